Context: an optimization exercise on an open-source flow, tuned for a short achievable clock period and few clock cycles per item. The choices shown serve that exercise and are no tape-out recipe.
The RTL was checked by simulation tests, not by an equivalence proof against the original design.
Order is by start time. A run may have started before the one above it ended, and the first run may already hold edits.
The series may have gaps, and a smaller design here may also do less where the tests do not look.
In runs 6 to 12 the design's own scripts or RTL, not TritonCTS, make the clock network.
The clock input has no modelled driver; a real chip could not lean on it and would need a root buffer or a full tree.

==> run.sh <==
#!/bin/bash
# synth_recipe.tcl (not shown) runs the flow's synth.tcl, then flattens the netlist and writes it again
# the make line also repeats each setting of config.mk as NAME=value (left out here)
make -C /OpenROAD-flow-scripts/flow DESIGN_CONFIG=/design/flow/config.mk WORK_HOME=/design/flow/orfs CLKGATE_MAP_FILE= SYNTH_SCRIPT=/design/flow/synth_recipe.tcl finish
==> config.mk <==
export PLATFORM = sky130hd
export DESIGN_NAME = fetch_top
export DESIGN_NICKNAME = fetch_top
export VERILOG_FILES = /design/flow/design.v
export SDC_FILE = /design/flow/constraint.sdc
export NUM_CORES = 4
export LEC_CHECK = 0
export CAP_MARGIN = 20
export CORE_MARGIN = 2
export CORE_UTILIZATION = 40
export SLEW_MARGIN = 20
==> constraint.sdc <==
create_clock -name core_clock -period 4.4 [get_ports {clk}]
set_input_delay 0.8800 -clock core_clock [delete_from_list [all_inputs] [get_ports {clk}]]
set_output_delay 0.8800 -clock core_clock [all_outputs]
set_load 0.01 [all_outputs]
==> design.v <==
package mem_pkg;
    typedef logic [31:0] addr_t;
    typedef logic [63:0]                beat_t;
    typedef logic [32*8-1:0]   line_t;
    typedef logic [$clog2(4)-1:0] beat_cnt_t;
    typedef enum logic [1:0] {
        FETCH_IDLE,
        FETCH_REQUEST,      
        FETCH_COLLECT       
    } fetch_state_e;
endpackage
package fetch_pkg;
    typedef logic [31:0] inst_t;
    typedef logic [63:0] order_t;
    typedef logic [$clog2(8)-1:0] word_idx_t;
endpackage
`timescale 1ns/1ps
module line_fetcher
(
    input   logic           clk,
    input   logic           rst,
    input   logic           redirect_i,
    input   logic           line_req_i,
    input   mem_pkg::addr_t          req_addr_i,
    output  mem_pkg::addr_t          bmem_addr_o,
    output  logic           bmem_read_o,
    input   logic           bmem_ready_i,
    input   mem_pkg::addr_t          bmem_raddr_i,
    input   mem_pkg::beat_t          bmem_rdata_i,
    input   logic           bmem_rvalid_i,
    output  logic           line_valid_o,
    output  mem_pkg::addr_t          line_addr_o,
    output  mem_pkg::line_t          line_data_o
);
    localparam int OFF_BITS = $clog2(32);
    mem_pkg::fetch_state_e   state;
    mem_pkg::addr_t          addr_q;          
    mem_pkg::beat_cnt_t      beat_cnt;
    logic           discard;         
    logic           beat_match;
    logic           burst_done;
    assign bmem_read_o = (state == mem_pkg::FETCH_REQUEST);
    assign bmem_addr_o = addr_q;
    assign line_addr_o = addr_q;
    assign beat_match = bmem_rvalid_i && (bmem_raddr_i == addr_q);
    assign burst_done = (state == mem_pkg::FETCH_COLLECT) && beat_match &&
                        (beat_cnt == mem_pkg::beat_cnt_t'(4 - 1));
    always_ff @(posedge clk) begin
        if (rst) begin
            state        <= mem_pkg::FETCH_IDLE;
            beat_cnt     <= '0;
            discard      <= 1'b0;
            line_valid_o <= 1'b0;
        end else begin
            line_valid_o <= 1'b0;
            unique case (state)
                mem_pkg::FETCH_IDLE: begin
                    if (line_req_i && !line_valid_o && !redirect_i) begin
                        state <= mem_pkg::FETCH_REQUEST;
                    end
                end
                mem_pkg::FETCH_REQUEST: begin
                    if (bmem_ready_i) begin
                        state    <= mem_pkg::FETCH_COLLECT;
                        beat_cnt <= '0;
                        discard  <= redirect_i;     
                    end else if (redirect_i) begin
                        state <= mem_pkg::FETCH_IDLE;        
                    end
                end
                mem_pkg::FETCH_COLLECT: begin
                    if (redirect_i) begin
                        discard <= 1'b1;
                    end
                    if (beat_match) begin
                        beat_cnt <= beat_cnt + 1'b1;
                    end
                    if (burst_done) begin
                        state        <= mem_pkg::FETCH_IDLE;
                        line_valid_o <= !discard && !redirect_i;
                    end
                end
                default: state <= mem_pkg::FETCH_IDLE;
            endcase
        end
    end
    always_ff @(posedge clk) begin
        if (state == mem_pkg::FETCH_IDLE) begin
            addr_q <= req_addr_i;
        end
    end
    always_ff @(posedge clk) begin
        if (state == mem_pkg::FETCH_COLLECT && beat_match) begin
            line_data_o <= {bmem_rdata_i, line_data_o[$bits(line_data_o)-1:$bits(bmem_rdata_i)]};
        end
    end
endmodule
`timescale 1ns/1ps
module fetch_pc_ctrl
(
    input   logic           clk,
    input   logic           rst,
    input   logic           redirect_i,
    input   mem_pkg::addr_t          redirect_pc_i,
    input   fetch_pkg::order_t         redirect_order_i,
    output  logic           line_req_o,
    output  mem_pkg::addr_t          req_addr_o,
    input   logic           line_valid_i,
    input   mem_pkg::addr_t          line_addr_i,
    input   mem_pkg::line_t          line_data_i,
    input   logic           q_space_i,
    output  logic           enq_o,
    output  mem_pkg::addr_t          enq_pc_o,
    output  fetch_pkg::inst_t          enq_inst_o,
    output  fetch_pkg::order_t         enq_order_o
);
    localparam int OFF_BITS = $clog2(32);
    mem_pkg::addr_t      pc;
    fetch_pkg::order_t     order;
    mem_pkg::addr_t      pc_line;
    mem_pkg::line_t      buf_data;
    mem_pkg::addr_t      buf_tag;
    logic       buf_valid;
    logic       buf_hit;
    logic       buf_load;
    fetch_pkg::word_idx_t  word_idx;
    logic       advance;
    assign pc_line  = {pc[31:OFF_BITS], {OFF_BITS{1'b0}}};
    assign word_idx = pc[OFF_BITS-1:2];
    assign buf_hit  = buf_valid && (buf_tag == pc_line);
    assign buf_load = line_valid_i && (line_addr_i == pc_line);
    assign advance = buf_hit && q_space_i;
    assign line_req_o = !buf_hit;
    assign req_addr_o = pc_line;
    assign enq_o       = advance;        
    assign enq_pc_o    = pc;
    assign enq_order_o = order;
    assign enq_inst_o  = buf_data[$bits(enq_inst_o)*word_idx +: $bits(enq_inst_o)];
    always_ff @(posedge clk) begin
        if (rst) begin
            pc    <= 32'hAAAAA000;
            order <= '0;
        end else if (redirect_i) begin
            pc    <= redirect_pc_i;
            order <= redirect_order_i;
        end else if (advance) begin
            pc    <= pc + 32'd4;
            order <= order + 64'd1;
        end
    end
    always_ff @(posedge clk) begin
        if (rst) begin
            buf_valid <= 1'b0;
        end else if (redirect_i) begin
            buf_valid <= 1'b0;
        end else if (buf_load) begin
            buf_valid <= 1'b1;
        end else if (advance && word_idx == fetch_pkg::word_idx_t'(8 - 1)) begin
            buf_valid <= 1'b0;           
        end
    end
    always_ff @(posedge clk) begin
        if (buf_load && !redirect_i) begin
            buf_data <= line_data_i;
            buf_tag  <= line_addr_i;
        end
    end
endmodule
`timescale 1ns/1ps
module inst_queue
#(
    parameter int DEPTH = 8
)(
    input   logic           clk,
    input   logic           rst,
    input   logic           redirect_i,
    input   logic           enq_i,
    input   mem_pkg::addr_t          enq_pc_i,
    input   fetch_pkg::inst_t          enq_inst_i,
    input   fetch_pkg::order_t         enq_order_i,
    output  logic           q_space_o,
    input   logic           deq_i,
    output  logic           valid_o,
    output  mem_pkg::addr_t          pc_o,
    output  fetch_pkg::inst_t          inst_o,
    output  fetch_pkg::order_t         order_o
);
    localparam int PTR_W = (DEPTH > 1) ? $clog2(DEPTH) : 1;
    localparam int CNT_W = $clog2(DEPTH + 1);
    typedef logic [PTR_W-1:0] ptr_t;
    mem_pkg::addr_t          pc_mem    [DEPTH];
    fetch_pkg::inst_t          inst_mem  [DEPTH];
    fetch_pkg::order_t         order_mem [DEPTH];
    ptr_t           head;
    ptr_t           tail;
    logic [CNT_W-1:0] count;
    logic           full;
    logic           do_enq;
    logic           do_deq;
    assign full      = (count == CNT_W'(DEPTH));
    assign q_space_o = !full;
    assign valid_o   = (count != '0);
    assign do_deq = deq_i && valid_o;
    assign do_enq = enq_i && (!full || do_deq);    
    assign pc_o    = pc_mem[head];
    assign inst_o  = inst_mem[head];
    assign order_o = order_mem[head];
    always_ff @(posedge clk) begin
        if (rst || redirect_i) begin
            head  <= '0;
            tail  <= '0;
            count <= '0;
        end else begin
            if (do_enq) begin
                tail <= (tail == ptr_t'(DEPTH - 1)) ? '0 : tail + 1'b1;
            end
            if (do_deq) begin
                head <= (head == ptr_t'(DEPTH - 1)) ? '0 : head + 1'b1;
            end
            count <= count + CNT_W'(do_enq) - CNT_W'(do_deq);
        end
    end
    always_ff @(posedge clk) begin
        if (do_enq) begin
            pc_mem[tail]    <= enq_pc_i;
            inst_mem[tail]  <= enq_inst_i;
            order_mem[tail] <= enq_order_i;
        end
    end
endmodule
`timescale 1ns/1ps
module fetch_top
(
    input   logic           clk,
    input   logic           rst,
    output  mem_pkg::addr_t          bmem_addr_o,
    output  logic           bmem_read_o,
    input   logic           bmem_ready_i,
    input   mem_pkg::addr_t          bmem_raddr_i,
    input   mem_pkg::beat_t          bmem_rdata_i,
    input   logic           bmem_rvalid_i,
    input   logic           redirect_i,
    input   mem_pkg::addr_t          redirect_pc_i,
    input   fetch_pkg::order_t         redirect_order_i,
    input   logic           inst_ren_i,
    output  logic           inst_valid_o,
    output  mem_pkg::addr_t          inst_pc_o,
    output  fetch_pkg::inst_t          inst_o,
    output  fetch_pkg::order_t         inst_order_o
);
    logic       line_req;
    mem_pkg::addr_t      req_addr;
    logic       line_valid;
    mem_pkg::addr_t      line_addr;
    mem_pkg::line_t      line_data;
    logic       enq;
    mem_pkg::addr_t      enq_pc;
    fetch_pkg::inst_t      enq_inst;
    fetch_pkg::order_t     enq_order;
    logic       q_space;
    line_fetcher line_fetcher_i (
        .clk           (clk),
        .rst           (rst),
        .redirect_i    (redirect_i),
        .line_req_i    (line_req),
        .req_addr_i    (req_addr),
        .bmem_addr_o   (bmem_addr_o),
        .bmem_read_o   (bmem_read_o),
        .bmem_ready_i  (bmem_ready_i),
        .bmem_raddr_i  (bmem_raddr_i),
        .bmem_rdata_i  (bmem_rdata_i),
        .bmem_rvalid_i (bmem_rvalid_i),
        .line_valid_o  (line_valid),
        .line_addr_o   (line_addr),
        .line_data_o   (line_data)
    );
    fetch_pc_ctrl fetch_pc_ctrl_i (
        .clk              (clk),
        .rst              (rst),
        .redirect_i       (redirect_i),
        .redirect_pc_i    (redirect_pc_i),
        .redirect_order_i (redirect_order_i),
        .line_req_o       (line_req),
        .req_addr_o       (req_addr),
        .line_valid_i     (line_valid),
        .line_addr_i      (line_addr),
        .line_data_i      (line_data),
        .q_space_i        (q_space),
        .enq_o            (enq),
        .enq_pc_o         (enq_pc),
        .enq_inst_o       (enq_inst),
        .enq_order_o      (enq_order)
    );
    inst_queue inst_queue_i (
        .clk          (clk),
        .rst          (rst),
        .redirect_i   (redirect_i),
        .enq_i        (enq),
        .enq_pc_i     (enq_pc),
        .enq_inst_i   (enq_inst),
        .enq_order_i  (enq_order),
        .q_space_o    (q_space),
        .deq_i        (inst_ren_i),
        .valid_o      (inst_valid_o),
        .pc_o         (inst_pc_o),
        .inst_o       (inst_o),
        .order_o      (inst_order_o)
    );
endmodule
==> results of run 1 <==
==> worst max path at each step <==
stage | start | end | slack [ns]
final | flip-flop | inst_order_o[2] | 0.33
after global routing | flip-flop | inst_order_o[2] | 0.14
after CTS | flip-flop | inst_order_o[51] | 0.18
after detailed placement | bmem_raddr_i[6] | line_fetcher_i.line_data_o[215] | 0.80
after global placement | bmem_raddr_i[6] | line_fetcher_i.line_data_o[215] | 0.92
after floorplan | fetch_pc_ctrl_i.pc[24] | inst_queue_i.inst_mem[2][0] | -1.70
==> Yosys cell counts (7+ instances only) <==
| library cell | n |
|---|---|
| a2111o_1 | 7 |
| nor2_1 | 71 |
| buf_2 | 17 |
| nor4b_1 | 9 |
| mux4_2 | 320 |
| mux2_2 | 160 |
| a221oi_1 | 13 |
| nand3_1 | 47 |
| xnor2_1 | 80 |
| nand2_1 | 63 |
| and3_1 | 23 |
| o31ai_1 | 10 |
| nand4_1 | 50 |
| a2111oi_0 | 8 |
| clkbuf_1 | 102 |
| edfxtp_1 | 1590 |
| or4_1 | 7 |
| and4_1 | 39 |
| o211ai_1 | 10 |
| a2111oi_2 | 24 |
| a311oi_1 | 18 |
| buf_4 | 7 |
| ha_1 | 17 |
| a211oi_1 | 34 |
| nor3_1 | 41 |
| o21ai_0 | 12 |
| dfxtp_1 | 116 |
| nor4_1 | 26 |
| a31oi_1 | 8 |
| buf_1 | 42 |
| nor3b_1 | 19 |
| a21oi_1 | 18 |
| and2_1 | 9 |
| inv_1 | 76 |
| or3_1 | 12 |
| xor2_1 | 14 |
==> cells by family (layout without fill, tap and decap cells) <==
| group | count (synthesis) | in the layout |
|---|---|---|
| AOI/OAI and AO/OA | 187 | 187 |
| xor gates and xnor gates | 94 | 94 |
| adders and majority gates | 18 | 18 |
| buffers and inverters | 248 | 827 |
| DFF | 1706 | 1706 |
| muxes | 486 | 486 |
| other | 1 | 6 |
| and+or+nand+nor | 438 | 438 |
==> through the flow <==
stage | std cells | setup WS (ns)
after detailed placement | 5619 | 0.8007
after global placement | 5619 | 0.9202
after global routing | 5936 | 0.1368
after CTS | 5936 | 0.1844
after floorplan | 3182 | -1.704
final | 5937 | 0.3313
==> critical path, stage by stage (launching register included) <==
cell and delay [ns]:
dfxtp_4 0.45, buf_12 0.51, mux4_2 0.58, mux2_2 0.33, clkdlybuf4s50_1 0.50
==> sequential cells by signal, indices dropped and copies added, names as in the netlist, named ones only <==
register / flops
line_fetcher_i.beat_cnt: 2
fetch_pc_ctrl_i.buf_valid: 1
fetch_pc_ctrl_i.order: 64
line_fetcher_i.state: 2
inst_queue_i.pc_mem: 256
inst_queue_i.inst_mem: 256
inst_queue_i.count: 4
inst_queue_i.order_mem: 512
line_fetcher_i.discard: 1
fetch_pc_ctrl_i.buf_tag: 27
fetch_pc_ctrl_i.pc: 32
inst_queue_i.head: 3
fetch_pc_ctrl_i.buf_data: 256
inst_queue_i.tail: 3
line_fetcher_i.line_data_o: 256
line_fetcher_i.line_valid_o: 1
line_fetcher_i.addr_q: 27
==> final cells by class <==
class	count	area (µm²)
Timing Repair Buffer	433	4664
Sequential cell	1706	50120
Antenna cell	1	2.502
Multi-Input combinational cell	1228	14460
Tap cell	2175	2721
Clock inverter	105	1209
Fill cell	13570	84610
Inverter	77	291.5
Clock buffer	212	4506
==> layer usage <==
metal	share of wire [%]	vias up
met2	49	864
li1	-	14050
met4	2.2	0
met3	4.7	192
met5	0	-
met1	44	16900
==> summary.md, run 1 <==
| Metric | Value |
|---|---|
| Status | timing/DRC/antenna clean |
| GR Util met1 | 24.80% |
| Ys async rst share | 0% |
| Post-route minimum period | 4.069 ns |
| Post-synthesis mux area share | 13.88% |
| Required time of the worst setup path | 3.52 ns |
| Layout Utilization | 47.96% |
| First-pass GRT wire length | 221.2 mm |
| Final hold slack | 0.3907 ns |
| Root Buffer | clkbuf_16 |
| Max-cap violations | 0 |
| Max-slew violations | 0 |
| Most frequent cells in the layout | 1,590 x edfxtp_1, 352 x clkdlybuf4s50_1, 320 x mux4_2, 173 x clkbuf_16, 160 x mux2_2 |
| RR Endpoint | inst_queue_i.inst_mem[2][4] |
| Hold Crit Class | reg -> reg |
| Worst setup EP type | output port |
| Hold Path Sink | fetch_pc_ctrl_i.buf_data[34] |
| Detail Route Antenna Nets | 0 |
| GR Overflow Total | 0 |
| Clock slew at reported path FFs | 0.08 ns |
| Hold path cells | 0 |
| First-iteration detailed-routing DRC count | 2,624 |
| Synth Flop Type | edfxtp_1 |
| Netlist cell types | 68 |
| Clock tree buffer depth | 3 |
| Routed WL per cell | 25.30 µm |
| IO Pins | 360 |
| Slew @ Worst Pin | 1.107 ns |
| Share of layout cells above drive strength 1 | 23.80% |
| Vias in the first global route | 32,950 |
| Worst-Skew Late Latency | 0.81 ns |
| M2 GR Usage | 29.55% |
| Hold Crit Start | line_fetcher_i.line_data_o[34] |
| Top cells by area, synth | edfxtp_1 73%, mux4_2 11%, dfxtp_1 3.6%, mux2_2 2.8%, xnor2_1 1.1% |
| Non-Filler Cell Area, Final | 0.07797 mm² |
| Die Span Y | 408.3 µm |
| Critical path type | reg -> out |
| Post-synthesis register bit count | 1,706 |
| H-tree depth | 4 |
| Xor and xnor area share after synthesis | 1.259% |
| GP Congestion | 0.7993 |
| Slew HR | 26.20% |
| Worst R2R Setup Slack | 1.21 ns |
| Biggest area consumer among synthesized cells | edfxtp_1 |
| Post-synth EDFFs | 1,590 |
| Critical path arrival | 3.19 ns |
| Routed WL | 150.2 mm |
| Largest family of logic cells by synthesized area | multiplexers |
| Fin. Hold Viols | 0 |
| Met3 usage | 2.917% |
| Hpwl dp | 90.07 mm |
| Num CTS Buffers | 173 |
| CP startpoint kind | flip-flop |
| Most Crowded Layer GR | met2 |
| Layout Skew | 0.04152 ns |
| Post-CTS Hold Buffers | 0 |
| Post-synthesis cell area | 0.06537 mm² |
| Vias per inst | 5.390 |
| Synthesized instance count | 3,178 |
| Avg Cell Area, Syn | 20.57 µm² |
| Final nets | 3,835 |
| Core footprint | 0.1626 mm² |
| Adder-cell share of the synthesized area | 0.3560% |
| TNS Setup | 0 ns |
| Clk sinks | 1,706 |
| Simple-gate share of the synthesized area | 3.909% |
| Fmax | 0.2458 GHz |
| Die span in x | 408.3 µm |
| PortBufs | 354 |
| Sequential area share after synthesis | 76.59% |
| Worst r2r path cells | 7 |
| Total die area | 0.1667 mm² |
| Area Overhead vs Synth | 19.28% |
| Commonest non-fill, non-tap cell in the layout | edfxtp_1 |
| Post-CTS Setup Bufs | 0 |
| R2r startpoint | fetch_pc_ctrl_i.pc[17] |
| CTS tree | built |
| Total of warnings raised by yosys | 3 |
| Crit path max fanout | 74 |
| DR vias | 32,000 |
| Final Setup Violations | 0 |
| Initial Utilization | 40.21% |
| Post-CTS sizing | 0 |
| Period utilisation layout | 92.47% |
| RSZ-0062 raised after global routing | no |
| Antenna violations before repair | 4 |
| Compound-Gate Fraction of Synth Area | 2.469% |
| Row cnt | 148 |
| All-Layer GR Usage | 17.93% |
| Dpl cell area | 0.07226 mm² |
| Top-area cell type share of the netlist area | 73.04% |
| Initial DRT Pass Iterations | 6 |
| Pin count of the biggest net entering global routing | 93 |
| # DRC | 0 |
Testbench counts, summed over its fixed seeds: cycles 38,801, items 12,000.
Power of run 1 is not shown: the default activity estimate is doubtful for this run.
==> run 2: changes to the inputs <==
==> design.v (replaced) <==
package mem_pkg;
    typedef logic [31:0] addr_t;
    typedef logic [63:0]                beat_t;
    typedef logic [32*8-1:0]   line_t;
    typedef logic [$clog2(4)-1:0] beat_cnt_t;
    typedef enum logic [1:0] {
        FETCH_IDLE,
        FETCH_REQUEST,      
        FETCH_COLLECT       
    } fetch_state_e;
endpackage
package fetch_pkg;
    typedef logic [31:0] inst_t;
    typedef logic [63:0] order_t;
    typedef logic [$clog2(8)-1:0] word_idx_t;
endpackage
`timescale 1ns/1ps
module fetch_top
(
    input   logic           clk,
    input   logic           rst,
    output  mem_pkg::addr_t          bmem_addr_o,
    output  logic           bmem_read_o,
    input   logic           bmem_ready_i,
    input   mem_pkg::addr_t          bmem_raddr_i,
    input   mem_pkg::beat_t          bmem_rdata_i,
    input   logic           bmem_rvalid_i,
    input   logic           redirect_i,
    input   mem_pkg::addr_t          redirect_pc_i,
    input   fetch_pkg::order_t         redirect_order_i,
    input   logic           inst_ren_i,
    output  logic           inst_valid_o,
    output  mem_pkg::addr_t          inst_pc_o,
    output  fetch_pkg::inst_t          inst_o,
    output  fetch_pkg::order_t         inst_order_o
);
    localparam int OFF_BITS = $clog2(32);
    localparam int LA_W     = 32 - OFF_BITS;         
    localparam int KTH      = 10;          
    localparam int QD       = KTH + 8;  
    localparam int NO       = 4;      
    localparam int AW       = $clog2(QD + 1);
    localparam int OW       = $clog2(NO + 1);
    logic              want;         
    logic              rd_q;         
    logic [LA_W-1:0]   ra_q;         
    logic [2:0]        rskip_q;      
    logic [AW-1:0]     avail;        
    logic              accept;
    logic              deq;
    logic              issue;
    assign bmem_read_o = rd_q;
    assign bmem_addr_o = {ra_q, {OFF_BITS{1'b0}}};
    assign accept = rd_q && bmem_ready_i && !rst;
    assign deq    = inst_ren_i && inst_valid_o && !redirect_i && !rst;
    assign issue  = (!want || accept) && (avail <= AW'(KTH));
    logic [LA_W-1:0]   oa  [NO];
    logic [2:0]        osk [NO];
    logic [NO-1:0]     ost;          
    logic [NO-1:0]     ov;           
    logic [OW-1:0]     ocnt;
    logic [1:0]        bc;           
    logic              beat;
    logic              pop;
    logic [NO-1:0]     os;           
    assign beat = bmem_rvalid_i && ov[0] &&
                  (bmem_raddr_i == {oa[0], {OFF_BITS{1'b0}}});
    assign pop  = beat && (bc == 2'd3);
    always_comb begin
        for (int i = 0; i < NO; i++) begin
            os[i] = pop ? ((i + 1 < NO) ? ov[i+1] : 1'b0) : ov[i];
        end
    end
    always_ff @(posedge clk) begin
        for (int i = 0; i < NO; i++) begin
            if (os[i]) begin
                if (pop && i + 1 < NO) begin
                    oa[i]  <= oa[(i + 1 < NO) ? i + 1 : i];
                    osk[i] <= osk[(i + 1 < NO) ? i + 1 : i];
                    ost[i] <= ost[(i + 1 < NO) ? i + 1 : i] || redirect_i;
                end else begin
                    ost[i] <= ost[i] || redirect_i;
                end
            end else begin
                oa[i]  <= ra_q;
                osk[i] <= rskip_q;
                ost[i] <= redirect_i;
            end
        end
    end
    always_ff @(posedge clk) begin
        if (rst) begin
            ov   <= '0;
            ocnt <= '0;
            bc   <= '0;
        end else begin
            for (int i = 0; i < NO; i++) begin
                ov[i] <= os[i] || (accept && (i == 0 || os[(i > 0) ? i - 1 : 0]));
            end
            ocnt <= ocnt + OW'(accept) - OW'(pop);
            if (beat) bc <= bc + 2'd1;
        end
    end
    always_ff @(posedge clk) begin
        if (rst) begin
            want    <= 1'b1;
            ra_q    <= 32'hAAAAA000 >> OFF_BITS;
            rskip_q <= 3'(32'hAAAAA000 >> 2);
            avail   <= AW'(8) - AW'(3'(32'hAAAAA000 >> 2));
            rd_q    <= 1'b0;
        end else begin
            if (redirect_i) begin
                want    <= 1'b1;
                ra_q    <= redirect_pc_i[31:OFF_BITS];
                rskip_q <= redirect_pc_i[OFF_BITS-1:2];
                avail   <= AW'(8) - AW'(redirect_pc_i[OFF_BITS-1:2]);
            end else if (issue) begin
                want    <= 1'b1;
                ra_q    <= ra_q + 1'b1;
                rskip_q <= '0;
                avail   <= avail - AW'(deq) + AW'(8);
            end else begin
                if (accept) want <= 1'b0;
                avail <= avail - AW'(deq);
            end
            rd_q <= (redirect_i || issue || (want && !accept)) &&
                    (32'(ocnt) + 32'(accept) < NO);
        end
    end
    logic              lo_ok, hi_ok;
    logic [1:0]        nw;           
    fetch_pkg::inst_t  wa, wb;
    assign lo_ok = ({bc, 1'b0} >= osk[0]);
    assign hi_ok = ({bc, 1'b1} >= osk[0]);
    assign nw    = (beat && !ost[0] && !redirect_i) ? (2'(lo_ok) + 2'(hi_ok)) : 2'd0;
    assign wa    = lo_ok ? bmem_rdata_i[31:0] : bmem_rdata_i[63:32];
    assign wb    = bmem_rdata_i[63:32];
    fetch_pkg::inst_t  q  [QD];
    logic [QD-1:0]     qv;
    logic [QD-1:0]     qs;           
    always_comb begin
        for (int i = 0; i < QD; i++) begin
            qs[i] = deq ? ((i + 1 < QD) ? qv[(i + 1 < QD) ? i + 1 : i] : 1'b0) : qv[i];
        end
    end
    always_ff @(posedge clk) begin
        for (int i = 0; i < QD; i++) begin
            if (qs[i]) begin
                if (deq) q[i] <= q[(i + 1 < QD) ? i + 1 : i];
            end else if (i == 0 || qs[(i > 0) ? i - 1 : 0]) begin
                q[i] <= wa;
            end else begin
                q[i] <= wb;
            end
        end
    end
    always_ff @(posedge clk) begin
        if (rst || redirect_i) begin
            qv <= '0;
        end else begin
            for (int i = 0; i < QD; i++) begin
                qv[i] <= qs[i] ||
                         (nw != 2'd0 && (i == 0 || qs[(i > 0) ? i - 1 : 0])) ||
                         (nw == 2'd2 && (i <= 1 || qs[(i > 1) ? i - 2 : 0]));
            end
        end
    end
    assign inst_valid_o = qv[0];
    assign inst_o       = q[0];
    always_ff @(posedge clk) begin
        if (rst) begin
            inst_pc_o    <= 32'hAAAAA000;
            inst_order_o <= '0;
        end else if (redirect_i) begin
            inst_pc_o    <= redirect_pc_i;
            inst_order_o <= redirect_order_i;
        end else if (deq) begin
            inst_pc_o    <= inst_pc_o + 32'd4;
            inst_order_o <= inst_order_o + 64'd1;
        end
    end
endmodule
==> summary.md, run 2 <==
| Metric | Value |
|---|---|
| Status | timing/DRC/antenna clean |
| Critical path arrival | 3.98 ns (+0.79 ns) |
| Most frequent cells in the layout | 696 x edfxtp_1, 693 x nor2_1, 627 x nand2_1, 533 x o21ai_0, 513 x a31o_2 |
| Routed WL per cell | 23.20 µm (-8.3%) |
| Slew @ Worst Pin | 1.001 ns (-0.1056 ns) |
| # DRC | 0 (unchanged) |
| Most Crowded Layer GR | met2 |
| Max FFs per register | 576 (+13%) |
| Crit-path cells | clkdlybuf4s50_1 -> nor4bb_1 -> nand2_1 -> nor4_1 -> and3_1 -> ha_1 -> inv_1 -> ha_1 -> fa_1 -> nor2b_1 |
| Total die area | 0.1188 mm² (-29%) |
| H-tree depth | 3 (-1) |
| Detail Route Antenna Nets | 0 (unchanged) |
| Total of warnings raised by yosys | 4 (+1) |
| RSZ-0062 raised after global routing | no |
| Cell with the largest stage delay on the worst path | nor4bb_1 |
| Ys async rst share | 0% (unchanged) |
| First-iteration detailed-routing DRC count | 3,846 (+47%) |
| Avg Cell Area, Syn | 9.417 µm² (-54%) |
| Die Span Y | 344.7 µm (-16%) |
| Initial DRT Pass Iterations | 6 (unchanged) |
| Clock slew at reported path FFs | 0.06 ns (-0.02 ns) |
| All-Layer GR Usage | 25.44% (+7.5 points) |
| Top cells by area, synth | edfxtp_1 45%, a31o_2 9.7%, dfxtp_1 7.1%, o21ai_0 5.7%, nor2_1 5.6% |
| Share of layout cells above drive strength 1 | 18.44% (-5.4 points) |
| Post-CTS sizing | 0 (unchanged) |
| CP top delay family | simple AND/OR/NAND/NOR gates |
| Clock tree buffer depth | 3 (unchanged) |
| GP Congestion | 0.8753 (+9.5%) |
| Commonest non-fill, non-tap cell in the layout | edfxtp_1 |
| Die span in x | 344.7 µm (-16%) |
| CP startpoint kind | input pin |
| Core footprint | 0.1147 mm² (-29%) |
| WP buf/inv | 2 (unchanged) |
| Vias per inst | 5.938 (+10%) |
| Count leader, synth | edfxtp_1 |
| Commonest cells in the netlist | 696 x edfxtp_1, 695 x nor2_1, 646 x nand2_1 |
| Biggest regs | q x576, oa x108, inst_order_o x64 |
| Final Setup Violations | 0 (unchanged) |
| Max-slew violations | 0 (unchanged) |
| Max-cap violations | 0 (unchanged) |
| Post-synthesis cell area | 0.04642 mm² (-29%) |
| Initial Utilization | 40.49% (+0.29 points) |
| Num CTS Buffers | 100 (-42%) |
| Post-route minimum period | 3.423 ns (-0.6454 ns) |
| CTS tree | built |
| Worst-Skew Late Latency | 0.69 ns (-0.12 ns) |
| Routed WL | 154.2 mm (+2.6%) |
| Worst R2R Setup Slack | 1.11 ns (-0.10 ns) |
| Worst setup EP type | flip-flop |
| Clk sinks | 860 (-50%) |
| Hold path cells | 2 (+2) |
| Layout Skew | 0.01500 ns (-0.02652 ns) |
| Worst r2r path cells | 9 (+2) |
| First-pass GRT wire length | 234.7 mm (+6.1%) |
| TNS Setup | 0 ns (unchanged) |
| M2 GR Usage | 40.14% (+11 points) |
| Row cnt | 124 (-16%) |
| Post-CTS Setup Bufs | 0 (unchanged) |
| IO Pins | 360 (unchanged) |
| GR Overflow Total | 0 (unchanged) |
| DR vias | 39,470 (+23%) |
| Met3 usage | 5.574% (+2.7 points) |
| Critical path type | in -> reg |
| Required time of the worst setup path | 4.96 ns (+1.44 ns) |
| GR Util met1 | 35.31% (+11 points) |
| Fmax | 0.2921 GHz (+19%) |
| Top reg by flops | q |
| Antenna violations before repair | 12 (+8) |
| Hold Crit Class | reg -> reg |
| Synth Flop Type | edfxtp_1 |
| Post-synthesis register bit count | 860 (-50%) |
| Root Buffer | clkbuf_16 |
| Worst path max stage delay | 0.72 ns (+0.14 ns) |
| Slew HR | 32.73% (+6.5 points) |
| Post-synth EDFFs | 696 (-56%) |
| Final nets | 5,259 (+37%) |
| Area Overhead vs Synth | 18.72% |
| Vias in the first global route | 37,080 (+13%) |
| Post-CTS Hold Buffers | 0 (unchanged) |
| Pin count of the biggest net entering global routing | 93 (unchanged) |
| Period utilisation layout | 77.80% (-15 points) |
| Top-area cell type share of the netlist area | 45.02% (-28 points) |
| Netlist cell types | 71 (+4.4%) |
| Critical path depth in cells | 10 (+6) |
| Synthesized instance count | 4,930 (+55%) |
| Crit path max fanout | 4 (-95%) |
| Hpwl dp | 97.93 mm (+8.7%) |
| Fin. Hold Viols | 0 (unchanged) |
| PortBufs | 354 (unchanged) |
| Biggest area consumer among synthesized cells | edfxtp_1 |
| Sequential area share after synthesis | 52.09% (-25 points) |
| CP dominant cell by count | ha_1 |
-- run 2: changes by cell type in the layout (fill, tap and decap cells not counted), moves of 72 or more --
cell | previous run | this run
edfxtp_1 | 1590 | 696
nor2_1 | 69 | 693
nand2_1 | 62 | 627
o21ai_0 | 12 | 533
a31o_2 | 1 | 513
mux4_2 | 320 | 0
mux2_2 | 160 | 36
buf_4 | 37 | 153
o211ai_1 | 10 | 90
dfxtp_1 | 89 | 161
-- run 2: stage by stage --
stage	instance area [µm²]	setup WS, ns	util [%]	instances	hold WS [ns]
floorplan	46440	0.9763	-	4934	0.4450
global placement	51810	0.3045	45.19	6456	0.4595
detailed placement	51810	0.2131	45.19	6456	0.4633
CTS	55100	0.9410	48.06	6643	0.4610
global route	55110	0.7396	48.06	6643	0.4888
finish	55110	0.9767	48.07	6646	0.4771
-- run 2: routing by layer --
layer  part of all wire, %  vias to the layer above
met2                    45                     1558
met5                 0.075                        -
met3                   8.2                      248
met4                   2.4                       18
li1                      -                    18500
met1                    44                    19140
-- run 2: cell type report --
class,instances,area [µm²]
Inverter,61,231.5
Clock buffer,141,2863
Clock inverter,46,432.9
Fill cell,10560,59540
Sequential cell,860,24190
Timing Repair Buffer,536,5293
Tap cell,1512,1892
Multi-Input combinational cell,3487,20200
Antenna cell,3,7.507
-- run 2: worst paths after layout --
check / start / endpoint
setup / recovery: bmem_rvalid_i / ocnt[1]
hold / removal: ost[3] / ost[3]
setup reg to reg: ov[0] / ocnt[1]
hold reg to reg: ost[3] / ost[3]
-- run 2: worst min-delay path: stages (launching register included) --
cell	delay, ns
dfxtp_1	0.31
nand2_1	0.06
o21ai_0	0.06
-- run 2: cells by family (layout without fill, tap and decap cells) --
kind of cell,after synthesis,in the layout,share of synthesized area [%]
AO/OA/AOI/OAI,1536,1536,22.91
XOR/XNOR,84,84,1.585
adder cells (fa/ha/maj),15,15,0.4204
buffers and inverters,587,784,4.808
flip-flops,860,860,52.09
multiplexers,57,57,1.366
other,1,8,0.008078
AND/OR/NAND/NOR,1790,1790,16.81
Testbench counts for the RTL of run 2, summed over its fixed seeds: cycles 18,690, items 12,000.
Power of run 2 is not shown: the default activity estimate is doubtful for this run.
==> run 3: changes to the inputs <==
--- a/config.mk
+++ b/config.mk
@@ -5,7 +5,10 @@
 export SDC_FILE = /design/flow/constraint.sdc
 export NUM_CORES = 4
 export LEC_CHECK = 0
+export ABC_CLOCK_PERIOD_IN_PS = 1800
 export CAP_MARGIN = 20
 export CORE_MARGIN = 2
 export CORE_UTILIZATION = 40
+export SETUP_SLACK_MARGIN = 2.6
 export SLEW_MARGIN = 20
+export TNS_END_PERCENT = 100
==> summary.md, run 3 <==
| Metric | Value |
|---|---|
| Worst R2R Setup Slack | 1.59 ns (+0.48 ns) |
| Fmax | 0.3560 GHz (+22%) |
| # DRC | 0 (unchanged) |
| Hold Crit Class | reg -> reg |
| Final nets | 5,973 (+14%) |
| Commonest non-fill, non-tap cell in the layout | edfxtp_1 |
| Total of warnings raised by yosys | 4 (unchanged) |
| Die Span Y | 344.7 µm (unchanged) |
| Max-slew violations | 0 (unchanged) |
| Post-synth EDFFs | 696 (unchanged) |
| Post-CTS Hold Buffers | 0 (unchanged) |
| Final Setup Violations | 0 (unchanged) |
| Worst setup EP type | flip-flop |
| Worst path max stage delay | 0.63 ns (-0.09 ns) |
| Core footprint | 0.1147 mm² (unchanged) |
| GP Congestion | 0.9214 (+5.3%) |
| First-pass GRT wire length | 290.3 mm (+24%) |
| Routed WL per cell | 29.03 µm (+25%) |
| TNS Setup | 0 ns (unchanged) |
| Biggest area consumer among synthesized cells | edfxtp_1 |
| Synthesized instance count | 4,930 (unchanged) |
| Detail Route Antenna Nets | 0 (unchanged) |
| Biggest regs | q x576, oa x108, inst_order_o x64 |
| Cell with the largest stage delay on the worst path | or4_4 |
| Clock tree buffer depth | 3 (unchanged) |
| RR Endpoint | oa[1][25] |
| Hold path cells | 2 (unchanged) |
| Routed WL | 213.9 mm (+39%) |
| Pin count of the biggest net entering global routing | 93 (unchanged) |
| Clock slew at reported path FFs | 0.06 ns (about the same) |
| Post-synthesis register bit count | 860 (unchanged) |
| Antenna violations before repair | 14 (+2) |
| First-iteration detailed-routing DRC count | 6,197 (+61%) |
| Crit-path cells | xnor2_2 -> nand4_1 -> buf_4 -> or4_4 -> buf_12 -> clkbuf_16 -> o211ai_1 -> o311ai_1 |
| DR vias | 47,990 (+22%) |
| Clk sinks | 860 (unchanged) |
| R2r startpoint | oa[0][8] |
| CTS tree | built |
| Sequential area share after synthesis | 52.09% (unchanged) |
| H-tree depth | 3 (unchanged) |
| IO Pins | 360 (unchanged) |
| Post-synthesis cell area | 0.04642 mm² (unchanged) |
| Max-cap violations | 0 (unchanged) |
| CP startpoint kind | flip-flop |
| Avg Cell Area, Syn | 9.417 µm² (unchanged) |
| Crit path max fanout | 7 (+3) |
| Critical path type | reg -> reg |
| Worst r2r path cells | 8 (-1) |
| Max FFs per register | 576 (unchanged) |
| Vias in the first global route | 43,260 (+17%) |
| Top cells by area, synth | edfxtp_1 45%, a31o_2 9.7%, dfxtp_1 7.1%, o21ai_0 5.7%, nor2_1 5.6% |
| Period utilisation layout | 63.85% (-14 points) |
| Vias per inst | 6.513 (+9.7%) |
| Netlist cell types | 71 (unchanged) |
| Slew HR | 13.39% (-19 points) |
| Fin. Hold Viols | 0 (unchanged) |
| Hold Path Sink | inst_pc_o[1] |
| Most frequent cells in the layout | 696 x edfxtp_1, 683 x nor2_1, 613 x nand2_1, 363 x o21ai_2, 352 x buf_6 |
| Commonest cells in the netlist | 696 x edfxtp_1, 695 x nor2_1, 646 x nand2_1 |
| Initial Utilization | 40.49% (unchanged) |
| Worst-Skew Late Latency | 0.71 ns (+0.02 ns) |
| Top reg by flops | q |
| Row cnt | 124 (unchanged) |
| Ys async rst share | 0% (unchanged) |
| Die span in x | 344.7 µm (unchanged) |
| CP top delay family | simple AND/OR/NAND/NOR gates |
| GR Overflow Total | 0 (unchanged) |
| PortBufs | 354 (unchanged) |
| RSZ-0062 raised after global routing | yes |
| Required time of the worst setup path | 4.79 ns (-0.17 ns) |
| Status | timing/DRC/antenna clean |
| Share of layout cells above drive strength 1 | 45.84% (+27 points) |
| WP buf/inv | 3 (+1) |
| Initial DRT Pass Iterations | 7 (+1) |
| Area Overhead vs Synth | 60.16% |
| Synth Flop Type | edfxtp_1 |
| Root Buffer | clkbuf_16 |
| Num CTS Buffers | 101 (+1.0%) |
| Critical path arrival | 3.20 ns (-0.78 ns) |
| Hpwl dp | 97.79 mm (-0.14%) |
| Count leader, synth | edfxtp_1 |
| Top-area cell type share of the netlist area | 45.02% (unchanged) |
| Total die area | 0.1188 mm² (unchanged) |
| Post-route minimum period | 2.809 ns (-0.6141 ns) |
| Layout Skew | 0.03310 ns (+0.01809 ns) |
| Slew @ Worst Pin | 1.299 ns (+0.2978 ns) |
| All-Layer GR Usage | 32.55% (+7.1 points) |
| Hold Crit Start | inst_pc_o[1] |
run 3: cell counts after synthesis:
No cell type changed its count.
run 3: cell type report:
type	count	area, µm²
tap	1512	1892
sequential	860	24630
clock buffer	141	2781
inverter	61	266.5
antenna	9	22.52
timing repair buffer	1161	14460
timing repair inverter	2	32.53
multi-input combinational	3573	29850
fill	8129	40300
clock inverter	49	415.4
run 3: logic make-up after synthesis:
group | Yosys count | share of synthesized area, %
buffers and inverters | 587 | 4.808
adders and majority gates | 15 | 0.4204
AOI/OAI and AO/OA | 1536 | 22.91
xor gates and xnor gates | 84 | 1.585
and+or+nand+nor | 1790 | 16.81
DFF | 860 | 52.09
muxes | 57 | 1.366
other | 1 | 0.008078
run 3: worst max-delay path by stage:
stage | startpoint | endpoint | cells after the start
after floorplan | bmem_raddr_i[25] | ocnt[1] | 9
after global placement | bmem_raddr_i[27] | oa[1][0] | 7
after detailed placement | bmem_raddr_i[8] | oa[1][5] | 7
after CTS | inst_order_o[0] | inst_order_o[58] | 7
after global routing | oa[0][0] | oa[1][25] | 8
final | oa[0][8] | oa[1][25] | 8
run 3: layer usage:
layer / GRT usage, % / vias up / part of all wire [%]
met4: 16.33 / 10 / 6.7
met1: 42.31 / 23660 / 37
met3: 7.421 / 769 / 11
met2: 50.98 / 3185 / 45
met5: 0 / - / 0.027
li1: - / 20370 / -
run 3: repair_timing:
action / 4_1_cts / 5_1_grt
gates resized for setup: 1861 / 881
endpoints found under the setup margin: 1680 / 1331
cloned: 144 / 37
pin swaps: 274 / 388
setup buffers: 419 / 148
run 3: through the flow:
step | util, % | worst slack, ns | instance area (µm²) | std cells | hold WS [ns]
after floorplan | - | 1.684 | 50000 | 4934 | 0.4459
after global placement | 46.32 | 0.4699 | 53110 | 6421 | 0.4619
after detailed placement | 46.32 | 0.4222 | 53110 | 6421 | 0.4669
after CTS | 58.88 | 1.796 | 67510 | 7174 | 0.4765
after global routing | 64.85 | 1.599 | 74350 | 7367 | 0.5156
final | 64.85 | 1.591 | 74350 | 7368 | 0.5000
run 3: worst register-to-register path: cells and delay by family (launching register included):
family,cells,cell delay (ns)
buffers and inverters,3,0.56
flip-flops,1,0.49
AO/OA/AOI/OAI,2,0.45
XOR/XNOR,1,0.20
AND/OR/NAND/NOR,2,0.79
Power of run 3 is not shown: the default activity estimate is doubtful for this run.
==> run 4: changes to the inputs <==
--- a/design.v
+++ b/design.v
@@ -14,6 +14,74 @@
     typedef logic [63:0] order_t;
     typedef logic [$clog2(8)-1:0] word_idx_t;
 endpackage
+`timescale 1ns/1ps
+module seq_ctr
+#(
+    parameter int             W       = 64,
+    parameter int             L       = 6,
+    parameter int             C       = 8,
+    parameter logic [W-1:0]   RST_VAL = '0
+)(
+    input   logic           clk,
+    input   logic           rst,
+    input   logic           load_i,
+    input   logic [W-1:0]   load_val_i,
+    input   logic           inc_i,
+    output  logic [W-1:0]   val_o
+);
+    localparam int NC = (W - L + C - 1) / C;    
+    function automatic logic [W-1:0] flip_mask(input logic [W-1:0] v);
+        logic [W-1:0] m;
+        m = '0;
+        for (int b = L; b < W; b++) begin
+            m[b] = 1'b1;
+            for (int j = L; j < b; j++) begin
+                if ((j - L) / C == (b - L) / C) m[b] = m[b] & v[j];
+            end
+        end
+        flip_mask = m;
+    endfunction
+    function automatic logic [NC-1:0] chunk_ones(input logic [W-1:0] v);
+        logic [NC-1:0] r;
+        r = '1;
+        for (int b = L; b < W; b++) begin
+            r[(b - L) / C] = r[(b - L) / C] & v[b];
+        end
+        chunk_ones = r;
+    endfunction
+    logic [NC-1:0] ones;
+    logic [NC-1:0] carry;        
+    logic [W-1:0]  step;         
+    logic [W-1:0]  fm;
+    logic          wrap;
+    assign wrap = inc_i && (&val_o[L-1:0]);
+    assign fm   = flip_mask(val_o);
+    always_comb begin
+        carry[0] = wrap;
+        for (int k = 1; k < NC; k++) begin
+            carry[k] = carry[k-1] && ones[k-1];
+        end
+        step = '0;
+        for (int b = L; b < W; b++) begin
+            step[b] = carry[(b - L) / C] && fm[b];
+        end
+    end
+    always_ff @(posedge clk) begin
+        if (rst) begin
+            val_o <= RST_VAL;
+            ones  <= chunk_ones(RST_VAL);
+        end else if (load_i) begin
+            val_o <= load_val_i;
+            ones  <= chunk_ones(load_val_i);
+        end else begin
+            if (inc_i) begin
+                val_o[L-1:0] <= val_o[L-1:0] + 1'b1;
+            end
+            val_o[W-1:L] <= val_o[W-1:L] ^ step[W-1:L];
+            ones <= chunk_ones(val_o);
+        end
+    end
+endmodule
 `timescale 1ns/1ps
 module fetch_top
 (
@@ -167,16 +235,29 @@
     end
     assign inst_valid_o = qv[0];
     assign inst_o       = q[0];
-    always_ff @(posedge clk) begin
-        if (rst) begin
-            inst_pc_o    <= 32'hAAAAA000;
-            inst_order_o <= '0;
+    logic [1:0] pc_lo;
+    seq_ctr #(.W(30), .L(6), .C(8), .RST_VAL(30'(32'hAAAAA000 >> 2))) pc_ctr_i (
+        .clk        (clk),
+        .rst        (rst),
+        .load_i     (redirect_i),
+        .load_val_i (redirect_pc_i[31:2]),
+        .inc_i      (deq),
+        .val_o      (inst_pc_o[31:2])
+    );
+    always_ff @(posedge clk) begin
+        if (rst) begin
+            pc_lo <= 2'(32'hAAAAA000);
         end else if (redirect_i) begin
-            inst_pc_o    <= redirect_pc_i;
-            inst_order_o <= redirect_order_i;
-        end else if (deq) begin
-            inst_pc_o    <= inst_pc_o + 32'd4;
-            inst_order_o <= inst_order_o + 64'd1;
-        end
-    end
+            pc_lo <= redirect_pc_i[1:0];
+        end
+    end
+    assign inst_pc_o[1:0] = pc_lo;
+    seq_ctr #(.W(64), .L(6), .C(8), .RST_VAL('0)) order_ctr_i (
+        .clk        (clk),
+        .rst        (rst),
+        .load_i     (redirect_i),
+        .load_val_i (redirect_order_i),
+        .inc_i      (deq),
+        .val_o      (inst_order_o)
+    );
 endmodule
==> summary.md, run 4 <==
| Metric | Value |
|---|---|
| Detail Route Antenna Nets | 0 (unchanged) |
| Biggest area consumer among synthesized cells | edfxtp_1 |
| Top reg by flops | q |
| Antenna violations before repair | 22 (+8) |
| Worst setup EP type | flip-flop |
| Hpwl dp | 96.59 mm (-1.2%) |
| Fin. Hold Viols | 0 (unchanged) |
| CP startpoint kind | input pin |
| Non-Filler Cell Area, Final | 0.07376 mm² (-0.79%) |
| Die span in x | 346.1 µm (+0.40%) |
| Vias in the first global route | 44,020 (+1.8%) |
| First-pass GRT wire length | 293.7 mm (+1.2%) |
| PortBufs | 354 (unchanged) |
| Synth Flop Type | edfxtp_1 |
| Initial Utilization | 40.33% (-0.16 points) |
| Ys async rst share | 0% (unchanged) |
| Hold Crit Class | in -> reg |
| Vias per inst | 6.281 (-3.6%) |
| H-tree depth | 3 (unchanged) |
| RSZ-0062 raised after global routing | yes |
| Clk sinks | 869 (+1.0%) |
| Routed WL | 209.1 mm (-2.2%) |
| Core footprint | 0.1160 mm² (+1.2%) |
| Worst r2r path cells | 9 (+1) |
| Fill count | 8,581 (+5.6%) |
| RR Endpoint | oa[2][0] |
| Clock tree buffer depth | 3 (unchanged) |
| Top-area cell type share of the netlist area | 44.66% (-0.36 points) |
| Total of warnings raised by yosys | 6 (+2) |
| Post-synthesis cell area | 0.04680 mm² (+0.81%) |
| Fmax | 0.3656 GHz (+2.7%) |
| Row cnt | 125 (+0.81%) |
| Status | timing/DRC/antenna clean |
| Max FFs per register | 576 (unchanged) |
| # DRC | 0 (unchanged) |
| Count leader, synth | nor2_1 |
| Clock slew at reported path FFs | 0.06 ns (about the same) |
| Commonest non-fill, non-tap cell in the layout | edfxtp_1 |
| Critical path type | in -> reg |
| Required time of the worst setup path | 4.93 ns (+0.14 ns) |
| Final nets | 6,058 (+1.4%) |
| Max-cap violations | 0 (unchanged) |
| Num CTS Buffers | 104 (+3.0%) |
| Sequential area share after synthesis | 52.06% (about the same) |
| Worst R2R Setup Slack | 1.68 ns (+0.09 ns) |
| Crit path max fanout | 5 (-2) |
| Initial DRT Pass Iterations | 8 (+1) |
| Slew HR | 19.71% (+6.3 points) |
| Footprint of the multi-input gates | 0.02872 mm² (-3.8%) |
| Top cells by area, synth | edfxtp_1 45%, a31o_2 8.4%, dfxtp_1 7.4%, nor2_1 5.9%, o21ai_0 5.0% |
| Period utilisation layout | 62.16% (-1.7 points) |
| Worst Setup SP | bmem_raddr_i[3] |
| All-Layer GR Usage | 32.31% (-0.24 points) |
| Final hold slack | 0.4186 ns (-0.08143 ns) |
| DR vias | 46,870 (-2.3%) |
| Synthesized instance count | 4,951 (+0.43%) |
| Most frequent cells in the layout | 696 x edfxtp_1, 669 x nor2_1, 583 x nand2_1, 390 x buf_4, 383 x o21ai_1 |
| Slew @ Worst Pin | 1.204 ns (-0.09486 ns) |
| Post-route minimum period | 2.735 ns (-0.07402 ns) |
| Final Setup Violations | 0 (unchanged) |
| Biggest regs | q x576, oa x108, order_ctr_i.val_o x64 |
| Dpl cell area | 0.05449 mm² (+2.6%) |
| Avg Cell Area, Syn | 9.453 µm² (+0.38%) |
| GR Overflow Total | 0 (unchanged) |
| Area Overhead vs Synth | 57.62% |
| Post-CTS Hold Buffers | 0 (unchanged) |
| GP Congestion | 0.8416 (-8.7%) |
| Pin count of the biggest net entering global routing | 69 (-26%) |
| R2r startpoint | oa[0][5] |
| Commonest cells in the netlist | 739 x nor2_1, 696 x edfxtp_1, 622 x nand2_1 |
| Register Area | 0.02473 mm² (+0.42%) |
| Total die area | 0.1198 mm² (+0.80%) |
| Routed WL per cell | 28.02 µm (-3.5%) |
| Die Span Y | 346.1 µm (+0.40%) |
| Post-synth EDFFs | 696 (unchanged) |
| TNS Setup | 0 ns (unchanged) |
| Worst-Skew Late Latency | 0.73 ns (+0.02 ns) |
| Post-synthesis register bit count | 869 (+1.0%) |
| First-iteration detailed-routing DRC count | 5,630 (-9.1%) |
| Worst setup path end | oa[2][3] |
| Layout Skew | 0.03388 ns (+0.0007854 ns) |
| Max-slew violations | 0 (unchanged) |
| Netlist cell types | 72 (+1.4%) |
| Root Buffer | clkbuf_16 |
| CTS tree | built |
| Share of layout cells above drive strength 1 | 42.85% (-3.0 points) |
| Critical path arrival | 3.27 ns (+0.07 ns) |
| IO Pins | 360 (unchanged) |
run 4: cell count changes after synthesis, sizes merged, moves of 53 or more:
cell / before / now
a31o: 513 / 449
clkbuf: 430 / 377
a31oi: 77 / 134
nand3: 80 / 135
o21ai: 567 / 502
o211ai: 90 / 32
run 4: worst min path at each step:
stage	start	end	slack, ns	depth (start not counted)
after floorplan	rskip_q[0]	osk[3][0]	0.41	0
after global placement	rskip_q[0]	osk[3][0]	0.41	0
after detailed placement	rskip_q[0]	osk[3][0]	0.42	0
after CTS	rst	ov[1]	0.42	2
after global routing	redirect_i	avail[3]	0.40	2
final	redirect_i	avail[3]	0.42	2
run 4: worst max-delay path: stages:
cell and delay (ns):
clkdlybuf4s50_1 0.41, nor3_2 0.33, nand4_1 0.23, buf_4 0.21, nor4_4 0.29, buf_4 0.19, nand2_8 0.08, buf_6 0.14
bufbuf_16 0.27, o311ai_1 0.23
run 4: per-stage QoR:
step / std cells / util, % / setup WS [ns]
floorplan: 4955 / - / 1.469
global placement: 6475 / 46.96 / 0.7152
detailed placement: 6475 / 46.96 / 0.6568
CTS: 7286 / 59.98 / 1.728
global route: 7460 / 63.56 / 1.583
finish: 7462 / 63.56 / 1.665
run 4: what timing repair did:
action / in CTS / in global routing
setup buffers: 459 / 145
setup endpoints to repair: 1671 / 1410
cloned: 157 / 15
pin swaps: 249 / 185
gates resized for setup: 1797 / 470
run 4: cell type report:
type,instances,area share [%]
timing repair inverter,2,0.05597
sequential,869,33.53
inverter,72,0.4546
clock buffer,136,3.959
antenna,15,0.05089
multi-input combinational,3576,38.93
clock inverter,59,0.8634
timing repair buffer,1209,19.57
tap,1524,2.585
run 4: cell families after synthesis:
group,count (synthesis),synth area share [%]
muxes,89,2.120
and+or+nand+nor,1837,17.15
xor gates and xnor gates,114,2.133
DFF,869,52.06
AOI/OAI and AO/OA,1423,20.73
adders and majority gates,26,0.7112
buffers and inverters,592,5.093
other,1,0.008013
run 4: metal layers:
metal / vias to the layer above / global-route usage (%) / part of all wire, %
met2: 2981 / 50.37 / 45
li1: 20240 / - / -
met3: 725 / 8.293 / 11
met4: 12 / 17.08 / 6.7
met1: 22910 / 41.25 / 37
met5: - / 0 / 0.041
Testbench counts for the RTL of run 4, summed over its fixed seeds: cycles 18,690, items 12,000.
Power of run 4 is not shown: the default activity estimate is doubtful for this run.
==> run 5: changes to the inputs <==
--- a/design.v
+++ b/design.v
@@ -122,51 +122,66 @@
     assign accept = rd_q && bmem_ready_i && !rst;
     assign deq    = inst_ren_i && inst_valid_o && !redirect_i && !rst;
     assign issue  = (!want || accept) && (avail <= AW'(KTH));
+    localparam int PW = $clog2(NO);
     logic [LA_W-1:0]   oa  [NO];
     logic [2:0]        osk [NO];
     logic [NO-1:0]     ost;          
-    logic [NO-1:0]     ov;           
+    logic [PW-1:0]     wp;
+    logic [PW-1:0]     hp;
+    logic [PW-1:0]     hp1;
     logic [OW-1:0]     ocnt;
+    logic              h_v;
+    logic [LA_W-1:0]   h_a;
+    logic [2:0]        h_sk;
+    logic              h_st;
     logic [1:0]        bc;           
     logic              beat;
     logic              pop;
-    logic [NO-1:0]     os;           
-    assign beat = bmem_rvalid_i && ov[0] &&
-                  (bmem_raddr_i == {oa[0], {OFF_BITS{1'b0}}});
+    assign hp1  = hp + 1'b1;
+    assign beat = bmem_rvalid_i && h_v &&
+                  (bmem_raddr_i == {h_a, {OFF_BITS{1'b0}}});
     assign pop  = beat && (bc == 2'd3);
-    always_comb begin
+    always_ff @(posedge clk) begin
         for (int i = 0; i < NO; i++) begin
-            os[i] = pop ? ((i + 1 < NO) ? ov[i+1] : 1'b0) : ov[i];
-        end
-    end
-    always_ff @(posedge clk) begin
-        for (int i = 0; i < NO; i++) begin
-            if (os[i]) begin
-                if (pop && i + 1 < NO) begin
-                    oa[i]  <= oa[(i + 1 < NO) ? i + 1 : i];
-                    osk[i] <= osk[(i + 1 < NO) ? i + 1 : i];
-                    ost[i] <= ost[(i + 1 < NO) ? i + 1 : i] || redirect_i;
-                end else begin
-                    ost[i] <= ost[i] || redirect_i;
-                end
-            end else begin
+            if (accept && wp == PW'(i)) begin
                 oa[i]  <= ra_q;
                 osk[i] <= rskip_q;
                 ost[i] <= redirect_i;
-            end
-        end
-    end
-    always_ff @(posedge clk) begin
-        if (rst) begin
-            ov   <= '0;
+            end else if (redirect_i) begin
+                ost[i] <= 1'b1;
+            end
+        end
+    end
+    always_ff @(posedge clk) begin
+        if (rst) begin
+            wp   <= '0;
+            hp   <= '0;
             ocnt <= '0;
             bc   <= '0;
-        end else begin
-            for (int i = 0; i < NO; i++) begin
-                ov[i] <= os[i] || (accept && (i == 0 || os[(i > 0) ? i - 1 : 0]));
-            end
+            h_v  <= 1'b0;
+        end else begin
+            if (accept) wp <= wp + 1'b1;
+            if (pop)    hp <= hp1;
             ocnt <= ocnt + OW'(accept) - OW'(pop);
             if (beat) bc <= bc + 2'd1;
+            if (pop) begin
+                h_v <= (ocnt > OW'(1)) || accept;
+            end else if (accept) begin
+                h_v <= 1'b1;
+            end
+        end
+    end
+    always_ff @(posedge clk) begin
+        if (pop && ocnt > OW'(1)) begin
+            h_a  <= oa[hp1];
+            h_sk <= osk[hp1];
+            h_st <= ost[hp1] || redirect_i;
+        end else if ((pop || !h_v) && accept) begin
+            h_a  <= ra_q;
+            h_sk <= rskip_q;
+            h_st <= redirect_i;
+        end else if (redirect_i) begin
+            h_st <= 1'b1;
         end
     end
     always_ff @(posedge clk) begin
@@ -198,9 +213,9 @@
     logic              lo_ok, hi_ok;
     logic [1:0]        nw;           
     fetch_pkg::inst_t  wa, wb;
-    assign lo_ok = ({bc, 1'b0} >= osk[0]);
-    assign hi_ok = ({bc, 1'b1} >= osk[0]);
-    assign nw    = (beat && !ost[0] && !redirect_i) ? (2'(lo_ok) + 2'(hi_ok)) : 2'd0;
+    assign lo_ok = ({bc, 1'b0} >= h_sk);
+    assign hi_ok = ({bc, 1'b1} >= h_sk);
+    assign nw    = (beat && !h_st && !redirect_i) ? (2'(lo_ok) + 2'(hi_ok)) : 2'd0;
     assign wa    = lo_ok ? bmem_rdata_i[31:0] : bmem_rdata_i[63:32];
     assign wb    = bmem_rdata_i[63:32];
     fetch_pkg::inst_t  q  [QD];
==> summary.md, run 5 <==
| Metric | Value |
|---|---|
| Slew HR | 26.20% (+6.5 points) |
| # DRC | 0 (unchanged) |
| Clock slew at reported path FFs | 0.06 ns (about the same) |
| Crit path max fanout | 3 (-2) |
| Hpwl dp | 80.79 mm (-16%) |
| CP startpoint kind | input pin |
| Fin. Hold Viols | 0 (unchanged) |
| RR Endpoint | ocnt[1] |
| Critical path arrival | 3.34 ns (+0.07 ns) |
| IO Pins | 360 (unchanged) |
| Post-CTS Hold Buffers | 0 (unchanged) |
| Worst setup path end | ocnt[1] |
| PortBufs | 354 (unchanged) |
| First-iteration detailed-routing DRC count | 4,060 (-28%) |
| All-Layer GR Usage | 28.21% (-4.1 points) |
| Post-route minimum period | 2.767 ns (+0.03205 ns) |
| Post-Place Cells | 5,562 (-14%) |
| First-pass GRT wire length | 236.6 mm (-19%) |
| Non-Filler Cell Area, Final | 0.06283 mm² (-15%) |
| Post-synth EDFFs | 731 (+5.0%) |
| Die span in x | 336.1 µm (-2.9%) |
| DR vias | 36,800 (-21%) |
| Max FFs per register | 576 (unchanged) |
| Worst R2R Setup Slack | 1.72 ns (+0.04 ns) |
| Critical path type | in -> reg |
| Row cnt | 121 (-3.2%) |
| Hold Crit Class | reg -> reg |
| Initial Utilization | 40.41% (+0.087 points) |
| Initial DRT Pass Iterations | 7 (-1) |
| Detail Route Antenna Nets | 0 (unchanged) |
| Biggest area consumer among synthesized cells | edfxtp_1 |
| Area Overhead vs Synth | 42.42% |
| Status | timing/DRC/antenna clean |
| Routed WL per cell | 27.11 µm (-3.3%) |
| Total die area | 0.1130 mm² (-5.7%) |
| R2r startpoint | h_a[16] |
| Count leader, synth | edfxtp_1 |
| Biggest regs | q x576, oa x108, order_ctr_i.val_o x64 |
| Post-synthesis register bit count | 901 (+3.7%) |
| Core footprint | 0.1092 mm² (-5.9%) |
| Worst slack, placed | 0.6122 ns (-0.04465 ns) |
| Total of warnings raised by yosys | 6 (unchanged) |
| Vias per inst | 5.881 (-6.4%) |
| Synth Flop Type | edfxtp_1 |
| Clk sinks | 901 (+3.7%) |
| Ys async rst share | 0% (unchanged) |
| Die Span Y | 336.1 µm (-2.9%) |
| CTS tree | built |
| Pin count of the biggest net entering global routing | 90 (+30%) |
| H-tree depth | 3 (unchanged) |
| Netlist cell types | 72 (unchanged) |
| Avg Cell Area, Syn | 11.10 µm² (+17%) |
| Final nets | 4,930 (-19%) |
| RSZ-0062 raised after global routing | yes |
| Top-area cell type share of the netlist area | 49.76% (+5.1 points) |
| GP Congestion | 0.8771 (+4.2%) |
| Most frequent cells in the layout | 731 x edfxtp_1, 625 x nand2_1, 538 x o21ai_1, 534 x mux2i_1, 228 x buf_4 |
| Vias in the first global route | 34,820 (-21%) |
| TNS Setup | 0 ns (unchanged) |
| Sequential area share after synthesis | 57.47% (+5.4 points) |
| Share of layout cells above drive strength 1 | 30.61% (-12 points) |
| Antenna violations before repair | 13 (-41%) |
| Worst r2r path cells | 9 (unchanged) |
| Smallest setup slack after layout | 1.633 ns (-0.03205 ns) |
| Top cells by area, synth | edfxtp_1 50%, mux2i_1 12%, dfxtp_1 7.7%, o21ai_0 6.4%, nand2_1 6.1% |
| Num CTS Buffers | 100 (-3.8%) |
| Routed WL | 169.6 mm (-19%) |
| Commonest cells in the netlist | 731 x edfxtp_1, 712 x nand2_1, 563 x o21ai_0 |
| Required time of the worst setup path | 4.97 ns (+0.04 ns) |
| Post-synthesis cell area | 0.04411 mm² (-5.7%) |
| Period utilisation layout | 62.89% (+0.73 points) |
| Synthesized instance count | 3,975 (-20%) |
| Worst-Skew Late Latency | 0.70 ns (-0.03 ns) |
| Clock tree buffer depth | 3 (unchanged) |
| Slew @ Worst Pin | 1.105 ns (-0.09886 ns) |
| Worst Setup SP | bmem_raddr_i[19] |
| Root Buffer | clkbuf_16 |
| Commonest non-fill, non-tap cell in the layout | edfxtp_1 |
| Final Setup Violations | 0 (unchanged) |
| Fmax | 0.3614 GHz (-1.2%) |
| GR Overflow Total | 0 (unchanged) |
| Layout Skew | 0.02208 ns (-0.01180 ns) |
| Top reg by flops | q |
| Final cell count without fillers | 6,257 (-16%) |
| Max-cap violations | 0 (unchanged) |
| Worst setup EP type | flip-flop |
| Max-slew violations | 0 (unchanged) |
| Dpl cell area | 0.05022 mm² (-7.8%) |
[run 5: worst min-delay path by stage]
| stage | from | to | slack, ns | cells past startpoint |
|---|---|---|---|---|
| after floorplan | wp[1] | wp[1] | 0.47 | 2 |
| after global placement | pc_lo[1] | pc_lo[1] | 0.48 | 2 |
| after detailed placement | wp[1] | wp[1] | 0.49 | 2 |
| after CTS | redirect_i | avail[3] | 0.42 | 2 |
| after global routing | ra_q[0] | oa[1][0] | 0.51 | 0 |
| final | pc_ctr_i.val_o[1] | pc_ctr_i.val_o[1] | 0.51 | 2 |
[run 5: metal layers]
metal	part of all wire [%]	GRT usage, %
met4	4.2	10.14
met3	10	6.044
met2	47	46.23
met1	39	36.82
met5	0.080	0
[run 5: timing repair]
action                      CTS  global route
setup endpoints to repair  1657          1421
gates resized for setup    2018           333
pin swaps                   109           194
cloned                      145            25
setup buffers               239           100
[run 5: metrics by stage]
step / hold WS [ns] / util, %
2_1_floorplan: 0.4692 / -
3_3_place_gp: 0.4783 / 46.00
3_5_place_dp: 0.4901 / 46.00
4_1_cts: 0.4186 / 55.16
5_1_grt: 0.5113 / 57.55
6_report: 0.5111 / 57.56
[run 5: kinds of logic after synthesis]
group	after synthesis	synth area share, %
compound gates	784	9.930
xor+xnor	114	2.263
simple gates	1097	10.75
mux	642	14.88
buf+inv	401	3.687
flops	901	57.47
other cells	1	0.008501
fa+ha+maj	35	1.010
[run 5: worst max-delay path: stages]
cell and delay, ns:
clkdlybuf4s50_1 0.50, xor2_1 0.21, nor4_1 0.27, nand4_1 0.26, nor3_4 0.23, ha_1 0.27, inv_2 0.07, ha_4 0.12
fa_2 0.41, nor2b_1 0.13
[run 5: area by class of cell]
| type | count | area, µm² |
|---|---|---|
| multi-input cells | 2788 | 21370 |
| diodes | 2 | 5.005 |
| well taps | 1476 | 1847 |
| repair inverters | 1 | 8.758 |
| clock buffers | 131 | 2723 |
| flip-flops and latches | 901 | 25710 |
| fillers | 8802 | 46330 |
| repair buffers | 858 | 10440 |
| clock inverters | 53 | 493.0 |
| inverters | 47 | 236.5 |
Testbench counts for the RTL of run 5, summed over its fixed seeds: cycles 18,690, items 12,000.
Power of run 5 is not shown: the default activity estimate is doubtful for this run.
==> run 6: changes to the inputs <==
==> flow/run.sh (new file) <==
#!/bin/bash
# Standard ORFS layout, except that the clock tree is rebuilt with two buffer
# levels at the end of the CTS step (flow/post_cts.tcl, flow/mytree.tcl).
# Each tool's output goes to its own log: make's to flow_make.log here, and
# ORFS keeps every step's log under orfs/logs/.
set -euo pipefail
here=$(pwd)
export POST_CTS_TCL="$here/flow/post_cts.tcl"
bash standard.sh > "$here/flow_make.log" 2>&1
==> flow/mytree.tcl (new file) <==
# Replace the clock tree with a two-level one: the clock port drives four root
# buffers, each root drives the leaf buffers of one quarter of the registers,
# and each leaf buffer drives a cluster of nearby registers. All registers see
# the same number of buffers between the port and their clock pin.
set block [ord::get_db_block]
set db [ord::get_db]
set buf_master [$db findMaster sky130_fd_sc_hd__clkbuf_16]
set clk_net [$block findNet clk]
set max_leaf 20
if {[info exists ::env(MYTREE_LEAF)]} { set max_leaf $::env(MYTREE_LEAF) }

# walk the old tree from the clock port
set tree_insts {}
set tree_nets {}
set sinks {}
set todo [list $clk_net]
while {[llength $todo] > 0} {
  set net [lindex $todo 0]
  set todo [lrange $todo 1 end]
  foreach it [$net getITerms] {
    if {[$it isOutputSignal]} { continue }
    set inst [$it getInst]
    set mname [[$inst getMaster] getName]
    if {[string match "sky130_fd_sc_hd__clkbuf_*" $mname] || [string match "sky130_fd_sc_hd__buf_*" $mname] || [string match "sky130_fd_sc_hd__clkinv*" $mname] || [string match "sky130_fd_sc_hd__inv_*" $mname]} {
      if {[string match "*inv*" $mname]} {
        # only a dummy load (output left open) may be an inverter
        foreach ot [$inst getITerms] {
          if {[$ot isOutputSignal] && [$ot getNet] ne "NULL" && [llength [[$ot getNet] getITerms]] > 1} {
            error "inverter in clock tree: [$inst getName]"
          }
        }
      }
      lappend tree_insts $inst
      foreach ot [$inst getITerms] {
        if {[$ot isOutputSignal]} {
          set on [$ot getNet]
          if {$on ne "NULL"} { lappend tree_nets $on; lappend todo $on }
        }
      }
    } else {
      lappend sinks $it
    }
  }
}
puts "mytree: old tree [llength $tree_insts] buffers, [llength $sinks] sinks"

foreach it $sinks { $it disconnect }
foreach inst $tree_insts { odb::dbInst_destroy $inst }
foreach net $tree_nets { odb::dbNet_destroy $net }

# sink locations: centre of the sink instance
set pts {}
foreach it $sinks {
  set b [[$it getInst] getBBox]
  lappend pts [list [expr {([$b xMin] + [$b xMax]) / 2}] [expr {([$b yMin] + [$b yMax]) / 2}] $it]
}

# recursive bisection along the longer side until groups are small enough
proc split_groups {pts maxn} {
  return [split_k $pts [expr {([llength $pts] + $maxn - 1) / $maxn}]]
}

# split into k groups of near equal size, cutting across the longer side
proc split_k {pts k} {
  if {$k <= 1} { return [list $pts] }
  set xs [lmap p $pts {lindex $p 0}]
  set ys [lmap p $pts {lindex $p 1}]
  set dx [expr {[tcl::mathfunc::max {*}$xs] - [tcl::mathfunc::min {*}$xs]}]
  set dy [expr {[tcl::mathfunc::max {*}$ys] - [tcl::mathfunc::min {*}$ys]}]
  set ax [expr {$dx >= $dy ? 0 : 1}]
  set s [lsort -integer -index $ax $pts]
  set k1 [expr {$k / 2}]
  set h [expr {([llength $s] * $k1) / $k}]
  return [concat [split_k [lrange $s 0 [expr {$h - 1}]] $k1] [split_k [lrange $s $h end] [expr {$k - $k1}]]]
}

proc centroid {pts} {
  set sx 0; set sy 0
  foreach p $pts { set sx [expr {$sx + [lindex $p 0]}]; set sy [expr {$sy + [lindex $p 1]}] }
  set n [llength $pts]
  return [list [expr {$sx / $n}] [expr {$sy / $n}]]
}

proc place_buf {block master name x y} {
  set inst [odb::dbInst_create $block $master $name]
  set w [[$inst getMaster] getWidth]
  set h [[$inst getMaster] getHeight]
  $inst setLocation [expr {$x - $w / 2}] [expr {$y - $h / 2}]
  $inst setPlacementStatus PLACED
  return $inst
}

proc pin_of {inst name} {
  foreach it [$inst getITerms] { if {[[$it getMTerm] getName] eq $name} { return $it } }
  error "no pin $name"
}

# four quarters first, then leaf clusters inside each quarter
set quarters [split_k $pts 4]
set nq 0; set nl 0
foreach qpts $quarters {
  set leaves [split_groups $qpts $max_leaf]
  set lcs {}
  set leaf_insts {}
  foreach lpts $leaves {
    lassign [centroid $lpts] cx cy
    set li [place_buf $block $buf_master "ctree_leaf_$nl" $cx $cy]
    set ln [odb::dbNet_create $block "ctree_leaf_net_$nl"]
    $ln setSigType CLOCK
    [pin_of $li X] connect $ln
    foreach p $lpts { [lindex $p 2] connect $ln }
    lappend lcs [list $cx $cy]
    lappend leaf_insts $li
    incr nl
  }
  lassign [centroid $lcs] rx ry
  set ri [place_buf $block $buf_master "ctree_root_$nq" $rx $ry]
  set rn [odb::dbNet_create $block "ctree_root_net_$nq"]
  $rn setSigType CLOCK
  [pin_of $ri X] connect $rn
  foreach li $leaf_insts { [pin_of $li A] connect $rn }
  [pin_of $ri A] connect $clk_net
  incr nq
}
puts "mytree: $nq roots, $nl leaves"
==> flow/post_cts.tcl (new file) <==
# Runs at the end of ORFS's CTS step (POST_CTS_TCL): swap TritonCTS's
# three-level clock tree for a two-level one, then legalize and repair timing
# again with the new clock arrivals.
source [file join [file dirname [info script]] mytree.tcl]
detailed_placement
estimate_parasitics -placement
repair_timing_helper
detailed_placement
check_placement -verbose
estimate_parasitics -placement
report_clock_latency
report_worst_slack -max
report_worst_slack -min
==> standard.sh (new file) <==
#!/bin/bash
# synth_recipe.tcl (not shown) runs the flow's synth.tcl, then flattens the netlist and writes it again
# the make line also repeats each setting of config.mk as NAME=value (left out here)
make -C /OpenROAD-flow-scripts/flow DESIGN_CONFIG=/design/flow/config.mk WORK_HOME=/design/flow/orfs CLKGATE_MAP_FILE= SYNTH_SCRIPT=/design/flow/synth_recipe.tcl "${@:-finish}"
removed: run.sh
==> summary.md, run 6 <==
| Metric | Value |
|---|---|
| Synthesized instance count | 3,975 (unchanged) |
| Final Setup Violations | 0 (unchanged) |
| Period utilisation layout | 74.54% (+12 points) |
| Pin count of the biggest net entering global routing | 90 (unchanged) |
| Routed WL per cell | 32.41 µm (+20%) |
| Clk sinks | 901 (unchanged) |
| Final nets | 5,178 (+5.0%) |
| Max-slew violations | 0 (unchanged) |
| Slew HR | 10.04% (-16 points) |
| First-pass GRT wire length | 282.2 mm (+19%) |
| PortBufs | 354 (unchanged) |
| Share of layout cells above drive strength 1 | 35.65% (+5.0 points) |
| Crit-path cells | dlygate4sd2_1 -> mux2_4 -> mux2i_1 -> o21ai_1 |
| Total die area | 0.1130 mm² (unchanged) |
| GR Overflow Total | 0 (unchanged) |
| Vias in the first global route | 38,600 (+11%) |
| Non-Filler Cell Area, Final | 0.06721 mm² (+7.0%) |
| Final cell count without fillers | 6,435 (+2.8%) |
| Die Span Y | 336.1 µm (unchanged) |
| Required time of the worst setup path | 4.54 ns (-0.43 ns) |
| Worst path max stage delay | 1.10 ns (+0.60 ns) |
| Post-synth EDFFs | 731 (unchanged) |
| Top reg by flops | q |
| Slew @ Worst Pin | 1.349 ns (+0.2440 ns) |
| Layout Utilization | 61.58% (+4.0 points) |
| Biggest area consumer among synthesized cells | edfxtp_1 |
| CP startpoint kind | input pin |
| Avg Cell Area, Syn | 11.10 µm² (unchanged) |
| Hold Crit Class | reg -> reg |
| Commonest cells in the netlist | 731 x edfxtp_1, 712 x nand2_1, 563 x o21ai_0 |
| Critical path type | in -> reg |
| Worst setup EP type | flip-flop |
| Max-cap violations | 0 (unchanged) |
| Layout Skew | 0.05285 ns (+0.03077 ns) |
| Clock slew at reported path FFs | 0.10 ns (+0.04 ns) |
| Synth Flop Type | edfxtp_1 |
| Top-area cell type share of the netlist area | 49.76% (unchanged) |
| Initial Utilization | 40.41% (unchanged) |
| Cell with the largest stage delay on the worst path | dlygate4sd2_1 |
| Routed WL | 208.5 mm (+23%) |
| Status | timing/DRC/antenna clean |
| RSZ-0062 raised after global routing | yes |
| Biggest regs | q x576, oa x108, order_ctr_i.val_o x64 |
| Worst R2R Setup Slack | 1.24 ns (-0.48 ns) |
| Post-route minimum period | 3.280 ns (+0.5126 ns) |
| Worst-Skew Late Latency | 0.48 ns (-0.22 ns) |
| Sequential area share after synthesis | 57.47% (unchanged) |
| Fin. Hold Viols | 0 (unchanged) |
| Die span in x | 336.1 µm (unchanged) |
| Dpl cell area | 0.05022 mm² (unchanged) |
| Commonest non-fill, non-tap cell in the layout | edfxtp_1 |
| Fill count | 8,096 (-8.0%) |
| Core footprint | 0.1092 mm² (unchanged) |
| Netlist cell types | 72 (unchanged) |
| DR vias | 40,630 (+10%) |
| Detail Route Antenna Nets | 0 (unchanged) |
| Area Overhead vs Synth | 52.36% |
| CP top delay family | buffers and inverters |
| Post-synthesis cell area | 0.04411 mm² (unchanged) |
| First-iteration detailed-routing DRC count | 6,232 (+53%) |
| IO Pins | 360 (unchanged) |
| Total of warnings raised by yosys | 6 (unchanged) |
| Hpwl dp | 80.79 mm (unchanged) |
| Top cells by area, synth | edfxtp_1 50%, mux2i_1 12%, dfxtp_1 7.7%, o21ai_0 6.4%, nand2_1 6.1% |
| TNS Setup | 0 ns (unchanged) |
| Max FFs per register | 576 (unchanged) |
| Initial DRT Pass Iterations | 8 (+1) |
| Most frequent cells in the layout | 731 x edfxtp_1, 609 x nand2_1, 532 x o21ai_1, 509 x mux2i_1, 306 x buf_4 |
| Crit path max fanout | 21 (+18) |
| GP Congestion | 0.8771 (unchanged) |
| Post-synthesis register bit count | 901 (unchanged) |
| Count leader, synth | edfxtp_1 |
| Critical path arrival | 3.42 ns (+0.08 ns) |
| All-Layer GR Usage | 34.49% (+6.3 points) |
| # DRC | 0 (unchanged) |
| Ys async rst share | 0% (unchanged) |
| Fmax | 0.3049 GHz (-16%) |
| WP buf/inv | 1 (-1) |
| Vias per inst | 6.315 (+7.4%) |
| Antenna violations before repair | 21 (+8) |
| Row cnt | 121 (unchanged) |
| Post-Place Cells | 5,562 (unchanged) |
[run 6: cell counts after synthesis]
Identical to the previous run, type by type.
[run 6: final cells by class]
cell class	instances	area [µm²]	share of cell area, %
sequential	901	25710	38.25
multi-input combinational	2797	22230	33.07
timing repair buffer	1144	15610	23.23
tap	1476	1847	2.748
buffer	52	1301	1.936
clock inverter	8	240.2	0.3574
inverter	47	226.5	0.3369
timing repair inverter	2	25.02	0.03723
antenna	8	20.02	0.02978
[run 6: path summary, 6_finish.rpt]
check	start	end	depth (start not counted)
setup reg to reg	h_sk[1]	q[3][26]	10
hold reg to reg	pc_lo[0]	pc_lo[0]	2
hold / removal	pc_lo[0]	pc_lo[0]	2
setup / recovery	bmem_rdata_i[58]	q[3][26]	4
[run 6: routing by layer]
metal / up-vias / global-route usage, % / share of wire, %
met3: 864 / 11.00 / 14
met4: 28 / 18.67 / 7.3
li1: 16580 / - / -
met2: 3216 / 53.63 / 44
met1: 19950 / 42.68 / 35
met5: - / 0.2979 / 0.14
[run 6: cells by family (layout without fill, tap and decap cells)]
kind of cell               count (synthesis)  count (layout)  synth area share, %
and+or+nand+nor                         1097            1121                10.75
AOI/OAI and AO/OA                        784             784                9.930
muxes                                    642             738                14.88
xor gates and xnor gates                 114             114                2.263
buffers and inverters                    401            1253                3.687
DFF                                      901             901                57.47
other                                      1              13             0.008501
adders and majority gates                 35              35                1.010
[run 6: stage by stage]
step / setup slack (ns) / hold slack, ns
after global placement: 0.6580 / 0.4783
after detailed placement: 0.6122 / 0.4901
final: 1.120 / 0.5196
after global routing: 1.363 / 0.5243
after floorplan: 1.435 / 0.4692
[run 6: tightest hold or removal path, cell delays in order, from the launching register on]
cell     delay, ns
dfxtp_2       0.34
mux2i_1       0.06
nor2_1        0.08
Power of run 6 is not shown: the default activity estimate is doubtful for this run.
==> run 7: changes to the inputs <==
--- a/design.v
+++ b/design.v
@@ -129,12 +129,13 @@
     logic [PW-1:0]     wp;
     logic [PW-1:0]     hp;
     logic [PW-1:0]     hp1;
-    logic [OW-1:0]     ocnt;
+    logic [NO-1:0]     ov;           
     logic              h_v;
     logic [LA_W-1:0]   h_a;
     logic [2:0]        h_sk;
     logic              h_st;
     logic [1:0]        bc;           
+    assign h_v = ov[0];
     logic              beat;
     logic              pop;
     assign hp1  = hp + 1'b1;
@@ -156,23 +157,21 @@
         if (rst) begin
             wp   <= '0;
             hp   <= '0;
-            ocnt <= '0;
+            ov   <= '0;
             bc   <= '0;
-            h_v  <= 1'b0;
         end else begin
             if (accept) wp <= wp + 1'b1;
             if (pop)    hp <= hp1;
-            ocnt <= ocnt + OW'(accept) - OW'(pop);
+            if (accept && !pop) begin
+                ov <= {ov[NO-2:0], 1'b1};
+            end else if (pop && !accept) begin
+                ov <= {1'b0, ov[NO-1:1]};
+            end
             if (beat) bc <= bc + 2'd1;
-            if (pop) begin
-                h_v <= (ocnt > OW'(1)) || accept;
-            end else if (accept) begin
-                h_v <= 1'b1;
-            end
-        end
-    end
-    always_ff @(posedge clk) begin
-        if (pop && ocnt > OW'(1)) begin
+        end
+    end
+    always_ff @(posedge clk) begin
+        if (pop && ov[1]) begin
             h_a  <= oa[hp1];
             h_sk <= osk[hp1];
             h_st <= ost[hp1] || redirect_i;
@@ -190,7 +189,7 @@
             ra_q    <= 32'hAAAAA000 >> OFF_BITS;
             rskip_q <= 3'(32'hAAAAA000 >> 2);
             avail   <= AW'(8) - AW'(3'(32'hAAAAA000 >> 2));
-            rd_q    <= 1'b0;
+            rd_q    <= 1'b1;         
         end else begin
             if (redirect_i) begin
                 want    <= 1'b1;
@@ -207,7 +206,7 @@
                 avail <= avail - AW'(deq);
             end
             rd_q <= (redirect_i || issue || (want && !accept)) &&
-                    (32'(ocnt) + 32'(accept) < NO);
+                    !(accept ? ov[NO-2] : ov[NO-1]);
         end
     end
     logic              lo_ok, hi_ok;
==> flow/run.sh (replaced) <==
#!/bin/bash
# Standard ORFS layout, except that the clock tree is rebuilt with two buffer
# levels at the end of the CTS step (flow/post_cts.tcl, flow/mytree.tcl),
# and the port buffers are buf_4 cells.
# Each tool's output goes to its own log: make's to flow_make.log here, and
# ORFS keeps every step's log under orfs/logs/.
set -euo pipefail
here=$(pwd)
export POST_CTS_TCL="$here/flow/post_cts.tcl"
# port buffers: a plain buffer rather than the delay cell buffer_ports picks
export BUFFER_PORTS_ARGS="-buffer_cell sky130_fd_sc_hd__buf_4"
bash standard.sh > "$here/flow_make.log" 2>&1
==> summary.md, run 7 <==
| Metric | Value |
|---|---|
| Synth Flop Type | edfxtp_1 |
| Routed WL per cell | 33.91 µm (+4.6%) |
| Critical path arrival | 3.06 ns (-0.36 ns) |
| DR vias | 40,680 (+0.12%) |
| Slew @ Worst Pin | 1.549 ns (+0.1996 ns) |
| GP Congestion | 0.8404 (-4.2%) |
| Count leader, synth | edfxtp_1 |
| Period utilisation layout | 64.99% (-9.6 points) |
| Post-synthesis cell area | 0.04422 mm² (+0.23%) |
| Max-cap violations | 1 (+1) |
| IO Pins | 360 (unchanged) |
| Vias per inst | 6.470 (+2.5%) |
| Commonest non-fill, non-tap cell in the layout | edfxtp_1 |
| Max-slew violations | 6 (+6) |
| Clock slew at reported path FFs | 0.09 ns (about the same) |
| Worst-Skew Late Latency | 0.48 ns (about the same) |
| Cell with the largest stage delay on the worst path | dfxtp_1 |
| Total die area | 0.1132 mm² (+0.23%) |
| Final nets | 5,017 (-3.1%) |
| CP dominant cell by count | nand2_8 |
| Commonest cells in the netlist | 731 x edfxtp_1, 699 x nand2_1, 546 x mux2i_1 |
| Area Overhead vs Synth | 44.60% |
| RSZ-0062 raised after global routing | yes |
| Required time of the worst setup path | 4.60 ns (+0.06 ns) |
| Hpwl dp | 73.11 mm (-9.5%) |
| Worst path max stage delay | 1.37 ns (+0.27 ns) |
| PortBufs | 354 (unchanged) |
| Fill count | 8,523 (+5.3%) |
| Layout Skew | 0.03581 ns (-0.01703 ns) |
| Row cnt | 121 (unchanged) |
| Max FFs per register | 576 (unchanged) |
| Post-synthesis register bit count | 901 (unchanged) |
| TNS Setup | 0 ns (unchanged) |
| Initial DRT Pass Iterations | 11 (+3) |
| Antenna violations before repair | 26 (+24%) |
| Biggest regs | q x576, oa x108, order_ctr_i.val_o x64 |
| Crit-path cells | nand2_8 -> nand2_8 -> mux2i_1 -> o21ai_1 |
| Ys async rst share | 0% (unchanged) |
| Crit path max fanout | 13 (-38%) |
| Top-area cell type share of the netlist area | 49.64% (-0.11 points) |
| WP buf/inv | 0 (-1) |
| Die Span Y | 336.5 µm (+0.11%) |
| Post-synth EDFFs | 731 (unchanged) |
| Fmax | 0.3497 GHz (+15%) |
| Top cells by area, synth | edfxtp_1 50%, mux2i_1 12%, dfxtp_1 7.7%, nand2_1 5.9%, o21ai_0 5.9% |
| First-pass GRT wire length | 274.4 mm (-2.8%) |
| Core footprint | 0.1093 mm² (+0.14%) |
| Avg Cell Area, Syn | 11.21 µm² (+0.97%) |
| CP top delay family | flip-flops |
| Routed WL | 213.2 mm (+2.3%) |
| Detail Route Antenna Nets | 0 (unchanged) |
| Vias in the first global route | 36,670 (-5.0%) |
| Initial Utilization | 40.45% (about the same) |
| Pin count of the biggest net entering global routing | 57 (-37%) |
| Clk sinks | 901 (unchanged) |
| Post-route minimum period | 2.860 ns (-0.4202 ns) |
| Sequential area share after synthesis | 57.34% (-0.13 points) |
| Final Setup Violations | 0 (unchanged) |
| # DRC | 0 (unchanged) |
| GR Overflow Total | 0 (unchanged) |
| Die span in x | 336.5 µm (+0.11%) |
| Hold Crit Class | reg -> reg |
| Status | failed layout checks |
| All-Layer GR Usage | 33.99% (-0.51 points) |
| Layout Check Fails | capacitance limit, slew limit |
| Slew HR | -3.410% (-13 points) |
| First-iteration detailed-routing DRC count | 6,749 (+8.3%) |
| Fin. Hold Viols | 0 (unchanged) |
| Critical path depth in cells | 4 (unchanged) |
| Hold path cells | 1 (-1) |
| Netlist cell types | 66 (-8.3%) |
| Synthesized instance count | 3,946 (-0.73%) |
| Most frequent cells in the layout | 731 x edfxtp_1, 622 x nand2_1, 535 x mux2i_1, 522 x o21ai_1, 436 x buf_4 |
| Worst r2r path cells | 4 (-6) |
| Worst setup EP type | flip-flop |
| Critical path type | reg -> reg |
| Top reg by flops | q |
| Biggest area consumer among synthesized cells | edfxtp_1 |
| Total of warnings raised by yosys | 6 (unchanged) |
| Share of layout cells above drive strength 1 | 36.93% (+1.3 points) |
| CP startpoint kind | flip-flop |
[run 7: changes by cell type in the layout (fill, tap and decap cells not counted), moves of 26 or more]
cell,delta
clkdlybuf4s50_1,-152
buf_4,+130
nand2_8,+122
buf_16,-106
buf_12,-53
buf_2,-38
a21oi_1,-30
mux2i_1,+26
o21ai_0,+26
[run 7: cells by family (layout without fill, tap and decap cells)]
logic type | count (synthesis) | in the layout | share of synthesized area, %
other | 1 | 21 | 0.008481
flip-flops | 901 | 901 | 57.34
AO/OA/AOI/OAI | 744 | 745 | 9.386
AND/OR/NAND/NOR | 1095 | 1254 | 10.95
buffers and inverters | 385 | 982 | 3.506
XOR/XNOR | 113 | 113 | 2.238
adder cells (fa/ha/maj) | 31 | 31 | 0.8772
multiplexers | 676 | 765 | 15.70
[run 7: routing by layer]
metal | track usage, % | part of all wire, % | vias to the layer above
met5 | 0 | 0.30 | -
met4 | 17.26 | 7.9 | 28
met3 | 13.21 | 16 | 1029
met2 | 49.73 | 41 | 3500
met1 | 43.65 | 35 | 19730
li1 | - | - | 16400
[run 7: metrics by stage]
stage,util (%),setup WS [ns],instance area (µm²),cells,hold WS (ns)
finish,58.49,1.540,63940,6288,0.4754
global route,58.48,1.623,63930,6284,0.4899
detailed placement,44.88,0.8979,49060,5463,0.4723
global placement,44.88,0.9390,49060,5463,0.4706
floorplan,-,1.510,47200,3950,0.4673
[run 7: path summary, 6_finish.rpt]
check / endpoint / startpoint / slack, ns
setup reg to reg: q[3][6] / qv[3] / 1.54
hold reg to reg: order_ctr_i.val_o[45] / order_ctr_i.val_o[45] / 0.48
hold / removal: order_ctr_i.val_o[45] / order_ctr_i.val_o[45] / 0.48
setup / recovery: q[3][6] / qv[3] / 1.54
[run 7: cell type report]
type | instances | area (µm²) | share of cell area, %
clock inverter | 10 | 300.3 | 0.4697
antenna | 16 | 40.04 | 0.06262
inverter | 32 | 156.4 | 0.2446
buffer | 52 | 1301 | 2.035
tap | 1476 | 1847 | 2.889
multi-input combinational | 2913 | 24360 | 38.10
timing repair buffer | 886 | 10160 | 15.89
sequential | 901 | 25720 | 40.24
timing repair inverter | 2 | 46.29 | 0.07241
Testbench counts for the RTL of run 7, summed over its fixed seeds: cycles 18,682, items 12,000.
Power of run 7 is not shown: the default activity estimate is doubtful for this run.
==> run 8: changes to the inputs <==
==> design.v (replaced) <==
package mem_pkg;
    typedef logic [31:0] addr_t;
    typedef logic [63:0]                beat_t;
    typedef logic [32*8-1:0]   line_t;
    typedef logic [$clog2(4)-1:0] beat_cnt_t;
    typedef enum logic [1:0] {
        FETCH_IDLE,
        FETCH_REQUEST,      
        FETCH_COLLECT       
    } fetch_state_e;
endpackage
package fetch_pkg;
    typedef logic [31:0] inst_t;
    typedef logic [63:0] order_t;
    typedef logic [$clog2(8)-1:0] word_idx_t;
endpackage
`timescale 1ns/1ps
module seq_ctr
#(
    parameter int             W       = 64,
    parameter int             L       = 6,
    parameter int             C       = 8,
    parameter logic [W-1:0]   RST_VAL = '0
)(
    input   logic           clk,
    input   logic           rst,
    input   logic           load_i,
    input   logic [W-1:0]   load_val_i,
    input   logic           inc_i,
    output  logic [W-1:0]   val_o
);
    localparam int NC = (W - L + C - 1) / C;    
    function automatic logic [W-1:0] flip_mask(input logic [W-1:0] v);
        logic [W-1:0] m;
        m = '0;
        for (int b = L; b < W; b++) begin
            m[b] = 1'b1;
            for (int j = L; j < b; j++) begin
                if ((j - L) / C == (b - L) / C) m[b] = m[b] & v[j];
            end
        end
        flip_mask = m;
    endfunction
    function automatic logic [NC-1:0] chunk_ones(input logic [W-1:0] v);
        logic [NC-1:0] r;
        r = '1;
        for (int b = L; b < W; b++) begin
            r[(b - L) / C] = r[(b - L) / C] & v[b];
        end
        chunk_ones = r;
    endfunction
    function automatic logic [NC-1:0] below_ones(input logic [NC-1:0] o);
        logic [NC-1:0] r;
        r[0] = 1'b1;
        for (int k = 1; k < NC; k++) r[k] = r[k-1] & o[k-1];
        below_ones = r;
    endfunction
    logic [NC-1:0] ones;
    logic [NC-1:0] below;        
    logic [NC-1:0] carry;        
    logic [W-1:0]  step;         
    logic [W-1:0]  fm;
    logic          wrap;
    assign wrap = inc_i && (&val_o[L-1:0]);
    assign fm   = flip_mask(val_o);
    always_comb begin
        for (int k = 0; k < NC; k++) begin
            carry[k] = wrap && below[k];
        end
        step = '0;
        for (int b = L; b < W; b++) begin
            step[b] = carry[(b - L) / C] && fm[b];
        end
    end
    always_ff @(posedge clk) begin
        if (rst) begin
            val_o <= RST_VAL;
            ones  <= chunk_ones(RST_VAL);
            below <= below_ones(chunk_ones(RST_VAL));
        end else if (load_i) begin
            val_o <= load_val_i;
            ones  <= chunk_ones(load_val_i);
            below <= below_ones(chunk_ones(load_val_i));
        end else begin
            if (inc_i) begin
                val_o[L-1:0] <= val_o[L-1:0] + 1'b1;
            end
            val_o[W-1:L] <= val_o[W-1:L] ^ step[W-1:L];
            ones  <= chunk_ones(val_o);
            below <= below_ones(ones);
        end
    end
endmodule
`timescale 1ns/1ps
module fetch_top
(
    input   logic           clk,
    input   logic           rst,
    output  mem_pkg::addr_t          bmem_addr_o,
    output  logic           bmem_read_o,
    input   logic           bmem_ready_i,
    input   mem_pkg::addr_t          bmem_raddr_i,
    input   mem_pkg::beat_t          bmem_rdata_i,
    input   logic           bmem_rvalid_i,
    input   logic           redirect_i,
    input   mem_pkg::addr_t          redirect_pc_i,
    input   fetch_pkg::order_t         redirect_order_i,
    input   logic           inst_ren_i,
    output  logic           inst_valid_o,
    output  mem_pkg::addr_t          inst_pc_o,
    output  fetch_pkg::inst_t          inst_o,
    output  fetch_pkg::order_t         inst_order_o
);
    localparam int OFF_BITS = $clog2(32);
    localparam int LA_W     = 32 - OFF_BITS;         
    localparam int KTH      = 8;          
    localparam int QD       = KTH + 8;  
    localparam int NO       = 4;      
    localparam int AW       = $clog2(QD + 1);
    localparam int OW       = $clog2(NO + 1);
    logic              want;         
    logic              rd_q;         
    logic [LA_W-1:0]   ra_q;         
    logic [7:0]        rkeep_q;      
    logic [AW-1:0]     avail;        
    logic              accept;
    logic              deq;
    logic              issue;
    function automatic logic [7:0] keep_from(input logic [2:0] first);
        logic [7:0] k;
        for (int w = 0; w < 8; w++) k[w] = (3'(w) >= first);
        keep_from = k;
    endfunction
    assign bmem_read_o = rd_q;
    assign bmem_addr_o = {ra_q, {OFF_BITS{1'b0}}};
    assign accept = rd_q && bmem_ready_i && !rst;
    assign deq    = inst_ren_i && inst_valid_o && !redirect_i && !rst;
    assign issue  = (!want || accept) && (avail <= AW'(KTH));
    logic [LA_W-1:0]   oa  [NO];
    logic [7:0]        okeep [NO];
    logic [NO-1:0]     ost;          
    logic [NO-1:0]     wsel;         
    logic [NO-1:0]     hsel;         
    logic [NO-1:0]     ov;           
    logic [1:0]        bc;           
    logic [NO-1:0]     hit;
    logic              beat;
    logic              pop;
    logic              h_st;
    logic              keep_lo;
    logic              keep_hi;
    always_comb begin
        for (int i = 0; i < NO; i++) begin
            hit[i] = hsel[i] && (bmem_raddr_i == {oa[i], {OFF_BITS{1'b0}}});
        end
    end
    assign beat = bmem_rvalid_i && ov[0] && (|hit);
    assign pop  = beat && (bc == 2'd3);
    logic [7:0]        okeep_n [NO];
    logic [NO-1:0]     ost_n;
    logic [NO-1:0]     hsel_r;       
    logic [2:0]        k_same, k_next, k_pop;    
    assign hsel_r = {hsel[NO-2:0], hsel[NO-1]};
    always_comb begin
        for (int i = 0; i < NO; i++) begin
            okeep_n[i] = (accept && wsel[i]) ? rkeep_q : okeep[i];
            ost_n[i]   = (accept && wsel[i]) ? redirect_i : (ost[i] || redirect_i);
        end
        k_same = '0;
        k_next = '0;
        k_pop  = '0;
        for (int i = 0; i < NO; i++) begin
            if (hsel[i]) begin
                k_same = {ost_n[i], okeep_n[i][{bc, 1'b1}], okeep_n[i][{bc, 1'b0}]};
                k_next = {ost_n[i], okeep_n[i][{bc + 2'd1, 1'b1}], okeep_n[i][{bc + 2'd1, 1'b0}]};
            end
            if (hsel_r[i]) begin
                k_pop  = {ost_n[i], okeep_n[i][1], okeep_n[i][0]};
            end
        end
    end
    always_ff @(posedge clk) begin
        for (int i = 0; i < NO; i++) begin
            okeep[i] <= okeep_n[i];
            ost[i]   <= ost_n[i];
            if (accept && wsel[i]) begin
                oa[i] <= ra_q;
            end
        end
    end
    always_ff @(posedge clk) begin
        if (rst) begin
            wsel <= NO'(1);
            hsel <= NO'(1);
            ov   <= '0;
            bc   <= '0;
            {h_st, keep_hi, keep_lo} <= '0;
        end else begin
            if (accept) wsel <= {wsel[NO-2:0], wsel[NO-1]};
            for (int i = 0; i < NO; i++) begin
                ov[i] <= pop ? (accept ? ov[i] : ((i + 1 < NO) ? ov[(i + 1 < NO) ? i + 1 : i] : 1'b0))
                             : (accept ? (i == 0 || ov[(i > 0) ? i - 1 : 0]) : ov[i]);
                hsel[i] <= pop ? hsel_r[i] : hsel[i];
            end
            bc <= beat ? bc + 2'd1 : bc;
            {h_st, keep_hi, keep_lo} <= pop ? k_pop : (beat ? k_next : k_same);
        end
    end
    always_ff @(posedge clk) begin
        if (rst) begin
            want    <= 1'b1;
            ra_q    <= 32'hAAAAA000 >> OFF_BITS;
            rkeep_q <= keep_from(3'(32'hAAAAA000 >> 2));
            avail   <= AW'(8) - AW'(3'(32'hAAAAA000 >> 2));
            rd_q    <= 1'b1;         
        end else begin
            if (redirect_i) begin
                want    <= 1'b1;
                ra_q    <= redirect_pc_i[31:OFF_BITS];
                rkeep_q <= keep_from(redirect_pc_i[OFF_BITS-1:2]);
                avail   <= AW'(8) - AW'(redirect_pc_i[OFF_BITS-1:2]);
            end else if (issue) begin
                want    <= 1'b1;
                ra_q    <= ra_q + 1'b1;
                rkeep_q <= '1;
                avail   <= avail - AW'(deq) + AW'(8);
            end else begin
                if (accept) want <= 1'b0;
                avail <= avail - AW'(deq);
            end
            rd_q <= (redirect_i || issue || (want && !accept)) &&
                    !(accept ? ov[NO-2] : ov[NO-1]);
        end
    end
    logic              live;         
    fetch_pkg::inst_t  wa, wb;       
    assign live    = beat && !h_st && keep_hi && !redirect_i && !rst;
    assign wa      = keep_lo ? bmem_rdata_i[31:0] : bmem_rdata_i[63:32];
    assign wb      = bmem_rdata_i[63:32];
    fetch_pkg::inst_t  q  [QD];
    logic [QD-1:0]     qv;           
    logic [QD-1:0]     pq;           
    logic              pm;           
    logic [QD-1:0]     vv;           
    logic [QD-1:0]     qs;           
    logic [QD-1:0]     pq_n;         
    always_comb begin
        for (int i = 0; i < QD; i++) begin
            vv[i] = qv[i] || (pm && pq[i]);
        end
        for (int i = 0; i < QD; i++) begin
            qs[i] = deq ? ((i + 1 < QD) ? vv[(i + 1 < QD) ? i + 1 : i] : 1'b0) : vv[i];
        end
        for (int i = 0; i < QD; i++) begin
            pq_n[i] = (!qs[i] && (i == 0 || qs[(i > 0) ? i - 1 : 0])) ||
                      (keep_lo && i >= 1 && !qs[(i > 0) ? i - 1 : 0] &&
                       (i == 1 || qs[(i > 1) ? i - 2 : 0]));
        end
    end
    always_ff @(posedge clk) begin
        for (int i = 0; i < QD; i++) begin
            fetch_pkg::inst_t keep_v, shift_v;
            logic first_free, last_full;
            first_free = !vv[i] && (i == 0 || vv[(i > 0) ? i - 1 : 0]);
            last_full  = vv[i] && (i + 1 == QD || !vv[(i + 1 < QD) ? i + 1 : i]);
            keep_v  = vv[i] ? q[i] : (first_free ? wa : wb);
            if (i + 1 < QD) begin
                shift_v = vv[(i + 1 < QD) ? i + 1 : i] ? q[(i + 1 < QD) ? i + 1 : i] :
                          (last_full ? wa : wb);
            end else begin
                shift_v = last_full ? wa : wb;
            end
            q[i] <= deq ? shift_v : keep_v;
        end
    end
    always_ff @(posedge clk) begin
        pq <= pq_n;
        if (rst || redirect_i) begin
            qv           <= '0;
            pm           <= 1'b0;
            inst_valid_o <= 1'b0;
        end else begin
            qv           <= qs;
            pm           <= live;
            inst_valid_o <= qs[0] || (live && pq_n[0]);
        end
    end
    assign inst_o = q[0];
    logic [1:0] pc_lo;
    seq_ctr #(.W(30), .L(6), .C(8), .RST_VAL(30'(32'hAAAAA000 >> 2))) pc_ctr_i (
        .clk        (clk),
        .rst        (rst),
        .load_i     (redirect_i),
        .load_val_i (redirect_pc_i[31:2]),
        .inc_i      (deq),
        .val_o      (inst_pc_o[31:2])
    );
    always_ff @(posedge clk) begin
        if (rst) begin
            pc_lo <= 2'(32'hAAAAA000);
        end else if (redirect_i) begin
            pc_lo <= redirect_pc_i[1:0];
        end
    end
    assign inst_pc_o[1:0] = pc_lo;
    seq_ctr #(.W(64), .L(6), .C(8), .RST_VAL('0)) order_ctr_i (
        .clk        (clk),
        .rst        (rst),
        .load_i     (redirect_i),
        .load_val_i (redirect_order_i),
        .inc_i      (deq),
        .val_o      (inst_order_o)
    );
endmodule
==> flow/run.sh (replaced) <==
#!/bin/bash
# Standard ORFS layout, except that the clock tree is rebuilt with two buffer
# levels at the end of the CTS step (flow/post_cts.tcl, flow/mytree.tcl),
# the port buffers are buf_4 cells, and slew and capacitance are repaired
# once more after global routing (flow/post_grt.tcl).
# Each tool's output goes to its own log: make's to flow_make.log here, and
# ORFS keeps every step's log under orfs/logs/.
set -euo pipefail
here=$(pwd)
export POST_CTS_TCL="$here/flow/post_cts.tcl"
# design-rule repair again after the timing repair of global routing
export POST_GLOBAL_ROUTE_TCL="$here/flow/post_grt.tcl"
# port buffers: a plain buffer rather than the delay cell buffer_ports picks
export BUFFER_PORTS_ARGS="-buffer_cell sky130_fd_sc_hd__buf_4"
bash standard.sh > "$here/flow_make.log" 2>&1
==> flow/post_grt.tcl (new file) <==
# Runs at the end of ORFS's global route step (POST_GLOBAL_ROUTE_TCL): the
# timing repair before it may leave slew or capacitance violations behind
# (cloned gates on one driver), so repair the design rules once more.
log_cmd global_route -start_incremental
repair_design_helper
log_cmd detailed_placement
log_cmd global_route -end_incremental
log_cmd estimate_parasitics -global_routing
report_check_types -max_slew -max_capacitance -violators
report_worst_slack -max
==> summary.md, run 8 <==
| Metric | Value |
|---|---|
| Die Span Y | 328.5 µm (-2.4%) |
| Clock slew at reported path FFs | 0.09 ns (about the same) |
| Hold Crit Class | reg -> reg |
| RR Endpoint | hsel[1] |
| Fmax | 0.3604 GHz (+3.1%) |
| Final cell count without fillers | 6,883 (+9.5%) |
| Most frequent cells in the layout | 581 x dfxtp_1, 531 x nor2_1, 494 x mux2i_1, 459 x buf_4, 346 x a211oi_2 |
| CP startpoint kind | input pin |
| Cell with the largest stage delay on the worst path | or4_4 |
| Worst r2r path cells | 9 (+5) |
| Top-area cell type share of the netlist area | 34.31% (-15 points) |
| First-iteration detailed-routing DRC count | 6,785 (+0.53%) |
| Count leader, synth | dfxtp_1 |
| Max-slew violations | 0 (-6) |
| Hold path cells | 2 (+1) |
| Post-Place Cells | 5,995 (+9.7%) |
| Fin. Hold Viols | 0 (unchanged) |
| Post-synthesis register bit count | 862 (-4.3%) |
| Core footprint | 0.1048 mm² (-4.1%) |
| Share of layout cells above drive strength 1 | 47.04% (+10 points) |
| Slew HR | 45.87% (+49 points) |
| Met3 usage | 12.58% (-0.63 points) |
| Pin count of the biggest net entering global routing | 81 (+42%) |
| Synthesized instance count | 4,689 (+19%) |
| Critical path arrival | 3.10 ns (+0.04 ns) |
| Worst-Skew Late Latency | 0.46 ns (-0.02 ns) |
| All-Layer GR Usage | 35.64% (+1.7 points) |
| Biggest area consumer among synthesized cells | dfxtp_1 |
| IO Pins | 360 (unchanged) |
| Post-route minimum period | 2.774 ns (-0.08518 ns) |
| Commonest cells in the netlist | 722 x dfxtp_1, 652 x nor2_1, 591 x a21oi_1 |
| PortBufs | 354 (unchanged) |
| Worst path max stage delay | 0.52 ns (-0.85 ns) |
| Crit-path cells | buf_4 -> xnor2_4 -> nand4_1 -> or4_4 -> or4_4 -> a31oi_4 -> buf_6 -> buf_16 -> mux2i_2 -> nor2_1 |
| Layout Skew | 0.03612 ns (+0.0003089 ns) |
| Synth Flop Type | dfxtp_1 |
| Crit path max fanout | 6 (-7) |
| GR Util met1 | 41.66% (-2.0 points) |
| DR vias | 46,070 (+13%) |
| First-pass GRT wire length | 290.3 mm (+5.8%) |
| Commonest non-fill, non-tap cell in the layout | dfxtp_1 |
| Period utilisation layout | 63.06% (-1.9 points) |
| Initial Utilization | 40.19% (-0.26 points) |
| Die span in x | 328.5 µm (-2.4%) |
| GR Overflow Total | 0 (unchanged) |
| Most Crowded Layer GR | met2 |
| Slew @ Worst Pin | 0.8108 ns (-0.7383 ns) |
| TNS Setup | 0 ns (unchanged) |
| R2r startpoint | oa[1][18] |
| Sequential area share after synthesis | 44.29% (-13 points) |
| Final nets | 5,695 (+14%) |
| CP top delay family | simple AND/OR/NAND/NOR gates |
| Antenna violations before repair | 18 (-31%) |
| WP buf/inv | 3 (+3) |
| Final Setup Violations | 0 (unchanged) |
| Hpwl dp | 80.01 mm (+9.4%) |
| Clk sinks | 862 (-4.3%) |
| Initial DRT Pass Iterations | 13 (+2) |
| Worst R2R Setup Slack | 1.68 ns (+0.14 ns) |
| Post-synth EDFFs | 140 (-81%) |
| Avg Cell Area, Syn | 8.984 µm² (-20%) |
| Max FFs per register | 512 (-11%) |
| Critical path type | in -> reg |
| Status | timing/DRC/antenna clean |
| Routed WL | 222.6 mm (+4.4%) |
| Vias in the first global route | 43,330 (+18%) |
| Fill count | 7,452 (-13%) |
| M2 GR Usage | 55.51% (+5.8 points) |
| Max-cap violations | 0 (-1) |
| # DRC | 0 (unchanged) |
| Required time of the worst setup path | 4.73 ns (+0.13 ns) |
| Routed WL per cell | 32.34 µm (-4.6%) |
| Row cnt | 119 (-1.7%) |
| Vias per inst | 6.693 (+3.5%) |
| Biggest regs | q x512, oa x108, order_ctr_i.val_o x64 |
| Hold Crit Start | okeep[3][7] |
| Ys async rst share | 0% (unchanged) |
| GP Congestion | 0.9280 (+10%) |
| Critical path depth in cells | 10 (+6) |
| Top reg by flops | q |
| Total die area | 0.1079 mm² (-4.7%) |
| Netlist cell types | 75 (+14%) |
| Area Overhead vs Synth | 59.56% |
| Top cells by area, synth | dfxtp_1 34%, mux2i_1 13%, edfxtp_1 10%, a211oi_1 9.1%, a21oi_1 7.0% |
| CP dominant cell by count | or4_4 |
| Worst setup EP type | flip-flop |
| Hold Path Sink | okeep[3][7] |
| Post-synthesis cell area | 0.04213 mm² (-4.7%) |
| Detail Route Antenna Nets | 0 (unchanged) |
| Final hold slack | 0.4600 ns (-0.01532 ns) |
| Total of warnings raised by yosys | 7 (+1) |
==> run 8: cell types whose count changed in the layout (fill, tap and decap cells not counted), moves of 209 or more <==
cell / change
nor2_1: +424
nand2_1: -450
a211oi_2: +341
o21ai_1: -481
mux2_4: -209
dfxtp_1: +551
a21oi_2: +269
a21oi_1: +246
edfxtp_1: -591
==> run 8: final cells by class <==
cell class / instances / area (µm²) / area share, %
clock inverter: 6 / 180.2 / 0.2680
sequential: 862 / 19000 / 28.27
timing repair buffer: 1173 / 15970 / 23.76
multi-input combinational: 3336 / 28790 / 42.83
antenna: 12 / 30.03 / 0.04467
buffer: 48 / 1201 / 1.787
timing repair inverter: 7 / 78.83 / 0.1173
tap: 1391 / 1740 / 2.589
inverter: 48 / 222.7 / 0.3313
==> run 8: how the worst max path moves through the flow <==
stage                startpoint      end  slack (ns)
6_report        bmem_raddr_i[7]  hsel[1]        1.63
3_5_place_dp    bmem_raddr_i[6]  hsel[0]        1.04
3_3_place_gp    bmem_raddr_i[6]  hsel[0]        1.05
2_1_floorplan  bmem_raddr_i[22]  hsel[0]        1.43
==> run 8: worst min-delay path, delay by kind of cell, from the launching register on <==
family	cells	cell delay (ns)
simple gates	1	0.07
flops	1	0.32
buf+inv	1	0.05
==> run 8: per-stage QoR <==
| stage | utilization [%] | worst slack, ns | area (µm²) |
|---|---|---|---|
| finish | 64.13 | 1.626 | 67220 |
| floorplan | - | 1.434 | 45160 |
| global placement | 44.37 | 1.050 | 46510 |
| detailed placement | 44.37 | 1.039 | 46510 |
==> run 8: per-layer routing <==
layer	routed length (µm)	vias to the layer above
met5	239	-
met4	21080	22
met3	31950	1523
met2	94300	3800
met1	75050	22140
li1	-	18580
==> run 8: logic make-up (layout without fill, tap and decap cells) <==
logic type / after synthesis / in the layout / share of synthesized area [%]
xor+xnor: 206 / 206 / 4.283
compound gates: 1337 / 1390 / 20.08
fa+ha+maj: 21 / 21 / 0.6237
other cells: 1 / 17 / 0.008902
flops: 862 / 862 / 44.29
buf+inv: 551 / 1282 / 5.028
mux: 572 / 572 / 13.90
simple gates: 1139 / 1142 / 11.79
Testbench counts for the RTL of run 8, summed over its fixed seeds: cycles 18,712, items 12,000.
Power of run 8 is not shown: the default activity estimate is doubtful for this run.
==> run 9: changes to the inputs <==
--- a/design.v
+++ b/design.v
@@ -15,6 +15,28 @@
     typedef logic [$clog2(8)-1:0] word_idx_t;
 endpackage
 `timescale 1ns/1ps
+module beat_detect
+#(
+    parameter int NO       = 4,
+    parameter int OFF_BITS = 5
+)(
+    input   logic                       rvalid_i,
+    input   logic [31:0]                raddr_i,
+    input   logic [NO*(32-OFF_BITS)-1:0] lines_i,    
+    input   logic [NO-1:0]              hsel_i,      
+    input   logic                       any_i,       
+    output  logic                       beat_o
+);
+    localparam int LA_W = 32 - OFF_BITS;
+    logic [NO-1:0] hit;
+    always_comb begin
+        for (int i = 0; i < NO; i++) begin
+            hit[i] = hsel_i[i] && (raddr_i == {lines_i[i*LA_W +: LA_W], {OFF_BITS{1'b0}}});
+        end
+    end
+    assign beat_o = rvalid_i && any_i && (|hit);
+endmodule
+`timescale 1ns/1ps
 module seq_ctr
 #(
     parameter int             W       = 64,
@@ -92,6 +114,18 @@
     end
 endmodule
 `timescale 1ns/1ps
+module late_sel
+#(
+    parameter int W = 1
+)(
+    input   logic           sel_i,
+    input   logic [W-1:0]   one_i,       
+    input   logic [W-1:0]   zero_i,      
+    output  logic [W-1:0]   out_o
+);
+    assign out_o = sel_i ? one_i : zero_i;
+endmodule
+`timescale 1ns/1ps
 module fetch_top
 (
     input   logic           clk,
@@ -143,19 +177,24 @@
     logic [NO-1:0]     hsel;         
     logic [NO-1:0]     ov;           
     logic [1:0]        bc;           
-    logic [NO-1:0]     hit;
     logic              beat;
     logic              pop;
     logic              h_st;
     logic              keep_lo;
     logic              keep_hi;
+    logic [NO*LA_W-1:0] oa_flat;
     always_comb begin
-        for (int i = 0; i < NO; i++) begin
-            hit[i] = hsel[i] && (bmem_raddr_i == {oa[i], {OFF_BITS{1'b0}}});
-        end
+        for (int i = 0; i < NO; i++) oa_flat[i*LA_W +: LA_W] = oa[i];
     end
-    assign beat = bmem_rvalid_i && ov[0] && (|hit);
-    assign pop  = beat && (bc == 2'd3);
+    beat_detect #(.NO(NO), .OFF_BITS(OFF_BITS)) beat_detect_i (
+        .rvalid_i (bmem_rvalid_i),
+        .raddr_i  (bmem_raddr_i),
+        .lines_i  (oa_flat),
+        .hsel_i   (hsel),
+        .any_i    (ov[0]),
+        .beat_o   (beat)
+    );
+    assign pop = beat && (bc == 2'd3);
     logic [7:0]        okeep_n [NO];
     logic [NO-1:0]     ost_n;
     logic [NO-1:0]     hsel_r;       
@@ -188,23 +227,54 @@
             end
         end
     end
+    logic [NO-1:0]     ov_b, ov_n, hsel_b, hsel_n;
+    logic [1:0]        bc_b, bc_n;
+    logic [2:0]        k_b, k_n;
+    logic              pm_b, pm_n, iv_b, iv_n;
+    logic              live_b;       
+    always_comb begin
+        for (int i = 0; i < NO; i++) begin
+            ov_n[i] = accept ? (i == 0 || ov[(i > 0) ? i - 1 : 0]) : ov[i];
+            ov_b[i] = (bc != 2'd3) ? ov_n[i] :
+                      (accept ? ov[i] : ((i + 1 < NO) ? ov[(i + 1 < NO) ? i + 1 : i] : 1'b0));
+        end
+        hsel_n = hsel;
+        hsel_b = (bc == 2'd3) ? hsel_r : hsel;
+        bc_n   = bc;
+        bc_b   = bc + 2'd1;
+        k_n    = k_same;
+        k_b    = (bc == 2'd3) ? k_pop : k_next;
+        if (rst) begin
+            ov_n   = '0;
+            ov_b   = '0;
+            hsel_n = NO'(1);
+            hsel_b = NO'(1);
+            bc_n   = '0;
+            bc_b   = '0;
+            k_n    = '0;
+            k_b    = '0;
+        end
+    end
+    logic [NO-1:0]     ov_d, hsel_d;
+    logic [1:0]        bc_d;
+    logic [2:0]        k_d;
+    logic              pm_d, iv_d;
+    late_sel #(.W(2*NO + 7)) ring_sel_i (
+        .sel_i  (beat),
+        .one_i  ({ov_b, hsel_b, bc_b, k_b, pm_b, iv_b}),
+        .zero_i ({ov_n, hsel_n, bc_n, k_n, pm_n, iv_n}),
+        .out_o  ({ov_d, hsel_d, bc_d, k_d, pm_d, iv_d})
+    );
     always_ff @(posedge clk) begin
         if (rst) begin
             wsel <= NO'(1);
-            hsel <= NO'(1);
-            ov   <= '0;
-            bc   <= '0;
-            {h_st, keep_hi, keep_lo} <= '0;
-        end else begin
-            if (accept) wsel <= {wsel[NO-2:0], wsel[NO-1]};
-            for (int i = 0; i < NO; i++) begin
-                ov[i] <= pop ? (accept ? ov[i] : ((i + 1 < NO) ? ov[(i + 1 < NO) ? i + 1 : i] : 1'b0))
-                             : (accept ? (i == 0 || ov[(i > 0) ? i - 1 : 0]) : ov[i]);
-                hsel[i] <= pop ? hsel_r[i] : hsel[i];
-            end
-            bc <= beat ? bc + 2'd1 : bc;
-            {h_st, keep_hi, keep_lo} <= pop ? k_pop : (beat ? k_next : k_same);
+        end else if (accept) begin
+            wsel <= {wsel[NO-2:0], wsel[NO-1]};
         end
+        ov   <= ov_d;
+        hsel <= hsel_d;
+        bc   <= bc_d;
+        {h_st, keep_hi, keep_lo} <= k_d;
     end
     always_ff @(posedge clk) begin
         if (rst) begin
@@ -232,9 +302,7 @@
                     !(accept ? ov[NO-2] : ov[NO-1]);
         end
     end
-    logic              live;         
     fetch_pkg::inst_t  wa, wb;       
-    assign live    = beat && !h_st && keep_hi && !redirect_i && !rst;
     assign wa      = keep_lo ? bmem_rdata_i[31:0] : bmem_rdata_i[63:32];
     assign wb      = bmem_rdata_i[63:32];
     fetch_pkg::inst_t  q  [QD];
@@ -273,17 +341,16 @@
             q[i] <= deq ? shift_v : keep_v;
         end
     end
+    assign live_b = !h_st && keep_hi && !redirect_i && !rst;
+    assign pm_n   = 1'b0;
+    assign pm_b   = live_b;
+    assign iv_n   = !rst && !redirect_i && qs[0];
+    assign iv_b   = !rst && !redirect_i && (qs[0] || (live_b && pq_n[0]));
     always_ff @(posedge clk) begin
-        pq <= pq_n;
-        if (rst || redirect_i) begin
-            qv           <= '0;
-            pm           <= 1'b0;
-            inst_valid_o <= 1'b0;
-        end else begin
-            qv           <= qs;
-            pm           <= live;
-            inst_valid_o <= qs[0] || (live && pq_n[0]);
-        end
+        pq           <= pq_n;
+        qv           <= (rst || redirect_i) ? '0 : qs;
+        pm           <= pm_d;
+        inst_valid_o <= iv_d;
     end
     assign inst_o = q[0];
     logic [1:0] pc_lo;
--- a/config.mk
+++ b/config.mk
@@ -5,10 +5,11 @@
 export SDC_FILE = /design/flow/constraint.sdc
 export NUM_CORES = 4
 export LEC_CHECK = 0
-export ABC_CLOCK_PERIOD_IN_PS = 1800
+export ABC_CLOCK_PERIOD_IN_PS = 700
 export CAP_MARGIN = 20
 export CORE_MARGIN = 2
 export CORE_UTILIZATION = 40
 export SETUP_SLACK_MARGIN = 2.6
 export SLEW_MARGIN = 20
+export SYNTH_HIERARCHICAL = 1
 export TNS_END_PERCENT = 100
==> summary.md, run 9 <==
| Metric | Value |
|---|---|
| Max-cap violations | 0 (unchanged) |
| Fmax | 0.4303 GHz (+19%) |
| Post-synth EDFFs | 140 (unchanged) |
| PortBufs | 354 (unchanged) |
| Fin. Hold Viols | 0 (unchanged) |
| Ys async rst share | 0% (unchanged) |
| Row cnt | 120 (+0.84%) |
| Top reg by flops | q |
| M2 GR Usage | 54.30% (-1.2 points) |
| Most frequent cells in the layout | 590 x nor2_1, 586 x dfxtp_1, 503 x mux2i_1, 477 x buf_4, 356 x a211oi_2 |
| Clk sinks | 862 (unchanged) |
| Hpwl dp | 75.34 mm (-5.8%) |
| Area Overhead vs Synth | 58.98% |
| TNS Setup | 0 ns (unchanged) |
| Hold Path Sink | okeep[0][7] |
| Sequential area share after synthesis | 43.33% (-0.96 points) |
| Register Area | 0.01904 mm² (+0.19%) |
| Biggest area consumer among synthesized cells | dfxtp_1 |
| GR Util met1 | 40.61% (-1.0 points) |
| Crit path max fanout | 8 (+2) |
| Top cells by area, synth | dfxtp_1 34%, mux2i_1 13%, edfxtp_1 9.8%, a211oi_1 9.3%, a21oi_1 6.4% |
| Commonest cells in the netlist | 722 x dfxtp_1, 651 x nor2_1, 559 x mux2i_1 |
| Worst setup EP type | flip-flop |
| Worst r2r path cells | 8 (-1) |
| Crit-path cells | buf_12 -> xnor2_1 -> nand4_1 -> nor4_1 -> a22oi_1 -> a21oi_2 -> buf_6 -> buf_12 -> mux2_4 |
| First-iteration detailed-routing DRC count | 4,978 (-27%) |
| Most Crowded Layer GR | met2 |
| Critical path arrival | 2.65 ns (-0.45 ns) |
| CP top delay family | simple AND/OR/NAND/NOR gates |
| Post-synthesis cell area | 0.04306 mm² (+2.2%) |
| Commonest non-fill, non-tap cell in the layout | nor2_1 |
| Footprint of the multi-input gates | 0.02912 mm² (+1.2%) |
| Total of warnings raised by yosys | 14 (+7) |
| DR vias | 44,180 (-4.1%) |
| Die span in x | 332.1 µm (+1.1%) |
| Vias per inst | 6.373 (-4.8%) |
| Status | timing/DRC/antenna clean |
| Worst R2R Setup Slack | 2.10 ns (+0.42 ns) |
| CP dominant cell by count | buf_12 |
| First-pass GRT wire length | 287.8 mm (-0.88%) |
| RR Endpoint | keep_hi |
| IO Pins | 360 (unchanged) |
| Routed WL per cell | 29.21 µm (-9.7%) |
| Required time of the worst setup path | 4.72 ns (about the same) |
| Slew @ Worst Pin | 0.8960 ns (+0.08528 ns) |
| Antenna violations before repair | 7 (-11) |
| Share of layout cells above drive strength 1 | 46.75% (-0.29 points) |
| Netlist cell types | 82 (+9.3%) |
| # DRC | 0 (unchanged) |
| Top-area cell type share of the netlist area | 33.57% (-0.74 points) |
| GP Congestion | 0.8462 (-8.8%) |
| Worst-Skew Late Latency | 0.44 ns (-0.02 ns) |
| Total die area | 0.1103 mm² (+2.2%) |
| Max FFs per register | 512 (unchanged) |
| GR Overflow Total | 0 (unchanged) |
| Period utilisation layout | 52.82% (-10 points) |
| Worst path max stage delay | 0.36 ns (-0.16 ns) |
| Hold Crit Class | reg -> reg |
| Final nets | 5,744 (+0.86%) |
| Slew HR | 40.26% (-5.6 points) |
| Initial DRT Pass Iterations | 9 (-4) |
| Avg Cell Area, Syn | 9.099 µm² (+1.3%) |
| Vias in the first global route | 42,920 (-0.94%) |
| CP startpoint kind | input pin |
| R2r startpoint | bc[1] |
| Layout Utilization | 64.03% (-0.096 points) |
| Die Span Y | 332.1 µm (+1.1%) |
| Met3 usage | 9.400% (-3.2 points) |
| Biggest regs | q x512, oa x108, order_ctr_i.val_o x64 |
| Post-route minimum period | 2.324 ns (-0.4504 ns) |
| Max-slew violations | 0 (unchanged) |
| Routed WL | 202.5 mm (-9.0%) |
| Core footprint | 0.1069 mm² (+2.0%) |
| Layout Skew | 0.02253 ns (-0.01360 ns) |
| Detail Route Antenna Nets | 0 (unchanged) |
| All-Layer GR Usage | 34.10% (-1.5 points) |
| Hold path cells | 2 (unchanged) |
| Synthesized instance count | 4,732 (+0.92%) |
| WP buf/inv | 3 (unchanged) |
| Fill count | 7,722 (+3.6%) |
| Initial Utilization | 40.28% (+0.087 points) |
| Pin count of the biggest net entering global routing | 71 (-12%) |
| Critical path type | in -> reg |
| Post-synthesis register bit count | 862 (unchanged) |
| Synth Flop Type | dfxtp_1 |
| Count leader, synth | dfxtp_1 |
| Hold Crit Start | okeep[0][7] |
| Final Setup Violations | 0 (unchanged) |
| Cell with the largest stage delay on the worst path | nor4_1 |
| Clock slew at reported path FFs | 0.10 ns (about the same) |
==> run 9: changes by cell type after synthesis, moves of 12 or more <==
cell	change
buf_2	+64
clkbuf_1	-58
a21oi_1	-38
a211oi_1	+24
a311oi_1	+24
nand2_1	-21
o21ai_0	-20
mux2_2	+15
a2111oi_0	+14
nand3_1	-14
xnor2_1	-13
nor3_1	+12
==> run 9: cells by family after synthesis <==
kind of cell | share of synthesized area [%]
AOI/OAI and AO/OA | 19.62
xor gates and xnor gates | 3.874
adders and majority gates | 0.6102
buffers and inverters | 5.611
DFF | 43.33
muxes | 14.47
other | 0.008710
and+or+nand+nor | 12.47
==> run 9: through the flow <==
step / cell area [µm²] / hold slack, ns / instances / setup slack, ns
2_1_floorplan: 47320 / 0.4082 / 4737 / 1.458
3_3_place_gp: 48640 / 0.4229 / 6040 / 1.005
3_5_place_dp: 48640 / 0.4264 / 6040 / 1.027
6_report: 68450 / 0.4561 / 6933 / 2.076
==> run 9: layout make-up <==
class / instances / area share, %
Sequential cell: 862 / 27.81
Inverter: 50 / 0.3711
Tap cell: 1403 / 2.565
Clock inverter: 4 / 0.1755
Timing Repair inverter: 7 / 0.1097
Buffer: 48 / 1.755
Multi-Input combinational cell: 3346 / 42.55
Antenna cell: 3 / 0.01097
Timing Repair Buffer: 1210 / 24.65
==> run 9: routing by layer <==
metal / share of wire [%] / vias to the layer above / routed length (µm)
li1: - / 18830 / -
met1: 36 / 21680 / 73100
met2: 45 / 2750 / 91060
met3: 11 / 913 / 21720
met4: 8.2 / 10 / 16550
met5: 0.034 / - / 69
==> run 9: worst register-to-register path, delay by kind of cell (launching register included) <==
| family | cells | cell delay (ns) |
|---|---|---|
| AOI/OAI and AO/OA | 3 | 0.53 |
| adders and majority gates | 1 | 0.28 |
| DFF | 1 | 0.34 |
| muxes | 2 | 0.78 |
| buffers and inverters | 1 | 0.13 |
| and+or+nand+nor | 1 | 0.16 |
==> run 9: worst max-delay path by stage <==
stage / from / endpoint / slack, ns / cells past startpoint
detailed placement: rst / keep_lo / 1.03 / 8
global placement: rst / keep_lo / 1.01 / 8
finish: bmem_raddr_i[19] / h_st / 2.08 / 9
floorplan: bmem_ready_i / keep_hi / 1.46 / 9
Testbench counts for the RTL of run 9, summed over its fixed seeds: cycles 18,712, items 12,000.
Power of run 9 is not shown: the default activity estimate is doubtful for this run.
==> run 10: changes to the inputs <==
--- a/design.v
+++ b/design.v
@@ -17,24 +17,58 @@
 `timescale 1ns/1ps
 module beat_detect
 #(
-    parameter int NO       = 4,
     parameter int OFF_BITS = 5
 )(
-    input   logic                       rvalid_i,
-    input   logic [31:0]                raddr_i,
-    input   logic [NO*(32-OFF_BITS)-1:0] lines_i,    
-    input   logic [NO-1:0]              hsel_i,      
-    input   logic                       any_i,       
-    output  logic                       beat_o
+    input   logic                   rvalid_i,
+    input   logic [31:0]            raddr_i,
+    input   logic [31-OFF_BITS:0]   line_i,      
+    input   logic                   any_i,       
+    output  logic                   beat_o
 );
     localparam int LA_W = 32 - OFF_BITS;
-    logic [NO-1:0] hit;
-    always_comb begin
-        for (int i = 0; i < NO; i++) begin
-            hit[i] = hsel_i[i] && (raddr_i == {lines_i[i*LA_W +: LA_W], {OFF_BITS{1'b0}}});
-        end
+    localparam int NT   = LA_W + OFF_BITS + 2;   
+    localparam int NG   = (NT + 3) / 4;          
+    localparam int NR   = (NG + 2) / 3;          
+    logic [4*NG-1:0] t;          
+    logic [NG-1:0]   g_bad;      
+    logic [3*NR-1:0] g_bad_p;    
+    logic [NR-1:0]   r_ok;       
+    logic [2:0]      r_ok_p;
+    for (genvar i = 0; i < LA_W; i++) begin : g_eq
+        fg_xnor2 x_i (.a(raddr_i[OFF_BITS + i]), .b(line_i[i]), .y(t[i]));
+    end
+    for (genvar i = 0; i < OFF_BITS; i++) begin : g_zero
+        fg_inv n_i (.a(raddr_i[i]), .y(t[LA_W + i]));
+    end
+    assign t[LA_W + OFF_BITS]     = rvalid_i;
+    assign t[LA_W + OFF_BITS + 1] = any_i;
+    if (4 * NG > NT) begin : g_pad
+        assign t[4*NG-1:NT] = '1;
+    end
+    for (genvar g = 0; g < NG; g++) begin : g_nand
+        fg_nand4 n_i (.a(t[4*g]), .b(t[4*g+1]), .c(t[4*g+2]), .d(t[4*g+3]), .y(g_bad[g]));
+    end
+    assign g_bad_p = {{(3*NR-NG){1'b0}}, g_bad};
+    for (genvar r = 0; r < NR; r++) begin : g_nor
+        fg_nor3 n_i (.a(g_bad_p[3*r]), .b(g_bad_p[3*r+1]), .c(g_bad_p[3*r+2]), .y(r_ok[r]));
     end
-    assign beat_o = rvalid_i && any_i && (|hit);
+    assign r_ok_p = {{(3-NR){1'b1}}, r_ok};
+    fg_and3 a_i (.a(r_ok_p[0]), .b(r_ok_p[1]), .c(r_ok_p[2]), .y(beat_o));
+endmodule
+module fg_xnor2 (input logic a, input logic b, output logic y);
+    assign y = ~(a ^ b);
+endmodule
+module fg_inv (input logic a, output logic y);
+    assign y = ~a;
+endmodule
+module fg_nand4 (input logic a, input logic b, input logic c, input logic d, output logic y);
+    assign y = ~(a & b & c & d);
+endmodule
+module fg_nor3 (input logic a, input logic b, input logic c, output logic y);
+    assign y = ~(a | b | c);
+endmodule
+module fg_and3 (input logic a, input logic b, input logic c, output logic y);
+    assign y = a & b & c;
 endmodule
 `timescale 1ns/1ps
 module seq_ctr
@@ -83,7 +117,7 @@
     logic [W-1:0]  step;         
     logic [W-1:0]  fm;
     logic          wrap;
-    assign wrap = inc_i && (&val_o[L-1:0]);
+    assign wrap = &val_o[L-1:0];        
     assign fm   = flip_mask(val_o);
     always_comb begin
         for (int k = 0; k < NC; k++) begin
@@ -94,20 +128,35 @@
             step[b] = carry[(b - L) / C] && fm[b];
         end
     end
+    logic [W-1:0]  val_inc;
+    logic [W-1:0]  val_hold;
+    logic [W-1:0]  val_d;
+    always_comb begin
+        val_inc = val_o ^ step;
+        val_inc[L-1:0] = val_o[L-1:0] + 1'b1;
+        if (rst) begin
+            val_hold = RST_VAL;
+        end else if (load_i) begin
+            val_hold = load_val_i;
+        end else begin
+            val_hold = val_o;
+        end
+    end
+    late_sel #(.W(W)) step_sel_i (
+        .sel_i  (inc_i),
+        .one_i  (val_inc),
+        .zero_i (val_hold),
+        .out_o  (val_d)
+    );
     always_ff @(posedge clk) begin
+        val_o <= val_d;
         if (rst) begin
-            val_o <= RST_VAL;
             ones  <= chunk_ones(RST_VAL);
             below <= below_ones(chunk_ones(RST_VAL));
         end else if (load_i) begin
-            val_o <= load_val_i;
             ones  <= chunk_ones(load_val_i);
             below <= below_ones(chunk_ones(load_val_i));
         end else begin
-            if (inc_i) begin
-                val_o[L-1:0] <= val_o[L-1:0] + 1'b1;
-            end
-            val_o[W-1:L] <= val_o[W-1:L] ^ step[W-1:L];
             ones  <= chunk_ones(val_o);
             below <= below_ones(ones);
         end
@@ -125,6 +174,16 @@
 );
     assign out_o = sel_i ? one_i : zero_i;
 endmodule
+module deq_gen
+(
+    input   logic   ren_i,
+    input   logic   valid_i,
+    input   logic   redirect_i,
+    input   logic   rst_i,
+    output  logic   deq_o
+);
+    assign deq_o = ren_i && valid_i && !redirect_i && !rst_i;
+endmodule
 `timescale 1ns/1ps
 module fetch_top
 (
@@ -168,7 +227,17 @@
     assign bmem_read_o = rd_q;
     assign bmem_addr_o = {ra_q, {OFF_BITS{1'b0}}};
     assign accept = rd_q && bmem_ready_i && !rst;
-    assign deq    = inst_ren_i && inst_valid_o && !redirect_i && !rst;
+    logic [4:0]        deq_c;
+    for (genvar c = 0; c < 5; c++) begin : g_deq
+        deq_gen deq_gen_i (
+            .ren_i      (inst_ren_i),
+            .valid_i    (inst_valid_o),
+            .redirect_i (redirect_i),
+            .rst_i      (rst),
+            .deq_o      (deq_c[c])
+        );
+    end
+    assign deq = deq_c[4];
     assign issue  = (!want || accept) && (avail <= AW'(KTH));
     logic [LA_W-1:0]   oa  [NO];
     logic [7:0]        okeep [NO];
@@ -180,41 +249,45 @@
     logic              beat;
     logic              pop;
     logic              h_st;
+    logic [7:0]        h_keep;
     logic              keep_lo;
     logic              keep_hi;
-    logic [NO*LA_W-1:0] oa_flat;
-    always_comb begin
-        for (int i = 0; i < NO; i++) oa_flat[i*LA_W +: LA_W] = oa[i];
+    assign keep_lo = h_keep[0];
+    assign keep_hi = h_keep[1];
+    logic [LA_W-1:0]   h_a;
+    localparam int NB = 7;
+    logic [NB-1:0]     beat_c;
+    for (genvar c = 0; c < NB; c++) begin : g_beat
+        beat_detect #(.OFF_BITS(OFF_BITS)) beat_detect_i (
+            .rvalid_i (bmem_rvalid_i),
+            .raddr_i  (bmem_raddr_i),
+            .line_i   (h_a),
+            .any_i    (ov[0]),
+            .beat_o   (beat_c[c])
+        );
     end
-    beat_detect #(.NO(NO), .OFF_BITS(OFF_BITS)) beat_detect_i (
-        .rvalid_i (bmem_rvalid_i),
-        .raddr_i  (bmem_raddr_i),
-        .lines_i  (oa_flat),
-        .hsel_i   (hsel),
-        .any_i    (ov[0]),
-        .beat_o   (beat)
-    );
+    assign beat = beat_c[0];
     assign pop = beat && (bc == 2'd3);
     logic [7:0]        okeep_n [NO];
     logic [NO-1:0]     ost_n;
     logic [NO-1:0]     hsel_r;       
-    logic [2:0]        k_same, k_next, k_pop;    
+    logic [7:0]        nx_keep;      
+    logic              nx_st;
+    logic [LA_W-1:0]   nx_a;         
     assign hsel_r = {hsel[NO-2:0], hsel[NO-1]};
     always_comb begin
         for (int i = 0; i < NO; i++) begin
             okeep_n[i] = (accept && wsel[i]) ? rkeep_q : okeep[i];
             ost_n[i]   = (accept && wsel[i]) ? redirect_i : (ost[i] || redirect_i);
         end
-        k_same = '0;
-        k_next = '0;
-        k_pop  = '0;
+        nx_keep = rkeep_q;
+        nx_st   = redirect_i;
+        nx_a    = ra_q;
         for (int i = 0; i < NO; i++) begin
-            if (hsel[i]) begin
-                k_same = {ost_n[i], okeep_n[i][{bc, 1'b1}], okeep_n[i][{bc, 1'b0}]};
-                k_next = {ost_n[i], okeep_n[i][{bc + 2'd1, 1'b1}], okeep_n[i][{bc + 2'd1, 1'b0}]};
-            end
-            if (hsel_r[i]) begin
-                k_pop  = {ost_n[i], okeep_n[i][1], okeep_n[i][0]};
+            if (hsel_r[i] && ov[1]) begin
+                nx_keep = okeep[i];
+                nx_st   = ost[i] || redirect_i;
+                nx_a    = oa[i];
             end
         end
     end
@@ -229,8 +302,9 @@
     end
     logic [NO-1:0]     ov_b, ov_n, hsel_b, hsel_n;
     logic [1:0]        bc_b, bc_n;
-    logic [2:0]        k_b, k_n;
-    logic              pm_b, pm_n, iv_b, iv_n;
+    logic [8:0]        k_b, k_n;       
+    logic [LA_W-1:0]   ha_b, ha_n, ha_d;
+    logic              iv_b, iv_n;
     logic              live_b;       
     always_comb begin
         for (int i = 0; i < NO; i++) begin
@@ -242,8 +316,10 @@
         hsel_b = (bc == 2'd3) ? hsel_r : hsel;
         bc_n   = bc;
         bc_b   = bc + 2'd1;
-        k_n    = k_same;
-        k_b    = (bc == 2'd3) ? k_pop : k_next;
+        ha_n   = ov[0] ? h_a : ra_q;
+        ha_b   = (bc == 2'd3) ? nx_a : h_a;
+        k_n    = ov[0] ? {h_st || redirect_i, h_keep} : {redirect_i, rkeep_q};
+        k_b    = (bc == 2'd3) ? {nx_st, nx_keep} : {h_st || redirect_i, 2'b11, h_keep[7:2]};
         if (rst) begin
             ov_n   = '0;
             ov_b   = '0;
@@ -257,13 +333,38 @@
     end
     logic [NO-1:0]     ov_d, hsel_d;
     logic [1:0]        bc_d;
-    logic [2:0]        k_d;
-    logic              pm_d, iv_d;
-    late_sel #(.W(2*NO + 7)) ring_sel_i (
-        .sel_i  (beat),
-        .one_i  ({ov_b, hsel_b, bc_b, k_b, pm_b, iv_b}),
-        .zero_i ({ov_n, hsel_n, bc_n, k_n, pm_n, iv_n}),
-        .out_o  ({ov_d, hsel_d, bc_d, k_d, pm_d, iv_d})
+    logic [8:0]        k_d;
+    logic              iv_d;
+    late_sel #(.W(2*NO)) ring_sel_i (
+        .sel_i  (beat_c[0]),
+        .one_i  ({ov_b, hsel_b}),
+        .zero_i ({ov_n, hsel_n}),
+        .out_o  ({ov_d, hsel_d})
+    );
+    late_sel #(.W(4)) count_sel_i (
+        .sel_i  (beat_c[1]),
+        .one_i  ({bc_b, k_b[8], iv_b}),
+        .zero_i ({bc_n, k_n[8], iv_n}),
+        .out_o  ({bc_d, k_d[8], iv_d})
+    );
+    late_sel #(.W(8)) keep_sel_i (
+        .sel_i  (beat_c[2]),
+        .one_i  (k_b[7:0]),
+        .zero_i (k_n[7:0]),
+        .out_o  (k_d[7:0])
+    );
+    localparam int HA_LO = LA_W / 2;
+    late_sel #(.W(HA_LO)) ha_lo_sel_i (
+        .sel_i  (beat_c[3]),
+        .one_i  (ha_b[HA_LO-1:0]),
+        .zero_i (ha_n[HA_LO-1:0]),
+        .out_o  (ha_d[HA_LO-1:0])
+    );
+    late_sel #(.W(LA_W - HA_LO)) ha_hi_sel_i (
+        .sel_i  (beat_c[4]),
+        .one_i  (ha_b[LA_W-1:HA_LO]),
+        .zero_i (ha_n[LA_W-1:HA_LO]),
+        .out_o  (ha_d[LA_W-1:HA_LO])
     );
     always_ff @(posedge clk) begin
         if (rst) begin
@@ -273,8 +374,9 @@
         end
         ov   <= ov_d;
         hsel <= hsel_d;
+        h_a  <= ha_d;
         bc   <= bc_d;
-        {h_st, keep_hi, keep_lo} <= k_d;
+        {h_st, h_keep} <= k_d;
     end
     always_ff @(posedge clk) begin
         if (rst) begin
@@ -306,18 +408,12 @@
     assign wa      = keep_lo ? bmem_rdata_i[31:0] : bmem_rdata_i[63:32];
     assign wb      = bmem_rdata_i[63:32];
     fetch_pkg::inst_t  q  [QD];
-    logic [QD-1:0]     qv;           
-    logic [QD-1:0]     pq;           
-    logic              pm;           
     logic [QD-1:0]     vv;           
     logic [QD-1:0]     qs;           
     logic [QD-1:0]     pq_n;         
     always_comb begin
         for (int i = 0; i < QD; i++) begin
-            vv[i] = qv[i] || (pm && pq[i]);
-        end
-        for (int i = 0; i < QD; i++) begin
-            qs[i] = deq ? ((i + 1 < QD) ? vv[(i + 1 < QD) ? i + 1 : i] : 1'b0) : vv[i];
+            qs[i] = deq_c[(i < QD / 2) ? 0 : 1] ? ((i + 1 < QD) ? vv[(i + 1 < QD) ? i + 1 : i] : 1'b0) : vv[i];
         end
         for (int i = 0; i < QD; i++) begin
             pq_n[i] = (!qs[i] && (i == 0 || qs[(i > 0) ? i - 1 : 0])) ||
@@ -338,18 +434,30 @@
             end else begin
                 shift_v = last_full ? wa : wb;
             end
-            q[i] <= deq ? shift_v : keep_v;
+            q[i] <= deq_c[(i < QD / 2) ? 0 : 1] ? shift_v : keep_v;
         end
     end
     assign live_b = !h_st && keep_hi && !redirect_i && !rst;
-    assign pm_n   = 1'b0;
-    assign pm_b   = live_b;
     assign iv_n   = !rst && !redirect_i && qs[0];
     assign iv_b   = !rst && !redirect_i && (qs[0] || (live_b && pq_n[0]));
+    logic [QD-1:0]     vv_b, vv_n, vv_d;
+    assign vv_n = (rst || redirect_i) ? '0 : qs;
+    assign vv_b = (rst || redirect_i) ? '0 : (qs | (live_b ? pq_n : '0));
+    localparam int VV_LO = QD / 2;
+    late_sel #(.W(VV_LO)) vv_lo_sel_i (
+        .sel_i  (beat_c[5]),
+        .one_i  (vv_b[VV_LO-1:0]),
+        .zero_i (vv_n[VV_LO-1:0]),
+        .out_o  (vv_d[VV_LO-1:0])
+    );
+    late_sel #(.W(QD - VV_LO)) vv_hi_sel_i (
+        .sel_i  (beat_c[6]),
+        .one_i  (vv_b[QD-1:VV_LO]),
+        .zero_i (vv_n[QD-1:VV_LO]),
+        .out_o  (vv_d[QD-1:VV_LO])
+    );
     always_ff @(posedge clk) begin
-        pq           <= pq_n;
-        qv           <= (rst || redirect_i) ? '0 : qs;
-        pm           <= pm_d;
+        vv           <= vv_d;
         inst_valid_o <= iv_d;
     end
     assign inst_o = q[0];
@@ -359,7 +467,7 @@
         .rst        (rst),
         .load_i     (redirect_i),
         .load_val_i (redirect_pc_i[31:2]),
-        .inc_i      (deq),
+        .inc_i      (deq_c[2]),
         .val_o      (inst_pc_o[31:2])
     );
     always_ff @(posedge clk) begin
@@ -375,7 +483,7 @@
         .rst        (rst),
         .load_i     (redirect_i),
         .load_val_i (redirect_order_i),
-        .inc_i      (deq),
+        .inc_i      (deq_c[3]),
         .val_o      (inst_order_o)
     );
 endmodule
--- a/config.mk
+++ b/config.mk
@@ -5,7 +5,7 @@
 export SDC_FILE = /design/flow/constraint.sdc
 export NUM_CORES = 4
 export LEC_CHECK = 0
-export ABC_CLOCK_PERIOD_IN_PS = 700
+export ABC_CLOCK_PERIOD_IN_PS = 100
 export CAP_MARGIN = 20
 export CORE_MARGIN = 2
 export CORE_UTILIZATION = 40
==> summary.md, run 10 <==
| Metric | Value |
|---|---|
| Top reg by flops | q |
| # DRC | 0 (unchanged) |
| DR vias | 42,560 (-3.7%) |
| Post-synthesis cell area | 0.04699 mm² (+9.1%) |
| Initial DRT Pass Iterations | 7 (-2) |
| Top Metal Used | met5 |
| Adder-cell share of the synthesized area | 0.5592% (-0.051 points) |
| Routed WL | 171.6 mm (-15%) |
| Hold Crit Class | reg -> reg |
| All-Layer GR Usage | 26.59% (-7.5 points) |
| Total of warnings raised by yosys | 13 (-1) |
| Final Setup Violations | 0 (unchanged) |
| PortBufs | 354 (unchanged) |
| Routed wl met2 | 81.99 mm (-10%) |
| Vias in the first global route | 40,810 (-4.9%) |
| Count leader, synth | dfxtp_1 |
| Routed WL per cell | 23.77 µm (-19%) |
| Pin count of the biggest net entering global routing | 81 (+14%) |
| Commonest cells in the netlist | 706 x dfxtp_1, 651 x nor2_1, 615 x mux2i_1 |
| Clk sinks | 874 (+1.4%) |
| Share of layout cells above drive strength 1 | 31.10% (-16 points) |
| Max-cap violations | 0 (unchanged) |
| TNS Setup | 0 ns (unchanged) |
| IO Pins | 360 (unchanged) |
| Slew HR | 58.99% (+19 points) |
| Slew @ Worst Pin | 0.6152 ns (-0.2809 ns) |
| Detail Route Antenna Nets | 0 (unchanged) |
| Synthesized instance count | 5,086 (+7.5%) |
| Post-synthesis register bit count | 874 (+1.4%) |
| Antenna violations before repair | 11 (+4) |
| Max FFs per register | 512 (unchanged) |
| Area Overhead vs Synth | 36.61% |
| Commonest non-fill, non-tap cell in the layout | nor2_1 |
| Period utilisation layout | 51.05% (-1.8 points) |
| Critical path arrival | 2.60 ns (-0.05 ns) |
| DR WL met3 | 12.25 mm (-44%) |
| Worst R2R Setup Slack | 2.29 ns (+0.19 ns) |
| First-iteration detailed-routing DRC count | 3,761 (-24%) |
| Post-route minimum period | 2.246 ns (-0.07772 ns) |
| Vias per inst | 5.896 (-7.5%) |
| Ys async rst share | 0% (unchanged) |
| GR Overflow Total | 0 (unchanged) |
| Post-synth EDFFs | 168 (+20%) |
| Max-slew violations | 0 (unchanged) |
| Critical path type | in -> reg |
| Simple-gate share of the synthesized area | 11.13% (-1.3 points) |
| Die span in x | 346.7 µm (+4.4%) |
| CP startpoint kind | input pin |
| Die Span Y | 346.7 µm (+4.4%) |
| Top cells by area, synth | dfxtp_1 30%, mux2i_1 13%, edfxtp_1 11%, a211oi_1 8.3%, a21oi_1 6.1% |
| Final hold slack | 0.4813 ns (+0.02523 ns) |
| Biggest area consumer among synthesized cells | dfxtp_1 |
| GP Congestion | 0.8254 (-2.5%) |
| R2r startpoint | inst_valid_o |
| Layout Skew | 0.02670 ns (+0.004171 ns) |
| First-pass GRT wire length | 252.9 mm (-12%) |
| Worst r2r path cells | 8 (unchanged) |
| Required time of the worst setup path | 4.75 ns (+0.03 ns) |
| Biggest regs | q x512, oa x108, order_ctr_i.val_o x64 |
| Fill count | 9,836 (+27%) |
| Avg Cell Area, Syn | 9.238 µm² (+1.5%) |
| Hold path cells | 2 (unchanged) |
| Hold Path Sink | order_ctr_i.below[5] |
| RR Endpoint | vv[15] |
| Row cnt | 125 (+4.2%) |
| Xor and xnor area share after synthesis | 5.401% (+1.5 points) |
| M1 wire length | 69.63 mm (-4.8%) |
| Core footprint | 0.1164 mm² (+8.8%) |
| Synth Flop Type | dfxtp_1 |
| Status | timing/DRC/antenna clean |
| Fmax | 0.4452 GHz (+3.5%) |
| Initial Utilization | 40.38% (+0.10 points) |
| Total die area | 0.1202 mm² (+9.0%) |
| Sequential area share after synthesis | 40.82% (-2.5 points) |
| Fin. Hold Viols | 0 (unchanged) |
| Post-synthesis mux area share | 18.69% (+4.2 points) |
| Layout Utilization | 55.16% (-8.9 points) |
| Worst-Skew Late Latency | 0.45 ns (about the same) |
| Hold Crit Start | order_ctr_i.ones[4] |
| Hpwl dp | 83.23 mm (+10%) |
| Most frequent cells in the layout | 647 x nor2_1, 573 x mux2i_1, 562 x a21oi_1, 530 x dfxtp_1, 506 x a211oi_1 |
| Final nets | 5,903 (+2.8%) |
| Clock slew at reported path FFs | 0.10 ns (about the same) |
| Netlist cell types | 68 (-17%) |
| Worst setup EP type | flip-flop |
| Crit path max fanout | 8 (unchanged) |
| Compound-Gate Fraction of Synth Area | 17.96% (-1.7 points) |
| Largest family of logic cells by synthesized area | multiplexers |
| Top-area cell type share of the netlist area | 30.08% (-3.5 points) |
[run 10: cell count changes after synthesis, sizes merged, moves of 28 or more]
cell,before,now
buf,194,104
clkbuf,327,402
edfxtp,140,168
inv,48,96
mux2,39,189
mux2i,559,615
nand2,181,136
o21ai,69,112
o22ai,6,60
xnor2,146,237
[run 10: per-module statistics from Yosys (local to each module, per instance), a selection]
module | copies in the design | flops+latches | cells inside | area [µm²]
fg_nor3 | 21 | 0 | 1 | 10.01
fg_xnor2 | 189 | 0 | 1 | 8.758
fg_nand4 | 63 | 0 | 1 | 6.256
fetch_top | 1 | 762 | 3944 | 36240
fg_and3 | 7 | 0 | 1 | 6.256
fg_inv | 35 | 0 | 1 | 3.754
deq_gen | 5 | 0 | 1 | 12.51
[run 10: logic make-up after synthesis]
logic type	count (synthesis)
compound gates	1354
xor+xnor	288
fa+ha+maj	21
buf+inv	604
flops	874
mux	804
other cells	8
simple gates	1133
[run 10: per-layer routing]
layer	global-route usage (%)	vias up
met5	0	-
met2	44.34	1705
met3	4.264	376
li1	-	19620
met1	34.03	20850
met4	11.30	14
[run 10: area by class of cell]
cell class,count,area [µm²],share of cell area (%)
multi-input cells,3629,27450,42.77
flip-flops and latches,874,19770,30.79
repair buffers,1033,13290,20.70
well taps,1524,1907,2.971
plain buffers,48,1201,1.871
inverters,98,385.4,0.6004
clock inverters,6,180.2,0.2807
diodes,5,12.51,0.01949
[run 10: worst max-delay path: stages]
cell and delay (ns):
buf_16 0.12, and4bb_4 0.39, buf_6 0.11, buf_6 0.09, buf_6 0.09, buf_6 0.11
buf_16 0.16, buf_12 0.16, buf_6 0.12, buf_16 0.12, mux2i_1 0.23
[run 10: worst max-delay path by stage]
stage / cells past startpoint / to / start / slack (ns)
after floorplan: 6 / ra_q[20] / rst / 2.03
after global placement: 7 / vv[12] / redirect_i / 1.23
after detailed placement: 7 / vv[12] / redirect_i / 1.20
final: 11 / q[5][19] / rst / 2.15
[run 10: per-stage QoR]
step	instances	cell area, µm²	worst slack (ns)
2_1_floorplan	5097	49410	2.032
3_3_place_gp	6517	50880	1.233
3_5_place_dp	6517	50880	1.200
6_report	7217	64190	2.154
Testbench counts for the RTL of run 10, summed over its fixed seeds: cycles 18,712, items 12,000.
Power of run 10 is not shown: the default activity estimate is doubtful for this run.
==> run 11: changes to the inputs <==
--- a/design.v
+++ b/design.v
@@ -227,17 +227,26 @@
     assign bmem_read_o = rd_q;
     assign bmem_addr_o = {ra_q, {OFF_BITS{1'b0}}};
     assign accept = rd_q && bmem_ready_i && !rst;
-    logic [4:0]        deq_c;
-    for (genvar c = 0; c < 5; c++) begin : g_deq
+    localparam int DQ_SLOTS = QD / 2;
+    localparam int DQ_VLO   = DQ_SLOTS;
+    localparam int DQ_VHI   = DQ_SLOTS + 1;
+    localparam int DQ_IV    = DQ_SLOTS + 2;
+    localparam int DQ_PC    = DQ_SLOTS + 3;
+    localparam int DQ_ORD   = DQ_SLOTS + 4;
+    localparam int DQ_CNT   = DQ_SLOTS + 5;
+    localparam int NDQ      = DQ_SLOTS + 6;
+    logic [NDQ-1:0]    deq_c;
+    logic [QD-1:0]     vv;           
+    for (genvar c = 0; c < NDQ; c++) begin : g_deq
         deq_gen deq_gen_i (
             .ren_i      (inst_ren_i),
-            .valid_i    (inst_valid_o),
+            .valid_i    (vv[0]),
             .redirect_i (redirect_i),
             .rst_i      (rst),
             .deq_o      (deq_c[c])
         );
     end
-    assign deq = deq_c[4];
+    assign deq = deq_c[DQ_CNT];
     assign issue  = (!want || accept) && (avail <= AW'(KTH));
     logic [LA_W-1:0]   oa  [NO];
     logic [7:0]        okeep [NO];
@@ -408,42 +417,77 @@
     assign wa      = keep_lo ? bmem_rdata_i[31:0] : bmem_rdata_i[63:32];
     assign wb      = bmem_rdata_i[63:32];
     fetch_pkg::inst_t  q  [QD];
-    logic [QD-1:0]     vv;           
-    logic [QD-1:0]     qs;           
-    logic [QD-1:0]     pq_n;         
-    always_comb begin
-        for (int i = 0; i < QD; i++) begin
-            qs[i] = deq_c[(i < QD / 2) ? 0 : 1] ? ((i + 1 < QD) ? vv[(i + 1 < QD) ? i + 1 : i] : 1'b0) : vv[i];
-        end
+    logic [QD-1:0]     qs0, qs1;     
+    logic [QD-1:0]     pq0, pq1;     
+    logic              flush;
+    function automatic logic [QD-1:0] beat_slots(input logic [QD-1:0] sv, input logic two);
+        logic [QD-1:0] r;
         for (int i = 0; i < QD; i++) begin
-            pq_n[i] = (!qs[i] && (i == 0 || qs[(i > 0) ? i - 1 : 0])) ||
-                      (keep_lo && i >= 1 && !qs[(i > 0) ? i - 1 : 0] &&
-                       (i == 1 || qs[(i > 1) ? i - 2 : 0]));
+            r[i] = (!sv[i] && (i == 0 || sv[(i > 0) ? i - 1 : 0])) ||
+                   (two && i >= 1 && !sv[(i > 0) ? i - 1 : 0] && (i == 1 || sv[(i > 1) ? i - 2 : 0]));
         end
-    end
-    always_ff @(posedge clk) begin
+        beat_slots = r;
+    endfunction
+    assign flush = rst || redirect_i;
+    assign qs0   = vv;
+    assign qs1   = {1'b0, vv[QD-1:1]};
+    assign pq0   = beat_slots(qs0, keep_lo);
+    assign pq1   = beat_slots(qs1, keep_lo);
+    fetch_pkg::inst_t  keep_v  [QD];
+    fetch_pkg::inst_t  shift_v [QD];
+    fetch_pkg::inst_t  q_d     [QD];
+    always_comb begin
         for (int i = 0; i < QD; i++) begin
-            fetch_pkg::inst_t keep_v, shift_v;
             logic first_free, last_full;
             first_free = !vv[i] && (i == 0 || vv[(i > 0) ? i - 1 : 0]);
             last_full  = vv[i] && (i + 1 == QD || !vv[(i + 1 < QD) ? i + 1 : i]);
-            keep_v  = vv[i] ? q[i] : (first_free ? wa : wb);
+            keep_v[i] = vv[i] ? q[i] : (first_free ? wa : wb);
             if (i + 1 < QD) begin
-                shift_v = vv[(i + 1 < QD) ? i + 1 : i] ? q[(i + 1 < QD) ? i + 1 : i] :
-                          (last_full ? wa : wb);
+                shift_v[i] = vv[(i + 1 < QD) ? i + 1 : i] ? q[(i + 1 < QD) ? i + 1 : i] :
+                             (last_full ? wa : wb);
             end else begin
-                shift_v = last_full ? wa : wb;
+                shift_v[i] = last_full ? wa : wb;
             end
-            q[i] <= deq_c[(i < QD / 2) ? 0 : 1] ? shift_v : keep_v;
         end
     end
+    for (genvar i = 0; i < QD; i++) begin : g_slot
+        late_sel #(.W($bits(inst_o))) slot_sel_i (
+            .sel_i  (deq_c[i / 2]),
+            .one_i  (shift_v[i]),
+            .zero_i (keep_v[i]),
+            .out_o  (q_d[i])
+        );
+    end
+    always_ff @(posedge clk) begin
+        for (int i = 0; i < QD; i++) q[i] <= q_d[i];
+    end
     assign live_b = !h_st && keep_hi && !redirect_i && !rst;
-    assign iv_n   = !rst && !redirect_i && qs[0];
-    assign iv_b   = !rst && !redirect_i && (qs[0] || (live_b && pq_n[0]));
     logic [QD-1:0]     vv_b, vv_n, vv_d;
-    assign vv_n = (rst || redirect_i) ? '0 : qs;
-    assign vv_b = (rst || redirect_i) ? '0 : (qs | (live_b ? pq_n : '0));
+    logic [QD-1:0]     vb0, vb1, vn0, vn1;
+    logic [1:0]        ivb, ivn;
+    assign vn0 = flush ? '0 : qs0;
+    assign vn1 = flush ? '0 : qs1;
+    assign vb0 = flush ? '0 : (qs0 | (live_b ? pq0 : '0));
+    assign vb1 = flush ? '0 : (qs1 | (live_b ? pq1 : '0));
     localparam int VV_LO = QD / 2;
+    late_sel #(.W(2*VV_LO)) vv_lo_deq_i (
+        .sel_i  (deq_c[DQ_VLO]),
+        .one_i  ({vb1[VV_LO-1:0], vn1[VV_LO-1:0]}),
+        .zero_i ({vb0[VV_LO-1:0], vn0[VV_LO-1:0]}),
+        .out_o  ({vv_b[VV_LO-1:0], vv_n[VV_LO-1:0]})
+    );
+    late_sel #(.W(2*(QD-VV_LO))) vv_hi_deq_i (
+        .sel_i  (deq_c[DQ_VHI]),
+        .one_i  ({vb1[QD-1:VV_LO], vn1[QD-1:VV_LO]}),
+        .zero_i ({vb0[QD-1:VV_LO], vn0[QD-1:VV_LO]}),
+        .out_o  ({vv_b[QD-1:VV_LO], vv_n[QD-1:VV_LO]})
+    );
+    late_sel #(.W(2)) iv_deq_i (
+        .sel_i  (deq_c[DQ_IV]),
+        .one_i  ({vb1[0], vn1[0]}),
+        .zero_i ({vb0[0], vn0[0]}),
+        .out_o  ({iv_b, iv_n})
+    );
     late_sel #(.W(VV_LO)) vv_lo_sel_i (
         .sel_i  (beat_c[5]),
         .one_i  (vv_b[VV_LO-1:0]),
@@ -467,7 +511,7 @@
         .rst        (rst),
         .load_i     (redirect_i),
         .load_val_i (redirect_pc_i[31:2]),
-        .inc_i      (deq_c[2]),
+        .inc_i      (deq_c[DQ_PC]),
         .val_o      (inst_pc_o[31:2])
     );
     always_ff @(posedge clk) begin
@@ -483,7 +527,7 @@
         .rst        (rst),
         .load_i     (redirect_i),
         .load_val_i (redirect_order_i),
-        .inc_i      (deq_c[3]),
+        .inc_i      (deq_c[DQ_ORD]),
         .val_o      (inst_order_o)
     );
 endmodule
==> summary.md, run 11 <==
| Metric | Value |
|---|---|
| Crit path max fanout | 7 (-1) |
| Slew HR | 49.98% (-9.0 points) |
| Count leader, synth | dfxtp_1 |
| Vias in the first global route | 40,540 (-0.66%) |
| Routed WL | 186.3 mm (+8.6%) |
| Post-synthesis register bit count | 874 (unchanged) |
| Antenna violations before repair | 13 (+2) |
| Slew @ Worst Pin | 0.7502 ns (+0.1351 ns) |
| Period utilisation layout | 46.06% (-5.0 points) |
| Synthesized instance count | 5,206 (+2.4%) |
| Biggest area consumer among synthesized cells | dfxtp_1 |
| Biggest regs | q x512, oa x108, order_ctr_i.val_o x64 |
| Share of layout cells above drive strength 1 | 42.96% (+12 points) |
| Most frequent cells in the layout | 689 x mux2_4, 630 x nand2_1, 532 x dfxtp_1, 474 x mux2i_1, 428 x buf_4 |
| Hpwl dp | 91.38 mm (+9.8%) |
| Vias per inst | 5.655 (-4.1%) |
| Crit-path cells | buf_12 -> xnor2_1 -> nand4_1 -> nor3_2 -> and3_4 -> buf_12 -> mux2_4 |
| Ys async rst share | 0% (unchanged) |
| WP buf/inv | 2 (-7) |
| CP dominant cell by count | buf_12 |
| Pin count of the biggest net entering global routing | 85 (+4.9%) |
| Commonest non-fill, non-tap cell in the layout | mux2_4 |
| Post-synth EDFFs | 136 (-19%) |
| R2r startpoint | h_a[17] |
| Required time of the worst setup path | 4.71 ns (-0.04 ns) |
| Synth Flop Type | dfxtp_1 |
| DR vias | 42,380 (-0.42%) |
| Clk sinks | 874 (unchanged) |
| Worst-Skew Late Latency | 0.45 ns (about the same) |
| IO Pins | 360 (unchanged) |
| Row cnt | 132 (+5.6%) |
| Clock slew at reported path FFs | 0.08 ns (-0.02 ns) |
| Core footprint | 0.1293 mm² (+11%) |
| Initial Utilization | 40.20% (-0.18 points) |
| Worst r2r path cells | 7 (-1) |
| Sequential area share after synthesis | 36.28% (-4.5 points) |
| Die span in x | 364.5 µm (+5.1%) |
| Max FFs per register | 512 (unchanged) |
| First-pass GRT wire length | 265.3 mm (+4.9%) |
| Fin. Hold Viols | 0 (unchanged) |
| Worst path max stage delay | 0.31 ns (-0.08 ns) |
| Max-cap violations | 0 (unchanged) |
| Worst setup EP type | flip-flop |
| GP Congestion | 0.8129 (-1.5%) |
| Die Span Y | 364.5 µm (+5.1%) |
| Status | timing/DRC/antenna clean |
| Worst Setup SP | bmem_raddr_i[22] |
| Area Overhead vs Synth | 31.68% |
| Layout Skew | 0.03054 ns (+0.003838 ns) |
| Avg Cell Area, Syn | 9.985 µm² (+8.1%) |
| TNS Setup | 0 ns (unchanged) |
| Commonest cells in the netlist | 738 x dfxtp_1, 712 x nand2_1, 684 x o21ai_0 |
| RR Endpoint | h_a[6] |
| Cell with the largest stage delay on the worst path | mux2_4 |
| Worst setup path end | h_a[6] |
| Critical path arrival | 2.34 ns (-0.26 ns) |
| First-iteration detailed-routing DRC count | 3,757 (-0.11%) |
| PortBufs | 354 (unchanged) |
| GR Overflow Total | 0 (unchanged) |
| Total die area | 0.1329 mm² (+11%) |
| Detail Route Antenna Nets | 0 (unchanged) |
| Max-slew violations | 0 (unchanged) |
| Fmax | 0.4935 GHz (+11%) |
| Post-route minimum period | 2.026 ns (-0.2198 ns) |
| Final Setup Violations | 0 (unchanged) |
| Top cells by area, synth | dfxtp_1 28%, mux2_4 18%, mux2i_1 10%, edfxtp_1 7.9%, o21ai_0 6.6% |
| Critical path depth in cells | 7 (-4) |
| Netlist cell types | 71 (+4.4%) |
| Total of warnings raised by yosys | 22 (+9) |
| Critical path type | in -> reg |
| All-Layer GR Usage | 26.05% (-0.54 points) |
| Top reg by flops | q |
| Hold Crit Class | reg -> reg |
| CP startpoint kind | input pin |
| Routed WL per cell | 24.86 µm (+4.6%) |
| # DRC | 0 (unchanged) |
| Final nets | 5,959 (+0.95%) |
| CP top delay family | simple AND/OR/NAND/NOR gates |
| Initial DRT Pass Iterations | 6 (-1) |
| Top-area cell type share of the netlist area | 28.42% (-1.7 points) |
| Post-synthesis cell area | 0.05198 mm² (+11%) |
| Worst R2R Setup Slack | 2.41 ns (+0.12 ns) |
## run 11: cell types whose count changed in the layout (fill, tap and decap cells not counted), moves of 99 or more
cell,delta
nor2_1,-484
mux2i_1,-99
mux2_4,+524
o21ai_2,+118
o21ai_0,+191
nand2_1,+504
a21oi_1,-472
a211oi_1,-469
o21ai_1,+264
## run 11: cell type report
| type | count | area (µm²) |
|---|---|---|
| diodes | 3 | 7.507 |
| plain buffers | 52 | 1301 |
| clock inverters | 11 | 330.3 |
| fillers | 11080 | 60870 |
| inverters | 110 | 420.4 |
| multi-input cells | 3775 | 33120 |
| flip-flops and latches | 874 | 19460 |
| well taps | 1742 | 2180 |
| repair buffers | 925 | 11630 |
| repair inverters | 2 | 10.01 |
## run 11: through the flow
stage	setup slack [ns]	cells	utilization, %	hold WS [ns]	area [µm²]
after floorplan	2.249	5218	-	0.4333	52890
after global placement	1.322	6913	42.64	0.4492	55140
after detailed placement	1.313	6913	42.64	0.4428	55140
final	2.374	7494	52.93	0.4534	68450
## run 11: routing by layer
metal	vias up	GRT usage [%]	wire [µm]	share of wire, %
met5	-	0	126	0.068
met4	20	11.08	9820	5.3
met3	446	4.768	14320	7.7
met2	1721	42.59	86110	46
met1	20800	33.64	75930	41
li1	19390	-	-	-
## run 11: modules after synthesis, one instance, submodules excluded, a selection
module	flops+latches	cell area (µm²)
fg_xnor2	0	8.758
fg_and3	0	6.256
fg_nand4	0	6.256
fg_inv	0	3.754
deq_gen	0	12.51
fg_nor3	0	10.01
fetch_top	762	31900
## run 11: cell families (layout without fill, tap and decap cells)
group | count (synthesis) | in the layout | share of synthesized area, %
AO/OA/AOI/OAI | 939 | 939 | 9.830
flip-flops | 874 | 874 | 36.28
buffers and inverters | 585 | 1100 | 6.749
other | 8 | 23 | 0.05777
AND/OR/NAND/NOR | 1214 | 1229 | 10.75
XOR/XNOR | 294 | 294 | 4.982
adder cells (fa/ha/maj) | 21 | 21 | 0.5054
multiplexers | 1271 | 1272 | 30.85
## run 11: worst min-delay path: cells and delay by family, from the launching register on
kind            cells  cell delay [ns]
compound gates      1             0.06
simple gates        1             0.05
flops               1             0.30
## run 11: how the worst min path moves through the flow
| stage | start | to | slack [ns] | depth (start not counted) |
|---|---|---|---|---|
| floorplan | pc_ctr_i.ones[1] | pc_ctr_i.below[2] | 0.43 | 2 |
| global placement | pc_ctr_i.ones[1] | pc_ctr_i.below[2] | 0.45 | 2 |
| detailed placement | pc_ctr_i.ones[1] | pc_ctr_i.below[2] | 0.44 | 2 |
| finish | pc_ctr_i.ones[1] | pc_ctr_i.below[2] | 0.45 | 2 |
Testbench counts for the RTL of run 11, summed over its fixed seeds: cycles 18,712, items 12,000.
Power of run 11 is not shown: the default activity estimate is doubtful for this run.
==> run 12: changes to the inputs <==
--- a/design.v
+++ b/design.v
@@ -23,7 +23,7 @@
     input   logic [31:0]            raddr_i,
     input   logic [31-OFF_BITS:0]   line_i,      
     input   logic                   any_i,       
-    output  logic                   beat_o
+    output  logic                   miss_o       
 );
     localparam int LA_W = 32 - OFF_BITS;
     localparam int NT   = LA_W + OFF_BITS + 2;   
@@ -53,7 +53,7 @@
         fg_nor3 n_i (.a(g_bad_p[3*r]), .b(g_bad_p[3*r+1]), .c(g_bad_p[3*r+2]), .y(r_ok[r]));
     end
     assign r_ok_p = {{(3-NR){1'b1}}, r_ok};
-    fg_and3 a_i (.a(r_ok_p[0]), .b(r_ok_p[1]), .c(r_ok_p[2]), .y(beat_o));
+    fg_nand3 a_i (.a(r_ok_p[0]), .b(r_ok_p[1]), .c(r_ok_p[2]), .y(miss_o));
 endmodule
 module fg_xnor2 (input logic a, input logic b, output logic y);
     assign y = ~(a ^ b);
@@ -67,8 +67,8 @@
 module fg_nor3 (input logic a, input logic b, input logic c, output logic y);
     assign y = ~(a | b | c);
 endmodule
-module fg_and3 (input logic a, input logic b, input logic c, output logic y);
-    assign y = a & b & c;
+module fg_nand3 (input logic a, input logic b, input logic c, output logic y);
+    assign y = ~(a & b & c);
 endmodule
 `timescale 1ns/1ps
 module seq_ctr
@@ -255,8 +255,6 @@
     logic [NO-1:0]     hsel;         
     logic [NO-1:0]     ov;           
     logic [1:0]        bc;           
-    logic              beat;
-    logic              pop;
     logic              h_st;
     logic [7:0]        h_keep;
     logic              keep_lo;
@@ -264,19 +262,17 @@
     assign keep_lo = h_keep[0];
     assign keep_hi = h_keep[1];
     logic [LA_W-1:0]   h_a;
-    localparam int NB = 7;
-    logic [NB-1:0]     beat_c;
+    localparam int NB = 13;
+    logic [NB-1:0]     miss_c;
     for (genvar c = 0; c < NB; c++) begin : g_beat
         beat_detect #(.OFF_BITS(OFF_BITS)) beat_detect_i (
             .rvalid_i (bmem_rvalid_i),
             .raddr_i  (bmem_raddr_i),
             .line_i   (h_a),
             .any_i    (ov[0]),
-            .beat_o   (beat_c[c])
+            .miss_o   (miss_c[c])
         );
     end
-    assign beat = beat_c[0];
-    assign pop = beat && (bc == 2'd3);
     logic [7:0]        okeep_n [NO];
     logic [NO-1:0]     ost_n;
     logic [NO-1:0]     hsel_r;       
@@ -344,36 +340,60 @@
     logic [1:0]        bc_d;
     logic [8:0]        k_d;
     logic              iv_d;
-    late_sel #(.W(2*NO)) ring_sel_i (
-        .sel_i  (beat_c[0]),
-        .one_i  ({ov_b, hsel_b}),
-        .zero_i ({ov_n, hsel_n}),
-        .out_o  ({ov_d, hsel_d})
+    late_sel #(.W(NO)) ov_sel_i (
+        .sel_i  (miss_c[0]),
+        .one_i  (ov_n),
+        .zero_i (ov_b),
+        .out_o  (ov_d)
+    );
+    late_sel #(.W(NO)) hsel_sel_i (
+        .sel_i  (miss_c[1]),
+        .one_i  (hsel_n),
+        .zero_i (hsel_b),
+        .out_o  (hsel_d)
     );
     late_sel #(.W(4)) count_sel_i (
-        .sel_i  (beat_c[1]),
-        .one_i  ({bc_b, k_b[8], iv_b}),
-        .zero_i ({bc_n, k_n[8], iv_n}),
+        .sel_i  (miss_c[2]),
+        .one_i  ({bc_n, k_n[8], iv_n}),
+        .zero_i ({bc_b, k_b[8], iv_b}),
         .out_o  ({bc_d, k_d[8], iv_d})
     );
-    late_sel #(.W(8)) keep_sel_i (
-        .sel_i  (beat_c[2]),
-        .one_i  (k_b[7:0]),
-        .zero_i (k_n[7:0]),
-        .out_o  (k_d[7:0])
-    );
-    localparam int HA_LO = LA_W / 2;
-    late_sel #(.W(HA_LO)) ha_lo_sel_i (
-        .sel_i  (beat_c[3]),
-        .one_i  (ha_b[HA_LO-1:0]),
-        .zero_i (ha_n[HA_LO-1:0]),
-        .out_o  (ha_d[HA_LO-1:0])
-    );
-    late_sel #(.W(LA_W - HA_LO)) ha_hi_sel_i (
-        .sel_i  (beat_c[4]),
-        .one_i  (ha_b[LA_W-1:HA_LO]),
-        .zero_i (ha_n[LA_W-1:HA_LO]),
-        .out_o  (ha_d[LA_W-1:HA_LO])
+    late_sel #(.W(4)) keep_lo_sel_i (
+        .sel_i  (miss_c[3]),
+        .one_i  (k_n[3:0]),
+        .zero_i (k_b[3:0]),
+        .out_o  (k_d[3:0])
+    );
+    late_sel #(.W(4)) keep_hi_sel_i (
+        .sel_i  (miss_c[4]),
+        .one_i  (k_n[7:4]),
+        .zero_i (k_b[7:4]),
+        .out_o  (k_d[7:4])
+    );
+    localparam int HQ = (LA_W + 3) / 4;
+    late_sel #(.W((((0+1)*HQ < LA_W) ? (0+1)*HQ : LA_W) - 0*HQ)) ha_sel_0_i (
+        .sel_i  (miss_c[5]),
+        .one_i  (ha_n[(((0+1)*HQ < LA_W) ? (0+1)*HQ : LA_W)-1:0*HQ]),
+        .zero_i (ha_b[(((0+1)*HQ < LA_W) ? (0+1)*HQ : LA_W)-1:0*HQ]),
+        .out_o  (ha_d[(((0+1)*HQ < LA_W) ? (0+1)*HQ : LA_W)-1:0*HQ])
+    );
+    late_sel #(.W((((1+1)*HQ < LA_W) ? (1+1)*HQ : LA_W) - 1*HQ)) ha_sel_1_i (
+        .sel_i  (miss_c[6]),
+        .one_i  (ha_n[(((1+1)*HQ < LA_W) ? (1+1)*HQ : LA_W)-1:1*HQ]),
+        .zero_i (ha_b[(((1+1)*HQ < LA_W) ? (1+1)*HQ : LA_W)-1:1*HQ]),
+        .out_o  (ha_d[(((1+1)*HQ < LA_W) ? (1+1)*HQ : LA_W)-1:1*HQ])
+    );
+    late_sel #(.W((((2+1)*HQ < LA_W) ? (2+1)*HQ : LA_W) - 2*HQ)) ha_sel_2_i (
+        .sel_i  (miss_c[7]),
+        .one_i  (ha_n[(((2+1)*HQ < LA_W) ? (2+1)*HQ : LA_W)-1:2*HQ]),
+        .zero_i (ha_b[(((2+1)*HQ < LA_W) ? (2+1)*HQ : LA_W)-1:2*HQ]),
+        .out_o  (ha_d[(((2+1)*HQ < LA_W) ? (2+1)*HQ : LA_W)-1:2*HQ])
+    );
+    late_sel #(.W((((3+1)*HQ < LA_W) ? (3+1)*HQ : LA_W) - 3*HQ)) ha_sel_3_i (
+        .sel_i  (miss_c[8]),
+        .one_i  (ha_n[(((3+1)*HQ < LA_W) ? (3+1)*HQ : LA_W)-1:3*HQ]),
+        .zero_i (ha_b[(((3+1)*HQ < LA_W) ? (3+1)*HQ : LA_W)-1:3*HQ]),
+        .out_o  (ha_d[(((3+1)*HQ < LA_W) ? (3+1)*HQ : LA_W)-1:3*HQ])
     );
     always_ff @(posedge clk) begin
         if (rst) begin
@@ -488,17 +508,30 @@
         .zero_i ({vb0[0], vn0[0]}),
         .out_o  ({iv_b, iv_n})
     );
-    late_sel #(.W(VV_LO)) vv_lo_sel_i (
-        .sel_i  (beat_c[5]),
-        .one_i  (vv_b[VV_LO-1:0]),
-        .zero_i (vv_n[VV_LO-1:0]),
-        .out_o  (vv_d[VV_LO-1:0])
-    );
-    late_sel #(.W(QD - VV_LO)) vv_hi_sel_i (
-        .sel_i  (beat_c[6]),
-        .one_i  (vv_b[QD-1:VV_LO]),
-        .zero_i (vv_n[QD-1:VV_LO]),
-        .out_o  (vv_d[QD-1:VV_LO])
+    localparam int VQ = QD / 4;
+    late_sel #(.W(VQ)) vv_sel_0_i (
+        .sel_i  (miss_c[9]),
+        .one_i  (vv_n[(0+1)*VQ-1:0*VQ]),
+        .zero_i (vv_b[(0+1)*VQ-1:0*VQ]),
+        .out_o  (vv_d[(0+1)*VQ-1:0*VQ])
+    );
+    late_sel #(.W(VQ)) vv_sel_1_i (
+        .sel_i  (miss_c[10]),
+        .one_i  (vv_n[(1+1)*VQ-1:1*VQ]),
+        .zero_i (vv_b[(1+1)*VQ-1:1*VQ]),
+        .out_o  (vv_d[(1+1)*VQ-1:1*VQ])
+    );
+    late_sel #(.W(VQ)) vv_sel_2_i (
+        .sel_i  (miss_c[11]),
+        .one_i  (vv_n[(2+1)*VQ-1:2*VQ]),
+        .zero_i (vv_b[(2+1)*VQ-1:2*VQ]),
+        .out_o  (vv_d[(2+1)*VQ-1:2*VQ])
+    );
+    late_sel #(.W(VQ)) vv_sel_3_i (
+        .sel_i  (miss_c[12]),
+        .one_i  (vv_n[(3+1)*VQ-1:3*VQ]),
+        .zero_i (vv_b[(3+1)*VQ-1:3*VQ]),
+        .out_o  (vv_d[(3+1)*VQ-1:3*VQ])
     );
     always_ff @(posedge clk) begin
         vv           <= vv_d;
==> summary.md, run 12 <==
| Metric | Value |
|---|---|
| Status | timing/DRC/antenna clean |
| Max-slew violations | 0 (unchanged) |
| Worst Setup SP | bmem_raddr_i[11] |
| Die span in x | 371.4 µm (+1.9%) |
| Post-synthesis cell area | 0.05400 mm² (+3.9%) |
| Top reg by flops | q |
| Worst setup EP type | flip-flop |
| Avg Cell Area, Syn | 9.854 µm² (-1.3%) |
| TNS Setup | 0 ns (unchanged) |
| Antenna violations before repair | 10 (-3) |
| Most frequent cells in the layout | 666 x mux2_4, 665 x nand2_1, 531 x dfxtp_1, 473 x mux2i_1, 414 x buf_4 |
| Clk sinks | 874 (unchanged) |
| Commonest non-fill, non-tap cell in the layout | mux2_4 |
| Post-synth EDFFs | 136 (unchanged) |
| Synth Flop Type | dfxtp_1 |
| Routed WL | 208.9 mm (+12%) |
| Slew HR | 44.34% (-5.6 points) |
| Worst setup path end | vv[7] |
| Biggest regs | q x512, oa x108, order_ctr_i.val_o x64 |
| Synthesized instance count | 5,480 (+5.3%) |
| Initial DRT Pass Iterations | 8 (+2) |
| All-Layer GR Usage | 28.30% (+2.2 points) |
| Ys async rst share | 0% (unchanged) |
| Pin count of the biggest net entering global routing | 119 (+40%) |
| First-pass GRT wire length | 296.1 mm (+12%) |
| Sequential area share after synthesis | 34.92% (-1.4 points) |
| Detail Route Antenna Nets | 0 (unchanged) |
| Max FFs per register | 512 (unchanged) |
| Routed WL per cell | 26.58 µm (+6.9%) |
| GP Congestion | 0.8392 (+3.2%) |
| Required time of the worst setup path | 4.73 ns (+0.02 ns) |
| Fmax | 0.4745 GHz (-3.8%) |
| Worst r2r path cells | 7 (unchanged) |
| Row cnt | 134 (+1.5%) |
| Layout Skew | 0.04448 ns (+0.01394 ns) |
| PortBufs | 354 (unchanged) |
| Commonest cells in the netlist | 738 x dfxtp_1, 712 x nand2_1, 684 x o21ai_0 |
| Share of layout cells above drive strength 1 | 40.66% (-2.3 points) |
| Die Span Y | 371.4 µm (+1.9%) |
| Total of warnings raised by yosys | 22 (unchanged) |
| Critical path type | in -> reg |
| First-iteration detailed-routing DRC count | 4,483 (+19%) |
| Hold path cells | 2 (unchanged) |
| Crit path max fanout | 5 (-2) |
| GR Overflow Total | 0 (unchanged) |
| R2r startpoint | hsel[0] |
| Vias in the first global route | 44,180 (+9.0%) |
| CP startpoint kind | input pin |
| Area Overhead vs Synth | 33.42% |
| DR vias | 45,640 (+7.7%) |
| Crit-path cells | buf_16 -> buf_12 -> xnor2_2 -> nand4_1 -> nor3_4 -> nand3_4 -> mux2_4 |
| Count leader, synth | dfxtp_1 |
| Fin. Hold Viols | 0 (unchanged) |
| Netlist cell types | 71 (unchanged) |
| Top cells by area, synth | dfxtp_1 27%, mux2_4 17%, mux2i_1 9.6%, edfxtp_1 7.6%, xnor2_1 6.6% |
| Clock slew at reported path FFs | 0.09 ns (about the same) |
| Top-area cell type share of the netlist area | 27.36% (-1.1 points) |
| Initial Utilization | 40.36% (+0.16 points) |
| IO Pins | 360 (unchanged) |
| Cell with the largest stage delay on the worst path | nor3_4 |
| Core footprint | 0.1338 mm² (+3.5%) |
| Final nets | 6,303 (+5.8%) |
| Vias per inst | 5.806 (+2.7%) |
| Max-cap violations | 0 (unchanged) |
| Critical path arrival | 2.43 ns (+0.09 ns) |
| Period utilisation layout | 47.90% (+1.8 points) |
| Hpwl dp | 95.98 mm (+5.0%) |
| Biggest area consumer among synthesized cells | dfxtp_1 |
| Total die area | 0.1379 mm² (+3.8%) |
| RR Endpoint | h_a[0] |
| Worst R2R Setup Slack | 2.29 ns (-0.12 ns) |
| Hold Crit Class | reg -> reg |
| Slew @ Worst Pin | 0.8349 ns (+0.08462 ns) |
| Final Setup Violations | 0 (unchanged) |
| Worst path max stage delay | 0.39 ns (+0.08 ns) |
| Post-route minimum period | 2.108 ns (+0.08113 ns) |
| Worst-Skew Late Latency | 0.46 ns (about the same) |
| Post-synthesis register bit count | 874 (unchanged) |
| # DRC | 0 (unchanged) |
-- run 12: how the worst min path moves through the flow --
stage	startpoint	to	slack (ns)
after floorplan	pc_ctr_i.ones[1]	pc_ctr_i.below[2]	0.43
after detailed placement	pc_ctr_i.ones[1]	pc_ctr_i.below[2]	0.46
final	pc_ctr_i.ones[1]	pc_ctr_i.below[2]	0.47
after global placement	pc_ctr_i.ones[1]	pc_ctr_i.below[2]	0.45
-- run 12: cell type report --
cell class              count  area, µm²
fillers                 11120      61750
multi-input cells        4029      35070
flip-flops and latches    874      19510
repair buffers            990      13340
well taps                1768       2212
plain buffers              48       1201
inverters                 140      538.0
clock inverters             5      150.1
diodes                      7      17.52
repair inverters            1      5.005
-- run 12: per-module statistics from Yosys (local to each module, per instance), a selection --
module     flops+latches  cells inside  area [µm²]
deq_gen                0             1       12.51
fetch_top            762          3441       31900
fg_inv                 0             1       3.754
fg_nand3               0             1       5.005
fg_nand4               0             1       6.256
fg_nor3                0             1       10.01
fg_xnor2               0             1       8.758
-- run 12: worst max-delay path, delay by kind of cell --
kind          cells  cell delay, ns
simple gates      3            0.83
mux               1            0.32
buf+inv           2            0.28
xor+xnor          1            0.13
-- run 12: per-layer routing --
layer  vias to the layer above  global-route usage (%)  wire (µm)
met4                         0                   17.14      15020
met2                      2236                   46.19      95730
met5                         -                       0          0
met1                     22250                   34.74      81680
met3                       664                   5.017      16520
li1                      20490                       -          -
-- run 12: cell families after synthesis --
group | count (synthesis) | share of synthesized area (%)
other | 14 | 0.09732
AND/OR/NAND/NOR | 1292 | 11.35
multiplexers | 1271 | 29.59
XOR/XNOR | 456 | 7.424
AO/OA/AOI/OAI | 939 | 9.463
flip-flops | 874 | 34.92
buffers and inverters | 613 | 6.664
adder cells (fa/ha/maj) | 21 | 0.4866
-- run 12: metrics by stage --
stage               util, %  cell area, µm²  setup slack [ns]  hold slack [ns]  instances
floorplan                 -           54850             2.249           0.4333       5498
global placement      42.64           57050             1.432           0.4538       7207
detailed placement    42.64           57050             1.383           0.4632       7207
finish                53.85           72050             2.292           0.4745       7862
Testbench counts for the RTL of run 12, summed over its fixed seeds: cycles 18,712, items 12,000.
Power of run 12 is not shown: the default activity estimate is doubtful for this run.

static timing again, ports no longer ideal:
Ports are ideal in the flow. The routed layouts listed here were re-timed in OpenROAD.
Step 1 assumes that a clkbuf_16 drives the clock port and a buf_2 every other input.
Step 2 times the ports against the registers' clock, not the clock port: input delays grow and output delays shrink by t, the midpoint of the rising clock arrivals with the driver on.
Slacks: no drivers / after step 1 / after step 2; pairs: no drivers / after step 1.
run	t (ns)	setup slack, ns	worst setup path after step 2
run 1	0.857	0.331 / 0.255 / 0.852	input to register
run 2	0.752	0.977 / 1.026 / 0.274	input to register
run 3	0.764	1.591 / 1.591 / 0.934	input to register
run 4	0.790	1.665 / 1.682 / 0.929	input to register
run 5	0.753	1.633 / 1.680 / 0.927	input to register
run 6	0.599	1.120 / 1.170 / 0.571	input to register
run 7	0.623	1.540 / 1.541 / 1.192	input to register
run 8	0.605	1.626 / 1.684 / 1.152	input to register
run 9	0.595	2.076 / 2.035 / 1.440	input to register
run 10	0.590	2.154 / 2.183 / 1.593	input to register
run 11	0.594	2.374 / 2.327 / 1.799	input to register
run 12	0.615	2.292 / 2.294 / 1.701	input to register
For run 4, which loses most, drivers alone change the setup slack by +0.017 ns; drivers and shift together by -0.736 ns.
